This design comes from an exercise in tuning for small area, a short achievable clock period and few clock cycles per item on the open sky130 flow, not from production work. At most, simulation tests tie the RTL to the original design; equivalence was not proved. The runs stand in the order in which they began. Some may have run side by side, so a run need not build on the results above it, and the first need not be the original design. Some runs may be left out. An edit can pass the tests and still lose a function that they never use. For runs 2 and 3, only the layout was checked, not whether the RTL still works. Power figures rest on the tool's default switching activity, not on a simulated workload.

$ cat flow/config.mk
export PLATFORM = sky130hd
export DESIGN_NAME = int_div_top
export DESIGN_NICKNAME = int_div_top
export VERILOG_FILES = /design/flow/design.v
export SDC_FILE = /design/flow/constraint.sdc
export NUM_CORES = 4
export LEC_CHECK = 0
export CAP_MARGIN = 20
export CORE_MARGIN = 2
export CORE_UTILIZATION = 40
export SLEW_MARGIN = 20
$ cat flow/design.v
`timescale 1ns/1ps
`default_nettype none
package div_pkg;
	localparam int DIV_WIDTH = 64;
	localparam int DIV_STEPS = DIV_WIDTH;  
	localparam int DIV_CNT_W = $clog2(DIV_STEPS);
	typedef enum logic {
		DIV_OP_SIGNED   = 1'b0,
		DIV_OP_UNSIGNED = 1'b1
	} div_op_e;
	typedef enum logic [2:0] {
		IDLE = 3'd0,
		LOAD = 3'd1,
		STEP = 3'd2,
		FIX  = 3'd3,
		ACK  = 3'd4
	} div_state_e;
	typedef struct packed {
		div_op_e                op;
		logic [DIV_WIDTH-1:0]   dividend;
		logic [DIV_WIDTH-1:0]   divisor;
	} div_req_t;
	typedef struct packed {
		logic [DIV_WIDTH-1:0]   quotient;
		logic [DIV_WIDTH-1:0]   remainder;
		logic                   div_by_zero;
	} div_rsp_t;
	typedef struct packed {
		logic [DIV_WIDTH-1:0]   dividend_mag;
		logic [DIV_WIDTH-1:0]   divisor_mag;
	} div_mag_t;
endpackage
`default_nettype wire
`timescale 1ns/1ps
`default_nettype none
module div_ctrl (
	input  wire  clk,
	input  wire  rst_n_i,
	input  logic req_i,
	input  logic last_i,
	output logic load_o,
	output logic step_o,
	output logic fix_o,
	output logic ack_o
);
	div_pkg::div_state_e state_q;
	div_pkg::div_state_e next_state;
	logic       ack_q;
	logic       ack_d;
	always_ff @(posedge clk or negedge rst_n_i) begin
		if (!rst_n_i) begin
			state_q <= div_pkg::IDLE;
			ack_q   <= 1'b0;
		end else begin
			state_q <= next_state;
			ack_q   <= ack_d;
		end
	end
	always_comb begin
		next_state = state_q;
		case (state_q)
			div_pkg::IDLE: begin
				if (req_i) begin
					next_state = div_pkg::LOAD;
				end
			end
			div_pkg::LOAD: begin
				next_state = div_pkg::STEP;
			end
			div_pkg::STEP: begin
				if (last_i) begin  
					next_state = div_pkg::FIX;
				end
			end
			div_pkg::FIX: begin
				next_state = div_pkg::ACK;
			end
			div_pkg::ACK: begin
				if (!req_i) begin
					next_state = div_pkg::IDLE;
				end
			end
			default: begin
				next_state = div_pkg::IDLE;
			end
		endcase
	end
	assign ack_d = (state_q == div_pkg::ACK) && req_i;
	assign load_o = (state_q == div_pkg::LOAD);
	assign step_o = (state_q == div_pkg::STEP);
	assign fix_o  = (state_q == div_pkg::FIX);
	assign ack_o  = ack_q;
endmodule
`default_nettype wire
`timescale 1ns/1ps
`default_nettype none
module div_step_counter (
	input  wire  clk,
	input  wire  rst_n_i,
	input  logic load_i,
	input  logic step_i,
	output logic last_o
);
	logic [div_pkg::DIV_CNT_W-1:0] cnt_q;
	always_ff @(posedge clk or negedge rst_n_i) begin
		if (!rst_n_i) begin
			cnt_q <= '0;
		end else if (load_i) begin
			cnt_q <= div_pkg::DIV_CNT_W'(div_pkg::DIV_STEPS - 1);
		end else if (step_i) begin
			cnt_q <= cnt_q - 1'b1;  
		end
	end
	assign last_o = (cnt_q == '0);
endmodule
`default_nettype wire
`timescale 1ns/1ps
`default_nettype none
module div_sign_unit (
	input  wire                            clk,
	input  wire                            rst_n_i,
	input  div_pkg::div_req_t              req_i,
	input  logic                           load_i,
	input  logic                           fix_i,
	output div_pkg::div_mag_t              mag_o,
	input  logic [div_pkg::DIV_WIDTH-1:0]  quotient_mag_i,
	input  logic [div_pkg::DIV_WIDTH-1:0]  remainder_mag_i,
	output div_pkg::div_rsp_t              rsp_o
);
	logic     is_signed;
	logic     dividend_neg;
	logic     divisor_neg;
	logic     divisor_zero;
	logic     q_neg_q;
	logic     r_neg_q;
	logic     dbz_q;
	div_pkg::div_rsp_t rsp_q;
	assign is_signed    = (req_i.op == div_pkg::DIV_OP_SIGNED);
	assign dividend_neg = is_signed && req_i.dividend[div_pkg::DIV_WIDTH-1];
	assign divisor_neg  = is_signed && req_i.divisor[div_pkg::DIV_WIDTH-1];
	assign divisor_zero = (req_i.divisor == '0);
	assign mag_o.dividend_mag = dividend_neg ? -req_i.dividend : req_i.dividend;
	assign mag_o.divisor_mag  = divisor_neg ? -req_i.divisor : req_i.divisor;
	always_ff @(posedge clk or negedge rst_n_i) begin
		if (!rst_n_i) begin
			q_neg_q <= 1'b0;
			r_neg_q <= 1'b0;
			dbz_q   <= 1'b0;
		end else if (load_i) begin
			q_neg_q <= (dividend_neg ^ divisor_neg) && !divisor_zero;
			r_neg_q <= dividend_neg;  
			dbz_q   <= divisor_zero;
		end
	end
	always_ff @(posedge clk or negedge rst_n_i) begin
		if (!rst_n_i) begin
			rsp_q <= '0;
		end else if (fix_i) begin
			rsp_q.quotient    <= q_neg_q ? -quotient_mag_i : quotient_mag_i;
			rsp_q.remainder   <= r_neg_q ? -remainder_mag_i : remainder_mag_i;
			rsp_q.div_by_zero <= dbz_q;
		end
	end
	assign rsp_o = rsp_q;
endmodule
`default_nettype wire
`timescale 1ns/1ps
`default_nettype none
module div_datapath (
	input  wire                            clk,
	input  wire                            rst_n_i,
	input  div_pkg::div_mag_t              mag_i,
	input  logic                           load_i,
	input  logic                           step_i,
	output logic [div_pkg::DIV_WIDTH-1:0]  quotient_mag_o,
	output logic [div_pkg::DIV_WIDTH-1:0]  remainder_mag_o
);
	logic [div_pkg::DIV_WIDTH:0]   rem_q;   
	logic [div_pkg::DIV_WIDTH-1:0] quo_q;   
	logic [div_pkg::DIV_WIDTH-1:0] div_q;
	logic [div_pkg::DIV_WIDTH+1:0] rem_shift;
	logic [div_pkg::DIV_WIDTH+1:0] trial;
	logic                 trial_neg;
	assign rem_shift = {rem_q, quo_q[div_pkg::DIV_WIDTH-1]};
	assign trial     = rem_shift - {2'b00, div_q};
	assign trial_neg = trial[div_pkg::DIV_WIDTH+1];
	always_ff @(posedge clk or negedge rst_n_i) begin
		if (!rst_n_i) begin
			rem_q <= '0;
			quo_q <= '0;
			div_q <= '0;
		end else if (load_i) begin
			rem_q <= '0;
			quo_q <= mag_i.dividend_mag;
			div_q <= mag_i.divisor_mag;
		end else if (step_i) begin
			if (trial_neg) begin
				rem_q <= rem_shift[div_pkg::DIV_WIDTH:0];  
				quo_q <= {quo_q[div_pkg::DIV_WIDTH-2:0], 1'b0};
			end else begin
				rem_q <= trial[div_pkg::DIV_WIDTH:0];
				quo_q <= {quo_q[div_pkg::DIV_WIDTH-2:0], 1'b1};
			end
		end
	end
	assign quotient_mag_o  = quo_q;
	assign remainder_mag_o = rem_q[div_pkg::DIV_WIDTH-1:0];
endmodule
`default_nettype wire
`timescale 1ns/1ps
`default_nettype none
module int_div_top (
	input  wire                clk,
	input  wire                rst_n_i,
	input  logic               req_i,
	input  logic               req_op_i,        
	input  logic [63:0]        req_dividend_i,
	input  logic [63:0]        req_divisor_i,
	output logic               ack_o,
	output logic [63:0]        rsp_quotient_o,
	output logic [63:0]        rsp_remainder_o,
	output logic               rsp_div_by_zero_o
);
	div_pkg::div_req_t             req_data_i;
	div_pkg::div_rsp_t             rsp_o;
	assign req_data_i.op       = div_pkg::div_op_e'(req_op_i);
	assign req_data_i.dividend = req_dividend_i;
	assign req_data_i.divisor  = req_divisor_i;
	assign rsp_quotient_o      = rsp_o.quotient;
	assign rsp_remainder_o     = rsp_o.remainder;
	assign rsp_div_by_zero_o   = rsp_o.div_by_zero;
	logic                 load;
	logic                 step;
	logic                 fix;
	logic                 last;
	div_pkg::div_mag_t             mag;
	logic [div_pkg::DIV_WIDTH-1:0] quotient_mag;
	logic [div_pkg::DIV_WIDTH-1:0] remainder_mag;
	div_ctrl i_ctrl (
		.clk     (clk),
		.rst_n_i (rst_n_i),
		.req_i   (req_i),
		.last_i  (last),
		.load_o  (load),
		.step_o  (step),
		.fix_o   (fix),
		.ack_o   (ack_o)
	);
	div_step_counter i_step_counter (
		.clk     (clk),
		.rst_n_i (rst_n_i),
		.load_i  (load),
		.step_i  (step),
		.last_o  (last)
	);
	div_sign_unit i_sign_unit (
		.clk             (clk),
		.rst_n_i         (rst_n_i),
		.req_i           (req_data_i),
		.load_i          (load),
		.fix_i           (fix),
		.mag_o           (mag),
		.quotient_mag_i  (quotient_mag),
		.remainder_mag_i (remainder_mag),
		.rsp_o           (rsp_o)
	);
	div_datapath i_datapath (
		.clk             (clk),
		.rst_n_i         (rst_n_i),
		.mag_i           (mag),
		.load_i          (load),
		.step_i          (step),
		.quotient_mag_o  (quotient_mag),
		.remainder_mag_o (remainder_mag)
	);
endmodule
`default_nettype wire
$ cat flow/constraint.sdc
create_clock -name core_clock -period 5.0 [get_ports {clk}]
set_input_delay 1.0000 -clock core_clock [delete_from_list [all_inputs] [get_ports {clk}]]
set_output_delay 1.0000 -clock core_clock [all_outputs]
set_load 0.01 [all_outputs]
$ cat flow/run.sh
#!/bin/bash
# synth_recipe.tcl (not shown) runs the flow's synth.tcl, then flattens the netlist and writes it again
# the make line also repeats each setting of config.mk as NAME=value (left out here)
make -C /OpenROAD-flow-scripts/flow DESIGN_CONFIG=/design/flow/config.mk WORK_HOME=/design/flow/orfs CLKGATE_MAP_FILE= SYNTH_SCRIPT=/design/flow/synth_recipe.tcl finish
==> results.cfg, run 1 <==
[status]
outcome = timing/DRC/antenna clean

[detailed_routing]
first_pass_iters = 5
first_iter_violations = 1309
wl_per_cell_um = 19.63
drc = 0
vias = 20710
drt-total-wl_mm = 72.55
ant_nets = 0
via_per_inst = 5.605

[cts]
cts_hold_buf = 0
postCtsSetupBuffers = 0
cts_buffers = 41
clock_latency_ns = 0.57
cts_tree = built
cts.sinks = 335
htree_levels = 2
clock-root-buffer = clkbuf_16
clock_path_buffers = 3
cts_resized = 0
clk_pin_slew_ns = 0.06

[worst_setup_path]
critPathSlowestCell = o41ai_1
endpoint_kind = register
crit_arrival_ns = 4.55
cp_top_family = compound AO/OA/AOI/OAI gates
crit_type = reg2reg
path_buf_inv = 3
r2r_start = i_datapath.quo_q[63]$_DFFE_PN0P_
reg2regPathDepth = 15
cp-start-kind = register
worstPathCellList = inv_1, ha_1, inv_1, fa_1, a211oi_1, o21ai_0, a22oi_1, a31oi_1, a31oi_1, buf_4, o41ai_1, a21oi_1, o21ai_0, xnor2_1, o31ai_1
rr_endpoint = i_datapath.rem_q[62]$_DFFE_PN0P_
worstPathMaxFanout = 4
max_stage_delay_ns = 0.63
rrSetupSlack_ns = 0.93
critPathRequiredTime_ns = 5.47

[yosys]
synth_warnings = 4
ys.flop_type = dfrtp_1
syn_nets = 2943
synth_area_per_cell_sq_um = 8.270
async_flop_share_pct = 100.0
synth.largest_area_cell = dfrtp_1
yosys-top-cells-area = dfrtp_1 37%, o21ai_0 7.9%, nand2_1 7.0%, xor2_1 6.8%, xnor2_1 4.9%
synth_edf_count = 0
synth_top_area_share_pct = 36.99
syn_inst = 2740
seq_area_frac_synth_pct = 36.99
mappedNetlistArea_sq_um = 22660
ys_types = 87
ys_ff_latch = 335

[floorplan]
ios = 262
fp.dieW_um = 242.0
rows = 87
initial_utilization_pct = 40.34
core_area_sq_um = 56170
die_h_um = 242.0
dieArea_sq_um = 58570

[sta]
post-route-min-period_ns = 4.074
fmax_ghz = 0.2455
setup_viol = 0
fin_crit_sh_pct = 81.48
worst_slew_margin_rel_pct = 24.83
final.setup.tns_ns = 0
worstMarginPinSlew_ns = 1.125
fin_skew_ns = 0.01802
rsz0062_at_grt = no
finalHoldViolCount = 0
drv_slew = 0

[placed_design]
hpwl_mm = 54.49
place.port_buffers = 261
routabilityCongestion = 0.8927

[pwr]
p_leak_nw = 11.65
cellPowerDensity_nw_per_um2 = 543.1
ir_worst_vdd_v = 0.0003400
power.total_mw = 14.88

[hold_path]
hold_path_class = in2async

[global_routing]
grt_max_degree = 185
overflow = 0
track_usage_pct = 24.29
antenna_found_initial = 0
grt_pass1_wl_mm = 114.8
grt_pass1_vias = 19890

[run]
maxCapViolCount = 0

[layout]
mostFrequentLayoutCells = 425 x nand2_1, 358 x o21ai_0, 334 x dfrtp_1, 260 x clkdlybuf4s50_1, 176 x xor2_1
syn_to_final_growth_pct = 20.91
nets = 3110
postLayoutCoreUtil_pct = 48.78
antenna_cells = 0
final_common_cell = nand2_1
filler_cell_count = 5471
drive_above_1_share_pct = 5.206
==> routing by layer <==
layer	wire [um]	track usage, %	vias up
met3	4794	4.841	86
met5	0	0	-
met4	1252	5.120	0
met1	34610	34.83	9952
li1	-	-	10130
met2	31890	37.95	541
==> registers in the layout, indices dropped and copies added, names as in the netlist <==
signal and flops:
i_sign_unit.dbz_q 1, i_step_counter.cnt_q 6, i_datapath.div_q 64, i_ctrl.state_q 3
i_datapath.quo_q 64, i_ctrl.ack_q 1, i_sign_unit.r_neg_q 1, i_sign_unit.rsp_q 129
i_datapath.rem_q 65, i_sign_unit.q_neg_q 1
==> synthesized netlist by cell type (5+ instances only) <==
master and instances:
o41ai_1 23, o21a_1 8, o211ai_1 37, nand3b_1 6, a21oi_1 150, nand2_1 425, a2111oi_0 5, nand2b_1 19
nor2b_1 9, o21bai_1 13, a211oi_1 11, or2_2 10, nor4b_1 5, dfrtp_1 335, or4_1 24, a31oi_1 26
nand4_1 57, and3_1 17, and4_1 9, a21o_1 29, buf_2 8, a22oi_1 63, nor3_1 50, nor4_1 25
clkbuf_1 156, buf_1 6, mux2i_1 5, o21ai_0 358, and2_1 8, o31ai_1 55, o31a_1 6, o21ai_1 10
inv_1 110, xor2_1 176, nand3_1 28, xnor2_1 127, a221o_1 26, or3_1 25, a41oi_1 6, nor2_1 125
ha_1 70
==> how the worst max path moves through the flow <==
| stage | slack (ns) | start | end | depth (start not counted) |
|---|---|---|---|---|
| after floorplan | 1.31 | req_dividend_i[5] | i_datapath.quo_q[57]$_DFFE_PN0P_ | 10 |
| after global placement | 0.51 | req_dividend_i[5] | i_datapath.quo_q[61]$_DFFE_PN0P_ | 11 |
| after detailed placement | 0.41 | req_divisor_i[10] | i_datapath.div_q[52]$_DFFE_PN0P_ | 11 |
| after CTS | 0.83 | i_datapath.quo_q[63]$_DFFE_PN0P_ | i_datapath.rem_q[62]$_DFFE_PN0P_ | 15 |
| after global routing | 0.53 | req_divisor_i[10] | i_datapath.div_q[52]$_DFFE_PN0P_ | 11 |
| final | 0.93 | i_datapath.quo_q[63]$_DFFE_PN0P_ | i_datapath.rem_q[62]$_DFFE_PN0P_ | 15 |
==> where the power goes <==
group | switching [mW] | total, mW | leakage [nW] | internal [mW]
Combinational | 4.40 | 7.17 | 6.58 | 2.77
Sequential | 0.869 | 4.50 | 4.35 | 3.63
Clock | 1.24 | 3.21 | 0.718 | 1.97
==> cells by family after synthesis <==
kind of cell | after synthesis | synth area share [%]
compound gates | 865 | 23.70
fa+ha+maj | 71 | 3.953
buf+inv | 285 | 4.837
simple gates | 875 | 18.54
mux | 6 | 0.2706
xor+xnor | 303 | 11.71
flops | 335 | 36.99
==> worst register-to-register path, delay by kind of cell (launching register included) <==
| kind | cells | cell delay [ns] |
|---|---|---|
| AO/OA/AOI/OAI | 9 | 2.66 |
| flip-flops | 1 | 0.32 |
| adder cells (fa/ha/maj) | 2 | 0.47 |
| XOR/XNOR | 1 | 0.11 |
| buffers and inverters | 3 | 0.40 |
==> layout make-up <==
class / count / area, sq um / area share [%]
multi-input combinational: 2120 / 13210 / 48.22
sequential: 335 / 8384 / 30.60
timing repair buffer: 299 / 3003 / 10.96
clock buffer: 57 / 1186 / 4.329
tap: 756 / 945.9 / 3.452
inverter: 110 / 412.9 / 1.507
clock inverter: 18 / 255.2 / 0.9316
==> metrics by stage <==
stage	instances	hold WS, ns	cell area [sq um]	setup slack [ns]
global placement	3620	0.4627	25960	0.5146
finish	3695	0.4608	27400	0.9259
floorplan	2740	0.4348	22660	1.315
detailed placement	3620	0.4689	25960	0.4102
global route	3695	0.4974	27400	0.5251
CTS	3695	0.4662	27400	0.8347
Testbench counts, summed over its fixed seeds: cycles 552,000, items 8,000.
==> inputs of run 2 (changes only) <==
==> flow/design.v (replaced) <==
`timescale 1ns/1ps
`default_nettype none
package div_pkg;
	localparam int DIV_WIDTH = 64;
	typedef enum logic [2:0] {
		IDLE = 3'd0,   
		PREP = 3'd1,   
		STEP = 3'd2,   
		FIX  = 3'd3,   
		DONE = 3'd4    
	} div_state_e;
endpackage
`default_nettype wire
`timescale 1ns/1ps
`default_nettype none
module div_lzc64 (
	input  logic [63:0] x_i,
	output logic [6:0]  cnt_o
);
	logic [63:0] v0;
	logic [31:0] v1; logic [31:0][0:0] c1;
	logic [15:0] v2; logic [15:0][1:0] c2;
	logic [7:0]  v3; logic [7:0][2:0]  c3;
	logic [3:0]  v4; logic [3:0][3:0]  c4;
	logic [1:0]  v5; logic [1:0][4:0]  c5;
	logic        v6; logic [5:0]       c6;
	assign v0 = x_i;
	always_comb begin
		for (int i = 0; i < 32; i++) begin
			v1[i] = v0[2*i+1] | v0[2*i];
			c1[i] = ~v0[2*i+1];
		end
		for (int i = 0; i < 16; i++) begin
			v2[i] = v1[2*i+1] | v1[2*i];
			c2[i] = v1[2*i+1] ? {1'b0, c1[2*i+1]} : {1'b1, c1[2*i]};
		end
		for (int i = 0; i < 8; i++) begin
			v3[i] = v2[2*i+1] | v2[2*i];
			c3[i] = v2[2*i+1] ? {1'b0, c2[2*i+1]} : {1'b1, c2[2*i]};
		end
		for (int i = 0; i < 4; i++) begin
			v4[i] = v3[2*i+1] | v3[2*i];
			c4[i] = v3[2*i+1] ? {1'b0, c3[2*i+1]} : {1'b1, c3[2*i]};
		end
		for (int i = 0; i < 2; i++) begin
			v5[i] = v4[2*i+1] | v4[2*i];
			c5[i] = v4[2*i+1] ? {1'b0, c4[2*i+1]} : {1'b1, c4[2*i]};
		end
		v6 = v5[1] | v5[0];
		c6 = v5[1] ? {1'b0, c5[1]} : {1'b1, c5[0]};
	end
	assign cnt_o = v6 ? {1'b0, c6} : 7'd64;
endmodule
`default_nettype wire
`timescale 1ns/1ps
`default_nettype none
module int_div_top (
	input  wire                clk,
	input  wire                rst_n_i,
	input  logic               req_i,
	input  logic               req_op_i,        
	input  logic [63:0]        req_dividend_i,
	input  logic [63:0]        req_divisor_i,
	output logic               ack_o,
	output logic [63:0]        rsp_quotient_o,
	output logic [63:0]        rsp_remainder_o,
	output logic               rsp_div_by_zero_o
);
	logic       a_neg, b_neg, b_zero, a_pow2;
	logic [6:0] lz_a, lz_b;
	assign a_neg  = ~req_op_i & req_dividend_i[63];
	assign b_neg  = ~req_op_i & req_divisor_i[63];
	assign b_zero = ~|req_divisor_i;
	div_lzc64 i_lz_a (.x_i(req_dividend_i ^ {64{a_neg}}), .cnt_o(lz_a));
	div_lzc64 i_lz_b (.x_i(req_divisor_i  ^ {64{b_neg}}), .cnt_o(lz_b));
	assign a_pow2 = a_neg & ~|(~req_dividend_i[63:1] & req_dividend_i[62:0]);
	div_pkg::div_state_e state_q;
	logic        ack_q;
	logic [64:0] r_q;       
	logic [65:0] d_q;       
	logic [63:0] q_q;       
	logic [6:0]  lza_q;     
	logic [6:0]  lzb_q;
	logic        pow2_q;
	logic [6:0]  cnt_q;     
	logic        corr_q;    
	logic        a_neg_q;   
	logic        same_q;    
	logic        qneg_q;    
	logic        dbz_q;
	logic [65:0] add_a;
	logic [66:0] sum;
	logic [65:0] s;
	logic        s_zero;
	logic        acc;
	assign add_a = {r_q[64], r_q};
	assign sum   = {add_a, 1'b1} + {d_q, same_q};
	assign s     = sum[66:1];
	assign s_zero = ~|s;
	assign acc    = s[65] ~^ a_neg_q;
	logic [7:0] k;
	assign k = {1'b0, lzb_q} - {1'b0, lza_q} + {7'd0, pow2_q};
	function automatic logic [63:0] negate64(input logic [63:0] x);
		logic [63:0] below;    
		logic [7:0]  grp;      
		logic [7:0]  grp_below;
		logic [63:0] in_grp;   
		for (int g = 0; g < 8; g++) begin
			in_grp[8*g] = 1'b0;
			for (int i = 1; i < 8; i++) in_grp[8*g+i] = in_grp[8*g+i-1] | x[8*g+i-1];
			grp[g] = in_grp[8*g+7] | x[8*g+7];
		end
		grp_below[0] = 1'b0;
		for (int g = 1; g < 8; g++) grp_below[g] = grp_below[g-1] | grp[g-1];
		for (int i = 0; i < 64; i++) below[i] = in_grp[i] | grp_below[i/8];
		negate64 = x ^ below;
	endfunction
	logic [63:0] q_x;
	logic [63:0] q_fix;
	assign q_x   = corr_q ? ~q_q : q_q;
	assign q_fix = (qneg_q ^ corr_q) ? negate64(q_x) : q_x;
	always_ff @(posedge clk or negedge rst_n_i) begin
		if (!rst_n_i) begin
			state_q <= div_pkg::IDLE;
			ack_q   <= 1'b0;
		end else begin
			case (state_q)
				div_pkg::IDLE: if (req_i) state_q <= div_pkg::PREP;
				div_pkg::PREP: begin
					if (dbz_q || k[7]) begin
						state_q <= div_pkg::DONE;
						ack_q   <= 1'b1;
					end else begin
						state_q <= div_pkg::STEP;
					end
				end
				div_pkg::STEP: begin
					if (cnt_q == 7'd0) begin
						if (qneg_q || corr_q || (a_neg_q && s_zero)) begin
							state_q <= div_pkg::FIX;
						end else begin
							state_q <= div_pkg::DONE;
							ack_q   <= 1'b1;
						end
					end
				end
				div_pkg::FIX: begin
					state_q <= div_pkg::DONE;
					ack_q   <= 1'b1;
				end
				div_pkg::DONE: begin
					if (!req_i) begin
						state_q <= div_pkg::IDLE;
						ack_q   <= 1'b0;
					end
				end
				default: begin
					state_q <= div_pkg::IDLE;
					ack_q   <= 1'b0;
				end
			endcase
		end
	end
	always_ff @(posedge clk) begin
		case (state_q)
			div_pkg::IDLE: begin
				if (req_i) begin
					r_q     <= {a_neg, req_dividend_i};
					d_q     <= {b_neg, b_neg, req_divisor_i};
					q_q     <= '0;
					lza_q   <= lz_a;
					lzb_q   <= lz_b;
					pow2_q  <= a_pow2;
					corr_q  <= 1'b0;
					a_neg_q <= a_neg;
					same_q  <= (a_neg == b_neg);
					qneg_q  <= a_neg ^ b_neg;
					dbz_q   <= b_zero;
				end
			end
			div_pkg::PREP: begin
				if (dbz_q) begin
					q_q <= '1;
				end else begin
					d_q   <= (d_q << k[6:0]) ^ {66{same_q}};
					cnt_q <= k[6:0];
				end
			end
			div_pkg::STEP: begin
				if (acc) r_q <= s[64:0];
				q_q <= {q_q[62:0], acc};
				d_q <= {d_q[65], d_q[65:1]};
				cnt_q <= cnt_q - 7'd1;
				if (a_neg_q && s_zero) corr_q <= 1'b1;
			end
			div_pkg::FIX: begin
				q_q <= q_fix;
				if (corr_q) r_q <= '0;
			end
			default: ;
		endcase
	end
	assign ack_o             = ack_q;
	assign rsp_quotient_o    = q_q;
	assign rsp_remainder_o   = r_q[63:0];
	assign rsp_div_by_zero_o = dbz_q;
endmodule
`default_nettype wire
--- a/flow/config.mk
+++ b/flow/config.mk
@@ -10,2 +10,3 @@
 export CORE_UTILIZATION = 40
+export SETUP_SLACK_MARGIN = 1.5
 export SLEW_MARGIN = 20
==> results.cfg, run 2 <==
[worst_setup_path]
worstPathMaxFanout = 20
r2r_start = d_q[1]$_DFFE_PP_
rr_endpoint = r_q[10]$_DFFE_PP_
crit_type = reg2reg
reg2regPathDepth = 15
worstPathCellList = ha_4, a21o_1, a221oi_4, buf_6, or4_4, a31oi_4, o21ai_4, a2111oi_4, nor3_2, or3_1, nand2_2, o211ai_1, a21oi_4, buf_4, buf_16
critPathRequiredTime_ns = 5.32
cp-start-kind = register
endpoint_kind = register
max_stage_delay_ns = 0.52
rrSetupSlack_ns = 0.80
crit_arrival_ns = 4.51
critPathSlowestCell = edfxtp_1

[yosys]
seq_area_frac_synth_pct = 25.59
synth_warnings = 2
synth_comb_area_leader = compound AO/OA/AOI/OAI gates
syn_nets = 3644
syn_inst = 3415
synth-compound-area-share_pct = 26.30
async_flop_share_pct = 1.770
synth_fa_ha_area_share_pct = 4.646
yosys.area_share.simple_pct = 22.71
yosysMostFrequentCell = nand2_1
ys.flop_type = edfxtp_1
synth_area_per_cell_sq_um = 7.744
ys_ff_latch = 226
synth_edf_count = 222
synthXorXnorAreaFrac_pct = 6.657
mappedNetlistArea_sq_um = 26450
synthTopCellsByCount = 491 x nand2_1, 304 x o21ai_0, 286 x nor2_1
ys_types = 100
synth_top_area_share_pct = 25.21
muxShareOfSynthArea_pct = 7.399
synth.largest_area_cell = edfxtp_1
yosys-top-cells-area = edfxtp_1 25%, nand2_1 7.0%, o21ai_0 5.8%, mux4_2 5.0%, a21oi_1 5.0%

[sta]
worstMarginPinSlew_ns = 1.232
final.setup.tns_ns = 0
drv_slew = 0
worst_slew_margin_rel_pct = 17.85
finalHoldViolCount = 0
fin_skew_ns = 0.02697
fmax_ghz = 0.2384
rsz0062_at_grt = yes
setup_viol = 0
fin_crit_sh_pct = 83.91
setup_ws_ns = 0.8046
post-route-min-period_ns = 4.195

[hold_path]
hold_path_class = reg2reg
hold_start = ack_q$_DFFE_PN0P_
holdPathStages = 2
min_to = ack_q$_DFFE_PN0P_

[global_routing]
track_usage_pct = 35.23
grt_pass1_vias = 27280
grt_max_degree = 66
grt_pass1_wl_mm = 180.9
antenna_found_initial = 1
overflow = 0

[cts]
cts_buffers = 31
clock-root-buffer = clkbuf_16
clock_path_buffers = 3
cts_tree = built
cts.sinks = 226
cts_hold_buf = 0
clock_latency_ns = 0.63
htree_levels = 1
clk_pin_slew_ns = 0.06

[layout]
drive_above_1_share_pct = 25.50
mostFrequentLayoutCells = 420 x nand2_1, 258 x clkdlybuf4s50_1, 244 x nor2_1, 222 x edfxtp_1, 208 x buf_4
syn_to_final_growth_pct = 36.00
filler_cell_count = 5966
nets = 3910
largest_reg_flops = 66
finalNonFillerCells = 4572
top_regs = d_q (66), r_q (65), q_q (64)
final_common_cell = nand2_1
regMostFlops = d_q
postLayoutCoreUtil_pct = 54.81

[floorplan]
dieArea_sq_um = 68190
initial_utilization_pct = 40.30
fp.dieW_um = 261.1
die_h_um = 261.1
core_area_sq_um = 65630
rows = 94
ios = 262

[detailed_routing]
drc = 0
ant_nets = 0
first_iter_violations = 4403
vias = 30140
via_per_inst = 6.592
drt-total-wl_mm = 128.3
wl_per_cell_um = 28.06
first_pass_iters = 9

[placed_design]
post-place-ws_ns = 0.2722
place.port_buffers = 261
routabilityCongestion = 1.021
hpwl_mm = 90.58
dp_cells = 4295

[status]
outcome = timing/DRC/antenna clean

[run]
maxCapViolCount = 0
## run 2: cell families after synthesis
group / after synthesis
AND/OR/NAND/NOR: 1282
AO/OA/AOI/OAI: 1088
buffers and inverters: 400
flip-flops: 226
XOR/XNOR: 201
multiplexers: 121
adder cells (fa/ha/maj): 97
## run 2: stage by stage
step / cell area [sq um] / hold WS [ns]
detailed placement: 29830 / 0.5938
floorplan: 26880 / 0.5696
CTS: 33740 / 0.6064
global placement: 29830 / 0.6026
global route: 35960 / 0.6282
finish: 35970 / 0.6155
## run 2: area by class of cell
type	instances	area, sq um	share of cell area (%)
multi-input cells	2790	21060	58.55
flip-flops and latches	226	6770	18.82
repair buffers	562	5649	15.71
well taps	864	1081	3.006
clock buffers	35	790.8	2.198
clock inverters	23	349.1	0.9705
inverters	70	265.3	0.7375
diodes	2	5.005	0.01391
## run 2: what timing repair did
action	in CTS	in global routing
setup buffers	123	78
cloned	12	4
gates resized for setup	432	378
endpoints found under the setup margin	190	190
pin swaps	125	193
## run 2: metal layers
layer	global-route usage [%]	wire length, um	up-vias
met5	0	16	-
met4	15.56	7377	2
met3	7.927	13960	408
met2	54.29	56310	1844
met1	47.25	50650	14640
li1	-	-	13240
## run 2: critical path, delay by kind of cell, from the launching register on
kind | cells | cell delay [ns]
flip-flops | 1 | 0.52
AND/OR/NAND/NOR | 4 | 1.04
adder cells (fa/ha/maj) | 1 | 0.33
buffers and inverters | 3 | 0.48
AO/OA/AOI/OAI | 7 | 1.49
## run 2: worst max path at each step
stage                 startpoint                 to  depth (start not counted)
6_report        d_q[1]$_DFFE_PP_  r_q[10]$_DFFE_PP_                         15
3_3_place_gp   d_q[29]$_DFFE_PP_  r_q[55]$_DFFE_PP_                         13
5_1_grt        d_q[24]$_DFFE_PP_   corr_q$_DFFE_PP_                         13
4_1_cts         d_q[0]$_DFFE_PP_   corr_q$_DFFE_PP_                         14
2_1_floorplan   corr_q$_DFFE_PP_  q_q[63]$_DFFE_PP_                         24
3_5_place_dp   d_q[25]$_DFFE_PP_   corr_q$_DFFE_PP_                         12
Power of run 2 is left out: the tool's default activity adds up to more than one toggle a clock period on the data nets, which glitch-free logic cannot reach.
==> inputs of run 3 (changes only) <==
--- a/flow/config.mk
+++ b/flow/config.mk
@@ -10,3 +10,2 @@
 export CORE_UTILIZATION = 40
-export SETUP_SLACK_MARGIN = 1.5
 export SLEW_MARGIN = 20
==> results.cfg, run 3 <==
[status]
outcome = timing/DRC/antenna clean

[floorplan]
initial_utilization_pct = 40.30
die_h_um = 261.1
fp.dieW_um = 261.1
dieArea_sq_um = 68190
ios = 262
rows = 94
core_area_sq_um = 65630

[global_routing]
grt_pass1_wl_mm = 166.9
track_usage_pct = 32.58
grt_pass1_vias = 25330
overflow = 0
grt_max_degree = 134
antenna_found_initial = 3

[sta]
worstMarginPinSlew_ns = 1.061
final.setup.tns_ns = 0
setup_viol = 0
fin_crit_sh_pct = 97.06
worst_slew_margin_rel_pct = 29.27
fmax_ghz = 0.2061
drv_slew = 0
post-route-min-period_ns = 4.853
fin_skew_ns = 0.02478
rsz0062_at_grt = no
finalHoldViolCount = 0
fin_hold_ws_ns = 0.5971

[run]
maxCapViolCount = 0

[yosys]
synth_top_area_share_pct = 25.21
seq_area_frac_synth_pct = 25.59
synth_warnings = 2
synth.largest_area_cell = edfxtp_1
syn_nets = 3644
yosysMostFrequentCell = nand2_1
synth_fa_ha_area_share_pct = 4.646
synth_comb_area_leader = compound AO/OA/AOI/OAI gates
ys.flop_type = edfxtp_1
synth_area_per_cell_sq_um = 7.744
async_flop_share_pct = 1.770
ys_ff_latch = 226
synthXorXnorAreaFrac_pct = 6.657
synth-compound-area-share_pct = 26.30
yosys-top-cells-area = edfxtp_1 25%, nand2_1 7.0%, o21ai_0 5.8%, mux4_2 5.0%, a21oi_1 5.0%
mappedNetlistArea_sq_um = 26450
yosys.area_share.simple_pct = 22.71
ys_types = 100
muxShareOfSynthArea_pct = 7.399
synthTopCellsByCount = 491 x nand2_1, 304 x o21ai_0, 286 x nor2_1
synth_edf_count = 222
syn_inst = 3415

[worst_setup_path]
cp-start-kind = register
crit_type = reg2reg
crit_arrival_ns = 5.17
worstPathMaxFanout = 10
endpoint_kind = register
critPathRequiredTime_ns = 5.31

[cts]
clock_latency_ns = 0.62
htree_levels = 1
clk_pin_slew_ns = 0.07
cts_buffers = 31
cts.sinks = 226
postCtsSetupBuffers = 0
clock-root-buffer = clkbuf_16
cts_hold_buf = 0
cts_tree = built
clock_path_buffers = 3

[layout]
top_regs = d_q (66), r_q (65), q_q (64)
syn_to_final_growth_pct = 15.67
regMostFlops = d_q
antenna_cells = 0
final_common_cell = nand2_1
filler_cell_count = 6508
nets = 3696
largest_reg_flops = 66
drive_above_1_share_pct = 7.620
mostFrequentLayoutCells = 490 x nand2_1, 304 x o21ai_0, 282 x nor2_1, 263 x a21oi_1, 261 x clkdlybuf4s50_1

[hold_path]
hold_path_class = in2async

[placed_design]
routabilityCongestion = 1.026
hpwl_mm = 88.41
place.port_buffers = 261

[detailed_routing]
first_pass_iters = 7
drc = 0
first_iter_violations = 3438
via_per_inst = 6.430
drt-total-wl_mm = 115.8
ant_nets = 0
vias = 28000
wl_per_cell_um = 26.58
==> run 3: logic make-up (layout without fill, tap and decap cells) <==
kind of cell | count (synthesis) | in the layout
and+or+nand+nor | 1282 | 1282
AOI/OAI and AO/OA | 1088 | 1088
buffers and inverters | 400 | 476
DFF | 226 | 226
xor gates and xnor gates | 201 | 201
muxes | 121 | 121
adders and majority gates | 97 | 97
==> run 3: through the flow <==
stage | setup slack [ns] | utilization (%) | std cells | instance area (sq um)
after detailed placement | 0.2957 | 45.19 | 4298 | 29660
after global routing | 0.002528 | 46.61 | 4355 | 30590
after global placement | 0.2639 | 45.19 | 4298 | 29660
after CTS | 0.2497 | 46.59 | 4355 | 30580
after floorplan | 0.009821 | - | 3415 | 26510
final | 0.1468 | 46.61 | 4355 | 30590
==> run 3: routing by layer <==
layer / vias up / track usage (%) / share of wire, %
met2: 1556 / 49.01 / 43
met1: 13390 / 44.97 / 41
met5: - / 0 / 0.041
met3: 242 / 6.233 / 10
li1: 12810 / - / -
met4: 6 / 15.44 / 5.5
==> run 3: timing repair <==
| item | CTS | global route |
|---|---|---|
| hold endpoints to repair | 0 | 0 |
| setup endpoints to repair | 0 | 40 |
| gates resized for setup | 0 | 4 |
==> run 3: cell type report <==
type	instances	area [sq um]	share of cell area [%]
clock buffers	40	809.5	2.646
well taps	864	1081	3.534
inverters	70	265.3	0.8671
flip-flops and latches	226	6770	22.13
multi-input cells	2789	18120	59.23
clock inverters	17	108.9	0.3558
repair buffers	349	3436	11.23
==> run 3: critical path, cell delays in order (launching register included) <==
cell       delay (ns)
edfxtp_1         0.48
ha_1             0.55
nand4_1          0.30
nor4_2           0.51
nand2_1          0.09
o22ai_1          0.45
o311ai_1         0.28
a21o_1           0.28
a2111oi_1        0.57
o21ai_0          0.27
a211oi_1         0.33
nand4_1          0.18
a211oi_2         0.26
==> run 3: worst paths after layout <==
| path | start | end | slack [ns] | cells past startpoint |
|---|---|---|---|---|
| worst max-delay path | d_q[25]$_DFFE_PP_ | corr_q$_DFFE_PP_ | 0.15 | 12 |
| worst min-delay path | rst_n_i | ack_q$_DFFE_PN0P_ | 0.60 | 1 |
| worst max register to register | d_q[25]$_DFFE_PP_ | corr_q$_DFFE_PP_ | 0.15 | 12 |
| worst min register to register | cnt_q[0]$_DFFE_PP_ | cnt_q[0]$_DFFE_PP_ | 0.61 | 1 |
| max in group asynchronous | rst_n_i | state_q[1]$_DFFE_PN0P_ | 4.22 | 1 |
| min in group core_clock | cnt_q[0]$_DFFE_PP_ | cnt_q[0]$_DFFE_PP_ | 0.61 | 1 |
Power of run 3 is not shown: the default activity estimate is doubtful for this run.
==> inputs of run 4 (changes only) <==
==> flow/design.v (replaced) <==
`timescale 1ns/1ps
`default_nettype none
package div_pkg;
	localparam int DIV_WIDTH = 64;
endpackage
`default_nettype wire
`timescale 1ns/1ps
`default_nettype none
module div_lzc64 (
	input  logic [63:0] x_i,
	output logic [6:0]  cnt_o
);
	logic [63:0] v0;
	logic [31:0] v1; logic [31:0][0:0] c1;
	logic [15:0] v2; logic [15:0][1:0] c2;
	logic [7:0]  v3; logic [7:0][2:0]  c3;
	logic [3:0]  v4; logic [3:0][3:0]  c4;
	logic [1:0]  v5; logic [1:0][4:0]  c5;
	logic        v6; logic [5:0]       c6;
	assign v0 = x_i;
	always_comb begin
		for (int i = 0; i < 32; i++) begin
			v1[i] = v0[2*i+1] | v0[2*i];
			c1[i] = ~v0[2*i+1];
		end
		for (int i = 0; i < 16; i++) begin
			v2[i] = v1[2*i+1] | v1[2*i];
			c2[i] = v1[2*i+1] ? {1'b0, c1[2*i+1]} : {1'b1, c1[2*i]};
		end
		for (int i = 0; i < 8; i++) begin
			v3[i] = v2[2*i+1] | v2[2*i];
			c3[i] = v2[2*i+1] ? {1'b0, c2[2*i+1]} : {1'b1, c2[2*i]};
		end
		for (int i = 0; i < 4; i++) begin
			v4[i] = v3[2*i+1] | v3[2*i];
			c4[i] = v3[2*i+1] ? {1'b0, c3[2*i+1]} : {1'b1, c3[2*i]};
		end
		for (int i = 0; i < 2; i++) begin
			v5[i] = v4[2*i+1] | v4[2*i];
			c5[i] = v4[2*i+1] ? {1'b0, c4[2*i+1]} : {1'b1, c4[2*i]};
		end
		v6 = v5[1] | v5[0];
		c6 = v5[1] ? {1'b0, c5[1]} : {1'b1, c5[0]};
	end
	assign cnt_o = v6 ? {1'b0, c6} : 7'd64;
endmodule
`default_nettype wire
`timescale 1ns/1ps
`default_nettype none
module int_div_top (
	input  wire                clk,
	input  wire                rst_n_i,
	input  logic               req_i,
	input  logic               req_op_i,        
	input  logic [63:0]        req_dividend_i,
	input  logic [63:0]        req_divisor_i,
	output logic               ack_o,
	output logic [63:0]        rsp_quotient_o,
	output logic [63:0]        rsp_remainder_o,
	output logic               rsp_div_by_zero_o
);
	logic       a_neg, b_neg, b_zero, a_pow2;
	logic [6:0] lz_a, lz_b;
	assign a_neg  = ~req_op_i & req_dividend_i[63];
	assign b_neg  = ~req_op_i & req_divisor_i[63];
	assign b_zero = ~|req_divisor_i;
	div_lzc64 i_lz_a (
		.x_i   ({req_op_i & req_dividend_i[63], req_dividend_i[62:0] ^ req_dividend_i[63:1]}),
		.cnt_o (lz_a)
	);
	div_lzc64 i_lz_b (
		.x_i   ({req_op_i & req_divisor_i[63], req_divisor_i[62:0] ^ req_divisor_i[63:1]}),
		.cnt_o (lz_b)
	);
	assign a_pow2 = a_neg & ~|(~req_dividend_i[63:1] & req_dividend_i[62:0]);
	logic st_idle, st_prep, st_algn, st_step, st_fix, st_done;
	logic        ack_q;
	logic [64:0] r_q;       
	logic [65:0] d_q;       
	logic        cin_q;     
	logic [63:0] q_q;       
	logic [6:0]  lza_q;
	logic [6:0]  lzb_q;
	logic        pow2_q;
	logic [6:0]  cnt_q;     
	logic [2:0]  srem_q;    
	logic        a_neg_q;   
	logic        same_q;    
	logic        b_neg_q;
	logic        qneg_q;    
	logic        dbz_q;
	logic [65:0] add_a;
	logic [66:0] sum;
	logic [65:0] s;
	logic        acc;
	assign add_a = {r_q[64], r_q};
	assign sum   = {add_a, 1'b1} + {d_q, cin_q};
	assign s     = sum[66:1];
	assign acc   = s[65] ~^ a_neg_q;
	logic [7:0]  k;
	logic [65:0] d_lo;
	assign k    = {1'b0, lzb_q} - {1'b0, lza_q} + {7'd0, pow2_q};
	assign d_lo = 66'(({{b_neg_q, b_neg_q, req_divisor_i} ^ {66{same_q}}, {15{same_q}}} << k[3:0]) >> 15);
	function automatic logic [63:0] below_or(input logic [63:0] x);
		logic [63:0] p;
		p = {x[62:0], 1'b0};
		for (int l = 0; l < 6; l++) begin
			for (int i = 0; i < 64; i++) begin
				if ((i >> l) & 1) p[i] = p[i] | p[((i >> l) << l) - 1];
			end
		end
		below_or = p;
	endfunction
	logic [63:0] q_fix;
	assign q_fix = qneg_q ? (q_q ^ below_or(q_q)) : q_q;
	logic last;
	logic start;
	assign last  = (cnt_q == 7'd0);
	assign start = st_idle & req_i;
	always_ff @(posedge clk or negedge rst_n_i) begin
		if (!rst_n_i) begin
			st_idle <= 1'b1;
			st_prep <= 1'b0;
			st_algn <= 1'b0;
			st_step <= 1'b0;
			st_fix  <= 1'b0;
			st_done <= 1'b0;
			ack_q   <= 1'b0;
		end else begin
			st_idle <= (st_idle & ~req_i) | (st_done & ~req_i);
			st_prep <= start;
			st_algn <= (st_prep & ~dbz_q & ~k[7] & (k[6:4] != 3'd0)) | (st_algn & (srem_q != 3'd1));
			st_step <= (st_prep & ~dbz_q & ~k[7] & (k[6:4] == 3'd0)) | (st_algn & (srem_q == 3'd1)) |
				(st_step & ~last);
			st_fix  <= st_step & last & (a_neg_q | qneg_q);
			st_done <= (st_prep & (dbz_q | k[7])) | (st_step & last & ~a_neg_q & ~qneg_q) |
				st_fix | (st_done & req_i);
			ack_q   <= (st_prep & (dbz_q | k[7])) | (st_step & last & ~a_neg_q & ~qneg_q) |
				st_fix | (st_done & req_i);
		end
	end
	always_ff @(posedge clk) begin
		if (start) begin
			r_q <= {a_neg, req_dividend_i};
		end else if ((st_step & acc) | (st_prep & a_neg_q & ~k[7] & ~dbz_q) | (st_fix & a_neg_q)) begin
			r_q <= s[64:0];
		end
	end
	always_ff @(posedge clk) begin
		if (start) begin
			q_q <= '0;
		end else if (st_prep & dbz_q) begin
			q_q <= '1;
		end else if (st_step) begin
			q_q <= {q_q[62:0], acc};
		end else if (st_fix) begin
			q_q <= q_fix;
		end
	end
	always_ff @(posedge clk) begin
		if (start) begin
			d_q <= '1;
		end else if (st_prep) begin
			d_q <= d_lo;
		end else if (st_algn) begin
			d_q <= {d_q[49:0], {16{same_q}}};
		end else if (st_step) begin
			d_q <= last ? '0 : {d_q[65], d_q[65:1]};
		end
		if (start) begin
			cin_q <= 1'b0;
		end else if (st_prep) begin
			cin_q <= same_q;
		end else if (st_step & last) begin
			cin_q <= 1'b1;
		end
	end
	always_ff @(posedge clk) begin
		if (start) begin
			lza_q   <= lz_a;
			lzb_q   <= lz_b;
			pow2_q  <= a_pow2;
			a_neg_q <= a_neg;
			same_q  <= (a_neg == b_neg);
			b_neg_q <= b_neg;
			qneg_q  <= a_neg ^ b_neg;
			dbz_q   <= b_zero;
		end
		if (st_prep) begin
			cnt_q  <= k[6:0];
			srem_q <= k[6:4];
		end else if (st_algn) begin
			srem_q <= srem_q - 3'd1;
		end else if (st_step) begin
			cnt_q <= cnt_q - 7'd1;
		end
	end
	assign ack_o             = ack_q;
	assign rsp_quotient_o    = q_q;
	assign rsp_remainder_o   = r_q[63:0];
	assign rsp_div_by_zero_o = dbz_q;
endmodule
`default_nettype wire
--- a/flow/config.mk
+++ b/flow/config.mk
@@ -10,2 +10,3 @@
 export CORE_UTILIZATION = 40
+export SETUP_SLACK_MARGIN = 1.5
 export SLEW_MARGIN = 20
==> results.cfg, run 4 <==
[yosys]
async_flop_share_pct = 2.586
yosysMostFrequentCell = nand2_1
synth_fa_ha_area_share_pct = 7.043
yosys.area_share.simple_pct = 17.95
synth_edf_count = 95
ys_types = 79
yosys-top-cells-area = edfxtp_1 13%, dfxtp_1 12%, ha_1 6.9%, a21oi_1 6.1%, o21ai_0 5.6%
mappedNetlistArea_sq_um = 22060
synth-compound-area-share_pct = 25.12
syn_inst = 2801
muxShareOfSynthArea_pct = 9.186
synth_warnings = 2
synth.largest_area_cell = edfxtp_1
ys_ff_latch = 232
syn_nets = 3056
synth_top_area_share_pct = 12.93
synth_comb_area_leader = compound AO/OA/AOI/OAI gates
synthXorXnorAreaFrac_pct = 7.224
seq_area_frac_synth_pct = 25.50
ys.flop_type = dfxtp_1
synth_area_per_cell_sq_um = 7.878
synthTopCellsByCount = 282 x nand2_1, 267 x a21oi_1, 245 x o21ai_0

[detailed_routing]
vias = 22460
drt-total-wl_mm = 81.87
first_pass_iters = 8
ant_nets = 0
via_per_inst = 6.089
first_iter_violations = 2164
wl_per_cell_um = 22.20
drc = 0

[sta]
finalHoldViolCount = 0
rsz0062_at_grt = yes
fmax_ghz = 0.2654
worstMarginPinSlew_ns = 1.085
setup_viol = 0
drv_slew = 0
fin_crit_sh_pct = 75.35
post-route-min-period_ns = 3.767
final.setup.tns_ns = 0
worst_slew_margin_rel_pct = 27.29
fin_hold_ws_ns = 0.5215
fin_skew_ns = 0.02475

[worst_setup_path]
r2r_start = pow2_q$_DFFE_PP_
cp-start-kind = register
rr_endpoint = d_q[22]$_SDFFE_PP1P_
max_stage_delay_ns = 0.79
worstPathCellList = inv_2, ha_4, inv_4, ha_4, fa_4, buf_6, buf_12, mux4_2, xnor2_2, mux2i_1, a222oi_1, nand3_1, o21ai_0, nand2_1
crit_arrival_ns = 4.21
reg2regPathDepth = 14
endpoint_kind = register
rrSetupSlack_ns = 1.23
worstPathMaxFanout = 11
critPathSlowestCell = fa_4
cp_num_cells = 14
path_buf_inv = 4
critPathRequiredTime_ns = 5.44
crit_type = reg2reg
cp_top_family = adder cells
path_common_cell = ha_4

[status]
outcome = timing/DRC/antenna clean

[global_routing]
grt_pass1_wl_mm = 121.3
overflow = 0
antenna_found_initial = 1
track_usage_pct = 27.14
grt_max_degree = 167
grt_pass1_vias = 20840

[layout]
largest_reg_flops = 66
seq_area_sq_um = 5640
mostFrequentLayoutCells = 280 x nand2_1, 258 x clkdlybuf4s50_1, 252 x a21oi_1, 224 x o21ai_0, 194 x nor2_1
multiInputGateArea_sq_um = 15820
final_common_cell = nand2_1
filler_cell_count = 5128
drive_above_1_share_pct = 13.92
regMostFlops = d_q
syn_to_final_growth_pct = 25.15
top_regs = d_q (66), r_q (65), q_q (64)
finalNonFillerCells = 3688
nets = 3215

[hold_path]
min_to = st_idle$_DFF_PN1_
hold_start = st_idle$_DFF_PN1_
holdPathStages = 2
hold_path_class = reg2reg

[pwr]
ir_worst_vdd_v = 0.0004528
p_int_mw = 10.71
p_clk_share_pct = 9.9
p_comb_share_pct = 66.8
cellPowerDensity_nw_per_um2 = 725.0
p_leak_nw = 10.88
switchingPower_mw = 9.308
switching_share_pct = 46.49
pwr-share-seq_pct = 23.2

[floorplan]
initial_utilization_pct = 40.29
fp.dieW_um = 238.9
dieArea_sq_um = 57060
ios = 262
core_area_sq_um = 54770
die_h_um = 238.9
rows = 86

[cts]
cts_buffers = 29
clk_pin_slew_ns = 0.06
clock-root-buffer = clkbuf_16
cts_tree = built
clock_path_buffers = 3
clock_latency_ns = 0.59
cts_hold_buf = 0
htree_levels = 1
cts.sinks = 232

[placed_design]
place.port_buffers = 261
hpwl_mm = 60.31
dp_cells = 3550
routabilityCongestion = 0.9291

[run]
maxCapViolCount = 0
-- run 4: changes by cell type after synthesis, moves of 26 or more --
cell	previous run	this run
edfxtp_1	222	95
nor2_1	286	198
nor3_1	99	56
clkbuf_1	213	156
xor2_1	100	74
a22o_1	30	3
a22oi_1	92	12
dfxtp_1	0	131
o21ai_0	304	245
inv_1	68	155
nand2_1	491	282
ha_1	95	121
a222oi_1	1	41
-- run 4: final cells by class --
cell class,count,area share (%)
Antenna cell,2,0.01812
Clock buffer,42,2.877
Clock inverter,11,0.2945
Inverter,156,2.129
Multi-Input combinational cell,2168,57.27
Sequential cell,232,20.43
Tap cell,704,3.190
Timing Repair Buffer,373,13.79
-- run 4: stage by stage --
step	power, mW	utilization, %	setup slack (ns)	cell area [sq um]
detailed placement	16.03	45.20	0.5619	24760
global route	21.43	50.41	1.098	27610
CTS	19.38	49.11	1.255	26900
global placement	15.89	45.20	0.5596	24760
floorplan	12.42	-	1.505	22080
finish	20.02	50.42	1.233	27620
-- run 4: kinds of logic (layout without fill, tap and decap cells) --
logic type | count (synthesis) | in the layout
XOR/XNOR | 182 | 183
other | 0 | 2
flip-flops | 232 | 232
AND/OR/NAND/NOR | 836 | 837
multiplexers | 136 | 136
AO/OA/AOI/OAI | 887 | 889
adder cells (fa/ha/maj) | 123 | 123
buffers and inverters | 405 | 582
-- run 4: worst max path at each step --
stage	start	end	slack [ns]
after floorplan	r_q[0]$_DFFE_PP_	r_q[0]$_DFFE_PP_	1.51
after global placement	req_divisor_i[63]	lzb_q[2]$_SDFFCE_PP0P_	0.56
after detailed placement	req_divisor_i[63]	lzb_q[2]$_SDFFCE_PP0P_	0.56
after CTS	pow2_q$_DFFE_PP_	d_q[32]$_SDFFE_PP1P_	1.26
after global routing	pow2_q$_DFFE_PP_	d_q[28]$_SDFFE_PP1P_	1.10
final	pow2_q$_DFFE_PP_	d_q[22]$_SDFFE_PP1P_	1.23
-- run 4: timing repair --
action | 4_1_cts | 5_1_grt
gates cloned | 8 | 4
gates resized for setup | 137 | 99
pin swaps | 44 | 53
endpoints found under the setup margin | 153 | 158
setup buffers | 47 | 24
-- run 4: tightest hold or removal path, delay by kind of cell, from the launching register on --
kind,cells,cell delay (ns)
DFF,1,0.38
and+or+nand+nor,2,0.15
-- run 4: per-layer routing --
layer	share of wire [%]	GRT usage (%)
met2	47	45.31
met4	4.6	11.02
met3	7.7	4.226
met5	0	0
met1	40	35.00
-- run 4: power by group through the flow --
stage | sequential (mW) | combinational, mW | clock (mW)
final | 4.65 | 13.4 | 1.99
after floorplan | 4.15 | 8.28 | 0
after CTS | 4.63 | 12.7 | 2.03
after global routing | 4.74 | 14.6 | 2.10
after detailed placement | 4.64 | 11.4 | 0
after global placement | 4.61 | 11.3 | 0
Testbench counts for the RTL of run 4, summed over its fixed seeds: cycles 84,982, items 8,000.
==> inputs of run 5 (changes only) <==
--- a/flow/design.v
+++ b/flow/design.v
@@ -85,3 +85,3 @@
 	logic [6:0]  cnt_q;     
-	logic [2:0]  srem_q;    
+	logic [3:0]  srem_q;    
 	logic        a_neg_q;   
@@ -92,13 +92,33 @@
 	logic [65:0] add_a;
-	logic [66:0] sum;
 	logic [65:0] s;
 	logic        acc;
+	function automatic logic [65:0] add66(input logic [65:0] a, input logic [65:0] b, input logic c);
+		logic [66:0] g, p;
+		g = {a & b, c};
+		p = {a ^ b, 1'b0};
+		for (int l = 0; l < 7; l++) begin
+			for (int i = 0; i < 67; i++) begin
+				if ((i >> l) & 1) begin
+					g[i] = g[i] | (p[i] & g[((i >> l) << l) - 1]);
+					p[i] = p[i] & p[((i >> l) << l) - 1];
+				end
+			end
+		end
+		add66 = (a ^ b) ^ g[65:0];
+	endfunction
 	assign add_a = {r_q[64], r_q};
-	assign sum   = {add_a, 1'b1} + {d_q, cin_q};
-	assign s     = sum[66:1];
+	assign s     = add66(add_a, d_q, cin_q);
 	assign acc   = s[65] ~^ a_neg_q;
 	logic [7:0]  k;
+	logic [2:0]  k_lo;
 	logic [65:0] d_lo;
+	logic        sh_big;
+	logic [1:0]  sh8;
+	logic [65:0] d_hi;
 	assign k    = {1'b0, lzb_q} - {1'b0, lza_q} + {7'd0, pow2_q};
-	assign d_lo = 66'(({{b_neg_q, b_neg_q, req_divisor_i} ^ {66{same_q}}, {15{same_q}}} << k[3:0]) >> 15);
+	assign k_lo = lzb_q[2:0] - lza_q[2:0] + {2'd0, pow2_q};
+	assign d_lo = 66'(({{b_neg_q, b_neg_q, req_divisor_i} ^ {66{same_q}}, {7{same_q}}} << k_lo) >> 7);
+	assign sh_big = srem_q[3] | srem_q[2] | (srem_q[1] & srem_q[0]);   
+	assign sh8    = sh_big ? 2'd3 : srem_q[1:0];
+	assign d_hi   = 66'(({d_q, {24{same_q}}} << {sh8, 3'd0}) >> 24);
 	function automatic logic [63:0] below_or(input logic [63:0] x);
@@ -131,4 +151,4 @@
 			st_prep <= start;
-			st_algn <= (st_prep & ~dbz_q & ~k[7] & (k[6:4] != 3'd0)) | (st_algn & (srem_q != 3'd1));
-			st_step <= (st_prep & ~dbz_q & ~k[7] & (k[6:4] == 3'd0)) | (st_algn & (srem_q == 3'd1)) |
+			st_algn <= (st_prep & ~dbz_q & ~k[7] & (k[6:3] != 4'd0)) | (st_algn & sh_big & (srem_q != 4'd3));
+			st_step <= (st_prep & ~dbz_q & ~k[7] & (k[6:3] == 4'd0)) | (st_algn & ~(sh_big & (srem_q != 4'd3))) |
 				(st_step & ~last);
@@ -165,3 +185,3 @@
 		end else if (st_algn) begin
-			d_q <= {d_q[49:0], {16{same_q}}};
+			d_q <= d_hi;
 		end else if (st_step) begin
@@ -190,5 +210,5 @@
 			cnt_q  <= k[6:0];
-			srem_q <= k[6:4];
+			srem_q <= k[6:3];
 		end else if (st_algn) begin
-			srem_q <= srem_q - 3'd1;
+			srem_q <= srem_q - {2'd0, sh8};
 		end else if (st_step) begin
--- a/flow/config.mk
+++ b/flow/config.mk
@@ -10,3 +10,3 @@
 export CORE_UTILIZATION = 40
-export SETUP_SLACK_MARGIN = 1.5
+export SETUP_SLACK_MARGIN = 2
 export SLEW_MARGIN = 20
==> results.cfg, run 5 <==
[status]
outcome = timing/DRC/antenna clean

[yosys]
yosys-top-cells-area = edfxtp_1 13%, dfxtp_1 12%, ha_1 6.8%, mux4_2 5.6%, nand2_1 5.3%
synth_top_area_share_pct = 13.11
yosysMostFrequentCell = nand2_1
ys.flop_type = dfxtp_1
synth.largest_area_cell = edfxtp_1
ys_ff_latch = 233
seq_area_frac_synth_pct = 25.72
syn_nets = 3035
syn_inst = 2776
synth_warnings = 2
async_flop_share_pct = 2.575
synth_edf_count = 96
synth_area_per_cell_sq_um = 7.921
mappedNetlistArea_sq_um = 21990
synthTopCellsByCount = 308 x nand2_1, 235 x nor2_1, 207 x a21oi_1
ys_types = 88

[layout]
filler_cell_count = 4844
regMostFlops = d_q
drive_above_1_share_pct = 20.81
fin_area_sq_um = 29410
antenna_cells = 0
syn_to_final_growth_pct = 33.75
largest_reg_flops = 66
top_regs = d_q (66), r_q (65), q_q (64)
nets = 3278
finalNonFillerCells = 3738
mostFrequentLayoutCells = 303 x nand2_1, 229 x nor2_1, 192 x a21oi_1, 176 x clkdlybuf4s50_1, 161 x o21ai_0
final_common_cell = nand2_1
postLayoutCoreUtil_pct = 54.33

[cts]
cts_tree = built
clock_latency_ns = 0.59
clk_pin_slew_ns = 0.06
cts_hold_buf = 0
htree_levels = 1
clock-root-buffer = clkbuf_16
clock_path_buffers = 3
cts_buffers = 29
cts.sinks = 233

[placed_design]
routabilityCongestion = 0.9397
hpwl_mm = 59.40
dpl-instance-area_sq_um = 24870
dp_cells = 3532
place.port_buffers = 261
post-place-ws_ns = 0.7936

[sta]
finalHoldViolCount = 0
setup_ws_ns = 1.399
fin_hold_ws_ns = 0.5244
worst_slew_margin_rel_pct = 27.31
drv_slew = 0
rsz0062_at_grt = yes
fin_crit_sh_pct = 72.03
fmax_ghz = 0.2777
final.setup.tns_ns = 0
fin_skew_ns = 0.02367
worstMarginPinSlew_ns = 1.090
post-route-min-period_ns = 3.601
setup_viol = 0

[detailed_routing]
via_per_inst = 6.213
drt-total-wl_mm = 85.61
first_iter_violations = 2009
drc = 0
first_pass_iters = 6
ant_nets = 0
wl_per_cell_um = 22.90
vias = 23220

[run]
maxCapViolCount = 0

[pwr]
cellPowerDensity_nw_per_um2 = 631.8
ir_worst_vdd_v = 0.0004197
power.total_mw = 18.58
p_leak_nw = 11.80

[global_routing]
antenna_found_initial = 0
grt_max_degree = 173
track_usage_pct = 28.66
overflow = 0
grt_pass1_wl_mm = 128.6
grt_pass1_vias = 22190

[worst_setup_path]
worstPathCellList = ha_4, nand3_1, or4_4, a211o_4, a211oi_4, o21ai_2, a21oi_2, mux2i_2, o211ai_1, buf_4, buf_12, clkbuf_16
worstPathMaxFanout = 8
endpoint_kind = register
max_stage_delay_ns = 0.61
critPathSlowestCell = dfxtp_1
cp-start-kind = register
crit_type = reg2reg
cp_top_family = compound AO/OA/AOI/OAI gates
path_buf_inv = 3
critPathRequiredTime_ns = 5.34
crit_arrival_ns = 3.94

[floorplan]
die_h_um = 238.5
rows = 85
dieArea_sq_um = 56870
fp.dieW_um = 238.5
initial_utilization_pct = 40.62
core_area_sq_um = 54130
ios = 262

[hold_path]
hold_path_class = reg2reg
run 5: changes by cell type after synthesis, sizes merged, moves of 26 or more:
| cell | delta |
|---|---|
| o21ai | -39 |
| nand3 | -30 |
| mux2i | -53 |
| a222oi | -40 |
| o211ai | +35 |
| nor2 | +36 |
| nand2 | +26 |
| a21oi | -59 |
| a21o | -33 |
| o22ai | +26 |
run 5: area by class of cell:
class / count / area, sq um / area share, %
inverters: 159 / 601.8 / 2.046
well taps: 696 / 870.8 / 2.961
repair buffers: 450 / 4651 / 15.81
flip-flops and latches: 233 / 5703 / 19.39
clock buffers: 36 / 792.0 / 2.693
multi-input cells: 2146 / 16640 / 56.56
clock inverters: 18 / 156.4 / 0.5318
run 5: tightest hold or removal path, stage by stage (launching register included):
cell and delay (ns):
dfstp_2 0.38, nor2_1 0.10, nor2_1 0.05
run 5: power breakdown:
group | internal [mW] | switching, mW | leakage (nW)
combinational | 5.83 | 5.87 | 9.28
sequential | 3.33 | 1.40 | 2.04
clock | 1.23 | 0.922 | 0.479
total | 10.4 | 8.19 | 11.8
run 5: metal layers:
| metal | global-route usage (%) | wire (um) | share of wire [%] |
|---|---|---|---|
| met1 | 35.73 | 34250 | 40 |
| met2 | 49.51 | 41900 | 49 |
| met3 | 3.309 | 4984 | 5.8 |
| met4 | 13.31 | 4481 | 5.2 |
| met5 | 0 | 0 | 0 |
run 5: cell families (layout without fill, tap and decap cells):
kind of cell	Yosys count	after routing	synth area share (%)
AO/OA/AOI/OAI	875	875	25.91
XOR/XNOR	175	175	6.970
adder cells (fa/ha/maj)	127	127	7.499
buffers and inverters	397	663	7.932
flip-flops	233	233	25.72
multiplexers	87	87	7.112
AND/OR/NAND/NOR	882	882	18.85
run 5: worst paths after layout:
kind                                      start  cells past startpoint           endpoint  slack (ns)
setup / recovery           d_q[10]$_SDFFE_PP1P_                     12  r_q[22]$_DFFE_PP_        1.40
hold / removal                st_idle$_DFF_PN1_                      2  st_idle$_DFF_PN1_        0.52
setup reg to reg           d_q[10]$_SDFFE_PP1P_                     12  r_q[22]$_DFFE_PP_        1.40
hold reg to reg               st_idle$_DFF_PN1_                      2  st_idle$_DFF_PN1_        0.52
max in group asynchronous               rst_n_i                      1  st_idle$_DFF_PN1_        4.05
min in group asynchronous               rst_n_i                      1    ack_q$_DFF_PN0_        0.67
run 5: repair_timing:
item / 4_1_cts / 5_1_grt
setup endpoints to repair: 212 / 208
pin swaps: 107 / 95
setup buffers: 83 / 56
cloned: 7 / 5
resized for setup: 261 / 270
Testbench counts for the RTL of run 5, summed over its fixed seeds: cycles 85,279, items 8,000.
==> inputs of run 6 (changes only) <==
--- a/flow/design.v
+++ b/flow/design.v
@@ -85,3 +85,3 @@
 	logic [6:0]  cnt_q;     
-	logic [3:0]  srem_q;    
+	logic [4:0]  srem_q;    
 	logic        a_neg_q;   
@@ -112,13 +112,13 @@
 	logic [7:0]  k;
-	logic [2:0]  k_lo;
+	logic [1:0]  k_lo;
 	logic [65:0] d_lo;
 	logic        sh_big;
-	logic [1:0]  sh8;
+	logic [2:0]  sh4;
 	logic [65:0] d_hi;
 	assign k    = {1'b0, lzb_q} - {1'b0, lza_q} + {7'd0, pow2_q};
-	assign k_lo = lzb_q[2:0] - lza_q[2:0] + {2'd0, pow2_q};
-	assign d_lo = 66'(({{b_neg_q, b_neg_q, req_divisor_i} ^ {66{same_q}}, {7{same_q}}} << k_lo) >> 7);
-	assign sh_big = srem_q[3] | srem_q[2] | (srem_q[1] & srem_q[0]);   
-	assign sh8    = sh_big ? 2'd3 : srem_q[1:0];
-	assign d_hi   = 66'(({d_q, {24{same_q}}} << {sh8, 3'd0}) >> 24);
+	assign k_lo = lzb_q[1:0] - lza_q[1:0] + {1'd0, pow2_q};
+	assign d_lo = 66'(({{b_neg_q, b_neg_q, req_divisor_i} ^ {66{same_q}}, {3{same_q}}} << k_lo) >> 3);
+	assign sh_big = srem_q[4] | srem_q[3] | (srem_q[2] & srem_q[1] & srem_q[0]);   
+	assign sh4    = sh_big ? 3'd7 : srem_q[2:0];
+	assign d_hi   = 66'(({d_q, {28{same_q}}} << {sh4, 2'd0}) >> 28);
 	function automatic logic [63:0] below_or(input logic [63:0] x);
@@ -151,4 +151,4 @@
 			st_prep <= start;
-			st_algn <= (st_prep & ~dbz_q & ~k[7] & (k[6:3] != 4'd0)) | (st_algn & sh_big & (srem_q != 4'd3));
-			st_step <= (st_prep & ~dbz_q & ~k[7] & (k[6:3] == 4'd0)) | (st_algn & ~(sh_big & (srem_q != 4'd3))) |
+			st_algn <= (st_prep & ~dbz_q & ~k[7] & (k[6:2] != 5'd0)) | (st_algn & sh_big & (srem_q != 5'd7));
+			st_step <= (st_prep & ~dbz_q & ~k[7] & (k[6:2] == 5'd0)) | (st_algn & ~(sh_big & (srem_q != 5'd7))) |
 				(st_step & ~last);
@@ -210,5 +210,5 @@
 			cnt_q  <= k[6:0];
-			srem_q <= k[6:3];
+			srem_q <= k[6:2];
 		end else if (st_algn) begin
-			srem_q <= srem_q - {2'd0, sh8};
+			srem_q <= srem_q - {2'd0, sh4};
 		end else if (st_step) begin
==> results.cfg, run 6 <==
[status]
outcome = timing/DRC/antenna clean

[yosys]
synth.largest_area_cell = edfxtp_1
syn_inst = 2880
ys_ff_latch = 234
synth_warnings = 2
syn_nets = 3139
synth_edf_count = 97
synthTopCellsByCount = 386 x nand2_1, 323 x a21oi_1, 246 x nor2_1
synth_area_per_cell_sq_um = 7.613
seq_area_frac_synth_pct = 25.94
yosysMostFrequentCell = nand2_1
mappedNetlistArea_sq_um = 21930
ys_types = 82
async_flop_share_pct = 2.564
ys.flop_type = dfxtp_1
yosys-top-cells-area = edfxtp_1 13%, dfxtp_1 12%, mux2i_1 7.6%, a21oi_1 7.4%, ha_1 6.8%
synth_top_area_share_pct = 13.28

[layout]
filler_cell_count = 4987
antenna_cells = 0
fin_area_sq_um = 28870
syn_to_final_growth_pct = 31.66
postLayoutCoreUtil_pct = 53.43
largest_reg_flops = 66
regMostFlops = d_q
nets = 3348
final_common_cell = nand2_1
finalNonFillerCells = 3808
drive_above_1_share_pct = 16.16
top_regs = d_q (66), r_q (65), q_q (64)
mostFrequentLayoutCells = 341 x nand2_1, 254 x a21oi_1, 236 x nor2_1, 187 x clkdlybuf4s50_1, 164 x mux2i_1

[worst_setup_path]
critPathSlowestCell = a221o_4
endpoint_kind = register
max_stage_delay_ns = 0.47
cp_top_family = compound AO/OA/AOI/OAI gates
crit_type = reg2reg
crit_arrival_ns = 4.13
cp-start-kind = register
path_common_cell = buf_4
worstPathMaxFanout = 5
worstPathCellList = ha_1, and2_4, a221oi_4, o221ai_2, a41o_4, o211a_1, o2111a_2, o21a_4, a41oi_4, buf_12, mux2i_4, a221o_4, buf_4, buf_4
path_buf_inv = 3
critPathRequiredTime_ns = 5.35

[sta]
final.setup.tns_ns = 0
fmax_ghz = 0.2643
post-route-min-period_ns = 3.784
setup_ws_ns = 1.216
finalHoldViolCount = 0
fin_hold_ws_ns = 0.5187
setup_viol = 0
fin_crit_sh_pct = 75.67
worst_slew_margin_rel_pct = 25.22
worstMarginPinSlew_ns = 1.122
fin_skew_ns = 0.02566
drv_slew = 0
rsz0062_at_grt = yes

[pwr]
p_int_mw = 10.41
ir_worst_vdd_v = 0.0003520
p_comb_share_pct = 64.2
cellPowerDensity_nw_per_um2 = 664.1
switching_share_pct = 45.72
pwr-share-seq_pct = 24.7
p_leak_nw = 12.00
p_clk_share_pct = 11.1
switchingPower_mw = 8.766
power.total_mw = 19.17

[hold_path]
hold_path_class = reg2reg

[detailed_routing]
ant_nets = 0
drc = 0
first_pass_iters = 7
drt-total-wl_mm = 89.05
wl_per_cell_um = 23.39
vias = 23210
via_per_inst = 6.095
first_iter_violations = 2366

[placed_design]
routabilityCongestion = 0.9686
dp_cells = 3640
dpl-instance-area_sq_um = 24940
place.port_buffers = 261
hpwl_mm = 62.61
post-place-ws_ns = 0.6189

[cts]
htree_levels = 1
clock_path_buffers = 3
clk_pin_slew_ns = 0.06
cts.sinks = 234
cts_buffers = 29
cts_hold_buf = 0
clock_latency_ns = 0.60
clock-root-buffer = clkbuf_16
cts_tree = built

[global_routing]
grt_max_degree = 161
antenna_found_initial = 1
track_usage_pct = 29.50
overflow = 0
grt_pass1_vias = 21700
grt_pass1_wl_mm = 130.7

[floorplan]
initial_utilization_pct = 40.58
ios = 262
die_h_um = 238.1
fp.dieW_um = 238.1
rows = 85
core_area_sq_um = 54030
dieArea_sq_um = 56700

[run]
maxCapViolCount = 0
==> run 6: changes by cell type after synthesis, sizes merged, moves of 26 or more <==
cell / change
o211ai: -26
a2111o: +37
mux2i: +139
o22ai: -37
mux4: -50
a21oi: +115
nand2: +78
==> run 6: worst min-delay path, cell delays in order, from the launching register on <==
cell and delay, ns:
dfstp_2 0.38, nor2_1 0.10, nor2_1 0.04
==> run 6: final timing paths <==
path / from / to / slack [ns] / cells after the start
setup / recovery: r_q[20]$_DFFE_PP_ / r_q[30]$_DFFE_PP_ / 1.22 / 14
hold / removal: st_idle$_DFF_PN1_ / st_idle$_DFF_PN1_ / 0.52 / 2
setup reg to reg: r_q[20]$_DFFE_PP_ / r_q[30]$_DFFE_PP_ / 1.22 / 14
hold reg to reg: st_idle$_DFF_PN1_ / st_idle$_DFF_PN1_ / 0.52 / 2
max in group asynchronous: rst_n_i / st_idle$_DFF_PN1_ / 4.06 / 1
min in group asynchronous: rst_n_i / st_fix$_DFF_PN0_ / 0.66 / 1
==> run 6: layout make-up <==
type | count | area (sq um) | share of cell area [%]
Multi-Input combinational cell | 2254 | 16490 | 57.14
Sequential cell | 234 | 5719 | 19.81
Timing Repair Buffer | 411 | 4245 | 14.71
Tap cell | 696 | 870.8 | 3.017
Clock buffer | 43 | 838.3 | 2.904
Inverter | 159 | 603.1 | 2.089
Clock inverter | 11 | 97.59 | 0.3381
==> run 6: cells by family after synthesis <==
family / count (synthesis) / share of synthesized area (%)
AO/OA/AOI/OAI: 850 / 24.52
multiplexers: 172 / 8.137
buffers and inverters: 396 / 7.875
XOR/XNOR: 173 / 6.911
AND/OR/NAND/NOR: 928 / 19.10
adder cells (fa/ha/maj): 127 / 7.521
flip-flops: 234 / 25.94
==> run 6: what timing repair did <==
item                                   in CTS  in global routing
endpoints found under the hold margin       0                  0
setup endpoints to repair                 205                205
gates resized for setup                   166                361
gates cloned                                6                  9
pin swaps                                  60                142
setup buffers                              52                 47
==> run 6: power by group through the flow <==
stage	clock network, mW	logic (mW)	registers [mW]
2_1_floorplan	0	6.92	4.23
3_3_place_gp	0	9.72	4.60
3_5_place_dp	0	9.85	4.64
4_1_cts	2.15	11.1	4.62
5_1_grt	2.22	13.4	4.82
6_report	2.12	12.3	4.73
==> run 6: per-layer routing <==
layer / track usage [%] / share of wire [%]
met1: 42.75 / 44
met5: 0 / 0.015
met4: 8.409 / 3.1
met3: 4.176 / 8.2
met2: 45.48 / 45
Testbench counts for the RTL of run 6, summed over its fixed seeds: cycles 85,582, items 8,000.
==> inputs of run 7 (changes only) <==
--- a/flow/design.v
+++ b/flow/design.v
@@ -85,3 +85,3 @@
 	logic [6:0]  cnt_q;     
-	logic [4:0]  srem_q;    
+	logic [3:0]  srem_q;    
 	logic        a_neg_q;   
@@ -112,13 +112,13 @@
 	logic [7:0]  k;
-	logic [1:0]  k_lo;
+	logic [2:0]  k_lo;
 	logic [65:0] d_lo;
 	logic        sh_big;
-	logic [2:0]  sh4;
+	logic [1:0]  sh8;
 	logic [65:0] d_hi;
 	assign k    = {1'b0, lzb_q} - {1'b0, lza_q} + {7'd0, pow2_q};
-	assign k_lo = lzb_q[1:0] - lza_q[1:0] + {1'd0, pow2_q};
-	assign d_lo = 66'(({{b_neg_q, b_neg_q, req_divisor_i} ^ {66{same_q}}, {3{same_q}}} << k_lo) >> 3);
-	assign sh_big = srem_q[4] | srem_q[3] | (srem_q[2] & srem_q[1] & srem_q[0]);   
-	assign sh4    = sh_big ? 3'd7 : srem_q[2:0];
-	assign d_hi   = 66'(({d_q, {28{same_q}}} << {sh4, 2'd0}) >> 28);
+	assign k_lo = lzb_q[2:0] - lza_q[2:0] + {2'd0, pow2_q};
+	assign d_lo = 66'(({{b_neg_q, b_neg_q, req_divisor_i} ^ {66{same_q}}, {7{same_q}}} << k_lo) >> 7);
+	assign sh_big = srem_q[3] | srem_q[2] | (srem_q[1] & srem_q[0]);   
+	assign sh8    = sh_big ? 2'd3 : srem_q[1:0];
+	assign d_hi   = 66'(({d_q, {24{same_q}}} << {sh8, 3'd0}) >> 24);
 	function automatic logic [63:0] below_or(input logic [63:0] x);
@@ -151,4 +151,4 @@
 			st_prep <= start;
-			st_algn <= (st_prep & ~dbz_q & ~k[7] & (k[6:2] != 5'd0)) | (st_algn & sh_big & (srem_q != 5'd7));
-			st_step <= (st_prep & ~dbz_q & ~k[7] & (k[6:2] == 5'd0)) | (st_algn & ~(sh_big & (srem_q != 5'd7))) |
+			st_algn <= (st_prep & ~dbz_q & ~k[7] & (k[6:3] != 4'd0)) | (st_algn & sh_big & (srem_q != 4'd3));
+			st_step <= (st_prep & ~dbz_q & ~k[7] & (k[6:3] == 4'd0)) | (st_algn & ~(sh_big & (srem_q != 4'd3))) |
 				(st_step & ~last);
@@ -210,5 +210,5 @@
 			cnt_q  <= k[6:0];
-			srem_q <= k[6:2];
+			srem_q <= k[6:3];
 		end else if (st_algn) begin
-			srem_q <= srem_q - {2'd0, sh4};
+			srem_q <= srem_q - {2'd0, sh8};
 		end else if (st_step) begin
==> flow/flow/run.sh (new file) <==
#!/bin/bash
# The standard layout (standard.sh: standard synthesis, floorplan,
# placement, CTS, routing), with one change: the port buffers that
# buffer_ports inserts on every input and output are buf_2 cells instead of
# the delay cell it picks by default. Make's full output goes to
# flow_make.log here; ORFS's per-step logs stay under orfs/logs/.
set -euo pipefail
bash standard.sh 'BUFFER_PORTS_ARGS=-buffer_cell sky130_fd_sc_hd__buf_2' finish > flow_make.log 2>&1
==> flow/standard.sh (new file) <==
#!/bin/bash
# synth_recipe.tcl (not shown) runs the flow's synth.tcl, then flattens the netlist and writes it again
# the make line also repeats each setting of config.mk as NAME=value (left out here)
make -C /OpenROAD-flow-scripts/flow DESIGN_CONFIG=/design/flow/config.mk WORK_HOME=/design/flow/orfs CLKGATE_MAP_FILE= SYNTH_SCRIPT=/design/flow/synth_recipe.tcl "${@:-finish}"
--- a/flow/config.mk
+++ b/flow/config.mk
@@ -10,3 +10,3 @@
 export CORE_UTILIZATION = 40
-export SETUP_SLACK_MARGIN = 2
+export SETUP_SLACK_MARGIN = 1.5
 export SLEW_MARGIN = 20
removed: flow/run.sh
==> results.cfg, run 7 <==
[layout]
top_regs = d_q (66), r_q (65), q_q (64)
largest_reg_flops = 66
mostFrequentLayoutCells = 307 x nand2_1, 261 x buf_2, 234 x nor2_1, 205 x a21oi_1, 188 x o21ai_0
postLayoutCoreUtil_pct = 47.38
filler_cell_count = 5300
drive_above_1_share_pct = 20.50
syn_to_final_growth_pct = 16.63
regMostFlops = d_q
antenna_cells = 0
finalNonFillerCells = 3632
final_common_cell = nand2_1
fin_area_sq_um = 25650
nets = 3173

[pwr]
switchingPower_mw = 7.565
ir_worst_vdd_v = 0.0004408
p_leak_nw = 10.36
p_comb_share_pct = 58.7
p_clk_share_pct = 12.6
power.total_mw = 16.37
switching_share_pct = 46.21
pwr-share-seq_pct = 28.7
p_int_mw = 8.806
cellPowerDensity_nw_per_um2 = 638.3

[detailed_routing]
drt-total-wl_mm = 82.00
ant_nets = 0
vias = 22660
wl_per_cell_um = 22.58
drc = 0
via_per_inst = 6.240
first_iter_violations = 2267
first_pass_iters = 5

[cts]
clock_path_buffers = 3
clock_latency_ns = 0.57
htree_levels = 1
clk_pin_slew_ns = 0.06
cts.sinks = 233
cts_hold_buf = 0
cts_buffers = 29
clock-root-buffer = clkbuf_16
cts_tree = built

[yosys]
yosysMostFrequentCell = nand2_1
ys_types = 88
synth_comb_area_leader = compound AO/OA/AOI/OAI gates
synth-compound-area-share_pct = 25.91
seq_area_frac_synth_pct = 25.72
yosys-top-cells-area = edfxtp_1 13%, dfxtp_1 12%, ha_1 6.8%, mux4_2 5.6%, nand2_1 5.3%
synth_fa_ha_area_share_pct = 7.499
synth_warnings = 2
synthTopCellsByCount = 308 x nand2_1, 235 x nor2_1, 207 x a21oi_1
yosys.area_share.simple_pct = 18.85
synth_edf_count = 96
synth_top_area_share_pct = 13.11
syn_nets = 3035
synthXorXnorAreaFrac_pct = 6.970
mappedNetlistArea_sq_um = 21990
async_flop_share_pct = 2.575
ys.flop_type = dfxtp_1
ys_ff_latch = 233
synth_area_per_cell_sq_um = 7.921
muxShareOfSynthArea_pct = 7.112
synth.largest_area_cell = edfxtp_1
syn_inst = 2776

[floorplan]
fp.dieW_um = 238.5
dieArea_sq_um = 56870
die_h_um = 238.5
rows = 85
initial_utilization_pct = 40.62
ios = 262
core_area_sq_um = 54130

[sta]
worstMarginPinSlew_ns = 1.200
fin_crit_sh_pct = 71.75
post-route-min-period_ns = 3.588
fin_skew_ns = 0.02077
worst_slew_margin_rel_pct = 19.68
fin_hold_ws_ns = 0.2379
final.setup.tns_ns = 0
fmax_ghz = 0.2787
finalHoldViolCount = 0
rsz0062_at_grt = yes
setup_viol = 0
drv_slew = 0
setup_ws_ns = 1.412

[worst_setup_path]
critPathRequiredTime_ns = 5.39
worstPathMaxFanout = 7
crit_type = reg2reg
worstPathCellList = ha_1, inv_2, ha_4, fa_4, buf_8, buf_12, buf_4, mux4_2, xnor2_4, o22ai_2, a211oi_2, o211ai_1
endpoint_kind = register
critPathSlowestCell = fa_4
crit_arrival_ns = 3.98
max_stage_delay_ns = 0.88
cp-start-kind = register

[run]
maxCapViolCount = 0

[placed_design]
dpl-instance-area_sq_um = 23390
dp_cells = 3531
hpwl_mm = 59.96
place.port_buffers = 261
post-place-ws_ns = 0.9714
routabilityCongestion = 0.9718

[global_routing]
antenna_found_initial = 2
grt_pass1_wl_mm = 123.5
grt_max_degree = 74
overflow = 0
grt_pass1_vias = 21230
track_usage_pct = 27.49

[status]
outcome = timing/DRC/antenna clean

[hold_path]
hold_path_class = in2async
## run 7: cell types whose count changed after synthesis, moves of 15 or more
| cell | previous run | this run |
|---|---|---|
| o211ai_1 | 44 | 69 |
| nand2_1 | 386 | 308 |
| a22o_1 | 1 | 22 |
| mux4_2 | 5 | 55 |
| a22oi_1 | 5 | 23 |
| nand3_1 | 43 | 59 |
| o21ai_0 | 188 | 205 |
| a21oi_1 | 323 | 207 |
| and3_1 | 11 | 31 |
| a31oi_1 | 27 | 42 |
| o22ai_1 | 13 | 50 |
| a2111o_1 | 39 | 2 |
| a2111oi_0 | 4 | 26 |
| mux2i_1 | 167 | 28 |
## run 7: path summary, 6_finish.rpt
check                                             from              endpoint  slack (ns)  cells after the start
min in group core_clock              st_idle$_DFF_PN1_     st_idle$_DFF_PN1_        0.52                      2
max in group asynchronous                      rst_n_i     st_idle$_DFF_PN1_        4.54                      1
worst min-delay path                           rst_n_i     st_algn$_DFF_PN0_        0.24                      1
worst min register to register       st_idle$_DFF_PN1_     st_idle$_DFF_PN1_        0.52                      2
worst max register to register  lza_q[0]$_SDFFCE_PP0P_  d_q[52]$_SDFFE_PP1P_        1.41                     12
worst max-delay path            lza_q[0]$_SDFFCE_PP0P_  d_q[52]$_SDFFE_PP1P_        1.41                     12
## run 7: worst max-delay path: cells and delay by family, from the launching register on
family	cells	cell delay, ns
adder cells (fa/ha/maj)	3	1.35
flip-flops	1	0.37
buffers and inverters	4	0.45
multiplexers	1	0.54
XOR/XNOR	1	0.22
AO/OA/AOI/OAI	3	0.48
## run 7: routing by layer
metal  track usage, %  vias to the layer above  part of all wire (%)
met2            47.33                      970                    49
met4            12.31                        2                   4.9
met1            34.11                    10950                    40
li1                 -                    10550                     -
met5                0                        -                 0.012
met3            3.876                      202                   6.7
## run 7: layout make-up
| type | count | area (sq um) | share of cell area [%] |
|---|---|---|---|
| Tap cell | 696 | 870.8 | 3.396 |
| Clock buffer | 46 | 839.6 | 3.274 |
| Inverter | 159 | 599.3 | 2.337 |
| Timing Repair Buffer | 345 | 2195 | 8.557 |
| Clock inverter | 7 | 66.31 | 0.2586 |
| Multi-Input combinational cell | 2146 | 15400 | 60.07 |
| Sequential cell | 233 | 5670 | 22.11 |
## run 7: power groups by stage
stage          combinational (mW)  sequential [mW]  clock, mW
2_1_floorplan                6.61             4.17          0
3_3_place_gp                 8.36             4.60          0
3_5_place_dp                 8.55             4.64          0
4_1_cts                      8.97             4.62       2.10
5_1_grt                      10.6             4.77       2.17
6_report                     9.60             4.70       2.07
## run 7: logic make-up after synthesis
| logic type | count (synthesis) |
|---|---|
| AO/OA/AOI/OAI | 875 |
| XOR/XNOR | 175 |
| adder cells (fa/ha/maj) | 127 |
| buffers and inverters | 397 |
| flip-flops | 233 |
| multiplexers | 87 |
| AND/OR/NAND/NOR | 882 |
## run 7: repair_timing
action                     in CTS  in global routing
pin swaps                      10                 38
cloned                          2                  6
gates resized for setup        34                142
setup endpoints to repair     124                130
setup buffers                  18                 22
Testbench counts for the RTL of run 7, summed over its fixed seeds: cycles 85,279, items 8,000.
==> inputs of run 8 (changes only) <==
--- a/flow/design.v
+++ b/flow/design.v
@@ -85,3 +85,3 @@
 	logic [6:0]  cnt_q;     
-	logic [3:0]  srem_q;    
+	logic [2:0]  srem_q;    
 	logic        a_neg_q;   
@@ -92,33 +92,13 @@
 	logic [65:0] add_a;
+	logic [66:0] sum;
 	logic [65:0] s;
 	logic        acc;
-	function automatic logic [65:0] add66(input logic [65:0] a, input logic [65:0] b, input logic c);
-		logic [66:0] g, p;
-		g = {a & b, c};
-		p = {a ^ b, 1'b0};
-		for (int l = 0; l < 7; l++) begin
-			for (int i = 0; i < 67; i++) begin
-				if ((i >> l) & 1) begin
-					g[i] = g[i] | (p[i] & g[((i >> l) << l) - 1]);
-					p[i] = p[i] & p[((i >> l) << l) - 1];
-				end
-			end
-		end
-		add66 = (a ^ b) ^ g[65:0];
-	endfunction
 	assign add_a = {r_q[64], r_q};
-	assign s     = add66(add_a, d_q, cin_q);
+	assign sum   = {add_a, 1'b1} + {d_q, cin_q};
+	assign s     = sum[66:1];
 	assign acc   = s[65] ~^ a_neg_q;
 	logic [7:0]  k;
-	logic [2:0]  k_lo;
 	logic [65:0] d_lo;
-	logic        sh_big;
-	logic [1:0]  sh8;
-	logic [65:0] d_hi;
 	assign k    = {1'b0, lzb_q} - {1'b0, lza_q} + {7'd0, pow2_q};
-	assign k_lo = lzb_q[2:0] - lza_q[2:0] + {2'd0, pow2_q};
-	assign d_lo = 66'(({{b_neg_q, b_neg_q, req_divisor_i} ^ {66{same_q}}, {7{same_q}}} << k_lo) >> 7);
-	assign sh_big = srem_q[3] | srem_q[2] | (srem_q[1] & srem_q[0]);   
-	assign sh8    = sh_big ? 2'd3 : srem_q[1:0];
-	assign d_hi   = 66'(({d_q, {24{same_q}}} << {sh8, 3'd0}) >> 24);
+	assign d_lo = 66'(({{b_neg_q, b_neg_q, req_divisor_i} ^ {66{same_q}}, {15{same_q}}} << k[3:0]) >> 15);
 	function automatic logic [63:0] below_or(input logic [63:0] x);
@@ -151,4 +131,4 @@
 			st_prep <= start;
-			st_algn <= (st_prep & ~dbz_q & ~k[7] & (k[6:3] != 4'd0)) | (st_algn & sh_big & (srem_q != 4'd3));
-			st_step <= (st_prep & ~dbz_q & ~k[7] & (k[6:3] == 4'd0)) | (st_algn & ~(sh_big & (srem_q != 4'd3))) |
+			st_algn <= (st_prep & ~dbz_q & ~k[7] & (k[6:4] != 3'd0)) | (st_algn & (srem_q != 3'd1));
+			st_step <= (st_prep & ~dbz_q & ~k[7] & (k[6:4] == 3'd0)) | (st_algn & (srem_q == 3'd1)) |
 				(st_step & ~last);
@@ -185,3 +165,3 @@
 		end else if (st_algn) begin
-			d_q <= d_hi;
+			d_q <= {d_q[49:0], {16{same_q}}};
 		end else if (st_step) begin
@@ -210,5 +190,5 @@
 			cnt_q  <= k[6:0];
-			srem_q <= k[6:3];
+			srem_q <= k[6:4];
 		end else if (st_algn) begin
-			srem_q <= srem_q - {2'd0, sh8};
+			srem_q <= srem_q - 3'd1;
 		end else if (st_step) begin
==> results.cfg, run 8 <==
[yosys]
synth.largest_area_cell = edfxtp_1
async_flop_share_pct = 2.586
syn_nets = 3056
synthXorXnorAreaFrac_pct = 7.224
synthTopCellsByCount = 282 x nand2_1, 267 x a21oi_1, 245 x o21ai_0
yosys-top-cells-area = edfxtp_1 13%, dfxtp_1 12%, ha_1 6.9%, a21oi_1 6.1%, o21ai_0 5.6%
synth-compound-area-share_pct = 25.12
syn_inst = 2801
ys.flop_type = dfxtp_1
yosys.area_share.simple_pct = 17.95
mappedNetlistArea_sq_um = 22060
muxShareOfSynthArea_pct = 9.186
synth_warnings = 2
seq_area_frac_synth_pct = 25.50
synth_area_per_cell_sq_um = 7.878
synth_top_area_share_pct = 12.93
ys_ff_latch = 232
synth_edf_count = 95
yosysMostFrequentCell = nand2_1
ys_types = 79
synth_fa_ha_area_share_pct = 7.043
synth_comb_area_leader = compound AO/OA/AOI/OAI gates

[sta]
fmax_ghz = 0.2713
finalHoldViolCount = 0
worstMarginPinSlew_ns = 1.101
final.setup.tns_ns = 0
fin_skew_ns = 0.02381
worst_slew_margin_rel_pct = 26.36
rsz0062_at_grt = yes
fin_crit_sh_pct = 73.71
setup_viol = 0
drv_slew = 0
post-route-min-period_ns = 3.686

[layout]
final_common_cell = nand2_1
nets = 3196
filler_cell_count = 5367
regMostFlops = d_q
mostFrequentLayoutCells = 279 x nand2_1, 261 x buf_2, 255 x a21oi_1, 231 x o21ai_0, 195 x nor2_1
multiInputGateArea_sq_um = 15420
drive_above_1_share_pct = 20.48
top_regs = d_q (66), r_q (65), q_q (64)
syn_to_final_growth_pct = 17.38
largest_reg_flops = 66
seq_area_sq_um = 5644
antenna_cells = 0

[worst_setup_path]
critPathRequiredTime_ns = 5.42
worstPathMaxFanout = 6
endpoint_kind = register
rrSetupSlack_ns = 1.31
max_stage_delay_ns = 0.79
crit_arrival_ns = 4.11
worstPathCellList = ha_1, inv_2, ha_4, fa_4, buf_6, buf_12, mux4_2, xnor2_2, mux2i_1, a222oi_1, nand3_1, o21ai_0, nand2_1
cp-start-kind = register
critPathSlowestCell = fa_4
crit_type = reg2reg

[hold_path]
hold_path_class = in2async

[cts]
clk_pin_slew_ns = 0.06
cts_tree = built
htree_levels = 1
cts.sinks = 232
clock_latency_ns = 0.58
clock_path_buffers = 3
clock-root-buffer = clkbuf_16
cts_buffers = 29

[floorplan]
rows = 86
dieArea_sq_um = 57060
fp.dieW_um = 238.9
core_area_sq_um = 54770
die_h_um = 238.9
initial_utilization_pct = 40.29
ios = 262

[run]
maxCapViolCount = 0

[placed_design]
place.port_buffers = 261
routabilityCongestion = 0.9567
hpwl_mm = 59.45

[detailed_routing]
first_pass_iters = 7
vias = 22290
first_iter_violations = 2126
drt-total-wl_mm = 80.35
ant_nets = 0
via_per_inst = 6.078
drc = 0
wl_per_cell_um = 21.91

[global_routing]
track_usage_pct = 26.96
overflow = 0
antenna_found_initial = 0
grt_pass1_vias = 21000
grt_pass1_wl_mm = 121.8
grt_max_degree = 215

[status]
outcome = timing/DRC/antenna clean

[pwr]
power.total_mw = 19.36
p_leak_nw = 10.68
cellPowerDensity_nw_per_um2 = 747.3
ir_worst_vdd_v = 0.0004764
-- run 8: path summary, 6_finish.rpt --
check | from | end | cells past startpoint
setup / recovery | lza_q[0]$_SDFFCE_PP0P_ | d_q[46]$_SDFFE_PP1P_ | 13
hold / removal | rst_n_i | st_prep$_DFF_PN0_ | 1
setup reg to reg | lza_q[0]$_SDFFCE_PP0P_ | d_q[46]$_SDFFE_PP1P_ | 13
hold reg to reg | d_q[62]$_SDFFE_PP1P_ | d_q[62]$_SDFFE_PP1P_ | 1
max in group asynchronous | rst_n_i | st_idle$_DFF_PN1_ | 1
min in group core_clock | d_q[62]$_SDFFE_PP1P_ | d_q[62]$_SDFFE_PP1P_ | 1
-- run 8: cell families after synthesis --
family | Yosys count
AOI/OAI and AO/OA | 887
muxes | 136
and+or+nand+nor | 836
xor gates and xnor gates | 182
buffers and inverters | 405
adders and majority gates | 123
DFF | 232
-- run 8: routing by layer --
metal	vias up	share of wire, %	global-route usage, %
met5	-	0	0
met1	10850	41	34.77
met4	0	3.3	7.898
met3	116	6.1	3.268
li1	10550	-	-
met2	776	49	47.14
-- run 8: power breakdown --
part	internal [mW]	switching (mW)
combinational	5.64	7.10
sequential	3.39	1.17
clock	1.18	0.867
-- run 8: what timing repair did --
action	CTS	global route
endpoints found under the setup margin	144	147
hold endpoints to repair	0	0
pin swaps	31	51
gates cloned	9	5
setup buffers	36	16
hold buffers	0	0
gates resized for setup	97	70
-- run 8: layout make-up --
cell class,instances,area share [%]
sequential,232,21.79
inverter,156,2.261
tap,704,3.401
multi-input combinational,2165,59.55
timing repair buffer,357,9.522
clock inverter,10,0.2995
clock buffer,44,3.179
-- run 8: per-stage QoR --
stage                     instance area (sq um)  worst slack, ns  hold WS (ns)  utilization [%]  std cells
after CTS                                 25350            1.322        0.2263            46.29       3647
after detailed placement                  23460           0.8589        0.5062            42.83       3548
after floorplan                           22080            1.505        0.4573                -       2801
after global routing                      25900            1.186        0.2462            47.29       3668
final                                     25900            1.314        0.2429            47.29       3668
after global placement                    23460           0.9723        0.5028            42.83       3548
-- run 8: worst max-delay path, delay by kind of cell, from the launching register on --
kind            cells  cell delay, ns
compound gates      2            0.49
xor+xnor            1            0.21
fa+ha+maj           3            1.24
buf+inv             3            0.34
flops               1            0.38
mux                 2            0.66
simple gates        2            0.21
Testbench counts for the RTL of run 8, summed over its fixed seeds: cycles 84,982, items 8,000.
==> inputs of run 9 (changes only) <==
--- a/flow/design.v
+++ b/flow/design.v
@@ -85,3 +85,3 @@
 	logic [6:0]  cnt_q;     
-	logic [2:0]  srem_q;    
+	logic [3:0]  srem_q;    
 	logic        a_neg_q;   
@@ -92,13 +92,33 @@
 	logic [65:0] add_a;
-	logic [66:0] sum;
 	logic [65:0] s;
 	logic        acc;
+	function automatic logic [65:0] add66(input logic [65:0] a, input logic [65:0] b, input logic c);
+		logic [66:0] g, p;
+		g = {a & b, c};
+		p = {a ^ b, 1'b0};
+		for (int l = 0; l < 7; l++) begin
+			for (int i = 0; i < 67; i++) begin
+				if ((i >> l) & 1) begin
+					g[i] = g[i] | (p[i] & g[((i >> l) << l) - 1]);
+					p[i] = p[i] & p[((i >> l) << l) - 1];
+				end
+			end
+		end
+		add66 = (a ^ b) ^ g[65:0];
+	endfunction
 	assign add_a = {r_q[64], r_q};
-	assign sum   = {add_a, 1'b1} + {d_q, cin_q};
-	assign s     = sum[66:1];
+	assign s     = add66(add_a, d_q, cin_q);
 	assign acc   = s[65] ~^ a_neg_q;
 	logic [7:0]  k;
+	logic [2:0]  k_lo;
 	logic [65:0] d_lo;
+	logic        sh_big;
+	logic [1:0]  sh8;
+	logic [65:0] d_hi;
 	assign k    = {1'b0, lzb_q} - {1'b0, lza_q} + {7'd0, pow2_q};
-	assign d_lo = 66'(({{b_neg_q, b_neg_q, req_divisor_i} ^ {66{same_q}}, {15{same_q}}} << k[3:0]) >> 15);
+	assign k_lo = lzb_q[2:0] - lza_q[2:0] + {2'd0, pow2_q};
+	assign d_lo = 66'(({{b_neg_q, b_neg_q, req_divisor_i} ^ {66{same_q}}, {7{same_q}}} << k_lo) >> 7);
+	assign sh_big = srem_q[3] | srem_q[2] | (srem_q[1] & srem_q[0]);   
+	assign sh8    = sh_big ? 2'd3 : srem_q[1:0];
+	assign d_hi   = 66'(({d_q, {24{same_q}}} << {sh8, 3'd0}) >> 24);
 	function automatic logic [63:0] below_or(input logic [63:0] x);
@@ -117,4 +137,6 @@
 	logic start;
+	logic quick;
 	assign last  = (cnt_q == 7'd0);
 	assign start = st_idle & req_i;
+	assign quick = ~a_neg_q & ~dbz_q & (k == 8'd0);
 	always_ff @(posedge clk or negedge rst_n_i) begin
@@ -131,9 +153,9 @@
 			st_prep <= start;
-			st_algn <= (st_prep & ~dbz_q & ~k[7] & (k[6:4] != 3'd0)) | (st_algn & (srem_q != 3'd1));
-			st_step <= (st_prep & ~dbz_q & ~k[7] & (k[6:4] == 3'd0)) | (st_algn & (srem_q == 3'd1)) |
+			st_algn <= (st_prep & ~dbz_q & ~k[7] & (k[6:3] != 4'd0)) | (st_algn & sh_big & (srem_q != 4'd3));
+			st_step <= (st_prep & ~dbz_q & ~k[7] & (k[6:3] == 4'd0) & ~quick) | (st_algn & ~(sh_big & (srem_q != 4'd3))) |
 				(st_step & ~last);
-			st_fix  <= st_step & last & (a_neg_q | qneg_q);
-			st_done <= (st_prep & (dbz_q | k[7])) | (st_step & last & ~a_neg_q & ~qneg_q) |
+			st_fix  <= (st_step & last & (a_neg_q | qneg_q)) | (st_prep & quick & qneg_q);
+			st_done <= (st_prep & (dbz_q | k[7] | (quick & ~qneg_q))) | (st_step & last & ~a_neg_q & ~qneg_q) |
 				st_fix | (st_done & req_i);
-			ack_q   <= (st_prep & (dbz_q | k[7])) | (st_step & last & ~a_neg_q & ~qneg_q) |
+			ack_q   <= (st_prep & (dbz_q | k[7] | (quick & ~qneg_q))) | (st_step & last & ~a_neg_q & ~qneg_q) |
 				st_fix | (st_done & req_i);
@@ -144,3 +166,4 @@
 			r_q <= {a_neg, req_dividend_i};
-		end else if ((st_step & acc) | (st_prep & a_neg_q & ~k[7] & ~dbz_q) | (st_fix & a_neg_q)) begin
+		end else if ((st_step & acc) | (st_prep & a_neg_q & ~k[7] & ~dbz_q) | (st_prep & quick & acc) |
+				(st_fix & a_neg_q)) begin
 			r_q <= s[64:0];
@@ -151,4 +174,4 @@
 			q_q <= '0;
-		end else if (st_prep & dbz_q) begin
-			q_q <= '1;
+		end else if (st_prep) begin
+			q_q <= dbz_q ? '1 : {63'd0, quick & acc};
 		end else if (st_step) begin
@@ -161,3 +184,3 @@
 		if (start) begin
-			d_q <= '1;
+			d_q <= a_neg ? '1 : ({b_neg, b_neg, req_divisor_i} ^ {66{a_neg == b_neg}});
 		end else if (st_prep) begin
@@ -165,3 +188,3 @@
 		end else if (st_algn) begin
-			d_q <= {d_q[49:0], {16{same_q}}};
+			d_q <= d_hi;
 		end else if (st_step) begin
@@ -170,3 +193,3 @@
 		if (start) begin
-			cin_q <= 1'b0;
+			cin_q <= ~a_neg & (a_neg == b_neg);
 		end else if (st_prep) begin
@@ -190,5 +213,5 @@
 			cnt_q  <= k[6:0];
-			srem_q <= k[6:4];
+			srem_q <= k[6:3];
 		end else if (st_algn) begin
-			srem_q <= srem_q - 3'd1;
+			srem_q <= srem_q - {2'd0, sh8};
 		end else if (st_step) begin
==> results.cfg, run 9 <==
[cts]
clk_pin_slew_ns = 0.06
cts.sinks = 233
cts_hold_buf = 0
cts_buffers = 29
clock-root-buffer = clkbuf_16
htree_levels = 1
clock_path_buffers = 3
clock_latency_ns = 0.60
cts_tree = built

[layout]
final_common_cell = a21oi_1
mostFrequentLayoutCells = 270 x a21oi_1, 261 x buf_2, 242 x nand2_1, 210 x nor2_1, 194 x o21ai_0
drive_above_1_share_pct = 21.27
top_regs = d_q (66), r_q (65), q_q (64)
syn_to_final_growth_pct = 20.04
filler_cell_count = 5406
fin_area_sq_um = 27090
largest_reg_flops = 66
nets = 3260
regMostFlops = d_q
antenna_cells = 0

[yosys]
syn_nets = 3049
synth_edf_count = 163
synth_warnings = 2
ys.flop_type = edfxtp_1
async_flop_share_pct = 2.575
ys_types = 85
synthTopCellsByCount = 277 x a21oi_1, 247 x nand2_1, 213 x nor2_1
seq_area_frac_synth_pct = 28.04
mappedNetlistArea_sq_um = 22560
synth_area_per_cell_sq_um = 8.090
yosysMostFrequentCell = a21oi_1
synth_top_area_share_pct = 21.69
syn_inst = 2789
synth.largest_area_cell = edfxtp_1
ys_ff_latch = 233
yosys-top-cells-area = edfxtp_1 22%, ha_1 6.7%, a21oi_1 6.1%, dfxtp_1 5.7%, o21ai_0 4.5%

[worst_setup_path]
endpoint_kind = register
max_stage_delay_ns = 0.44
critPathRequiredTime_ns = 5.30
cp-start-kind = register
critPathSlowestCell = fa_4
worstPathCellList = ha_1, inv_2, ha_4, fa_4, a21o_1, a21oi_2, xnor2_1, or2_4, nor4_4, o21ai_2, nand2_2, nand3b_1, buf_4, nand3_4, buf_12, buf_12
crit_type = reg2reg
path_common_cell = buf_12
r2r_start = lza_q[0]$_SDFFCE_PP0P_
worstPathMaxFanout = 7
crit_arrival_ns = 3.94
crit_path_start = lza_q[0]$_SDFFCE_PP0P_

[pwr]
ir_worst_vdd_v = 0.0004821
p_leak_nw = 10.93
cellPowerDensity_nw_per_um2 = 707.6
power.total_mw = 19.17

[sta]
post-route-min-period_ns = 3.649
setup_viol = 0
fmax_ghz = 0.2740
worst_slew_margin_rel_pct = 31.26
fin_crit_sh_pct = 72.98
final.setup.tns_ns = 0
drv_slew = 0
finalHoldViolCount = 0
fin_skew_ns = 0.03085
rsz0062_at_grt = yes
worstMarginPinSlew_ns = 1.027

[global_routing]
antenna_found_initial = 2
overflow = 0
grt_pass1_vias = 22050
track_usage_pct = 28.41
grt_pass1_wl_mm = 131.5
grt_max_degree = 100

[floorplan]
core_area_sq_um = 56060
ios = 262
die_h_um = 241.5
initial_utilization_pct = 40.25
fp.dieW_um = 241.5
dieArea_sq_um = 58330
rows = 87

[placed_design]
hpwl_mm = 65.18
dpl-instance-area_sq_um = 24200
routabilityCongestion = 0.9353
place.port_buffers = 261

[detailed_routing]
vias = 23300
ant_nets = 0
wl_per_cell_um = 23.47
via_per_inst = 6.165
first_pass_iters = 7
drt-total-wl_mm = 88.68
first_iter_violations = 2542
drc = 0

[hold_path]
hold_path_class = in2async

[run]
maxCapViolCount = 0

[status]
outcome = timing/DRC/antenna clean
==> run 9: worst paths after layout <==
kind                       slack, ns              endpoint  cells after the start
setup / recovery                1.35      r_q[4]$_DFFE_PP_                     16
hold / removal                  0.22     st_algn$_DFF_PN0_                      1
setup reg to reg                1.35      r_q[4]$_DFFE_PP_                     16
hold reg to reg                 0.50  q_q[34]$_SDFFE_PP0P_                      2
max in group asynchronous       4.56     st_idle$_DFF_PN1_                      1
min in group core_clock         0.50  q_q[34]$_SDFFE_PP0P_                      2
==> run 9: final cells by class <==
cell class	count	area, sq um	area share, %
tap	756	945.9	3.492
clock buffer	30	729.5	2.693
clock inverter	24	299.0	1.104
timing repair buffer	404	2599	9.594
inverter	158	601.8	2.222
multi-input combinational	2174	15580	57.52
sequential	233	6330	23.37
==> run 9: report_power, final <==
part	switching [mW]	internal, mW	leakage, nW
clock	0.921	1.42	0.509
sequential	1.24	3.75	2.17
combinational	6.62	5.22	8.25
total	8.78	10.4	10.9
==> run 9: stage by stage <==
stage | util (%) | setup slack, ns | std cells | hold slack, ns
floorplan | - | 1.502 | 2789 | 0.4781
global placement | 43.16 | 0.6286 | 3616 | 0.4859
detailed placement | 43.17 | 0.5490 | 3616 | 0.4919
CTS | 46.47 | 1.438 | 3727 | 0.1998
global route | 48.32 | 1.218 | 3779 | 0.2220
finish | 48.32 | 1.351 | 3779 | 0.2173
==> run 9: worst max-delay path, delay by kind of cell (launching register included) <==
| family | cells | cell delay [ns] |
|---|---|---|
| simple gates | 5 | 0.96 |
| fa+ha+maj | 3 | 0.90 |
| compound gates | 3 | 0.53 |
| buf+inv | 4 | 0.48 |
| flops | 1 | 0.36 |
| xor+xnor | 1 | 0.11 |
==> run 9: timing repair <==
action / 4_1_cts / 5_1_grt
hold endpoints to repair: 0 / 0
cloned: 8 / 3
setup buffers: 49 / 49
pin swaps: 26 / 54
setup endpoints to repair: 134 / 147
gates resized for setup: 54 / 116
==> run 9: cell families (layout without fill, tap and decap cells) <==
family / Yosys count / in the layout / share of synthesized area [%]
xor+xnor: 220 / 220 / 8.539
fa+ha+maj: 128 / 128 / 7.364
compound gates: 888 / 888 / 24.32
mux: 110 / 110 / 6.460
buf+inv: 390 / 616 / 7.591
flops: 233 / 233 / 28.04
simple gates: 820 / 828 / 17.69
==> run 9: metal layers <==
| layer | up-vias | wire, um | GRT usage (%) |
|---|---|---|---|
| met2 | 1088 | 44000 | 49.92 |
| met1 | 11270 | 34300 | 34.71 |
| met4 | 2 | 4304 | 12.68 |
| met5 | - | 13 | 0 |
| li1 | 10720 | - | - |
| met3 | 219 | 6054 | 3.552 |
Testbench counts for the RTL of run 9, summed over its fixed seeds: cycles 84,200, items 8,000.
==> inputs of run 10 (changes only) <==
--- a/flow/design.v
+++ b/flow/design.v
@@ -140,2 +140,16 @@
 	assign start = st_idle & req_i;
+	function automatic logic gt7(input logic [6:0] x, input logic [6:0] y);
+		logic [7:0] g, e;
+		g = {1'b0, x & ~y};
+		e = {1'b1, x ~^ y};
+		for (int w = 1; w < 8; w = w * 2) begin
+			for (int i = 0; i + w < 8; i += 2 * w) begin
+				g[i] = g[i + w] | (e[i + w] & g[i]);
+				e[i] = e[i + w] & e[i];
+			end
+		end
+		gt7 = g[0];
+	endfunction
+	logic a_short;
+	assign a_short = ~a_pow2 & gt7(lz_a, lz_b);
 	assign quick = ~a_neg_q & ~dbz_q & (k == 8'd0);
@@ -152,3 +166,3 @@
 			st_idle <= (st_idle & ~req_i) | (st_done & ~req_i);
-			st_prep <= start;
+			st_prep <= start & ~a_short;
 			st_algn <= (st_prep & ~dbz_q & ~k[7] & (k[6:3] != 4'd0)) | (st_algn & sh_big & (srem_q != 4'd3));
@@ -157,6 +171,6 @@
 			st_fix  <= (st_step & last & (a_neg_q | qneg_q)) | (st_prep & quick & qneg_q);
-			st_done <= (st_prep & (dbz_q | k[7] | (quick & ~qneg_q))) | (st_step & last & ~a_neg_q & ~qneg_q) |
-				st_fix | (st_done & req_i);
-			ack_q   <= (st_prep & (dbz_q | k[7] | (quick & ~qneg_q))) | (st_step & last & ~a_neg_q & ~qneg_q) |
-				st_fix | (st_done & req_i);
+			st_done <= (start & a_short) | (st_prep & (dbz_q | k[7] | (quick & ~qneg_q))) |
+				(st_step & last & ~a_neg_q & ~qneg_q) | st_fix | (st_done & req_i);
+			ack_q   <= (start & a_short) | (st_prep & (dbz_q | k[7] | (quick & ~qneg_q))) |
+				(st_step & last & ~a_neg_q & ~qneg_q) | st_fix | (st_done & req_i);
 		end
==> results.cfg, run 10 <==
[sta]
worst_slew_margin_rel_pct = 30.07
post-route-min-period_ns = 3.983
fin_skew_ns = 0.02278
drv_slew = 0
setup_ws_ns = 1.017
finalHoldViolCount = 0
final.setup.tns_ns = 0
fin_hold_ws_ns = 0.2475
fmax_ghz = 0.2510
fin_crit_sh_pct = 79.67
setup_viol = 0
worstMarginPinSlew_ns = 1.048
rsz0062_at_grt = yes

[yosys]
yosysMostFrequentCell = a21oi_1
yosys-top-cells-area = edfxtp_1 21%, ha_1 6.8%, mux2i_1 6.6%, a21oi_1 6.4%, dfxtp_1 5.5%
synth.largest_area_cell = edfxtp_1
ys_ff_latch = 233
synth_warnings = 2
synth_area_per_cell_sq_um = 7.993
synth_top_area_share_pct = 20.97
ys_types = 96
syn_inst = 2920
syn_nets = 3186
async_flop_share_pct = 2.575
mappedNetlistArea_sq_um = 23340
ys.flop_type = edfxtp_1
seq_area_frac_synth_pct = 27.11
synthTopCellsByCount = 298 x a21oi_1, 295 x nand2_1, 218 x nor2_1
synth_edf_count = 163

[cts]
clk_pin_slew_ns = 0.06
clock-root-buffer = clkbuf_16
clock_latency_ns = 0.59
cts_buffers = 29
cts_hold_buf = 0
cts_tree = built
htree_levels = 1
clock_path_buffers = 3
cts.sinks = 233

[detailed_routing]
first_pass_iters = 7
drc = 0
vias = 23920
ant_nets = 0
drt-total-wl_mm = 92.38
first_iter_violations = 2437
via_per_inst = 6.116
wl_per_cell_um = 23.63

[worst_setup_path]
worstPathCellList = ha_4, o211ai_1, a21o_1, a31o_4, a211o_1, a2111o_1, a21oi_2, o21ai_2, a2111o_1, a211o_4, buf_4, nand3_4, buf_12
endpoint_kind = register
rr_endpoint = r_q[38]$_DFFE_PP_
cp-start-kind = register
cp_top_family = compound AO/OA/AOI/OAI gates
critPathRequiredTime_ns = 5.30
crit_path_start = d_q[4]$_DFFE_PP_
crit_arrival_ns = 4.28
critPathSlowestCell = edfxtp_1
endpoint = r_q[38]$_DFFE_PP_
cp_num_cells = 13
reg2regPathDepth = 13
r2r_start = d_q[4]$_DFFE_PP_
path_common_cell = a2111o_1
max_stage_delay_ns = 0.51
crit_type = reg2reg
worstPathMaxFanout = 12
path_buf_inv = 2
rrSetupSlack_ns = 1.02

[pwr]
power.total_mw = 18.73
ir_worst_vdd_v = 0.0003112
cellPowerDensity_nw_per_um2 = 667.3
p_leak_nw = 11.44

[hold_path]
hold_path_class = in2async

[layout]
drive_above_1_share_pct = 21.37
largest_reg_flops = 66
antenna_cells = 0
nets = 3389
regMostFlops = d_q
postLayoutCoreUtil_pct = 48.64
top_regs = d_q (66), r_q (65), q_q (64)
fin_area_sq_um = 28060
finalNonFillerCells = 3910
mostFrequentLayoutCells = 292 x a21oi_1, 285 x nand2_1, 236 x buf_2, 209 x nor2_1, 174 x o21ai_0
syn_to_final_growth_pct = 20.23
final_common_cell = a21oi_1

[placed_design]
post-place-ws_ns = 0.5608
dpl-instance-area_sq_um = 25060
hpwl_mm = 68.26
place.port_buffers = 261
routabilityCongestion = 0.9448
dp_cells = 3750

[global_routing]
grt_pass1_vias = 22440
overflow = 0
top_usage_layer = met2
use_met3_pct = 3.481
antenna_found_initial = 0
met1_usage_pct = 34.39
grt_max_degree = 94
use_met2_pct = 50.05
grt_pass1_wl_mm = 134.6
track_usage_pct = 28.79

[status]
outcome = timing/DRC/antenna clean

[floorplan]
ios = 262
initial_utilization_pct = 40.45
dieArea_sq_um = 60300
die_h_um = 245.6
rows = 88
fp.dieW_um = 245.6
core_area_sq_um = 57700

[run]
maxCapViolCount = 0
run 10: cell count changes in the layout (fill, tap and decap cells not counted), sizes merged, moves of 19 or more:
cell	delta
mux2i	+77
o22ai	-63
nand2	+47
mux4	-28
a21oi	+22
o211ai	+19
run 10: how the worst min path moves through the flow:
stage,end,cells past startpoint
5_1_grt,st_done$_DFF_PN0_,1
6_report,st_done$_DFF_PN0_,1
2_1_floorplan,st_idle$_DFF_PN1_,2
3_5_place_dp,q_q[33]$_SDFFE_PP0P_,2
4_1_cts,st_done$_DFF_PN0_,1
3_3_place_gp,q_q[33]$_SDFFE_PP0P_,2
run 10: power breakdown:
group | switching [mW] | internal, mW
Sequential | 1.45 | 3.70
Clock | 0.900 | 1.23
Combinational | 6.43 | 5.02
Total | 8.78 | 9.95
run 10: logic make-up (layout without fill, tap and decap cells):
kind of cell | after synthesis | count (layout) | share of synthesized area (%)
AO/OA/AOI/OAI | 905 | 905 | 24.90
AND/OR/NAND/NOR | 854 | 857 | 17.28
buffers and inverters | 408 | 630 | 7.859
flip-flops | 233 | 233 | 27.11
XOR/XNOR | 222 | 222 | 8.331
multiplexers | 164 | 164 | 7.087
adder cells (fa/ha/maj) | 134 | 134 | 7.441
run 10: final cells by class:
| class | count | area, sq um |
|---|---|---|
| fillers | 5620 | 29630 |
| multi-input cells | 2282 | 16380 |
| flip-flops and latches | 233 | 6330 |
| repair buffers | 410 | 2831 |
| well taps | 765 | 957.2 |
| clock buffers | 33 | 750.7 |
| inverters | 167 | 631.9 |
| clock inverters | 20 | 180.2 |
run 10: layer usage:
metal	share of wire (%)	vias to the layer above
met5	0	-
li1	-	11100
met2	49	1010
met3	6.3	250
met4	6.4	0
met1	38	11560
run 10: repair_timing:
action / 4_1_cts / 5_1_grt
pin swaps: 32 / 57
cloned: 4 / 2
setup endpoints to repair: 123 / 117
setup buffers: 42 / 59
gates resized for setup: 77 / 166
run 10: worst reg2reg max path: stages (launching register included):
cell,delay [ns]
edfxtp_1,0.51
ha_4,0.34
o211ai_1,0.09
a21o_1,0.20
a31o_4,0.23
a211o_1,0.32
a2111o_1,0.49
a21oi_2,0.21
o21ai_2,0.10
a2111o_1,0.42
a211o_4,0.35
buf_4,0.18
nand3_4,0.11
buf_12,0.15
Testbench counts for the RTL of run 10, summed over its fixed seeds: cycles 80,985, items 8,000.
==> inputs of run 11 (changes only) <==
--- a/flow/design.v
+++ b/flow/design.v
@@ -94,6 +94,8 @@
 	logic        acc;
-	function automatic logic [65:0] add66(input logic [65:0] a, input logic [65:0] b, input logic c);
+	logic [65:0] hs;        
+	logic [65:0] cy;
+	always_comb begin
 		logic [66:0] g, p;
-		g = {a & b, c};
-		p = {a ^ b, 1'b0};
+		g = {add_a & d_q, cin_q};
+		p = {add_a ^ d_q, 1'b0};
 		for (int l = 0; l < 7; l++) begin
@@ -106,7 +108,10 @@
 		end
-		add66 = (a ^ b) ^ g[65:0];
-	endfunction
+		cy = g[65:0];
+	end
 	assign add_a = {r_q[64], r_q};
-	assign s     = add66(add_a, d_q, cin_q);
-	assign acc   = s[65] ~^ a_neg_q;
+	assign hs    = add_a ^ d_q;
+	assign s     = hs ^ cy;
+	logic top_x;
+	assign top_x = hs[65] ^ ~a_neg_q;
+	assign acc   = cy[65] ^ top_x;
 	logic [7:0]  k;
@@ -137,20 +142,4 @@
 	logic start;
-	logic quick;
 	assign last  = (cnt_q == 7'd0);
 	assign start = st_idle & req_i;
-	function automatic logic gt7(input logic [6:0] x, input logic [6:0] y);
-		logic [7:0] g, e;
-		g = {1'b0, x & ~y};
-		e = {1'b1, x ~^ y};
-		for (int w = 1; w < 8; w = w * 2) begin
-			for (int i = 0; i + w < 8; i += 2 * w) begin
-				g[i] = g[i + w] | (e[i + w] & g[i]);
-				e[i] = e[i + w] & e[i];
-			end
-		end
-		gt7 = g[0];
-	endfunction
-	logic a_short;
-	assign a_short = ~a_pow2 & gt7(lz_a, lz_b);
-	assign quick = ~a_neg_q & ~dbz_q & (k == 8'd0);
 	always_ff @(posedge clk or negedge rst_n_i) begin
@@ -166,13 +155,17 @@
 			st_idle <= (st_idle & ~req_i) | (st_done & ~req_i);
-			st_prep <= start & ~a_short;
+			st_prep <= start;
 			st_algn <= (st_prep & ~dbz_q & ~k[7] & (k[6:3] != 4'd0)) | (st_algn & sh_big & (srem_q != 4'd3));
-			st_step <= (st_prep & ~dbz_q & ~k[7] & (k[6:3] == 4'd0) & ~quick) | (st_algn & ~(sh_big & (srem_q != 4'd3))) |
+			st_step <= (st_prep & ~dbz_q & ~k[7] & (k[6:3] == 4'd0)) | (st_algn & ~(sh_big & (srem_q != 4'd3))) |
 				(st_step & ~last);
-			st_fix  <= (st_step & last & (a_neg_q | qneg_q)) | (st_prep & quick & qneg_q);
-			st_done <= (start & a_short) | (st_prep & (dbz_q | k[7] | (quick & ~qneg_q))) |
-				(st_step & last & ~a_neg_q & ~qneg_q) | st_fix | (st_done & req_i);
-			ack_q   <= (start & a_short) | (st_prep & (dbz_q | k[7] | (quick & ~qneg_q))) |
-				(st_step & last & ~a_neg_q & ~qneg_q) | st_fix | (st_done & req_i);
-		end
-	end
+			st_fix  <= st_step & last & (a_neg_q | qneg_q);
+			st_done <= (st_prep & (dbz_q | k[7])) | (st_step & last & ~a_neg_q & ~qneg_q) |
+				st_fix | (st_done & req_i);
+			ack_q   <= (st_prep & (dbz_q | k[7])) | (st_step & last & ~a_neg_q & ~qneg_q) |
+				st_fix | (st_done & req_i);
+		end
+	end
+	logic r_force;
+	logic r_en;
+	assign r_force = (st_prep & a_neg_q & ~k[7] & ~dbz_q) | (st_fix & a_neg_q);
+	assign r_en    = cy[65] ? ((st_step & ~top_x) | r_force) : ((st_step & top_x) | r_force);
 	always_ff @(posedge clk) begin
@@ -180,4 +173,3 @@
 			r_q <= {a_neg, req_dividend_i};
-		end else if ((st_step & acc) | (st_prep & a_neg_q & ~k[7] & ~dbz_q) | (st_prep & quick & acc) |
-				(st_fix & a_neg_q)) begin
+		end else if (r_en) begin
 			r_q <= s[64:0];
@@ -188,4 +180,4 @@
 			q_q <= '0;
-		end else if (st_prep) begin
-			q_q <= dbz_q ? '1 : {63'd0, quick & acc};
+		end else if (st_prep & dbz_q) begin
+			q_q <= '1;
 		end else if (st_step) begin
@@ -198,3 +190,3 @@
 		if (start) begin
-			d_q <= a_neg ? '1 : ({b_neg, b_neg, req_divisor_i} ^ {66{a_neg == b_neg}});
+			d_q <= '1;
 		end else if (st_prep) begin
@@ -207,3 +199,3 @@
 		if (start) begin
-			cin_q <= ~a_neg & (a_neg == b_neg);
+			cin_q <= 1'b0;
 		end else if (st_prep) begin
==> results.cfg, run 11 <==
[yosys]
ys_ff_latch = 233
yosys-top-cells-area = edfxtp_1 13%, dfxtp_1 12%, ha_1 6.9%, mux4_2 6.8%, nand2_1 5.2%
ys_types = 80
synth_warnings = 2
syn_nets = 2933
yosysMostFrequentCell = nand2_1
syn_inst = 2674
synth_top_area_share_pct = 13.29
ys.flop_type = dfxtp_1
synth.largest_area_cell = edfxtp_1
seq_area_frac_synth_pct = 26.09
mappedNetlistArea_sq_um = 21680
async_flop_share_pct = 2.575
synth_edf_count = 96
synth_area_per_cell_sq_um = 8.109
synthTopCellsByCount = 303 x nand2_1, 215 x o21ai_0, 206 x nor2_1

[floorplan]
core_area_sq_um = 53710
fp.dieW_um = 236.8
initial_utilization_pct = 40.38
die_h_um = 236.8
dieArea_sq_um = 56090
rows = 85
ios = 262

[sta]
drv_slew = 0
finalHoldViolCount = 0
worstMarginPinSlew_ns = 1.086
rsz0062_at_grt = yes
final.setup.tns_ns = 0
worst_slew_margin_rel_pct = 27.61
fin_crit_sh_pct = 72.50
post-route-min-period_ns = 3.625
setup_ws_ns = 1.375
fin_hold_ws_ns = 0.2429
setup_viol = 0
fmax_ghz = 0.2758
fin_skew_ns = 0.01927

[layout]
syn_to_final_growth_pct = 20.11
top_regs = d_q (66), r_q (65), q_q (64)
largest_reg_flops = 66
mostFrequentLayoutCells = 298 x nand2_1, 261 x buf_2, 198 x nor2_1, 191 x o21ai_0, 170 x a21oi_1
filler_cell_count = 5150
nets = 3096
final_common_cell = nand2_1
drive_above_1_share_pct = 24.33
regMostFlops = d_q

[worst_setup_path]
crit_arrival_ns = 4.04
cp-start-kind = register
endpoint_kind = register
critPathRequiredTime_ns = 5.41
worstPathMaxFanout = 11
crit_type = reg2reg

[cts]
htree_levels = 1
cts.sinks = 233
clock-root-buffer = clkbuf_16
clock_path_buffers = 3
cts_buffers = 30
clock_latency_ns = 0.58
clk_pin_slew_ns = 0.06
cts_tree = built

[detailed_routing]
ant_nets = 0
first_pass_iters = 7
via_per_inst = 6.321
drc = 0
wl_per_cell_um = 24.22
first_iter_violations = 2365
drt-total-wl_mm = 86.23
vias = 22510

[global_routing]
antenna_found_initial = 4
grt_pass1_vias = 20620
overflow = 0
use_met3_pct = 3.987
track_usage_pct = 29.20
grt_pass1_wl_mm = 128.2
grt_max_degree = 187
use_met2_pct = 46.44
top_usage_layer = met2
met1_usage_pct = 40.76

[placed_design]
routabilityCongestion = 0.9503
place.port_buffers = 261
hpwl_mm = 63.44
post-place-ws_ns = 0.7364

[run]
maxCapViolCount = 0

[pwr]
power.total_mw = 17.08
p_leak_nw = 10.51
ir_worst_vdd_v = 0.0003856
cellPowerDensity_nw_per_um2 = 655.8

[hold_path]
hold_path_class = in2async

[status]
outcome = timing/DRC/antenna clean
run 11: what timing repair did:
item                                    4_1_cts  5_1_grt
pin swaps                                    13       34
setup buffers                                25       23
resized for setup                            87      155
gates cloned                                  4        1
hold buffers                                  0        0
endpoints found under the setup margin      144      137
run 11: cell type report:
class                           count  area, sq um  share of cell area, %
Tap cell                          696        870.8                  3.343
Antenna cell                        4        10.01                0.03843
Clock inverter                     17        170.2                 0.6533
Multi-Input combinational cell   2057        15580                  59.81
Clock buffer                       39        855.8                  3.286
Timing Repair Buffer              360         2290                  8.791
Inverter                          155        584.3                  2.243
Sequential cell                   233         5687                  21.83
run 11: cells by family after synthesis:
logic type	Yosys count	synth area share (%)
AOI/OAI and AO/OA	844	25.24
and+or+nand+nor	808	17.64
DFF	233	26.09
muxes	113	9.007
xor gates and xnor gates	164	6.624
buffers and inverters	385	7.795
adders and majority gates	127	7.605
run 11: through the flow:
| step | std cells | area [sq um] | util (%) |
|---|---|---|---|
| 4_1_cts | 3532 | 25030 | 46.60 |
| 2_1_floorplan | 2674 | 21720 | - |
| 5_1_grt | 3561 | 26050 | 48.50 |
| 6_report | 3561 | 26050 | 48.50 |
| 3_3_place_gp | 3447 | 23220 | 43.24 |
| 3_5_place_dp | 3447 | 23220 | 43.24 |
run 11: worst paths after layout:
check                      slack, ns                    to  cells after the start                   start
min                             0.24     st_prep$_DFF_PN0_                      1                 rst_n_i
min reg2reg                     0.53       ack_q$_DFF_PN0_                      1        st_fix$_DFF_PN0_
max reg2reg                     1.37  d_q[26]$_SDFFE_PP1P_                     12  lza_q[0]$_SDFFCE_PP0P_
max                             1.37  d_q[26]$_SDFFE_PP1P_                     12  lza_q[0]$_SDFFCE_PP0P_
min in group core_clock         0.53       ack_q$_DFF_PN0_                      1        st_fix$_DFF_PN0_
max in group asynchronous       4.53     st_idle$_DFF_PN1_                      1                 rst_n_i
run 11: critical path: stages (launching register included):
cell	delay, ns
edfxtp_1	0.37
ha_1	0.30
inv_2	0.04
ha_4	0.16
fa_4	0.93
buf_12	0.17
mux4_2	0.53
xnor2_2	0.20
o22ai_1	0.19
a221oi_1	0.29
nand2_1	0.08
o21ai_0	0.11
nand2_1	0.10
run 11: power breakdown:
group	total (mW)	internal, mW	switching, mW
clock	2.29	1.36	0.931
combinational	10.0	4.57	5.47
sequential	4.76	3.33	1.43
run 11: metal layers:
layer  vias up  part of all wire (%)
li1      10260                     -
met1     10950                    43
met2      1128                    46
met3       176                   7.8
met4         0                   3.7
met5         -                     0
Testbench counts for the RTL of run 11, summed over its fixed seeds: cycles 85,279, items 8,000.
==> inputs of run 12 (changes only) <==
--- a/flow/design.v
+++ b/flow/design.v
@@ -81,7 +81,9 @@
 	logic [63:0] q_q;       
-	logic [6:0]  lza_q;
-	logic [6:0]  lzb_q;
+	logic [6:0]  lza_q;     
+	logic [6:0]  lzb_q;     
 	logic        pow2_q;
-	logic [6:0]  cnt_q;     
-	logic [3:0]  srem_q;    
+	logic [6:0]  cnt_q;
+	logic [3:0]  srem_q;
+	assign cnt_q  = lza_q;
+	assign srem_q = lzb_q[3:0];
 	logic        a_neg_q;   
@@ -94,8 +96,6 @@
 	logic        acc;
-	logic [65:0] hs;        
-	logic [65:0] cy;
-	always_comb begin
+	function automatic logic [65:0] add66(input logic [65:0] a, input logic [65:0] b, input logic c);
 		logic [66:0] g, p;
-		g = {add_a & d_q, cin_q};
-		p = {add_a ^ d_q, 1'b0};
+		g = {a & b, c};
+		p = {a ^ b, 1'b0};
 		for (int l = 0; l < 7; l++) begin
@@ -108,10 +108,7 @@
 		end
-		cy = g[65:0];
-	end
+		add66 = (a ^ b) ^ g[65:0];
+	endfunction
 	assign add_a = {r_q[64], r_q};
-	assign hs    = add_a ^ d_q;
-	assign s     = hs ^ cy;
-	logic top_x;
-	assign top_x = hs[65] ^ ~a_neg_q;
-	assign acc   = cy[65] ^ top_x;
+	assign s     = add66(add_a, d_q, cin_q);
+	assign acc   = s[65] ~^ a_neg_q;
 	logic [7:0]  k;
@@ -166,6 +163,2 @@
 	end
-	logic r_force;
-	logic r_en;
-	assign r_force = (st_prep & a_neg_q & ~k[7] & ~dbz_q) | (st_fix & a_neg_q);
-	assign r_en    = cy[65] ? ((st_step & ~top_x) | r_force) : ((st_step & top_x) | r_force);
 	always_ff @(posedge clk) begin
@@ -173,3 +166,3 @@
 			r_q <= {a_neg, req_dividend_i};
-		end else if (r_en) begin
+		end else if ((st_step & acc) | (st_prep & a_neg_q & ~k[7] & ~dbz_q) | (st_fix & a_neg_q)) begin
 			r_q <= s[64:0];
@@ -208,4 +201,2 @@
 		if (start) begin
-			lza_q   <= lz_a;
-			lzb_q   <= lz_b;
 			pow2_q  <= a_pow2;
@@ -217,9 +208,12 @@
 		end
-		if (st_prep) begin
-			cnt_q  <= k[6:0];
-			srem_q <= k[6:3];
+		if (start) begin
+			lza_q <= lz_a;
+			lzb_q <= lz_b;
+		end else if (st_prep) begin
+			lza_q <= k[6:0];
+			lzb_q <= {3'd0, k[6:3]};
 		end else if (st_algn) begin
-			srem_q <= srem_q - {2'd0, sh8};
+			lzb_q <= {3'd0, srem_q - {2'd0, sh8}};
 		end else if (st_step) begin
-			cnt_q <= cnt_q - 7'd1;
+			lza_q <= lza_q - 7'd1;
 		end
==> results.cfg, run 12 <==
[global_routing]
track_usage_pct = 29.84
overflow = 0
grt_pass1_vias = 22090
grt_max_degree = 79
grt_pass1_wl_mm = 134.6
antenna_found_initial = 4

[detailed_routing]
first_pass_iters = 8
via_per_inst = 6.228
first_iter_violations = 2465
ant_nets = 0
drt-total-wl_mm = 90.12
drc = 0
wl_per_cell_um = 23.42
vias = 23970

[yosys]
synth.largest_area_cell = dfxtp_1
mappedNetlistArea_sq_um = 22480
ys_ff_latch = 222
synth_top_area_share_pct = 11.67
seq_area_frac_synth_pct = 23.69
syn_nets = 3221
muxShareOfSynthArea_pct = 7.759
async_flop_share_pct = 2.703
yosysMostFrequentCell = nand2_1
synth_warnings = 2
synth_edf_count = 85
syn_inst = 2962
ys_types = 97
yosys-top-cells-area = dfxtp_1 12%, edfxtp_1 11%, nand2_1 6.8%, ha_1 6.6%, a21oi_1 4.9%
synth-compound-area-share_pct = 26.40
synthTopCellsByCount = 408 x nand2_1, 222 x nor2_1, 220 x a21oi_1
synthXorXnorAreaFrac_pct = 5.766
synth_area_per_cell_sq_um = 7.590
yosys.area_share.simple_pct = 21.12
synth_fa_ha_area_share_pct = 7.336
ys.flop_type = dfxtp_1
synth_comb_area_leader = compound AO/OA/AOI/OAI gates

[cts]
cts_buffers = 29
clk_pin_slew_ns = 0.06
clock-root-buffer = clkbuf_16
cts_hold_buf = 0
cts.sinks = 222
cts_tree = built
clock_latency_ns = 0.58
clock_path_buffers = 3
htree_levels = 1

[hold_path]
hold_path_class = in2async

[sta]
fin_hold_ws_ns = 0.2480
post-route-min-period_ns = 3.518
fin_skew_ns = 0.01249
worst_slew_margin_rel_pct = 21.93
drv_slew = 0
fin_crit_sh_pct = 70.36
fmax_ghz = 0.2842
setup_viol = 0
worstMarginPinSlew_ns = 1.170
final.setup.tns_ns = 0
finalHoldViolCount = 0
rsz0062_at_grt = yes

[run]
maxCapViolCount = 0

[worst_setup_path]
path_buf_inv = 2
crit_arrival_ns = 3.96
critPathRequiredTime_ns = 5.45
worstPathMaxFanout = 6
cp-start-kind = register
reg2regPathDepth = 12
endpoint_kind = register
max_stage_delay_ns = 0.80
crit_type = reg2reg
rrSetupSlack_ns = 1.48
cp_top_family = adder cells
path_common_cell = nand2_1
critPathSlowestCell = fa_4
worstPathCellList = ha_1, inv_2, ha_4, fa_4, buf_12, mux4_2, mux2i_2, xnor2_1, a221oi_2, nand2_1, o21ai_0, nand2_1
cp_num_cells = 12

[layout]
drive_above_1_share_pct = 17.09
final_common_cell = nand2_1
largest_reg_flops = 66
regMostFlops = d_q
syn_to_final_growth_pct = 14.18
mostFrequentLayoutCells = 407 x nand2_1, 261 x buf_2, 219 x nor2_1, 218 x a21oi_1, 195 x o21ai_0
top_regs = d_q (66), r_q (65), q_q (64)
nets = 3331

[placed_design]
routabilityCongestion = 0.9464
place.port_buffers = 261
hpwl_mm = 67.59

[floorplan]
core_area_sq_um = 55310
ios = 262
die_h_um = 241.1
initial_utilization_pct = 40.65
fp.dieW_um = 241.1
rows = 86
dieArea_sq_um = 58110

[status]
outcome = timing/DRC/antenna clean
[run 12: per-layer routing]
metal / vias to the layer above / wire, um / GRT usage, % / share of wire, %
met2: 1229 / 41170 / 49.11 / 46
met5: - / 0 / 0 / 0
li1: 11100 / - / - / -
met1: 11440 / 37320 / 39.47 / 41
met3: 197 / 7491 / 4.003 / 8.3
met4: 0 / 4138 / 11.88 / 4.6
[run 12: logic make-up (layout without fill, tap and decap cells)]
| group | Yosys count | in the layout |
|---|---|---|
| and+or+nand+nor | 1010 | 1010 |
| AOI/OAI and AO/OA | 909 | 909 |
| buffers and inverters | 403 | 536 |
| DFF | 222 | 222 |
| xor gates and xnor gates | 148 | 148 |
| muxes | 143 | 143 |
| adders and majority gates | 127 | 127 |
| other | 0 | 5 |
[run 12: metrics by stage]
stage | setup WS (ns) | utilization [%] | cells | instance area (sq um)
floorplan | 1.502 | - | 2962 | 22510
global placement | 0.9833 | 43.48 | 3766 | 24050
detailed placement | 0.9382 | 43.48 | 3766 | 24050
CTS | 1.450 | 45.89 | 3837 | 25380
global route | 1.383 | 46.40 | 3846 | 25660
finish | 1.482 | 46.41 | 3848 | 25670
[run 12: worst reg2reg max path: stages, from the launching register on]
cell,delay [ns]
edfxtp_1,0.42
ha_1,0.33
inv_2,0.05
ha_4,0.16
fa_4,0.80
buf_12,0.16
mux4_2,0.55
mux2i_2,0.25
xnor2_1,0.17
a221oi_2,0.26
nand2_1,0.08
o21ai_0,0.11
nand2_1,0.07
[run 12: cell type report]
type                            instances  area [sq um]
Inverter                              149         566.8
Clock inverter                          9         51.30
Antenna cell                            5         12.51
Clock buffer                           45         887.1
Multi-Input combinational cell       2337         15810
Fill cell                            5579         29640
Timing Repair Buffer                  333          2067
Tap cell                              748         935.9
Sequential cell                       222          5336
[run 12: final timing paths]
check,start,to
worst max-delay path,lza_q[0]$_DFFE_PP_,d_q[9]$_SDFFE_PP1N_
worst min-delay path,rst_n_i,ack_q$_DFF_PN0_
worst max register to register,lza_q[0]$_DFFE_PP_,d_q[9]$_SDFFE_PP1N_
worst min register to register,d_q[0]$_SDFFE_PP1N_,d_q[0]$_SDFFE_PP1N_
max in group asynchronous,rst_n_i,st_idle$_DFF_PN1_
min in group core_clock,d_q[0]$_SDFFE_PP1N_,d_q[0]$_SDFFE_PP1N_
[run 12: repair_timing]
| item | in CTS | in global routing |
|---|---|---|
| setup buffers | 15 | 6 |
| cloned | 2 | 0 |
| resized for setup | 32 | 67 |
| setup endpoints to repair | 143 | 122 |
| pin swaps | 10 | 24 |
Testbench counts for the RTL of run 12, summed over its fixed seeds: cycles 85,279, items 8,000.
Power of run 12 is not shown: the default activity estimate is doubtful for this run.
==> inputs of run 13 (changes only) <==
--- a/flow/design.v
+++ b/flow/design.v
@@ -66,10 +66,21 @@
 	assign b_zero = ~|req_divisor_i;
-	div_lzc64 i_lz_a (
-		.x_i   ({req_op_i & req_dividend_i[63], req_dividend_i[62:0] ^ req_dividend_i[63:1]}),
-		.cnt_o (lz_a)
-	);
-	div_lzc64 i_lz_b (
-		.x_i   ({req_op_i & req_divisor_i[63], req_divisor_i[62:0] ^ req_divisor_i[63:1]}),
-		.cnt_o (lz_b)
-	);
+	logic [63:0] y_a, y_b;
+	assign y_a = {req_op_i & req_dividend_i[63], req_dividend_i[62:0] ^ req_dividend_i[63:1]};
+	assign y_b = {req_op_i & req_divisor_i[63], req_divisor_i[62:0] ^ req_divisor_i[63:1]};
+	div_lzc64 i_lz_a (.x_i(y_a), .cnt_o(lz_a));
+	div_lzc64 i_lz_b (.x_i(y_b), .cnt_o(lz_b));
+	function automatic logic top_above(input logic [63:0] ya, input logic [63:0] yb);
+		logic [63:0] va, vb, gt;
+		va = ya;
+		vb = yb;
+		gt = yb & ~ya;
+		for (int w = 1; w < 64; w = w * 2) begin
+			for (int i = 0; i < 64; i += 2 * w) begin
+				gt[i] = va[i + w] ? (vb[i + w] & gt[i + w]) : (vb[i + w] | gt[i]);
+				va[i] = va[i + w] | va[i];
+				vb[i] = vb[i + w] | vb[i];
+			end
+		end
+		top_above = gt[0];
+	endfunction
 	assign a_pow2 = a_neg & ~|(~req_dividend_i[63:1] & req_dividend_i[62:0]);
@@ -81,9 +92,7 @@
 	logic [63:0] q_q;       
-	logic [6:0]  lza_q;     
-	logic [6:0]  lzb_q;     
+	logic [6:0]  lza_q;
+	logic [6:0]  lzb_q;
 	logic        pow2_q;
-	logic [6:0]  cnt_q;
-	logic [3:0]  srem_q;
-	assign cnt_q  = lza_q;
-	assign srem_q = lzb_q[3:0];
+	logic [6:0]  cnt_q;     
+	logic [3:0]  srem_q;    
 	logic        a_neg_q;   
@@ -141,2 +150,4 @@
 	assign start = st_idle & req_i;
+	logic a_short;
+	assign a_short = ~a_pow2 & top_above(y_a, y_b);
 	always_ff @(posedge clk or negedge rst_n_i) begin
@@ -152,3 +163,3 @@
 			st_idle <= (st_idle & ~req_i) | (st_done & ~req_i);
-			st_prep <= start;
+			st_prep <= start & ~a_short;
 			st_algn <= (st_prep & ~dbz_q & ~k[7] & (k[6:3] != 4'd0)) | (st_algn & sh_big & (srem_q != 4'd3));
@@ -157,5 +168,5 @@
 			st_fix  <= st_step & last & (a_neg_q | qneg_q);
-			st_done <= (st_prep & (dbz_q | k[7])) | (st_step & last & ~a_neg_q & ~qneg_q) |
+			st_done <= (start & a_short) | (st_prep & (dbz_q | k[7])) | (st_step & last & ~a_neg_q & ~qneg_q) |
 				st_fix | (st_done & req_i);
-			ack_q   <= (st_prep & (dbz_q | k[7])) | (st_step & last & ~a_neg_q & ~qneg_q) |
+			ack_q   <= (start & a_short) | (st_prep & (dbz_q | k[7])) | (st_step & last & ~a_neg_q & ~qneg_q) |
 				st_fix | (st_done & req_i);
@@ -201,2 +212,4 @@
 		if (start) begin
+			lza_q   <= lz_a;
+			lzb_q   <= lz_b;
 			pow2_q  <= a_pow2;
@@ -208,12 +221,9 @@
 		end
-		if (start) begin
-			lza_q <= lz_a;
-			lzb_q <= lz_b;
-		end else if (st_prep) begin
-			lza_q <= k[6:0];
-			lzb_q <= {3'd0, k[6:3]};
+		if (st_prep) begin
+			cnt_q  <= k[6:0];
+			srem_q <= k[6:3];
 		end else if (st_algn) begin
-			lzb_q <= {3'd0, srem_q - {2'd0, sh8}};
+			srem_q <= srem_q - {2'd0, sh8};
 		end else if (st_step) begin
-			lza_q <= lza_q - 7'd1;
+			cnt_q <= cnt_q - 7'd1;
 		end
==> results.cfg, run 13 <==
[yosys]
mappedNetlistArea_sq_um = 22380
async_flop_share_pct = 2.575
syn_nets = 3116
yosys-top-cells-area = edfxtp_1 13%, dfxtp_1 12%, ha_1 6.7%, mux4_2 6.1%, o21ai_0 5.6%
synthTopCellsByCount = 282 x nor2_1, 274 x nand2_1, 251 x o21ai_0
synth_edf_count = 96
ys.flop_type = dfxtp_1
ys_ff_latch = 233
seq_area_frac_synth_pct = 25.28
synth_top_area_share_pct = 12.88
synth_area_per_cell_sq_um = 7.833
yosysMostFrequentCell = nor2_1
syn_inst = 2857
ys_types = 81
synth_warnings = 2
synth.largest_area_cell = edfxtp_1

[layout]
mostFrequentLayoutCells = 277 x nor2_1, 269 x nand2_1, 261 x buf_2, 241 x o21ai_0, 219 x a21oi_1
regMostFlops = d_q
syn_to_final_growth_pct = 16.39
final_common_cell = nor2_1
filler_cell_count = 5481
fin_area_sq_um = 26050
top_regs = d_q (66), r_q (65), q_q (64)
largest_reg_flops = 66
nets = 3222
drive_above_1_share_pct = 19.88

[floorplan]
fp.dieW_um = 240.5
rows = 86
core_area_sq_um = 55200
dieArea_sq_um = 57850
initial_utilization_pct = 40.54
ios = 262
die_h_um = 240.5

[pwr]
p_leak_nw = 10.42
p_clk_share_pct = 12.2
ir_worst_vdd_v = 0.0003264
p_int_mw = 8.642
pwr-share-seq_pct = 26.9
switching_share_pct = 47.58
cellPowerDensity_nw_per_um2 = 632.9
switchingPower_mw = 7.843
power.total_mw = 16.48
p_comb_share_pct = 60.9

[detailed_routing]
drt-total-wl_mm = 99.62
first_pass_iters = 9
via_per_inst = 6.420
vias = 24020
first_iter_violations = 3427
ant_nets = 0
wl_per_cell_um = 26.62
drc = 0

[sta]
worstMarginPinSlew_ns = 1.050
fin_skew_ns = 0.01955
setup_ws_ns = 1.427
fmax_ghz = 0.2799
fin_crit_sh_pct = 71.46
rsz0062_at_grt = yes
finalHoldViolCount = 0
post-route-min-period_ns = 3.573
drv_slew = 0
worst_slew_margin_rel_pct = 29.24
setup_viol = 0
final.setup.tns_ns = 0

[cts]
clock_latency_ns = 0.58
htree_levels = 1
cts_buffers = 29
cts_tree = built
cts.sinks = 233
clock-root-buffer = clkbuf_16
clk_pin_slew_ns = 0.06
clock_path_buffers = 3

[worst_setup_path]
worstPathMaxFanout = 15
crit_arrival_ns = 3.98
critPathRequiredTime_ns = 5.41
cp_top_family = adder cells
endpoint_kind = register
path_buf_inv = 2
rrSetupSlack_ns = 1.43
worstPathCellList = ha_1, inv_2, ha_4, fa_4, buf_6, mux4_2, xnor2_1, o22ai_1, a2111oi_1, o21ai_0
crit_type = reg2reg
max_stage_delay_ns = 0.84
cp-start-kind = register
critPathSlowestCell = fa_4

[global_routing]
grt_pass1_vias = 22000
track_usage_pct = 33.04
overflow = 0
grt_pass1_wl_mm = 143.4
antenna_found_initial = 11
grt_max_degree = 179

[placed_design]
place.port_buffers = 261
routabilityCongestion = 1.042
hpwl_mm = 73.45
post-place-ws_ns = 0.6775
dpl-instance-area_sq_um = 23780

[run]
maxCapViolCount = 0

[hold_path]
hold_path_class = in2async

[status]
outcome = timing/DRC/antenna clean
## run 13: cell types whose count changed after synthesis, moves of 23 or more
cell	before	now
mux4_2	24	61
nand2_1	408	274
nor3_1	81	55
nor2_1	222	282
a211oi_1	76	50
o21ai_0	217	251
xnor2_1	79	116
nand3_1	71	48
mux2i_1	109	25
a2111oi_0	13	46
o22ai_1	21	86
## run 13: worst paths after layout
check	start	endpoint	cells past startpoint
setup / recovery	lza_q[0]$_SDFFCE_PP0P_	d_q[44]$_SDFFE_PP1N_	10
hold / removal	rst_n_i	ack_q$_DFF_PN0_	1
setup reg to reg	lza_q[0]$_SDFFCE_PP0P_	d_q[44]$_SDFFE_PP1N_	10
hold reg to reg	cin_q$_SDFFE_PP0P_	cin_q$_SDFFE_PP0P_	2
max in group asynchronous	rst_n_i	st_idle$_DFF_PN1_	1
min in group core_clock	cin_q$_SDFFE_PP0P_	cin_q$_SDFFE_PP0P_	2
## run 13: logic make-up after synthesis
group | Yosys count | synth area share [%]
muxes | 89 | 7.408
AOI/OAI and AO/OA | 958 | 27.28
adders and majority gates | 127 | 7.369
DFF | 233 | 25.28
buffers and inverters | 412 | 8.006
and+or+nand+nor | 862 | 17.77
xor gates and xnor gates | 176 | 6.888
## run 13: layer usage
| metal | up-vias | track usage, % | share of wire [%] |
|---|---|---|---|
| met2 | 1382 | 48.46 | 43 |
| li1 | 10790 | - | - |
| met3 | 227 | 8.796 | 11 |
| met4 | 2 | 13.08 | 4.2 |
| met5 | - | 0 | 0.011 |
| met1 | 11620 | 46.01 | 42 |
## run 13: area by class of cell
class,instances,area [sq um],area share [%]
timing repair buffer,320,1894,7.273
antenna,11,27.53,0.1057
inverter,158,595.6,2.286
sequential,233,5669,21.76
clock buffer,44,832.0,3.194
multi-input combinational,2221,16060,61.64
tap,748,935.9,3.593
clock inverter,7,37.54,0.1441
## run 13: timing repair
action | 4_1_cts | 5_1_grt
setup buffers | 13 | 14
hold buffers | 0 | 0
resized for setup | 87 | 98
endpoints found under the setup margin | 149 | 143
pin swaps | 31 | 34
gates cloned | 8 | 2
## run 13: power by group through the flow
stage                     Combinational [mW]  Sequential (mW)  Clock, mW
after CTS                               9.38             4.35       2.02
final                                   10.0             4.43       2.01
after global routing                    10.9             4.54       2.10
after detailed placement                8.69             4.36          0
after global placement                  8.53             4.31          0
after floorplan                         6.47             4.10          0
## run 13: metrics by stage
| step | hold slack, ns | util [%] | cells |
|---|---|---|---|
| floorplan | 0.4564 | - | 2857 |
| global placement | 0.4854 | 43.08 | 3643 |
| detailed placement | 0.5004 | 43.08 | 3643 |
| CTS | 0.2626 | 45.92 | 3715 |
| global route | 0.2790 | 47.17 | 3739 |
| finish | 0.2844 | 47.19 | 3742 |
Testbench counts for the RTL of run 13, summed over its fixed seeds: cycles 82,064, items 8,000.
==> inputs of run 14 (changes only) <==
--- a/flow/design.v
+++ b/flow/design.v
@@ -66,21 +66,10 @@
 	assign b_zero = ~|req_divisor_i;
-	logic [63:0] y_a, y_b;
-	assign y_a = {req_op_i & req_dividend_i[63], req_dividend_i[62:0] ^ req_dividend_i[63:1]};
-	assign y_b = {req_op_i & req_divisor_i[63], req_divisor_i[62:0] ^ req_divisor_i[63:1]};
-	div_lzc64 i_lz_a (.x_i(y_a), .cnt_o(lz_a));
-	div_lzc64 i_lz_b (.x_i(y_b), .cnt_o(lz_b));
-	function automatic logic top_above(input logic [63:0] ya, input logic [63:0] yb);
-		logic [63:0] va, vb, gt;
-		va = ya;
-		vb = yb;
-		gt = yb & ~ya;
-		for (int w = 1; w < 64; w = w * 2) begin
-			for (int i = 0; i < 64; i += 2 * w) begin
-				gt[i] = va[i + w] ? (vb[i + w] & gt[i + w]) : (vb[i + w] | gt[i]);
-				va[i] = va[i + w] | va[i];
-				vb[i] = vb[i + w] | vb[i];
-			end
-		end
-		top_above = gt[0];
-	endfunction
+	div_lzc64 i_lz_a (
+		.x_i   ({req_op_i & req_dividend_i[63], req_dividend_i[62:0] ^ req_dividend_i[63:1]}),
+		.cnt_o (lz_a)
+	);
+	div_lzc64 i_lz_b (
+		.x_i   ({req_op_i & req_divisor_i[63], req_divisor_i[62:0] ^ req_divisor_i[63:1]}),
+		.cnt_o (lz_b)
+	);
 	assign a_pow2 = a_neg & ~|(~req_dividend_i[63:1] & req_dividend_i[62:0]);
@@ -150,4 +139,2 @@
 	assign start = st_idle & req_i;
-	logic a_short;
-	assign a_short = ~a_pow2 & top_above(y_a, y_b);
 	always_ff @(posedge clk or negedge rst_n_i) begin
@@ -163,3 +150,3 @@
 			st_idle <= (st_idle & ~req_i) | (st_done & ~req_i);
-			st_prep <= start & ~a_short;
+			st_prep <= start;
 			st_algn <= (st_prep & ~dbz_q & ~k[7] & (k[6:3] != 4'd0)) | (st_algn & sh_big & (srem_q != 4'd3));
@@ -168,5 +155,5 @@
 			st_fix  <= st_step & last & (a_neg_q | qneg_q);
-			st_done <= (start & a_short) | (st_prep & (dbz_q | k[7])) | (st_step & last & ~a_neg_q & ~qneg_q) |
+			st_done <= (st_prep & (dbz_q | k[7])) | (st_step & last & ~a_neg_q & ~qneg_q) |
 				st_fix | (st_done & req_i);
-			ack_q   <= (start & a_short) | (st_prep & (dbz_q | k[7])) | (st_step & last & ~a_neg_q & ~qneg_q) |
+			ack_q   <= (st_prep & (dbz_q | k[7])) | (st_step & last & ~a_neg_q & ~qneg_q) |
 				st_fix | (st_done & req_i);
@@ -193,5 +180,3 @@
 	always_ff @(posedge clk) begin
-		if (start) begin
-			d_q <= '1;
-		end else if (st_prep) begin
+		if (st_prep) begin
 			d_q <= d_lo;
@@ -201,2 +186,6 @@
 			d_q <= last ? '0 : {d_q[65], d_q[65:1]};
+		end else if (st_fix) begin
+			d_q <= '0;
+		end else begin
+			d_q <= '1;
 		end
@@ -211,11 +200,11 @@
 	always_ff @(posedge clk) begin
-		if (start) begin
-			lza_q   <= lz_a;
-			lzb_q   <= lz_b;
-			pow2_q  <= a_pow2;
-			a_neg_q <= a_neg;
-			same_q  <= (a_neg == b_neg);
-			b_neg_q <= b_neg;
-			qneg_q  <= a_neg ^ b_neg;
-			dbz_q   <= b_zero;
+		lza_q   <= lz_a;
+		lzb_q   <= lz_b;
+		pow2_q  <= a_pow2;
+		a_neg_q <= a_neg;
+		same_q  <= (a_neg == b_neg);
+		b_neg_q <= b_neg;
+		qneg_q  <= a_neg ^ b_neg;
+		if (start) begin
+			dbz_q <= b_zero;
 		end
==> results.cfg, run 14 <==
[cts]
cts_buffers = 29
clk_pin_slew_ns = 0.06
cts_tree = built
htree_levels = 1
cts.sinks = 233
clock-root-buffer = clkbuf_16
clock_path_buffers = 3
cts_hold_buf = 0
clock_latency_ns = 0.58

[yosys]
syn_inst = 2546
synth_area_per_cell_sq_um = 8.213
synth_warnings = 2
ys_ff_latch = 233
yosys-top-cells-area = edfxtp_1 13%, dfxtp_1 13%, mux4_2 8.3%, a21oi_1 7.2%, ha_1 7.1%
yosysMostFrequentCell = a21oi_1
synth.largest_area_cell = edfxtp_1
synthTopCellsByCount = 300 x a21oi_1, 222 x nand2_1, 221 x nor2_1
syn_nets = 2805
seq_area_frac_synth_pct = 26.91
synth_top_area_share_pct = 13.35
async_flop_share_pct = 2.575
synth_edf_count = 93
ys.flop_type = dfxtp_1
mappedNetlistArea_sq_um = 20910
ys_types = 83

[sta]
fin_hold_ws_ns = 0.2410
drv_slew = 0
setup_ws_ns = 1.427
setup_viol = 0
rsz0062_at_grt = yes
finalHoldViolCount = 0
fmax_ghz = 0.2799
worst_slew_margin_rel_pct = 27.33
worstMarginPinSlew_ns = 1.087
post-route-min-period_ns = 3.573
fin_skew_ns = 0.02907
fin_crit_sh_pct = 71.46

[placed_design]
dp_cells = 3300
hpwl_mm = 55.76
post-place-ws_ns = 1.149
place.port_buffers = 261
routabilityCongestion = 0.9766

[pwr]
cellPowerDensity_nw_per_um2 = 714.6
switching_share_pct = 45.77
p_clk_share_pct = 12.4
p_leak_nw = 9.593
switchingPower_mw = 7.844
p_int_mw = 9.295
pwr-share-seq_pct = 27.4
ir_worst_vdd_v = 0.0004034
p_comb_share_pct = 60.2

[layout]
seq_area_sq_um = 5638
multiInputGateArea_sq_um = 13910
regMostFlops = d_q
filler_cell_count = 5117
syn_to_final_growth_pct = 14.70
nets = 2955
finalNonFillerCells = 3399
drive_above_1_share_pct = 20.13
top_regs = d_q (66), r_q (65), q_q (64)
final_common_cell = a21oi_1
mostFrequentLayoutCells = 295 x a21oi_1, 261 x buf_2, 221 x nand2_1, 216 x nor2_1, 168 x o21ai_0
largest_reg_flops = 66

[global_routing]
antenna_found_initial = 1
top_usage_layer = met2
overflow = 0
grt_pass1_vias = 19470
use_met3_pct = 4.571
grt_pass1_wl_mm = 112.5
track_usage_pct = 26.68
met1_usage_pct = 32.83
use_met2_pct = 45.64
grt_max_degree = 76

[floorplan]
die_h_um = 232.6
fp.dieW_um = 232.6
initial_utilization_pct = 40.60
ios = 262
rows = 83
dieArea_sq_um = 54120
core_area_sq_um = 51510

[detailed_routing]
ant_nets = 0
first_iter_violations = 1907
wl_per_cell_um = 21.97
via_per_inst = 5.974
first_pass_iters = 9
drc = 0
drt-total-wl_mm = 74.67
vias = 20310

[hold_path]
hold_path_class = in2async

[worst_setup_path]
cp-start-kind = register
crit_arrival_ns = 3.85
critPathSlowestCell = a2111o_1
worstPathMaxFanout = 8
critPathRequiredTime_ns = 5.28
worstPathCellList = ha_1, a21o_1, a21oi_2, nand3_2, a2111o_1, a32oi_4, o21ai_4, a21oi_4, o41ai_4, xnor2_1, o211ai_1, buf_4, buf_8, buf_12
max_stage_delay_ns = 0.54
endpoint_kind = register
crit_type = reg2reg

[status]
outcome = timing/DRC/antenna clean

[run]
maxCapViolCount = 0
-- run 14: cell types whose count changed after synthesis, moves of 32 or more --
cell	previous run	this run
o21ai_0	251	171
a21oi_1	226	300
nor2_1	282	221
nand2_1	274	222
a2111oi_0	46	1
o22ai_1	86	48
clkbuf_1	165	133
-- run 14: repair_timing --
| action | CTS | global route |
|---|---|---|
| resized for setup | 24 | 28 |
| endpoints found under the setup margin | 103 | 87 |
| pin swaps | 5 | 9 |
| setup buffers | 27 | 10 |
| gates cloned | 5 | 3 |
-- run 14: cells by family (layout without fill, tap and decap cells) --
group | Yosys count | count (layout) | synth area share (%)
AO/OA/AOI/OAI | 798 | 798 | 23.67
XOR/XNOR | 174 | 174 | 7.288
adder cells (fa/ha/maj) | 127 | 127 | 7.886
buffers and inverters | 380 | 552 | 8.030
flip-flops | 233 | 233 | 26.91
multiplexers | 118 | 118 | 10.32
other | 0 | 1 | 0
AND/OR/NAND/NOR | 716 | 716 | 15.90
-- run 14: layout make-up --
cell class / instances / share of cell area (%)
Clock buffer: 45 / 3.761
Timing Repair Buffer: 336 / 8.435
Multi-Input combinational cell: 1933 / 57.99
Sequential cell: 233 / 23.51
Antenna cell: 1 / 0.01043
Tap cell: 680 / 3.547
Clock inverter: 8 / 0.1982
Inverter: 163 / 2.551
-- run 14: stage by stage --
stage / setup TNS (ns) / cell area [sq um] / util (%) / total power, mW
final: 0 / 23980 / 46.56 / 17.14
after global routing: 0 / 23980 / 46.56 / 18.37
after CTS: 0 / 23730 / 46.07 / 16.69
after detailed placement: 0 / 22390 / 43.46 / 13.86
after global placement: 0 / 22390 / 43.46 / 13.63
after floorplan: -65.10 / 20990 / - / 11.38
-- run 14: critical path, delay by kind of cell, from the launching register on --
| kind | cells | cell delay (ns) |
|---|---|---|
| adder cells (fa/ha/maj) | 1 | 0.25 |
| AND/OR/NAND/NOR | 1 | 0.14 |
| AO/OA/AOI/OAI | 8 | 1.86 |
| buffers and inverters | 3 | 0.47 |
| flip-flops | 1 | 0.41 |
| XOR/XNOR | 1 | 0.15 |
-- run 14: worst paths after layout --
kind                                     end  depth (start not counted)  slack (ns)              start
setup reg to reg           r_q[34]$_DFFE_PP_                         14        1.43   r_q[2]$_DFFE_PP_
hold reg to reg            st_idle$_DFF_PN1_                          2        0.52  st_idle$_DFF_PN1_
hold / removal             st_algn$_DFF_PN0_                          1        0.24            rst_n_i
min in group core_clock    st_idle$_DFF_PN1_                          2        0.52  st_idle$_DFF_PN1_
setup / recovery           r_q[34]$_DFFE_PP_                         14        1.43   r_q[2]$_DFFE_PP_
max in group asynchronous  st_idle$_DFF_PN1_                          1        4.53            rst_n_i
-- run 14: layer usage --
layer	vias up	wire [um]
met4	0	3593
met3	161	5342
li1	9651	-
met5	-	0
met2	786	36200
met1	9708	29540
-- run 14: power groups by stage --
stage               logic, mW  clock network, mW  registers (mW)
floorplan                7.07                  0            4.31
global placement         8.99                  0            4.63
detailed placement       9.17                  0            4.68
CTS                      9.89               2.15            4.65
global route             11.4               2.22            4.78
finish                   10.3               2.12            4.69
Testbench counts for the RTL of run 14, summed over its fixed seeds: cycles 85,279, items 8,000.
==> inputs of run 15 (changes only) <==
--- a/flow/design.v
+++ b/flow/design.v
@@ -81,7 +81,9 @@
 	logic [63:0] q_q;       
-	logic [6:0]  lza_q;
-	logic [6:0]  lzb_q;
+	logic [6:0]  lza_q;     
+	logic [6:0]  lzb_q;     
 	logic        pow2_q;
-	logic [6:0]  cnt_q;     
-	logic [3:0]  srem_q;    
+	logic [6:0]  cnt_q;
+	logic [3:0]  srem_q;
+	assign cnt_q  = lza_q;
+	assign srem_q = lzb_q[3:0];
 	logic        a_neg_q;   
@@ -200,4 +202,2 @@
 	always_ff @(posedge clk) begin
-		lza_q   <= lz_a;
-		lzb_q   <= lz_b;
 		pow2_q  <= a_pow2;
@@ -210,9 +210,12 @@
 		end
-		if (st_prep) begin
-			cnt_q  <= k[6:0];
-			srem_q <= k[6:3];
+		if (start) begin
+			lza_q <= lz_a;
+			lzb_q <= lz_b;
+		end else if (st_prep) begin
+			lza_q <= k[6:0];
+			lzb_q <= {3'd0, k[6:3]};
 		end else if (st_algn) begin
-			srem_q <= srem_q - {2'd0, sh8};
+			lzb_q <= {3'd0, srem_q - {2'd0, sh8}};
 		end else if (st_step) begin
-			cnt_q <= cnt_q - 7'd1;
+			lza_q <= lza_q - 7'd1;
 		end
==> results.cfg, run 15 <==
[status]
outcome = timing/DRC/antenna clean

[layout]
nets = 2997
final_common_cell = buf_2
syn_to_final_growth_pct = 14.78
largest_reg_flops = 66
drive_above_1_share_pct = 19.10
regMostFlops = d_q
top_regs = d_q (66), r_q (65), q_q (64)
filler_cell_count = 5187
postLayoutCoreUtil_pct = 46.25
mostFrequentLayoutCells = 261 x buf_2, 241 x nand2_1, 201 x a21oi_1, 200 x nor2_1, 187 x o21ai_0

[sta]
fin_skew_ns = 0.02227
drv_slew = 0
worst_slew_margin_rel_pct = 27.39
fin_crit_sh_pct = 69.79
post-route-min-period_ns = 3.490
final.setup.tns_ns = 0
rsz0062_at_grt = yes
finalHoldViolCount = 0
worstMarginPinSlew_ns = 1.089
setup_viol = 0
fmax_ghz = 0.2866

[yosys]
syn_inst = 2611
ys.flop_type = dfxtp_1
mappedNetlistArea_sq_um = 21090
synth.largest_area_cell = edfxtp_1
yosysMostFrequentCell = nand2_1
synthTopCellsByCount = 242 x nand2_1, 205 x a21oi_1, 204 x nor2_1
ys_ff_latch = 222
yosys-top-cells-area = edfxtp_1 14%, dfxtp_1 11%, ha_1 7.1%, mux4_2 5.8%, a21oi_1 4.9%
synth_area_per_cell_sq_um = 8.077
synth_edf_count = 96
seq_area_frac_synth_pct = 25.78
synth_warnings = 2
synth_top_area_share_pct = 13.67
ys_types = 89
syn_nets = 2870
async_flop_share_pct = 2.703

[placed_design]
place.port_buffers = 261
hpwl_mm = 59.67
routabilityCongestion = 0.9885

[detailed_routing]
wl_per_cell_um = 23.07
vias = 21340
drc = 0
ant_nets = 0
via_per_inst = 6.186
drt-total-wl_mm = 79.57
first_iter_violations = 2242
first_pass_iters = 9

[floorplan]
rows = 84
dieArea_sq_um = 54580
die_h_um = 233.6
fp.dieW_um = 233.6
initial_utilization_pct = 40.29
ios = 262
core_area_sq_um = 52340

[worst_setup_path]
crit_arrival_ns = 3.77
worstPathMaxFanout = 8
cp_top_family = compound AO/OA/AOI/OAI gates
crit_type = reg2reg
max_stage_delay_ns = 0.54
cp-start-kind = register
critPathSlowestCell = edfxtp_1
crit_path_start = d_q[56]$_DFFE_PP_
rr_endpoint = r_q[17]$_DFFE_PP_
critPathRequiredTime_ns = 5.29
cp_num_cells = 12
worstPathCellList = ha_4, a21o_1, a22o_1, o41ai_4, o211ai_1, a221o_1, a21o_1, a31oi_4, xor2_1, o211ai_1, buf_4, clkbuf_16
reg2regPathDepth = 12
endpoint = r_q[17]$_DFFE_PP_
r2r_start = d_q[56]$_DFFE_PP_
endpoint_kind = register
path_buf_inv = 2
rrSetupSlack_ns = 1.51

[global_routing]
track_usage_pct = 27.67
grt_pass1_vias = 19630
antenna_found_initial = 3
grt_pass1_wl_mm = 117.7
grt_max_degree = 70
overflow = 0

[run]
maxCapViolCount = 0

[cts]
clock_path_buffers = 3
clock_latency_ns = 0.58
htree_levels = 1
cts.sinks = 222
cts_hold_buf = 0
clock-root-buffer = clkbuf_16
clk_pin_slew_ns = 0.07
cts_buffers = 28
cts_tree = built

[hold_path]
hold_path_class = in2async
## run 15: cells by family (layout without fill, tap and decap cells)
kind of cell | Yosys count | in the layout | synth area share [%]
buffers and inverters | 386 | 534 | 8.051
multiplexers | 109 | 109 | 8.407
flip-flops | 222 | 222 | 25.78
XOR/XNOR | 164 | 164 | 6.811
AO/OA/AOI/OAI | 814 | 814 | 25.16
adder cells (fa/ha/maj) | 127 | 127 | 7.819
other | 0 | 2 | 0
AND/OR/NAND/NOR | 789 | 789 | 17.98
## run 15: worst min path at each step
stage	from	endpoint	slack (ns)	depth (start not counted)
3_5_place_dp	qneg_q$_DFF_P_	st_fix$_DFF_PN0_	0.50	2
5_1_grt	rst_n_i	st_prep$_DFF_PN0_	0.24	1
6_report	rst_n_i	st_prep$_DFF_PN0_	0.24	1
4_1_cts	rst_n_i	st_prep$_DFF_PN0_	0.22	1
3_3_place_gp	qneg_q$_DFF_P_	st_fix$_DFF_PN0_	0.49	2
2_1_floorplan	cin_q$_SDFFE_PP0P_	cin_q$_SDFFE_PP0P_	0.46	2
## run 15: what timing repair did
action,4_1_cts,5_1_grt
setup buffers,11,17
setup endpoints to repair,133,108
resized for setup,25,55
gates cloned,2,8
pin swaps,6,12
## run 15: routing by layer
metal | vias to the layer above | wire length, um | track usage [%]
met5 | - | 16 | 0
li1 | 9943 | - | -
met3 | 130 | 5067 | 2.808
met4 | 2 | 2625 | 8.722
met1 | 10390 | 33700 | 36.79
met2 | 866 | 38160 | 47.00
## run 15: worst reg2reg max path, stage by stage (launching register included)
cell       delay, ns
edfxtp_1        0.54
ha_4            0.31
a21o_1          0.20
a22o_1          0.22
o41ai_4         0.27
o211ai_1        0.15
a221o_1         0.37
a21o_1          0.20
a31oi_4         0.16
xor2_1          0.09
o211ai_1        0.25
buf_4           0.24
clkbuf_16       0.19
## run 15: stage by stage
step	std cells	hold WS, ns	cell area, sq um	setup WS, ns
3_5_place_dp	3358	0.4964	22560	0.8920
5_1_grt	3449	0.2353	24210	1.387
6_report	3449	0.2353	24210	1.510
4_1_cts	3422	0.2191	23650	1.492
2_1_floorplan	2611	0.4565	21190	-0.8809
3_3_place_gp	3358	0.4883	22560	0.8889
## run 15: final cells by class
cell class	count	area [sq um]	share of cell area, %
Antenna cell	2	5.005	0.02067
Sequential cell	222	5460	22.56
Tap cell	688	860.8	3.556
Timing Repair Buffer	328	2074	8.569
Multi-Input combinational cell	2003	14360	59.30
Clock inverter	11	82.58	0.3411
Clock buffer	40	785.8	3.246
Inverter	155	583.1	2.409
Testbench counts for the RTL of run 15, summed over its fixed seeds: cycles 85,279, items 8,000.
Power of run 15 is not shown: the default activity estimate is doubtful for this run.
==> inputs of run 16 (changes only) <==
--- a/flow/design.v
+++ b/flow/design.v
@@ -66,10 +66,21 @@
 	assign b_zero = ~|req_divisor_i;
-	div_lzc64 i_lz_a (
-		.x_i   ({req_op_i & req_dividend_i[63], req_dividend_i[62:0] ^ req_dividend_i[63:1]}),
-		.cnt_o (lz_a)
-	);
-	div_lzc64 i_lz_b (
-		.x_i   ({req_op_i & req_divisor_i[63], req_divisor_i[62:0] ^ req_divisor_i[63:1]}),
-		.cnt_o (lz_b)
-	);
+	logic [63:0] y_a, y_b;
+	assign y_a = {req_op_i & req_dividend_i[63], req_dividend_i[62:0] ^ req_dividend_i[63:1]};
+	assign y_b = {req_op_i & req_divisor_i[63], req_divisor_i[62:0] ^ req_divisor_i[63:1]};
+	div_lzc64 i_lz_a (.x_i(y_a), .cnt_o(lz_a));
+	div_lzc64 i_lz_b (.x_i(y_b), .cnt_o(lz_b));
+	function automatic logic top_above(input logic [63:0] ya, input logic [63:0] yb);
+		logic [63:0] va, vb, gt;
+		va = ya;
+		vb = yb;
+		gt = yb & ~ya;
+		for (int w = 1; w < 64; w = w * 2) begin
+			for (int i = 0; i < 64; i += 2 * w) begin
+				gt[i] = va[i + w] ? (vb[i + w] & gt[i + w]) : (vb[i + w] | gt[i]);
+				va[i] = va[i + w] | va[i];
+				vb[i] = vb[i + w] | vb[i];
+			end
+		end
+		top_above = gt[0];
+	endfunction
 	assign a_pow2 = a_neg & ~|(~req_dividend_i[63:1] & req_dividend_i[62:0]);
@@ -81,9 +92,7 @@
 	logic [63:0] q_q;       
-	logic [6:0]  lza_q;     
-	logic [6:0]  lzb_q;     
+	logic [6:0]  lza_q;
+	logic [6:0]  lzb_q;
 	logic        pow2_q;
-	logic [6:0]  cnt_q;
-	logic [3:0]  srem_q;
-	assign cnt_q  = lza_q;
-	assign srem_q = lzb_q[3:0];
+	logic [6:0]  cnt_q;     
+	logic [3:0]  srem_q;    
 	logic        a_neg_q;   
@@ -141,2 +150,4 @@
 	assign start = st_idle & req_i;
+	logic a_short;
+	assign a_short = ~a_pow2 & top_above(y_a, y_b);
 	always_ff @(posedge clk or negedge rst_n_i) begin
@@ -152,3 +163,3 @@
 			st_idle <= (st_idle & ~req_i) | (st_done & ~req_i);
-			st_prep <= start;
+			st_prep <= start & ~a_short;
 			st_algn <= (st_prep & ~dbz_q & ~k[7] & (k[6:3] != 4'd0)) | (st_algn & sh_big & (srem_q != 4'd3));
@@ -157,5 +168,5 @@
 			st_fix  <= st_step & last & (a_neg_q | qneg_q);
-			st_done <= (st_prep & (dbz_q | k[7])) | (st_step & last & ~a_neg_q & ~qneg_q) |
+			st_done <= (start & a_short) | (st_prep & (dbz_q | k[7])) | (st_step & last & ~a_neg_q & ~qneg_q) |
 				st_fix | (st_done & req_i);
-			ack_q   <= (st_prep & (dbz_q | k[7])) | (st_step & last & ~a_neg_q & ~qneg_q) |
+			ack_q   <= (start & a_short) | (st_prep & (dbz_q | k[7])) | (st_step & last & ~a_neg_q & ~qneg_q) |
 				st_fix | (st_done & req_i);
@@ -202,2 +213,4 @@
 	always_ff @(posedge clk) begin
+		lza_q   <= lz_a;
+		lzb_q   <= lz_b;
 		pow2_q  <= a_pow2;
@@ -210,12 +223,9 @@
 		end
-		if (start) begin
-			lza_q <= lz_a;
-			lzb_q <= lz_b;
-		end else if (st_prep) begin
-			lza_q <= k[6:0];
-			lzb_q <= {3'd0, k[6:3]};
+		if (st_prep) begin
+			cnt_q  <= k[6:0];
+			srem_q <= k[6:3];
 		end else if (st_algn) begin
-			lzb_q <= {3'd0, srem_q - {2'd0, sh8}};
+			srem_q <= srem_q - {2'd0, sh8};
 		end else if (st_step) begin
-			lza_q <= lza_q - 7'd1;
+			cnt_q <= cnt_q - 7'd1;
 		end
==> results.cfg, run 16 <==
[yosys]
ys_ff_latch = 233
synth_top_area_share_pct = 12.78
syn_nets = 2927
synth_area_per_cell_sq_um = 8.190
synth_warnings = 2
yosysMostFrequentCell = a21oi_1
seq_area_frac_synth_pct = 25.75
syn_inst = 2668
synthTopCellsByCount = 300 x a21oi_1, 234 x nand2_1, 217 x o21ai_0
ys.flop_type = dfxtp_1
mappedNetlistArea_sq_um = 21850
ys_types = 85
yosys-top-cells-area = edfxtp_1 13%, dfxtp_1 12%, mux4_2 8.6%, a21oi_1 6.9%, ha_1 6.8%
async_flop_share_pct = 2.575
synth_edf_count = 93
synth.largest_area_cell = edfxtp_1

[layout]
top_regs = d_q (66), r_q (65), q_q (64)
mostFrequentLayoutCells = 289 x a21oi_1, 261 x buf_2, 231 x nand2_1, 209 x o21ai_0, 173 x nor2_1
largest_reg_flops = 66
final_common_cell = a21oi_1
drive_above_1_share_pct = 21.83
postLayoutCoreUtil_pct = 47.22
syn_to_final_growth_pct = 16.51
nets = 3081
regMostFlops = d_q

[cts]
clk_pin_slew_ns = 0.06
htree_levels = 1
clock_latency_ns = 0.59
cts_hold_buf = 0
cts_tree = built
clock-root-buffer = clkbuf_16
cts_buffers = 29
clock_path_buffers = 3
cts.sinks = 233

[floorplan]
dieArea_sq_um = 56520
rows = 85
die_h_um = 237.7
ios = 262
fp.dieW_um = 237.7
initial_utilization_pct = 40.53
core_area_sq_um = 53920

[sta]
fin_crit_sh_pct = 73.56
fmax_ghz = 0.2719
setup_viol = 0
fin_skew_ns = 0.01363
worst_slew_margin_rel_pct = 24.45
drv_slew = 0
finalHoldViolCount = 0
fin_hold_ws_ns = 0.2307
worstMarginPinSlew_ns = 1.131
rsz0062_at_grt = yes
post-route-min-period_ns = 3.678

[global_routing]
overflow = 0
track_usage_pct = 31.05
grt_pass1_vias = 20810
grt_pass1_wl_mm = 133.7
grt_max_degree = 70
antenna_found_initial = 14

[worst_setup_path]
cp-start-kind = register
cp_top_family = compound AO/OA/AOI/OAI gates
path_buf_inv = 3
critPathRequiredTime_ns = 5.30
crit_arrival_ns = 3.98
crit_path_start = r_q[4]$_DFFE_PP_
worstPathCellList = ha_4, a21o_1, or3_4, o21a_4, o211a_4, o2111ai_4, a2111oi_4, a211oi_2, o21ai_2, xnor2_1, o211ai_1, buf_4, buf_6, clkbuf_16
endpoint_kind = register
crit_type = reg2reg
max_stage_delay_ns = 0.42
critPathSlowestCell = edfxtp_1
r2r_start = r_q[4]$_DFFE_PP_
worstPathMaxFanout = 7

[pwr]
ir_worst_vdd_v = 0.0003158
power.total_mw = 17.36
p_leak_nw = 9.977
cellPowerDensity_nw_per_um2 = 681.9

[detailed_routing]
ant_nets = 0
vias = 22700
wl_met1_mm = 40.33
first_pass_iters = 9
first_iter_violations = 2810
wl_per_cell_um = 25.86
route.met3.wl_mm = 9.774
drc = 0
drt-total-wl_mm = 91.89
highest_layer = met5
via_per_inst = 6.389
route.met2.wl_mm = 39.35

[run]
maxCapViolCount = 0

[placed_design]
hpwl_mm = 70.10
routabilityCongestion = 0.9848
place.port_buffers = 261

[status]
outcome = timing/DRC/antenna clean

[hold_path]
hold_path_class = in2async
[run 16: per-stage QoR]
| step | std cells | area (sq um) | TNS (ns) | worst slack [ns] |
|---|---|---|---|---|
| after floorplan | 2668 | 21980 | -69.75 | -1.073 |
| after global placement | 3428 | 23390 | 0 | 1.015 |
| after CTS | 3515 | 24850 | 0 | 1.321 |
| after global routing | 3553 | 25460 | 0 | 1.231 |
| after detailed placement | 3428 | 23390 | 0 | 0.9572 |
| final | 3553 | 25460 | 0 | 1.322 |
[run 16: area by class of cell]
class / count / area [sq um]
flip-flops and latches: 233 / 5664
inverters: 163 / 611.8
repair buffers: 354 / 2220
clock buffers: 39 / 793.3
well taps: 696 / 870.8
clock inverters: 15 / 162.7
diodes: 12 / 30.03
fillers: 5205 / 28460
multi-input cells: 2041 / 15110
[run 16: path summary, 6_finish.rpt]
check	to	slack, ns	cells past startpoint
max	r_q[55]$_DFFE_PP_	1.32	14
min in group core_clock	q_q[63]$_SDFFE_PP0P_	0.50	2
min	st_prep$_DFF_PN0_	0.23	1
max in group asynchronous	st_idle$_DFF_PN1_	4.55	1
max reg2reg	r_q[55]$_DFFE_PP_	1.32	14
min reg2reg	q_q[63]$_SDFFE_PP0P_	0.50	2
[run 16: cells by family after synthesis]
kind of cell,count (synthesis),synth area share [%]
AO/OA/AOI/OAI,888,25.23
AND/OR/NAND/NOR,724,15.99
buffers and inverters,394,7.884
flip-flops,233,25.75
XOR/XNOR,177,7.094
adder cells (fa/ha/maj),127,7.547
multiplexers,125,10.50
[run 16: power by group]
part | internal, mW | switching [mW] | leakage (nW)
clock network | 1.27 | 0.918 | 0.469
registers | 3.37 | 1.25 | 2.06
logic | 4.81 | 5.75 | 7.45
[run 16: per-layer routing]
layer  vias to the layer above  global-route usage [%]
met3                       153                   7.688
met4                         2                   7.109
li1                      10170                       -
met2                      1188                   45.76
met1                     11190                   45.42
met5                         -                       0
[run 16: timing repair]
action / in CTS / in global routing
setup endpoints to repair: 109 / 99
pin swaps: 19 / 36
cloned: 5 / 2
setup buffers: 28 / 24
resized for setup: 48 / 61
Testbench counts for the RTL of run 16, summed over its fixed seeds: cycles 82,064, items 8,000.
==> inputs of run 17 (changes only) <==
--- a/flow/design.v
+++ b/flow/design.v
@@ -66,21 +66,10 @@
 	assign b_zero = ~|req_divisor_i;
-	logic [63:0] y_a, y_b;
-	assign y_a = {req_op_i & req_dividend_i[63], req_dividend_i[62:0] ^ req_dividend_i[63:1]};
-	assign y_b = {req_op_i & req_divisor_i[63], req_divisor_i[62:0] ^ req_divisor_i[63:1]};
-	div_lzc64 i_lz_a (.x_i(y_a), .cnt_o(lz_a));
-	div_lzc64 i_lz_b (.x_i(y_b), .cnt_o(lz_b));
-	function automatic logic top_above(input logic [63:0] ya, input logic [63:0] yb);
-		logic [63:0] va, vb, gt;
-		va = ya;
-		vb = yb;
-		gt = yb & ~ya;
-		for (int w = 1; w < 64; w = w * 2) begin
-			for (int i = 0; i < 64; i += 2 * w) begin
-				gt[i] = va[i + w] ? (vb[i + w] & gt[i + w]) : (vb[i + w] | gt[i]);
-				va[i] = va[i + w] | va[i];
-				vb[i] = vb[i + w] | vb[i];
-			end
-		end
-		top_above = gt[0];
-	endfunction
+	div_lzc64 i_lz_a (
+		.x_i   ({req_op_i & req_dividend_i[63], req_dividend_i[62:0] ^ req_dividend_i[63:1]}),
+		.cnt_o (lz_a)
+	);
+	div_lzc64 i_lz_b (
+		.x_i   ({req_op_i & req_divisor_i[63], req_divisor_i[62:0] ^ req_divisor_i[63:1]}),
+		.cnt_o (lz_b)
+	);
 	assign a_pow2 = a_neg & ~|(~req_dividend_i[63:1] & req_dividend_i[62:0]);
@@ -92,7 +81,9 @@
 	logic [63:0] q_q;       
-	logic [6:0]  lza_q;
-	logic [6:0]  lzb_q;
+	logic [6:0]  lza_q;     
+	logic [6:0]  lzb_q;     
 	logic        pow2_q;
-	logic [6:0]  cnt_q;     
-	logic [3:0]  srem_q;    
+	logic [6:0]  cnt_q;
+	logic [3:0]  srem_q;
+	assign cnt_q  = lza_q;
+	assign srem_q = lzb_q[3:0];
 	logic        a_neg_q;   
@@ -150,4 +141,2 @@
 	assign start = st_idle & req_i;
-	logic a_short;
-	assign a_short = ~a_pow2 & top_above(y_a, y_b);
 	always_ff @(posedge clk or negedge rst_n_i) begin
@@ -163,3 +152,3 @@
 			st_idle <= (st_idle & ~req_i) | (st_done & ~req_i);
-			st_prep <= start & ~a_short;
+			st_prep <= start;
 			st_algn <= (st_prep & ~dbz_q & ~k[7] & (k[6:3] != 4'd0)) | (st_algn & sh_big & (srem_q != 4'd3));
@@ -168,5 +157,5 @@
 			st_fix  <= st_step & last & (a_neg_q | qneg_q);
-			st_done <= (start & a_short) | (st_prep & (dbz_q | k[7])) | (st_step & last & ~a_neg_q & ~qneg_q) |
+			st_done <= (st_prep & (dbz_q | k[7])) | (st_step & last & ~a_neg_q & ~qneg_q) |
 				st_fix | (st_done & req_i);
-			ack_q   <= (start & a_short) | (st_prep & (dbz_q | k[7])) | (st_step & last & ~a_neg_q & ~qneg_q) |
+			ack_q   <= (st_prep & (dbz_q | k[7])) | (st_step & last & ~a_neg_q & ~qneg_q) |
 				st_fix | (st_done & req_i);
@@ -182,6 +171,4 @@
 	always_ff @(posedge clk) begin
-		if (start) begin
-			q_q <= '0;
-		end else if (st_prep & dbz_q) begin
-			q_q <= '1;
+		if (st_prep) begin
+			q_q <= {64{dbz_q}};
 		end else if (st_step) begin
@@ -213,4 +200,2 @@
 	always_ff @(posedge clk) begin
-		lza_q   <= lz_a;
-		lzb_q   <= lz_b;
 		pow2_q  <= a_pow2;
@@ -223,9 +208,15 @@
 		end
+		if (start) begin
+			lza_q <= lz_a;
+		end else if (st_prep) begin
+			lza_q <= k[6:0];
+		end else if (st_step) begin
+			lza_q <= lza_q - 7'd1;
+		end
 		if (st_prep) begin
-			cnt_q  <= k[6:0];
-			srem_q <= k[6:3];
+			lzb_q <= {3'd0, k[6:3]};
 		end else if (st_algn) begin
-			srem_q <= srem_q - {2'd0, sh8};
-		end else if (st_step) begin
-			cnt_q <= cnt_q - 7'd1;
+			lzb_q <= {3'd0, srem_q - {2'd0, sh8}};
+		end else begin
+			lzb_q <= lz_b;
 		end
==> results.cfg, run 17 <==
[layout]
seq_area_sq_um = 6032
nets = 2872
syn_to_final_growth_pct = 15.00
fin_area_sq_um = 24460
mostFrequentLayoutCells = 261 x buf_2, 229 x nand2_1, 221 x a21oi_1, 201 x nor2_1, 153 x edfxtp_1
top_regs = d_q (66), r_q (65), q_q (64)
multiInputGateArea_sq_um = 14280
drive_above_1_share_pct = 22.53
largest_reg_flops = 66
final_common_cell = buf_2
regMostFlops = d_q
filler_cell_count = 5090

[global_routing]
track_usage_pct = 27.66
antenna_found_initial = 8
grt_pass1_vias = 19610
overflow = 0
grt_max_degree = 67
grt_pass1_wl_mm = 118.3

[sta]
fmax_ghz = 0.2865
post-route-min-period_ns = 3.491
final.setup.tns_ns = 0
setup_viol = 0
worst_slew_margin_rel_pct = 31.18
fin_crit_sh_pct = 69.81
finalHoldViolCount = 0
worstMarginPinSlew_ns = 1.029
drv_slew = 0
fin_skew_ns = 0.02710
rsz0062_at_grt = yes

[detailed_routing]
wl_per_cell_um = 23.79
first_iter_violations = 2174
vias = 20840
ant_nets = 0
first_pass_iters = 6
drt-total-wl_mm = 79.14
via_per_inst = 6.265
drc = 0

[yosys]
muxShareOfSynthArea_pct = 10.73
synthTopCellsByCount = 231 x nand2_1, 225 x a21oi_1, 206 x nor2_1
synth_area_per_cell_sq_um = 8.609
ys_ff_latch = 222
syn_nets = 2729
synth_edf_count = 153
syn_inst = 2470
synth.largest_area_cell = edfxtp_1
yosys.area_share.simple_pct = 16.39
yosysMostFrequentCell = nand2_1
ys.flop_type = edfxtp_1
async_flop_share_pct = 2.703
synth_warnings = 2
synth-compound-area-share_pct = 21.86
mappedNetlistArea_sq_um = 21270
synth_comb_area_leader = compound AO/OA/AOI/OAI gates
ys_types = 91
synthXorXnorAreaFrac_pct = 7.455
seq_area_frac_synth_pct = 28.25
synth_top_area_share_pct = 21.61
synth_fa_ha_area_share_pct = 7.755
yosys-top-cells-area = edfxtp_1 22%, mux4_2 8.5%, ha_1 7.0%, dfxtp_1 5.9%, a21oi_1 5.3%

[worst_setup_path]
crit_type = reg2reg
reg2regPathDepth = 10
r2r_start = lza_q[0]$_DFFE_PP_
crit_path_start = lza_q[0]$_DFFE_PP_
crit_arrival_ns = 3.78
cp-start-kind = register
endpoint_kind = register
critPathRequiredTime_ns = 5.29
worstPathMaxFanout = 5

[pwr]
ir_worst_vdd_v = 0.0002919
p_leak_nw = 9.490
cellPowerDensity_nw_per_um2 = 454.9

[cts]
clock-root-buffer = clkbuf_16
cts_hold_buf = 0
clk_pin_slew_ns = 0.06
clock_path_buffers = 3
cts_tree = built
cts.sinks = 222
htree_levels = 1
cts_buffers = 29
clock_latency_ns = 0.58

[hold_path]
hold_path_class = in2async

[status]
outcome = timing/DRC/antenna clean

[placed_design]
place.port_buffers = 261
dpl-instance-area_sq_um = 22670
routabilityCongestion = 0.9659
hpwl_mm = 58.21

[floorplan]
core_area_sq_um = 52550
initial_utilization_pct = 40.47
ios = 262
rows = 84
die_h_um = 234.6
dieArea_sq_um = 55020
fp.dieW_um = 234.6

[run]
maxCapViolCount = 0
## run 17: cells by family after synthesis
kind of cell    Yosys count
flops                   222
simple gates            726
fa+ha+maj               127
xor+xnor                181
mux                     126
compound gates          726
buf+inv                 362
## run 17: per-layer routing
metal	part of all wire (%)	track usage (%)	wire, um
met1	42	37.66	33330
met2	47	45.59	37030
met3	7.5	3.525	5934
met4	3.5	8.746	2759
met5	0.11	0	85
## run 17: path summary, 6_finish.rpt
check / end / slack [ns]
min in group core_clock: st_idle$_DFF_PN1_ / 0.52
setup / recovery: d_q[52]$_DFFE_PP_ / 1.51
hold / removal: st_fix$_DFF_PN0_ / 0.23
max in group asynchronous: st_idle$_DFF_PN1_ / 4.54
hold reg to reg: st_idle$_DFF_PN1_ / 0.52
setup reg to reg: d_q[52]$_DFFE_PP_ / 1.51
## run 17: per-stage QoR
step           hold WS [ns]  std cells  util (%)  setup WS [ns]  total power, mW
2_1_floorplan        0.4781       2470         -          1.511            7.090
3_3_place_gp         0.5091       3234     43.13         0.9134            8.420
3_5_place_dp         0.5093       3234     43.13         0.8694            8.553
4_1_cts              0.2300       3303     45.58          1.503            10.80
5_1_grt              0.2380       3325     46.53          1.409            11.79
6_report             0.2345       3327     46.54          1.509            11.12
## run 17: timing repair
| item | 4_1_cts | 5_1_grt |
|---|---|---|
| pin swaps | 9 | 25 |
| hold endpoints to repair | 0 | 0 |
| resized for setup | 37 | 62 |
| gates cloned | 9 | 1 |
| setup buffers | 6 | 20 |
| setup endpoints to repair | 125 | 131 |
## run 17: final cells by class
class | instances | area share, %
Inverter | 151 | 2.318
Sequential cell | 222 | 24.66
Antenna cell | 3 | 0.03070
Clock inverter | 8 | 0.2046
Timing Repair Buffer | 314 | 7.321
Clock buffer | 46 | 3.561
Multi-Input combinational cell | 1895 | 58.38
Tap cell | 688 | 3.520
## run 17: worst max-delay path, stage by stage, from the launching register on
cell and delay (ns):
edfxtp_1 0.43, ha_1 0.32, inv_2 0.05, ha_4 0.16, fa_4 0.83, clkbuf_16 0.18
mux4_2 0.54, xnor2_2 0.24, o22ai_1 0.12, a221oi_1 0.24, nand2_1 0.09
## run 17: report_power, final
group,internal [mW],total [mW],switching [mW],leakage (nW)
sequential,2.59,3.18,0.590,1.98
combinational,2.63,5.89,3.26,7.05
clock,1.19,2.06,0.866,0.453
total,6.41,11.1,4.71,9.49
Testbench counts for the RTL of run 17, summed over its fixed seeds: cycles 85,279, items 8,000.
==> inputs of run 18 (changes only) <==
--- a/flow/design.v
+++ b/flow/design.v
@@ -66,10 +66,21 @@
 	assign b_zero = ~|req_divisor_i;
-	div_lzc64 i_lz_a (
-		.x_i   ({req_op_i & req_dividend_i[63], req_dividend_i[62:0] ^ req_dividend_i[63:1]}),
-		.cnt_o (lz_a)
-	);
-	div_lzc64 i_lz_b (
-		.x_i   ({req_op_i & req_divisor_i[63], req_divisor_i[62:0] ^ req_divisor_i[63:1]}),
-		.cnt_o (lz_b)
-	);
+	logic [63:0] y_a, y_b;
+	assign y_a = {req_op_i & req_dividend_i[63], req_dividend_i[62:0] ^ req_dividend_i[63:1]};
+	assign y_b = {req_op_i & req_divisor_i[63], req_divisor_i[62:0] ^ req_divisor_i[63:1]};
+	div_lzc64 i_lz_a (.x_i(y_a), .cnt_o(lz_a));
+	div_lzc64 i_lz_b (.x_i(y_b), .cnt_o(lz_b));
+	function automatic logic top_above(input logic [63:0] ya, input logic [63:0] yb);
+		logic [63:0] va, vb, gt;
+		va = ya;
+		vb = yb;
+		gt = yb & ~ya;
+		for (int w = 1; w < 64; w = w * 2) begin
+			for (int i = 0; i < 64; i += 2 * w) begin
+				gt[i] = va[i + w] ? (vb[i + w] & gt[i + w]) : (vb[i + w] | gt[i]);
+				va[i] = va[i + w] | va[i];
+				vb[i] = vb[i + w] | vb[i];
+			end
+		end
+		top_above = gt[0];
+	endfunction
 	assign a_pow2 = a_neg & ~|(~req_dividend_i[63:1] & req_dividend_i[62:0]);
@@ -141,2 +152,4 @@
 	assign start = st_idle & req_i;
+	logic a_short;
+	assign a_short = ~a_pow2 & top_above(y_a, y_b);
 	always_ff @(posedge clk or negedge rst_n_i) begin
@@ -152,3 +165,3 @@
 			st_idle <= (st_idle & ~req_i) | (st_done & ~req_i);
-			st_prep <= start;
+			st_prep <= start & ~a_short;
 			st_algn <= (st_prep & ~dbz_q & ~k[7] & (k[6:3] != 4'd0)) | (st_algn & sh_big & (srem_q != 4'd3));
@@ -157,5 +170,5 @@
 			st_fix  <= st_step & last & (a_neg_q | qneg_q);
-			st_done <= (st_prep & (dbz_q | k[7])) | (st_step & last & ~a_neg_q & ~qneg_q) |
+			st_done <= (start & a_short) | (st_prep & (dbz_q | k[7])) | (st_step & last & ~a_neg_q & ~qneg_q) |
 				st_fix | (st_done & req_i);
-			ack_q   <= (st_prep & (dbz_q | k[7])) | (st_step & last & ~a_neg_q & ~qneg_q) |
+			ack_q   <= (start & a_short) | (st_prep & (dbz_q | k[7])) | (st_step & last & ~a_neg_q & ~qneg_q) |
 				st_fix | (st_done & req_i);
@@ -171,4 +184,6 @@
 	always_ff @(posedge clk) begin
-		if (st_prep) begin
-			q_q <= {64{dbz_q}};
+		if (start) begin
+			q_q <= '0;
+		end else if (st_prep & dbz_q) begin
+			q_q <= '1;
 		end else if (st_step) begin
@@ -210,8 +225,5 @@
 			lza_q <= lz_a;
+			lzb_q <= lz_b;
 		end else if (st_prep) begin
 			lza_q <= k[6:0];
-		end else if (st_step) begin
-			lza_q <= lza_q - 7'd1;
-		end
-		if (st_prep) begin
 			lzb_q <= {3'd0, k[6:3]};
@@ -219,4 +231,4 @@
 			lzb_q <= {3'd0, srem_q - {2'd0, sh8}};
-		end else begin
-			lzb_q <= lz_b;
+		end else if (st_step) begin
+			lza_q <= lza_q - 7'd1;
 		end
==> results.cfg, run 18 <==
[cts]
clock-root-buffer = clkbuf_16
cts_buffers = 28
clk_pin_slew_ns = 0.06
htree_levels = 1
cts.sinks = 222
clock_latency_ns = 0.58
clock_path_buffers = 3
cts_tree = built

[yosys]
yosysMostFrequentCell = nand2_1
mappedNetlistArea_sq_um = 21840
syn_inst = 2844
ys.flop_type = dfxtp_1
synth_edf_count = 96
seq_area_frac_synth_pct = 24.89
yosys-top-cells-area = edfxtp_1 13%, dfxtp_1 11%, ha_1 6.8%, a21oi_1 5.8%, nand2_1 5.8%
ys_ff_latch = 222
synth_area_per_cell_sq_um = 7.680
syn_nets = 3103
async_flop_share_pct = 2.703
synthTopCellsByCount = 339 x nand2_1, 255 x a21oi_1, 242 x nor2_1
synth_warnings = 2
synth_top_area_share_pct = 13.20
synth.largest_area_cell = edfxtp_1
ys_types = 87

[layout]
mostFrequentLayoutCells = 337 x nand2_1, 261 x buf_2, 250 x a21oi_1, 238 x nor2_1, 231 x o21ai_0
syn_to_final_growth_pct = 14.73
largest_reg_flops = 66
final_common_cell = nand2_1
fin_area_sq_um = 25060
nets = 3220
drive_above_1_share_pct = 17.85
top_regs = d_q (66), r_q (65), q_q (64)
regMostFlops = d_q
finalNonFillerCells = 3694

[floorplan]
dieArea_sq_um = 56490
ios = 262
core_area_sq_um = 53920
fp.dieW_um = 237.7
rows = 85
die_h_um = 237.7
initial_utilization_pct = 40.51

[placed_design]
dp_cells = 3597
dpl-instance-area_sq_um = 23300
routabilityCongestion = 1.021
post-place-ws_ns = 0.7281
hpwl_mm = 73.68
place.port_buffers = 261

[sta]
drv_slew = 0
fin_skew_ns = 0.01330
worst_slew_margin_rel_pct = 33.02
worstMarginPinSlew_ns = 1.005
setup_ws_ns = 1.296
fmax_ghz = 0.2700
final.setup.tns_ns = 0
rsz0062_at_grt = yes
finalHoldViolCount = 0
post-route-min-period_ns = 3.704
setup_viol = 0
fin_crit_sh_pct = 74.09

[detailed_routing]
vias = 23470
first_iter_violations = 2656
drt-total-wl_mm = 95.95
wl_per_cell_um = 25.97
via_per_inst = 6.354
first_pass_iters = 8
ant_nets = 0
drc = 0

[worst_setup_path]
rr_endpoint = r_q[1]$_DFFE_PP_
rrSetupSlack_ns = 1.30
reg2regPathDepth = 13
endpoint_kind = register
cp-start-kind = register
crit_type = reg2reg
crit_path_start = r_q[12]$_DFFE_PP_
crit_arrival_ns = 3.98
critPathRequiredTime_ns = 5.27
endpoint = r_q[1]$_DFFE_PP_
worstPathMaxFanout = 15
r2r_start = r_q[12]$_DFFE_PP_

[global_routing]
overflow = 0
grt_max_degree = 67
track_usage_pct = 32.62
antenna_found_initial = 24
grt_pass1_wl_mm = 140.2
grt_pass1_vias = 21930

[pwr]
cellPowerDensity_nw_per_um2 = 753.7
p_leak_nw = 10.18
ir_worst_vdd_v = 0.0004965

[run]
maxCapViolCount = 0

[status]
outcome = timing/DRC/antenna clean

[hold_path]
hold_path_class = in2async
run 18: final cells by class:
cell class / instances / area (sq um)
diodes: 17 / 42.54
fillers: 5385 / 28860
multi-input cells: 2204 / 15070
inverters: 171 / 648.1
repair buffers: 334 / 2049
well taps: 696 / 870.8
clock inverters: 7 / 57.56
flip-flops and latches: 222 / 5460
clock buffers: 43 / 858.3
run 18: how the worst min path moves through the flow:
stage	startpoint	endpoint	slack, ns	cells past startpoint
after floorplan	d_q[4]$_DFF_P_	d_q[3]$_DFF_P_	0.48	2
after detailed placement	st_idle$_DFF_PN1_	st_idle$_DFF_PN1_	0.51	2
after global routing	rst_n_i	st_fix$_DFF_PN0_	0.24	1
after global placement	st_idle$_DFF_PN1_	st_idle$_DFF_PN1_	0.51	2
after CTS	rst_n_i	ack_q$_DFF_PN0_	0.24	1
final	rst_n_i	st_prep$_DFF_PN0_	0.25	1
run 18: report_power, final:
part / internal, mW / switching, mW / leakage [nW]
logic: 5.36 / 7.09 / 7.76
clock network: 1.22 / 0.854 / 0.455
registers: 3.21 / 1.17 / 1.96
run 18: worst max-delay path: stages, from the launching register on:
cell and delay (ns):
edfxtp_1 0.45, ha_4 0.31, o21a_1 0.16, o21bai_4 0.06, a211o_1 0.35, a2111oi_4 0.29
buf_4 0.19, o211ai_1 0.21, a2111oi_4 0.42, o31ai_2 0.10, xnor2_1 0.16, o211ai_1 0.22
buf_6 0.25, buf_12 0.20
run 18: repair_timing:
item                       in CTS  in global routing
setup endpoints to repair     139                128
cloned                          2                  4
pin swaps                       9                  9
resized for setup              49                 35
hold buffers                    0                  0
setup buffers                  16                  8
run 18: per-stage QoR:
stage	power (mW)	utilization, %	hold WS, ns
floorplan	12.51	-	0.4762
detailed placement	15.49	43.21	0.5140
global placement	15.25	43.21	0.5069
global route	20.14	46.44	0.2421
finish	18.89	46.47	0.2544
CTS	18.20	45.78	0.2386
run 18: metal layers:
layer  track usage [%]  vias up  wire length (um)
li1                  -    10640                 -
met1             44.63    11380             40260
met2             49.78     1241             41900
met3             8.756      200             10430
met4             10.46       16              3262
met5                 0        -                98
run 18: cells by family after synthesis:
group	Yosys count	synth area share [%]
AO/OA/AOI/OAI	902	26.34
AND/OR/NAND/NOR	889	18.81
buffers and inverters	418	8.295
flip-flops	222	24.89
XOR/XNOR	182	7.298
adder cells (fa/ha/maj)	127	7.550
multiplexers	104	6.811
Testbench counts for the RTL of run 18, summed over its fixed seeds: cycles 82,064, items 8,000.

==> afterwards: timing with drivers on the ports <==
In the flow no input, the clock included, has a driving cell. The finished layouts below were timed again as built, in two steps.
Step 1 (the two cells are an assumption about what drives the block):
set clk [get_ports {clk}]
set_driving_cell -lib_cell sky130_fd_sc_hd__clkbuf_16 $clk
set_driving_cell -lib_cell sky130_fd_sc_hd__buf_2 [delete_from_list [all_inputs] $clk]
Step 2 also shifts input and output timing later by t, the mid clock arrival at the registers, as if the neighbouring blocks saw the same clock.
Three values: no drivers, after step 1, after step 2; two values: the first two.
run | t, ns | setup WS [ns] | worst hold slack (ns)
run 1 | 0.617 | 0.926 / 0.926 / 0.357 | 0.461 / 0.459 / 0.475
run 2 | 0.681 | 0.805 / 0.805 / 0.805 | 0.616 / 0.616 / 0.616
run 3 | 0.671 | 0.147 / 0.147 / 0.147 | 0.597 / 0.590 / 0.612
run 4 | 0.643 | 1.233 / 1.233 / 0.936 | 0.521 / 0.521 / 0.521
run 5 | 0.645 | 1.399 / 1.399 / 1.399 | 0.524 / 0.524 / 0.524
run 6 | 0.647 | 1.216 / 1.216 / 1.216 | 0.519 / 0.519 / 0.519
run 7 | 0.629 | 1.412 / 1.412 / 1.128 | 0.238 / 0.232 / 0.520
run 8 | 0.630 | 1.314 / 1.314 / 1.180 | 0.243 / 0.242 / 0.522
run 9 | 0.652 | 1.351 / 1.351 / 0.927 | 0.217 / 0.201 / 0.496
run 10 | 0.637 | 1.017 / 1.017 / 0.865 | 0.248 / 0.244 / 0.507
run 11 | 0.631 | 1.375 / 1.375 / 1.108 | 0.243 / 0.252 / 0.526
run 12 | 0.629 | 1.482 / 1.482 / 1.144 | 0.248 / 0.303 / 0.503
run 13 | 0.628 | 1.427 / 1.427 / 1.027 | 0.284 / 0.302 / 0.505
run 14 | 0.631 | 1.427 / 1.427 / 1.290 | 0.241 / 0.226 / 0.524
run 15 | 0.629 | 1.510 / 1.510 / 1.034 | 0.235 / 0.245 / 0.512
run 16 | 0.639 | 1.322 / 1.322 / 1.118 | 0.231 / 0.227 / 0.504
run 17 | 0.626 | 1.509 / 1.509 / 1.028 | 0.234 / 0.251 / 0.517
run 18 | 0.638 | 1.296 / 1.296 / 1.016 | 0.254 / 0.213 / 0.526
After both steps every run listed still meets setup and hold. For run 1, which loses most, drivers alone change the setup slack by 0.000 ns; drivers and shift together by -0.569 ns.
